Background: an optimization exercise with open tools, aiming at small area, a short achievable clock period and few clock cycles per item. Do not read the settings as production practice.
RTL that was checked went through simulation tests only; none was proved equivalent to the original.
Runs are listed by start time; runs that overlapped did not see each other's results, and the first one shown may already differ from the original design.
Not every run is shown, and edits may drop behaviour that the tests do not exercise.
No functional check of the RTL was part of runs 3, 4, 8 to 10 and 12.
Power is estimated from default activity; no workload was simulated.

**flow/design.v**
```verilog
module cp1_responder #(
    parameter int NREG = 32,
    parameter int W    = 32
) (
    input  logic                    clk,
    input  logic                    rst,
    input  logic                    flag_clr,
    output logic                    flag_ovf,
    output logic                    flag_unf,
    input  logic                    req_valid,
    output logic                    req_ready,
    input  logic [1:0]              req_op,
    input  logic [$clog2(NREG)-1:0] req_fd,
    input  logic [$clog2(NREG)-1:0] req_fs,
    input  logic [$clog2(NREG)-1:0] req_ft,
    input  logic [W-1:0]            req_wdata,
    output logic                    rsp_valid,
    output logic [W-1:0]            rsp_data
);
    localparam int IW = $clog2(NREG);
    localparam logic [1:0] OP_ADD_S = 2'b00;
    localparam logic [1:0] OP_SUB_S = 2'b01;
    localparam logic [1:0] OP_MTC1  = 2'b10;
    localparam logic [1:0] OP_MFC1  = 2'b11;
    typedef enum logic [2:0] {
        S_IDLE,
        S_UNPACK,
        S_ALIGN,
        S_ADD,
        S_NORM
    } state_t;
    state_t        state_q, state_d;
    logic [W-1:0]  rf_q [NREG];
    logic          rf_we;
    logic [IW-1:0] rf_waddr;
    logic [W-1:0]  rf_wdata;
    logic [W-1:0]  op_a_q, op_a_d, op_b_q, op_b_d;
    logic          is_sub_q, is_sub_d;
    logic [IW-1:0] fd_q, fd_d;
    logic          sign_big_q, sign_big_d, sign_small_q, sign_small_d;
    logic [7:0]    exp_big_q, exp_big_d, exp_small_q, exp_small_d;
    logic [23:0]   man_big_q, man_big_d, man_small_q, man_small_d;
    logic [24:0]   sum_q, sum_d;
    logic          rsp_valid_q, rsp_valid_d;
    logic [W-1:0]  rsp_data_q, rsp_data_d;
    logic          b_sign;
    logic [23:0]   a_man, b_man;
    logic [30:0]   a_mag, b_mag;
    logic [7:0]    align_shift;
    logic [4:0]    lzc;
    logic          lzc_found;
    logic [23:0]   norm_shifted;
    logic          norm_zero, norm_ovf, norm_unf;
    logic [W-1:0]  norm_result;
    always_comb begin
        b_sign = op_b_q[31] ^ is_sub_q;
        a_man  = (op_a_q[30:23] == 8'd0) ? 24'd0 : {1'b1, op_a_q[22:0]};
        b_man  = (op_b_q[30:23] == 8'd0) ? 24'd0 : {1'b1, op_b_q[22:0]};
        a_mag  = {op_a_q[30:23], a_man[22:0]};
        b_mag  = {op_b_q[30:23], b_man[22:0]};
        align_shift = exp_big_q - exp_small_q;
    end
    always_comb begin
        lzc       = 5'd0;
        lzc_found = 1'b0;
        for (int i = 23; i >= 0; i--) begin
            if (!lzc_found && sum_q[i]) begin
                lzc       = 5'(23 - i);
                lzc_found = 1'b1;
            end
        end
        norm_shifted = sum_q[23:0] << lzc;
        norm_zero    = (sum_q == 25'd0);
        norm_ovf     = sum_q[24] && (exp_big_q >= 8'd254);
        norm_unf     = !sum_q[24] && !norm_zero && (exp_big_q <= {3'b000, lzc});
        if (norm_zero) begin
            norm_result = '0;
        end else if (norm_ovf) begin
            norm_result = {sign_big_q, 8'hFF, 23'd0};
        end else if (sum_q[24]) begin
            norm_result = {sign_big_q, exp_big_q + 8'd1, sum_q[23:1]};
        end else if (norm_unf) begin
            norm_result = {sign_big_q, 31'd0};
        end else begin
            norm_result = {sign_big_q, exp_big_q - {3'b000, lzc}, norm_shifted[22:0]};
        end
    end
    always_comb begin
        state_d      = state_q;
        rf_we        = 1'b0;
        rf_waddr     = req_fd;
        rf_wdata     = req_wdata;
        op_a_d       = op_a_q;
        op_b_d       = op_b_q;
        is_sub_d     = is_sub_q;
        fd_d         = fd_q;
        sign_big_d   = sign_big_q;
        sign_small_d = sign_small_q;
        exp_big_d    = exp_big_q;
        exp_small_d  = exp_small_q;
        man_big_d    = man_big_q;
        man_small_d  = man_small_q;
        sum_d        = sum_q;
        rsp_valid_d  = 1'b0;
        rsp_data_d   = rsp_data_q;
        case (state_q)
            S_IDLE: begin
                if (req_valid) begin
                    case (req_op)
                        OP_MTC1: begin
                            rf_we        = 1'b1;
                            rf_waddr     = req_fd;
                            rf_wdata     = req_wdata;
                            rsp_valid_d  = 1'b1;
                            rsp_data_d   = req_wdata;
                        end
                        OP_MFC1: begin
                            rsp_valid_d = 1'b1;
                            rsp_data_d  = rf_q[req_fs];
                        end
                        default: begin
                            op_a_d   = rf_q[req_fs];
                            op_b_d   = rf_q[req_ft];
                            is_sub_d = (req_op == OP_SUB_S);
                            fd_d     = req_fd;
                            state_d  = S_UNPACK;
                        end
                    endcase
                end
            end
            S_UNPACK: begin
                if (b_mag > a_mag) begin
                    sign_big_d   = b_sign;
                    exp_big_d    = op_b_q[30:23];
                    man_big_d    = b_man;
                    sign_small_d = op_a_q[31];
                    exp_small_d  = op_a_q[30:23];
                    man_small_d  = a_man;
                end else begin
                    sign_big_d   = op_a_q[31];
                    exp_big_d    = op_a_q[30:23];
                    man_big_d    = a_man;
                    sign_small_d = b_sign;
                    exp_small_d  = op_b_q[30:23];
                    man_small_d  = b_man;
                end
                state_d = S_ALIGN;
            end
            S_ALIGN: begin
                man_small_d = (align_shift >= 8'd25) ? 24'd0 : (man_small_q >> align_shift);
                state_d     = S_ADD;
            end
            S_ADD: begin
                if (sign_big_q != sign_small_q) begin
                    sum_d = {1'b0, man_big_q} - {1'b0, man_small_q};
                end else begin
                    sum_d = {1'b0, man_big_q} + {1'b0, man_small_q};
                end
                state_d = S_NORM;
            end
            S_NORM: begin
                rf_we       = 1'b1;
                rf_waddr    = fd_q;
                rf_wdata    = norm_result;
                rsp_valid_d = 1'b1;
                rsp_data_d  = norm_result;
                state_d     = S_IDLE;
            end
            default: state_d = S_IDLE;
        endcase
    end
    always_ff @(posedge clk) begin
        if (rst) begin
            state_q      <= S_IDLE;
            op_a_q       <= '0;
            op_b_q       <= '0;
            is_sub_q     <= 1'b0;
            fd_q         <= '0;
            sign_big_q   <= 1'b0;
            sign_small_q <= 1'b0;
            exp_big_q    <= '0;
            exp_small_q  <= '0;
            man_big_q    <= '0;
            man_small_q  <= '0;
            sum_q        <= '0;
            rsp_valid_q  <= 1'b0;
            rsp_data_q   <= '0;
        end else begin
            state_q      <= state_d;
            op_a_q       <= op_a_d;
            op_b_q       <= op_b_d;
            is_sub_q     <= is_sub_d;
            fd_q         <= fd_d;
            sign_big_q   <= sign_big_d;
            sign_small_q <= sign_small_d;
            exp_big_q    <= exp_big_d;
            exp_small_q  <= exp_small_d;
            man_big_q    <= man_big_d;
            man_small_q  <= man_small_d;
            sum_q        <= sum_d;
            rsp_valid_q  <= rsp_valid_d;
            rsp_data_q   <= rsp_data_d;
        end
    end
    always_ff @(posedge clk) begin
        if (rst) begin
            for (int i = 0; i < NREG; i++) rf_q[i] <= '0;
        end else if (rf_we) begin
            rf_q[rf_waddr] <= rf_wdata;
        end
    end
    assign req_ready = (state_q == S_IDLE);
    assign rsp_valid = rsp_valid_q;
    assign rsp_data  = rsp_data_q;
    logic flag_ovf_q, flag_ovf_d, flag_unf_q, flag_unf_d;
    always_comb begin
        flag_ovf_d = flag_ovf_q;
        flag_unf_d = flag_unf_q;
        if (flag_clr) begin
            flag_ovf_d = 1'b0;
            flag_unf_d = 1'b0;
        end
        if (state_q == S_NORM) begin
            if (norm_ovf) flag_ovf_d = 1'b1;
            if (norm_unf) flag_unf_d = 1'b1;
        end
    end
    always_ff @(posedge clk) begin
        if (rst) begin
            flag_ovf_q <= 1'b0;
            flag_unf_q <= 1'b0;
        end else begin
            flag_ovf_q <= flag_ovf_d;
            flag_unf_q <= flag_unf_d;
        end
    end
    assign flag_ovf = flag_ovf_q;
    assign flag_unf = flag_unf_q;
endmodule
```
**flow/run.sh**
```bash
#!/bin/bash
# synth_recipe.tcl (not shown) runs the flow's synth.tcl, then flattens the netlist and writes it again
# the make line also repeats each setting of config.mk as NAME=value (left out here)
make -C /OpenROAD-flow-scripts/flow DESIGN_CONFIG=/design/flow/config.mk WORK_HOME=/design/flow/orfs CLKGATE_MAP_FILE= SYNTH_SCRIPT=/design/flow/synth_recipe.tcl finish
```
**flow/config.mk**
```make
export PLATFORM = sky130hd
export DESIGN_NAME = cp1_responder
export DESIGN_NICKNAME = cp1_responder
export VERILOG_FILES = /design/flow/design.v
export SDC_FILE = /design/flow/constraint.sdc
export NUM_CORES = 4
export LEC_CHECK = 0
export CAP_MARGIN = 20
export CORE_MARGIN = 2
export CORE_UTILIZATION = 40
export SLEW_MARGIN = 20
```
**flow/constraint.sdc**
```tcl
create_clock -name core_clock -period 7.0 [get_ports {clk}]
set_input_delay 1.4000 -clock core_clock [delete_from_list [all_inputs] [get_ports {clk}]]
set_output_delay 1.4000 -clock core_clock [all_outputs]
set_load 0.01 [all_outputs]
```
==> metrics.yaml, run 1 <==
sta:
  slew_headroom: 0.2099
  setup_ws_ns: 1.137
  setup_tns_ns: 0
  fin_crit_sh: 0.8375
  report.final.setup_viol: 0
  slew_viol_final: 0
  rsz0062_at_grt: "no"
  hold_viol: 0
  period_needed_ns: 5.863
  tightest_slew_ns: 1.185
  fmax_mhz: 170.6
  fin_worst_skew_ns: 0.05707
synth:
  synth-seq-cells: 1223
  synthCells: 5226
  synthArstFlopShare: 0
  syn-num-nets: 5352
  ys_warn_count: 1
  synth_ff_type: "edfxtp_1"
  yosysSeqAreaShare: 0.5166
  syn_area_um2: 67230
  yosysUniqueCellTypes: 104
  syn_area_per_cell_um2: 12.86
  synth_edf_count: 1024
setup_path:
  endpoint_kind: "flip-flop"
  worstPathRequired_ns: 7.51
  rr_worst_depth: 17
  r2r-end: "rf_q[4][13]"
  startpoint: "sum_q[8]"
  reg2reg_from: "sum_q[8]"
  crit_fanout: 32
  r2r_slack_ns: 1.14
  path_class: "reg2reg"
  cp-start-kind: "flip-flop"
  arrival_ns: 6.37
  crit_end: "rf_q[4][13]"
pwr:
  p_sw_mw: 5.973
  comb_power_share: 0.208
  power_density_nw_per_um2: 263.0
  pwr-share-clk: 0.367
  ir_worst_vdd_mv: 0.2704
  swShare: 0.3017
  internal_power_mw: 13.82
  fin_total_pwr_mw: 19.80
  seqPwrFrac: 0.425
  power_leakage_nw: 26.33
cts:
  clockBufferDepth: 3
  cts_made_buffers: 134
  cts_resized: 0
  cts_tree: "built"
  post_cts_buffers: 0
  cts.htree.levels: 4
  cts_root_buf: "clkbuf_16"
  clkTransAtPathRegs_ns: 0.06
  cts_hold_buf: 0
  clk_latency_ns: 0.81
  clock_sinks: 1223
placement:
  dp_cells: 7204
  postPlaceCellArea_um2: 70840
  dp_slack_ns: 1.246
  gp_congestion: 0.9471
  hpwl_mm: 158.8
  portBuffers: 88
floorplanning:
  coreArea_um2: 167000
  start_util: 0.4025
  ios: 89
  die_y_um: 414.0
  die_w_um: 414.0
  rows: 150
  dieArea_um2: 171400
global_routing:
  overflow: 0
  grt_pass1_vias: 46600
  grt_start_max_net_pins: 80
  grt_pass1_wl_mm: 351.4
  antenna_found_initial: 5
  grtUsageTotal: 0.2908
final_layout:
  final_cells: 7444
  nets: 5262
  fin_area_um2: 75260
  final_common_cell: "nor2_1"
  synthToLayoutAreaGrowth_pct: 11.95
  drive_gt1_frac: 0.2458
  layout_common_cells: "1232 x nor2_1, 1024 x edfxtp_1, 644 x mux4_2, 199 x dfxtp_1, 188 x nand2_1"
detailed_routing:
  detail_route.wl_per_cell_um: 33.60
  drt-initial-drc-count: 7477
  wirelength_mm: 250.2
  drtAntennaViolNets: 0
  drc: 0
  dr.pass1.iters: 5
  viasPerCell: 6.527
  vias: 48590
run_status:
  status: "no timing/DRC/antenna violations"
run:
  drv_cap: 0
hold_path:
  hp-start: "fd_q[0]"
  hold_class: "reg2reg"
[Yosys cell counts (60+ instances only)]
master       n  share of area
o21ai_0     89         0.0066
mux4_2     644           0.22
nand2_1    221          0.012
clkbuf_1   376          0.021
nor2_1    1232          0.069
nor2_2      60         0.0056
edfxtp_1  1024           0.46
nor3_1      90         0.0067
buf_1       67         0.0037
a21oi_1    175          0.013
mux2i_1    132          0.020
dfxtp_1    199          0.059
ha_1        70          0.013
inv_1       70         0.0039
a211oi_1   142          0.016
[per-stage QoR]
step,utilization,hold WS [ns]
3_5_place_dp,0.4241,0.4536
6_report,0.4506,0.4654
5_1_grt,0.4506,0.5041
3_3_place_gp,0.4241,0.4452
4_1_cts,0.4505,0.4646
2_1_floorplan,-,0.4357
[registers in the layout (all words and copies together), names as in the netlist]
signal / flops
fd_q: 5
rsp_valid_q: 1
rf_q: 1024
op_a_q: 32
sign_big_q: 1
op_b_q: 32
flag_unf_q: 1
rsp_data_q: 32
state_q: 3
sign_small_q: 1
exp_small_q: 8
flag_ovf_q: 1
sum_q: 25
is_sub_q: 1
exp_big_q: 8
man_big_q: 24
man_small_q: 24
[per-layer routing]
metal  share of wire  global-route usage  vias to the layer above
met2            0.47              0.4595                     3371
met3            0.12             0.07317                      574
met5        0.000064                   0                        -
met1            0.37              0.3823                    24930
met4           0.046              0.1224                        2
li1                -                   -                    19710
[worst max-delay path, stage by stage, from the launching register on]
cell and delay (ns):
dfxtp_1 0.47, nor4_4 0.56, nand4_2 0.27, o21a_1 0.53, nand3_4 0.36, ha_1 0.25
fa_1 0.22, nor2b_1 0.07, o31a_1 0.27, o31a_1 0.28, nor4_1 0.58, buf_4 0.25
nor3_1 0.11, nand2_1 0.16, o221ai_2 0.12, a222oi_1 0.61, buf_12 0.29, nor2_1 0.07
[how the worst min path moves through the flow]
stage | to | slack (ns) | cells after the start
after CTS | fd_q[0] | 0.46 | 2
after global placement | fd_q[1] | 0.45 | 2
after detailed placement | fd_q[0] | 0.45 | 2
final | fd_q[0] | 0.47 | 2
after floorplan | fd_q[0] | 0.44 | 2
after global routing | rsp_data_q[28] | 0.50 | 2
[cells by family (layout without fill, tap and decap cells)]
group / Yosys count / after routing / share of synthesized area
AOI/OAI and AO/OA: 637 / 637 / 0.06518
xor gates and xnor gates: 56 / 56 / 0.007295
adders and majority gates: 73 / 73 / 0.01392
buffers and inverters: 581 / 592 / 0.03597
DFF: 1223 / 1223 / 0.5166
muxes: 787 / 787 / 0.2372
other: 0 / 3 / 0
and+or+nand+nor: 1869 / 1869 / 0.1238
[area by class of cell]
cell class / count / area [um2]
Clock buffer: 170 / 3577
Tap cell: 2204 / 2758
Fill cell: 15080 / 91770
Antenna cell: 3 / 7.507
Multi-Input combinational cell: 3422 / 30470
Inverter: 73 / 276.5
Timing Repair Buffer: 282 / 2611
Clock inverter: 67 / 835.8
Sequential cell: 1223 / 34730
[power by group through the flow]
stage,Clock [mW],Combinational [mW],Sequential [mW]
2_1_floorplan,0,2.72,8.46
3_3_place_gp,0,4.03,8.54
3_5_place_dp,0,4.04,8.56
4_1_cts,7.30,4.05,8.40
5_1_grt,7.57,4.35,8.44
6_report,7.26,4.12,8.41
Testbench counts, summed over its fixed seeds: cycles 16,312, ops 4,800.
==> inputs of run 2 (changes only) <==
==> flow/design.v (replaced) <==
module cp1_responder #(
    parameter int NREG = 32,
    parameter int W    = 32
) (
    input  logic                    clk,
    input  logic                    rst,
    input  logic                    flag_clr,
    output logic                    flag_ovf,
    output logic                    flag_unf,
    input  logic                    req_valid,
    output logic                    req_ready,
    input  logic [1:0]              req_op,
    input  logic [$clog2(NREG)-1:0] req_fd,
    input  logic [$clog2(NREG)-1:0] req_fs,
    input  logic [$clog2(NREG)-1:0] req_ft,
    input  logic [W-1:0]            req_wdata,
    output logic                    rsp_valid,
    output logic [W-1:0]            rsp_data
);
    localparam int IW = $clog2(NREG);
    localparam logic [1:0] OP_ADD_S = 2'b00;
    localparam logic [1:0] OP_SUB_S = 2'b01;
    localparam logic [1:0] OP_MTC1  = 2'b10;
    localparam logic [1:0] OP_MFC1  = 2'b11;
    logic [W-1:0]  rf_q [NREG];
    logic [NREG-1:0] rf_vld_q;
    logic          rf_we;
    logic [IW-1:0] rf_waddr;
    logic          s1_valid_q, s1_arith_q, s1_sub_q, s1_we_q, s1_late_q;
    logic          s1_wait_a_q, s1_wait_b_q;
    logic [IW-1:0] s1_fd_q;
    logic [W-1:0]  op_a_q, op_b_q;
    logic          ready_q;
    logic          s2_valid_q, s2_arith_q, s2_we_q, s2_near_q, s2_sub_q;
    logic [IW-1:0] s2_fd_q;
    logic          s2_sign_q;
    logic [7:0]    s2_exp_q;
    logic [23:0]   s2_big_q, s2_small_q, s2_diff_q;
    logic          rsp_valid_q, res_we_q;
    logic [IW-1:0] res_fd_q;
    logic [W-1:0]  rsp_data_q;
    logic [W-1:0]  r_res;
    logic          r_ovf, r_unf;
    logic          accept, req_arith, req_mtc1, req_mfc1;
    logic          hit1_a, hit1_b, hit2_a, hit2_b, hit3_a, hit3_b;
    logic          haz_a, haz_b, wait_any;
    logic [W-1:0]  rd_a, rd_b, fwd_a, fwd_b;
    assign accept    = req_valid && ready_q;
    assign req_arith = !req_op[1];
    assign req_mtc1  = (req_op == OP_MTC1);
    assign req_mfc1  = (req_op == OP_MFC1);
    always_comb begin
        rd_a = '0;
        rd_b = '0;
        for (int i = 0; i < NREG; i++) begin
            rd_a = rd_a | ({W{(req_fs == IW'(i)) && rf_vld_q[i]}} & rf_q[i]);
            rd_b = rd_b | ({W{(req_ft == IW'(i)) && rf_vld_q[i]}} & rf_q[i]);
        end
    end
    assign hit1_a = s1_valid_q && s1_we_q && (s1_fd_q == req_fs);
    assign hit1_b = s1_valid_q && s1_we_q && (s1_fd_q == req_ft);
    assign hit2_a = s2_valid_q && s2_we_q && (s2_fd_q == req_fs);
    assign hit2_b = s2_valid_q && s2_we_q && (s2_fd_q == req_ft);
    assign hit3_a = rsp_valid_q && res_we_q && (res_fd_q == req_fs);
    assign hit3_b = rsp_valid_q && res_we_q && (res_fd_q == req_ft);
    assign haz_a    = hit1_a && s1_arith_q;
    assign haz_b    = hit1_b && s1_arith_q;
    assign wait_any = accept && req_arith && (haz_a || haz_b);
    always_comb begin
        if (hit1_a)      fwd_a = op_a_q;
        else if (hit2_a) fwd_a = r_res;
        else if (hit3_a) fwd_a = rsp_data_q;
        else             fwd_a = rd_a;
        if (hit1_b)      fwd_b = op_a_q;
        else if (hit2_b) fwd_b = r_res;
        else if (hit3_b) fwd_b = rsp_data_q;
        else             fwd_b = rd_b;
    end
    always_ff @(posedge clk) begin
        if (ready_q) begin
            op_a_q <= req_mtc1 ? req_wdata : fwd_a;
            op_b_q <= fwd_b;
            s1_arith_q  <= req_arith;
            s1_sub_q    <= (req_op == OP_SUB_S);
            s1_we_q     <= !req_mfc1;
            s1_fd_q     <= req_fd;
            s1_late_q   <= req_mfc1 && haz_a;
            s1_wait_a_q <= req_arith && haz_a;
            s1_wait_b_q <= req_arith && haz_b;
        end else begin
            if (s1_wait_a_q) op_a_q <= r_res;
            if (s1_wait_b_q) op_b_q <= r_res;
            s1_wait_a_q <= 1'b0;
            s1_wait_b_q <= 1'b0;
        end
    end
    always_ff @(posedge clk) begin
        if (rst) begin
            s1_valid_q <= 1'b0;
            ready_q    <= 1'b1;
        end else begin
            s1_valid_q <= ready_q ? accept : s1_valid_q;
            ready_q    <= !wait_any;
        end
    end
    logic          x_sa, x_sb, x_gt, x_eff_sub, x_near, x_age;
    logic [7:0]    x_ea, x_eb, x_dab, x_dba, x_d;
    logic [23:0]   x_ma, x_mb, x_big, x_small, x_sh_in, x_shifted, x_small_al, x_near_small;
    logic [23:0]   x_diff;
    logic [W-1:0]  x_pass;
    always_comb begin
        x_ea  = op_a_q[30:23];
        x_eb  = op_b_q[30:23];
        x_sa  = op_a_q[31];
        x_sb  = op_b_q[31] ^ s1_sub_q;
        x_ma  = (x_ea == 8'd0) ? 24'd0 : {1'b1, op_a_q[22:0]};
        x_mb  = (x_eb == 8'd0) ? 24'd0 : {1'b1, op_b_q[22:0]};
        x_gt  = {x_eb, x_mb[22:0]} > {x_ea, x_ma[22:0]};
        x_big   = x_gt ? x_mb : x_ma;
        x_small = x_gt ? x_ma : x_mb;
        x_eff_sub = x_sa ^ x_sb;
        x_age = (x_ea >= x_eb);
        x_dab = x_ea - x_eb;
        x_dba = x_eb - x_ea;
        x_d   = x_age ? x_dab : x_dba;
        x_sh_in   = x_age ? x_mb : x_ma;
        x_shifted = (x_d >= 8'd25) ? 24'd0 : (x_sh_in >> x_d[4:0]);
        x_small_al = (x_ea == x_eb) ? x_small : x_shifted;
        x_near = x_eff_sub && (x_d <= 8'd1);
        x_near_small = x_d[0] ? {1'b0, x_small[23:1]} : x_small;
        x_diff = x_big - x_near_small;
        x_pass = s1_late_q ? r_res : op_a_q;
    end
    always_ff @(posedge clk) begin
        s2_arith_q <= s1_arith_q;
        s2_we_q    <= s1_we_q;
        s2_fd_q    <= s1_fd_q;
        s2_near_q  <= x_near;
        s2_sub_q   <= x_eff_sub;
        s2_small_q <= x_small_al;
        s2_diff_q  <= x_diff;
        if (s1_arith_q) begin
            s2_sign_q <= x_gt ? x_sb : x_sa;
            s2_exp_q  <= x_gt ? x_eb : x_ea;
            s2_big_q  <= x_big;
        end else begin
            s2_sign_q <= x_pass[31];
            s2_exp_q  <= x_pass[30:23];
            s2_big_q  <= {1'b0, x_pass[22:0]};
        end
    end
    always_ff @(posedge clk) begin
        if (rst) s2_valid_q <= 1'b0;
        else     s2_valid_q <= s1_valid_q && !s1_wait_a_q && !s1_wait_b_q;
    end
    logic [24:0]   f_sum;
    logic [4:0]    n_lz;
    logic          n_found;
    logic [23:0]   n_shifted;
    logic [W-1:0]  f_res, n_res;
    logic          f_ovf, f_unf, n_unf;
    always_comb begin
        f_sum = {1'b0, s2_big_q} + ({1'b0, s2_small_q} ^ {25{s2_sub_q}}) + {24'd0, s2_sub_q};
        f_ovf = 1'b0;
        f_unf = 1'b0;
        if (f_sum[24]) begin
            if (s2_exp_q >= 8'd254) begin
                f_ovf = 1'b1;
                f_res = {s2_sign_q, 8'hFF, 23'd0};
            end else begin
                f_res = {s2_sign_q, s2_exp_q + 8'd1, f_sum[23:1]};
            end
        end else if (f_sum[23]) begin
            f_res = {s2_sign_q, s2_exp_q, f_sum[22:0]};
        end else if (f_sum[22]) begin
            if (s2_exp_q <= 8'd1) begin
                f_unf = 1'b1;
                f_res = {s2_sign_q, 31'd0};
            end else begin
                f_res = {s2_sign_q, s2_exp_q - 8'd1, f_sum[21:0], 1'b0};
            end
        end else begin
            f_res = '0;
        end
        n_lz    = 5'd0;
        n_found = 1'b0;
        for (int i = 23; i >= 0; i--) begin
            if (!n_found && s2_diff_q[i]) begin
                n_lz    = 5'(23 - i);
                n_found = 1'b1;
            end
        end
        n_shifted = s2_diff_q << n_lz;
        n_unf = 1'b0;
        if (!n_found) begin
            n_res = '0;
        end else if (s2_exp_q <= {3'b000, n_lz}) begin
            n_unf = 1'b1;
            n_res = {s2_sign_q, 31'd0};
        end else begin
            n_res = {s2_sign_q, s2_exp_q - {3'b000, n_lz}, n_shifted[22:0]};
        end
        if (!s2_arith_q) begin
            r_res = {s2_sign_q, s2_exp_q, s2_big_q[22:0]};
            r_ovf = 1'b0;
            r_unf = 1'b0;
        end else if (s2_near_q) begin
            r_res = n_res;
            r_ovf = 1'b0;
            r_unf = n_unf;
        end else begin
            r_res = f_res;
            r_ovf = f_ovf;
            r_unf = f_unf;
        end
    end
    always_ff @(posedge clk) begin
        rsp_data_q <= r_res;
        res_we_q   <= s2_we_q;
        res_fd_q   <= s2_fd_q;
    end
    always_ff @(posedge clk) begin
        if (rst) rsp_valid_q <= 1'b0;
        else     rsp_valid_q <= s2_valid_q;
    end
    assign rf_we    = rsp_valid_q && res_we_q;
    assign rf_waddr = res_fd_q;
    always_ff @(posedge clk) begin
        if (rf_we) rf_q[rf_waddr] <= rsp_data_q;
    end
    always_ff @(posedge clk) begin
        if (rst) begin
            rf_vld_q <= '0;
        end else if (rf_we) begin
            rf_vld_q[rf_waddr] <= 1'b1;
        end
    end
    assign req_ready = ready_q;
    assign rsp_valid = rsp_valid_q;
    assign rsp_data  = rsp_data_q;
    logic flag_ovf_q, flag_unf_q;
    always_ff @(posedge clk) begin
        if (rst) begin
            flag_ovf_q <= 1'b0;
            flag_unf_q <= 1'b0;
        end else begin
            flag_ovf_q <= (flag_ovf_q && !flag_clr) || (s2_valid_q && r_ovf);
            flag_unf_q <= (flag_unf_q && !flag_clr) || (s2_valid_q && r_unf);
        end
    end
    assign flag_ovf = flag_ovf_q;
    assign flag_unf = flag_unf_q;
endmodule
==> run 2 against run 1 <==
  * Worst hold slack got worse by 0.093 ns
  * Non-clock buffer count up 90
  * Core utilization increased by 1.3 points
  * Largest power group unchanged
  * Via count is 16% higher
  * Synthesized area shrank 8.5%
  * Setup slack lost 0.74 ns
  * Final area down 6.2%
  * Die area down 8.4%
  * Critical path type unchanged
  * Final cell count shrank 1.2%
==> metrics.yaml, run 2 <==
cts:
  clock_sinks: 1265  # was 1223
  cts.htree.levels: 4  # unchanged
  cts_tree: "built"  # unchanged
  cts_root_buf: "clkbuf_16"  # unchanged
  cts_made_buffers: 137  # was 134
  cts_hold_buf: 0  # unchanged
  clkTransAtPathRegs_ns: 0.06  # about the same
  clockBufferDepth: 3  # unchanged
  clk_latency_ns: 0.80  # was 0.81 ns
setup_path:
  slowest_delay_ns: 0.48  # was 0.61 ns
  endpoint_kind: "flip-flop"  # unchanged
  path_class: "reg2reg"  # unchanged
  worstPathRequired_ns: 7.64  # was 7.51 ns
  reg2reg_from: "op_a_q[30]"  # was sum_q[8]
  rr_worst_depth: 31  # was 17
  r2r_slack_ns: 0.40  # was 1.14 ns
  crit_fanout: 14  # was 32
  path_common_cell: "a21oi_1"  # was o31a_1
  startpoint: "op_a_q[30]"  # was sum_q[8]
  cp-start-kind: "flip-flop"  # unchanged
  r2r-end: "s2_diff_q[22]"  # was rf_q[4][13]
  crit_slowest_cell: "fa_1"  # was a222oi_1
  arrival_ns: 7.25  # was 6.37 ns
sta:
  hold_viol: 0  # unchanged
  tightest_slew_ns: 1.389  # was 1.185 ns
  slew_headroom: 0.06658  # was 0.2099
  holdWs_ns: 0.3722  # was 0.4654 ns
  setup_ws_ns: 0.3972  # was 1.137 ns
  report.final.setup_viol: 0  # unchanged
  fin_worst_skew_ns: 0.05110  # was 0.05707 ns
  fmax_mhz: 151.5  # was 170.6 MHz
  period_needed_ns: 6.603  # was 5.863 ns
  fin_crit_sh: 0.9433  # was 0.8375
  slew_viol_final: 0  # unchanged
pwr:
  power_leakage_nw: 24.26  # was 26.33 nW
  ir_worst_vdd_mv: 0.2470  # was 0.2704 mV
  power_density_nw_per_um2: 284.8  # was 263.0 nW/um2
  fin_total_pwr_mw: 20.12  # was 19.80 mW
detailed_routing:
  viasPerCell: 7.637  # was 6.527
  routedLengthMet1_mm: 102.3  # was 91.74 mm
  detail_route.wl_per_cell_um: 43.21  # was 33.60 um
  drc: 0  # unchanged
  wirelength_mm: 317.7  # was 250.2 mm
  met2_length_mm: 129.2  # was 117.0 mm
  routed.top_layer: "met5"  # unchanged
  dr_wl_met3_mm: 51.47  # was 29.84 mm
  drtAntennaViolNets: 0  # unchanged
  vias: 56160  # was 48.59k
  drt-initial-drc-count: 13080  # was 7477
  dr.pass1.iters: 12  # was 5
global_routing:
  grt_pass1_wl_mm: 427.3  # was 351.4 mm
  antenna_found_initial: 20  # was 5
  grt_pass1_vias: 51510  # was 46.60k
  overflow: 0  # unchanged
  grtUsageTotal: 0.3918  # was 0.2908
  grt_start_max_net_pins: 59  # was 80
synth:
  synth.top_cells.by_count: "1097 x edfxtp_1, 581 x a22oi_1, 352 x clkbuf_1, 301 x nor2_1, 241 x a22o_1"  # was 1232 x nor2_1, 1024 x edfxtp_1, 644 x mux4_2, 376 x clkbuf_1, 221 x nand2_1
  syn_area_um2: 61540  # was 67230 um2
  yosysSeqAreaShare: 0.5899  # was 0.5166
  synthArstFlopShare: 0  # unchanged
  synth-seq-cells: 1265  # was 1223
  synth_top_area_share: 0.5353  # was 0.4574
  syn-num-nets: 5257  # was 5352
  yosysMostFrequentCell: "edfxtp_1"  # was nor2_1
  syn_area_per_cell_um2: 12.06  # was 12.86 um2
  synth_ff_type: "edfxtp_1"  # unchanged
  synthCells: 5101  # was 5226
  synth_area_leaders: "edfxtp_1 54%, a22oi_1 7.1%, dfxtp_1 5.5%"  # was edfxtp_1 46%, mux4_2 22%, nor2_1 6.9%
  synth_top_area_cell: "edfxtp_1"  # unchanged
  synth_edf_count: 1097  # was 1024
  ys_warn_count: 1  # unchanged
  yosysUniqueCellTypes: 115  # was 104
hold_path:
  hold_class: "reg2reg"  # unchanged
  hp-start: "s2_fd_q[0]"  # was fd_q[0]
  hold-path-cell-count: 0  # was 2
  min_to: "res_fd_q[0]"  # was fd_q[0]
floorplanning:
  rows: 143  # was 150
  die_y_um: 396.2  # was 414.0 um
  die_w_um: 396.2  # was 414.0 um
  dieArea_um2: 157000  # was 171400 um2
  ios: 89  # unchanged
  start_util: 0.4037  # was 0.4025
  coreArea_um2: 152400  # was 167000 um2
final_layout:
  synthToLayoutAreaGrowth_pct: 14.77  # was 11.95%
  fin_area_um2: 70630  # was 75260 um2
  largest_reg_flops: 1024  # unchanged
  nets: 5354  # was 5262
  layout_common_cells: "1097 x edfxtp_1, 581 x a22oi_1, 268 x nor2_1, 268 x buf_4, 241 x a22o_1"  # was 1232 x nor2_1, 1024 x edfxtp_1, 644 x mux4_2, 199 x dfxtp_1, 188 x nand2_1
  final_cells: 7354  # was 7444
  largest-register: "rf_q"  # unchanged
  drive_gt1_frac: 0.1390  # was 0.2458
  final_common_cell: "edfxtp_1"  # was nor2_1
placement:
  hpwl_mm: 200.4  # was 158.8 mm
  dp_slack_ns: 0.04284  # was 1.246 ns
  portBuffers: 88  # unchanged
  postPlaceCellArea_um2: 65930  # was 70840 um2
  gp_congestion: 1.032  # was 0.9471
  dp_cells: 7077  # was 7204
run_status:
  status: "no timing/DRC/antenna violations"  # unchanged
run:
  drv_cap: 0  # unchanged
==> run 2: cell count changes after synthesis, sizes merged, moves of 46 or more <==
cell / delta
a211oi: -108
a221oi: +226
a22o: +239
a22oi: +568
and3: +75
buf: -71
edfxtp: +73
inv: +46
mux2i: -91
mux4: -625
nand3: +55
nand4: +179
nor2: -989
o22ai: +76
==> run 2: what timing repair did <==
item	in CTS	in global routing
setup endpoints to repair	1	4
hold endpoints to repair	0	0
cloned	0	1
pin swaps	0	6
resized for setup	1	27
setup buffers	0	10
==> run 2: kinds of logic after synthesis <==
family                   count (synthesis)  share of synthesized area
AO/OA/AOI/OAI                         1799                     0.2202
multiplexers                            90                    0.01911
buffers and inverters                  535                    0.03381
adder cells (fa/ha/maj)                103                    0.02155
AND/OR/NAND/NOR                       1201                    0.09997
flip-flops                            1265                     0.5899
XOR/XNOR                               108                    0.01537
==> run 2: metrics by stage <==
step,util,setup TNS (ns)
4_1_cts,0.4615,0
2_1_floorplan,-,0
3_5_place_dp,0.4325,0
6_report,0.4633,0
3_3_place_gp,0.4324,-0.1034
5_1_grt,0.4631,-0.02683
==> run 2: worst max-delay path by stage <==
stage,end,cells after the start
CTS,s2_diff_q[23],33
finish,s2_diff_q[22],31
global route,s2_diff_q[23],32
floorplan,s2_diff_q[23],30
detailed placement,s2_diff_q[23],30
global placement,s2_diff_q[23],33
==> run 2: per-layer routing <==
| layer | up-vias | GRT usage |
|---|---|---|
| met2 | 6440 | 0.5617 |
| met1 | 26680 | 0.4593 |
| met5 | - | 0.01909 |
| li1 | 20940 | - |
| met4 | 30 | 0.3140 |
| met3 | 2064 | 0.1618 |
==> run 2: cell type report <==
class,instances,area (um2)
timing repair buffer,372,3174
clock buffer,169,3632
inverter,121,459.2
sequential,1265,36310
tap,2030,2540
multi-input combinational,3301,23680
antenna,20,50.05
clock inverter,76,787.0
fill,13720,81810
==> run 2: power by group <==
part           switching [mW]  internal, mW  leakage (nW)
logic                    2.64          1.11          10.6
clock network            3.25          4.00          2.15
registers               0.268          8.85          11.6
total                    6.15          14.0          24.3
==> run 2: critical path, delay by kind of cell, from the launching register on <==
kind,cells,cell delay [ns]
and+or+nand+nor,5,0.77
xor gates and xnor gates,1,0.13
buffers and inverters,4,0.61
muxes,1,0.14
adders and majority gates,3,1.01
AOI/OAI and AO/OA,17,3.39
DFF,1,0.40
Testbench counts for the RTL of run 2, summed over its fixed seeds: cycles 5,618, ops 4,800.
==> inputs of run 3 (changes only) <==
--- a/flow/design.v
+++ b/flow/design.v
@@ -104,8 +104,7 @@
         end
     end
-    logic          x_sa, x_sb, x_gt, x_eff_sub, x_near, x_age;
+    logic          x_sa, x_sb, x_gt, x_eff_sub, x_near, x_age, x_agt, x_bgt;
     logic [7:0]    x_ea, x_eb, x_dab, x_dba, x_d;
-    logic [23:0]   x_ma, x_mb, x_big, x_small, x_sh_in, x_shifted, x_small_al, x_near_small;
-    logic [23:0]   x_diff;
+    logic [23:0]   x_ma, x_mb, x_sh_in, x_shifted, x_d_ab, x_d_ba, x_d_ab1, x_d_ba1, x_diff;
     logic [W-1:0]  x_pass;
     always_comb begin
@@ -114,20 +113,25 @@
         x_sa  = op_a_q[31];
         x_sb  = op_b_q[31] ^ s1_sub_q;
-        x_ma  = (x_ea == 8'd0) ? 24'd0 : {1'b1, op_a_q[22:0]};
-        x_mb  = (x_eb == 8'd0) ? 24'd0 : {1'b1, op_b_q[22:0]};
-        x_gt  = {x_eb, x_mb[22:0]} > {x_ea, x_ma[22:0]};
-        x_big   = x_gt ? x_mb : x_ma;
-        x_small = x_gt ? x_ma : x_mb;
+        x_ma  = {x_ea != 8'd0, op_a_q[22:0] & {23{x_ea != 8'd0}}};
+        x_mb  = {x_eb != 8'd0, op_b_q[22:0] & {23{x_eb != 8'd0}}};
+        x_gt  = (op_b_q[30:0] > op_a_q[30:0]) && (x_eb != 8'd0);
         x_eff_sub = x_sa ^ x_sb;
-        x_age = (x_ea >= x_eb);
         x_dab = x_ea - x_eb;
         x_dba = x_eb - x_ea;
+        x_age = (x_ea >= x_eb);
+        x_agt = (x_ea > x_eb);
+        x_bgt = (x_eb > x_ea);
         x_d   = x_age ? x_dab : x_dba;
         x_sh_in   = x_age ? x_mb : x_ma;
         x_shifted = (x_d >= 8'd25) ? 24'd0 : (x_sh_in >> x_d[4:0]);
-        x_small_al = (x_ea == x_eb) ? x_small : x_shifted;
         x_near = x_eff_sub && (x_d <= 8'd1);
-        x_near_small = x_d[0] ? {1'b0, x_small[23:1]} : x_small;
-        x_diff = x_big - x_near_small;
+        x_d_ab  = x_ma - x_mb;
+        x_d_ba  = x_mb - x_ma;
+        x_d_ab1 = x_ma - {1'b0, x_mb[23:1]};
+        x_d_ba1 = x_mb - {1'b0, x_ma[23:1]};
+        if (x_agt)      x_diff = x_d_ab1;
+        else if (x_bgt) x_diff = x_d_ba1;
+        else if (x_gt)  x_diff = x_d_ba;
+        else            x_diff = x_d_ab;
         x_pass = s1_late_q ? r_res : op_a_q;
     end
@@ -138,10 +142,10 @@
         s2_near_q  <= x_near;
         s2_sub_q   <= x_eff_sub;
-        s2_small_q <= x_small_al;
+        s2_small_q <= x_shifted ^ {24{x_eff_sub}};
         s2_diff_q  <= x_diff;
         if (s1_arith_q) begin
-            s2_sign_q <= x_gt ? x_sb : x_sa;
-            s2_exp_q  <= x_gt ? x_eb : x_ea;
-            s2_big_q  <= x_big;
+            s2_sign_q <= x_near ? (x_gt ? x_sb : x_sa) : (x_age ? x_sa : x_sb);
+            s2_exp_q  <= x_age ? x_ea : x_eb;
+            s2_big_q  <= x_age ? x_ma : x_mb;
         end else begin
             s2_sign_q <= x_pass[31];
@@ -159,7 +163,12 @@
     logic [23:0]   n_shifted;
     logic [W-1:0]  f_res, n_res;
-    logic          f_ovf, f_unf, n_unf;
-    always_comb begin
-        f_sum = {1'b0, s2_big_q} + ({1'b0, s2_small_q} ^ {25{s2_sub_q}}) + {24'd0, s2_sub_q};
+    logic          f_ovf, f_unf, n_unf, n_small;
+    logic [31:0]   n_v32;
+    logic [15:0]   n_v16;
+    logic [7:0]    n_v8;
+    logic [3:0]    n_v4;
+    logic [1:0]    n_v2;
+    always_comb begin
+        f_sum = {1'b0, s2_big_q} + {s2_sub_q, s2_small_q} + {24'd0, s2_sub_q};
         f_ovf = 1'b0;
         f_unf = 1'b0;
@@ -183,17 +192,21 @@
             f_res = '0;
         end
-        n_lz    = 5'd0;
-        n_found = 1'b0;
-        for (int i = 23; i >= 0; i--) begin
-            if (!n_found && s2_diff_q[i]) begin
-                n_lz    = 5'(23 - i);
-                n_found = 1'b1;
-            end
-        end
+        n_found = (s2_diff_q != 24'd0);
+        n_v32   = {s2_diff_q, 8'hFF};
+        n_lz[4] = (n_v32[31:16] == 16'd0);
+        n_v16   = n_lz[4] ? n_v32[15:0] : n_v32[31:16];
+        n_lz[3] = (n_v16[15:8] == 8'd0);
+        n_v8    = n_lz[3] ? n_v16[7:0] : n_v16[15:8];
+        n_lz[2] = (n_v8[7:4] == 4'd0);
+        n_v4    = n_lz[2] ? n_v8[3:0] : n_v8[7:4];
+        n_lz[1] = (n_v4[3:2] == 2'd0);
+        n_v2    = n_lz[1] ? n_v4[1:0] : n_v4[3:2];
+        n_lz[0] = !n_v2[1];
         n_shifted = s2_diff_q << n_lz;
         n_unf = 1'b0;
+        n_small = (s2_exp_q >= 8'd24) ? 1'b0 : ((s2_diff_q & (24'hFFFFFF << (5'd24 - s2_exp_q[4:0]))) == 24'd0);
         if (!n_found) begin
             n_res = '0;
-        end else if (s2_exp_q <= {3'b000, n_lz}) begin
+        end else if (n_small) begin
             n_unf = 1'b1;
             n_res = {s2_sign_q, 31'd0};
--- a/flow/config.mk
+++ b/flow/config.mk
@@ -9,3 +9,4 @@
 export CORE_MARGIN = 2
 export CORE_UTILIZATION = 40
+export SETUP_SLACK_MARGIN = 3
 export SLEW_MARGIN = 20
==> run 3 against run 2 <==
  * Sequential cell count unchanged
  * Via count grew 8.5%
  * Count of clock-buffer cells in the layout down 5
  * Total power is 18% higher
  * Synthesized cell count is 8.7% higher
  * Synthesized area is 4.5% higher
  * Critical path type unchanged
  * Largest cell class unchanged
  * Highest routed layer unchanged
==> metrics.yaml, run 3 <==
placement:
  portBuffers: 88  # unchanged
  gp_congestion: 1.043  # was 1.032
  hpwl_mm: 213.4  # was 200.4 mm
  dp_slack_ns: 1.338  # was 0.04284 ns
setup_path:
  worstPathRequired_ns: 7.51  # was 7.64 ns
  crit_end: "op_b_q[30]"  # was s2_diff_q[22]
  reg2reg_from: "s2_diff_q[0]"  # was op_a_q[30]
  cp-start-kind: "flip-flop"  # unchanged
  arrival_ns: 4.95  # was 7.25 ns
  r2r-end: "op_b_q[30]"  # was s2_diff_q[22]
  rr_worst_depth: 19  # was 31
  startpoint: "s2_diff_q[0]"  # was op_a_q[30]
  path_class: "reg2reg"  # unchanged
  crit_fanout: 5  # was 14
  r2r_slack_ns: 2.56  # was 0.40 ns
  endpoint_kind: "flip-flop"  # unchanged
final_layout:
  final_common_cell: "edfxtp_1"  # unchanged
  layout_common_cells: "1097 x edfxtp_1, 549 x a22oi_1, 461 x buf_4, 253 x a22o_1, 252 x a221oi_1"  # was 1097 x edfxtp_1, 581 x a22oi_1, 268 x nor2_1, 268 x buf_4, 241 x a22o_1
  seqCellArea_um2: 36350  # was 36310 um2
  final_util: 0.5056  # was 0.4633
  nets: 6177  # was 5354
  drive_gt1_frac: 0.2621  # was 0.1390
  synthToLayoutAreaGrowth_pct: 25.94  # was 14.77%
  largest-register: "rf_q"  # unchanged
  multi_input_area_um2: 30210  # was 23680 um2
  largest_reg_flops: 1024  # unchanged
  nFillCells: 13940  # was 13.72k
synth:
  yosysSeqAreaShare: 0.5645  # was 0.5899
  synth_top_area_share: 0.5122  # was 0.5353
  synth-seq-cells: 1265  # unchanged
  synthCells: 5546  # was 5101
  syn_area_per_cell_um2: 11.60  # was 12.06 um2
  synth.top_cells.by_count: "1097 x edfxtp_1, 566 x a22oi_1, 377 x clkbuf_1, 306 x nor2_1, 279 x a21oi_1"  # was 1097 x edfxtp_1, 581 x a22oi_1, 352 x clkbuf_1, 301 x nor2_1, 241 x a22o_1
  syn_area_um2: 64310  # was 61540 um2
  synth_edf_count: 1097  # unchanged
  yosysUniqueCellTypes: 95  # was 115
  ys_warn_count: 1  # unchanged
  synthArstFlopShare: 0  # unchanged
  syn-num-nets: 5777  # was 5257
  synth_area_leaders: "edfxtp_1 51%, a22oi_1 6.6%, dfxtp_1 5.2%"  # was edfxtp_1 54%, a22oi_1 7.1%, dfxtp_1 5.5%
  yosysMostFrequentCell: "edfxtp_1"  # unchanged
  synth_ff_type: "edfxtp_1"  # unchanged
  synth_top_area_cell: "edfxtp_1"  # unchanged
cts:
  clock_sinks: 1265  # unchanged
  clkTransAtPathRegs_ns: 0.06  # about the same
  cts_root_buf: "clkbuf_16"  # unchanged
  clk_latency_ns: 0.83  # was 0.80 ns
  cts_tree: "built"  # unchanged
  cts_hold_buf: 0  # unchanged
  clockBufferDepth: 3  # unchanged
  cts.htree.levels: 4  # unchanged
  cts_made_buffers: 136  # was 137
floorplanning:
  coreArea_um2: 160200  # was 152400 um2
  die_w_um: 405.0  # was 396.2 um
  ios: 89  # unchanged
  rows: 147  # was 143
  dieArea_um2: 164000  # was 157000 um2
  die_y_um: 405.0  # was 396.2 um
  start_util: 0.4014  # was 0.4037
sta:
  report.final.setup_viol: 0  # unchanged
  setup_ws_ns: 2.563  # was 0.3972 ns
  fin_worst_skew_ns: 0.05620  # was 0.05110 ns
  rsz0062_at_grt: "yes"
  slew_viol_final: 0  # unchanged
  fin_crit_sh: 0.6339  # was 0.9433
  period_needed_ns: 4.437  # was 6.603 ns
  tightest_slew_ns: 1.273  # was 1.389 ns
  hold_viol: 0  # unchanged
  slew_headroom: 0.1443  # was 0.06658
  fmax_mhz: 225.4  # was 151.5 MHz
  setup_tns_ns: 0  # unchanged
pwr:
  fin_total_pwr_mw: 23.69  # was 20.12 mW
  power_leakage_nw: 28.35  # was 24.26 nW
  power_density_nw_per_um2: 292.5  # was 284.8 nW/um2
  ir_worst_vdd_mv: 0.2809  # was 0.2470 mV
global_routing:
  grt_pass1_vias: 56630  # was 51.51k
  grt_start_max_net_pins: 74  # was 59
  grt_pass1_wl_mm: 465.0  # was 427.3 mm
  grtUsageTotal: 0.4111  # was 0.3918
  antenna_found_initial: 17  # was 20
  overflow: 0  # unchanged
detailed_routing:
  drc: 0  # unchanged
  vias: 60960  # was 56.16k
  viasPerCell: 7.405  # was 7.637
  wirelength_mm: 351.1  # was 317.7 mm
  drt-initial-drc-count: 12380  # was 13.08k
  drtAntennaViolNets: 0  # unchanged
  dr.pass1.iters: 10  # was 12
  detail_route.wl_per_cell_um: 42.65  # was 43.21 um
run:
  drv_cap: 0  # unchanged
run_status:
  status: "no timing/DRC/antenna violations"  # unchanged
hold_path:
  hold_class: "reg2reg"  # unchanged
==> run 3: changes by cell type after synthesis, sizes merged, moves of 36 or more <==
cell   delta
ha       +71
a21oi    +77
nand3    -36
o21ai    +40
xnor2    +53
nand2    +83
a21o     +39
inv      +51
==> run 3: worst min-delay path by stage <==
stage | start | slack (ns) | end | cells past startpoint
6_report | s1_we_q | 0.38 | s2_we_q | 0
5_1_grt | s1_we_q | 0.40 | s2_we_q | 0
4_1_cts | s1_we_q | 0.38 | s2_we_q | 0
3_5_place_dp | s1_we_q | 0.37 | s2_we_q | 0
3_3_place_gp | s1_we_q | 0.36 | s2_we_q | 0
2_1_floorplan | s1_arith_q | 0.35 | s2_arith_q | 0
==> run 3: routing by layer <==
metal  wire [um]  GRT usage  share of wire  vias up
met3       51690     0.1714           0.15     2118
met1      113300     0.4622           0.32    29440
met2      147800     0.6145           0.42     6206
met4       37910     0.3252           0.11       20
li1            -          -              -    23180
met5         410   0.005947         0.0012        -
==> run 3: worst max-delay path, cell delays in order, from the launching register on <==
cell and delay, ns:
dfxtp_2 0.33, buf_6 0.11, or4_4 0.61, nor4_4 0.28, o31a_1 0.21, buf_6 0.12
a211oi_2 0.03, buf_4 0.18, nor2_4 0.12, clkinv_4 0.12, ha_4 0.22, a21o_1 0.18
a21o_1 0.18, a21o_1 0.15, a211o_1 0.30, nor3_2 0.14, xnor2_1 0.16, nor2_1 0.09
a311oi_4 0.42, a22oi_1 0.18
==> run 3: cells by family after synthesis <==
group                    share of synthesized area
adder cells (fa/ha/maj)                    0.03568
buffers and inverters                      0.03609
AND/OR/NAND/NOR                            0.09847
multiplexers                               0.01580
flip-flops                                  0.5645
AO/OA/AOI/OAI                               0.2283
XOR/XNOR                                   0.02111
==> run 3: layout make-up <==
class / count / area share
Timing Repair Buffer: 689 / 0.07853
Inverter: 170 / 0.008929
Tap cell: 2160 / 0.03337
Antenna cell: 14 / 0.0004326
Multi-Input combinational cell: 3684 / 0.3730
Clock inverter: 86 / 0.01191
Sequential cell: 1265 / 0.4488
Clock buffer: 164 / 0.04499
==> run 3: power by group <==
part           switching [mW]  internal, mW  total (mW)
Clock                    3.27          4.31        7.58
Sequential              0.326          8.99        9.31
Combinational            4.17          2.63        6.80
Total                    7.76          15.9        23.7
==> run 3: what timing repair did <==
item / in CTS / in global routing
setup buffers: 194 / 133
cloned: 6 / 8
pin swaps: 173 / 220
resized for setup: 636 / 435
endpoints found under the setup margin: 178 / 168
==> run 3: metrics by stage <==
| step | hold WS, ns | std cells | area, um2 |
|---|---|---|---|
| 6_report | 0.3799 | 8232 | 80990 |
| 5_1_grt | 0.3984 | 8219 | 80960 |
| 4_1_cts | 0.3807 | 8076 | 77720 |
| 3_5_place_dp | 0.3662 | 7626 | 68910 |
| 3_3_place_gp | 0.3586 | 7626 | 68900 |
| 2_1_floorplan | 0.3462 | 5546 | 64400 |
==> inputs of run 4 (changes only) <==
--- a/flow/design.v
+++ b/flow/design.v
@@ -104,7 +104,7 @@
         end
     end
-    logic          x_sa, x_sb, x_gt, x_eff_sub, x_near, x_age, x_agt, x_bgt;
+    logic          x_sa, x_sb, x_gt, x_eff_sub, x_near, x_age, x_odd;
     logic [7:0]    x_ea, x_eb, x_dab, x_dba, x_d;
-    logic [23:0]   x_ma, x_mb, x_sh_in, x_shifted, x_d_ab, x_d_ba, x_d_ab1, x_d_ba1, x_diff;
+    logic [23:0]   x_ma, x_mb, x_sh_in, x_shifted, x_d_ab, x_d_ba, x_diff;
     logic [W-1:0]  x_pass;
     always_comb begin
@@ -120,18 +120,12 @@
         x_dba = x_eb - x_ea;
         x_age = (x_ea >= x_eb);
-        x_agt = (x_ea > x_eb);
-        x_bgt = (x_eb > x_ea);
         x_d   = x_age ? x_dab : x_dba;
         x_sh_in   = x_age ? x_mb : x_ma;
         x_shifted = (x_d >= 8'd25) ? 24'd0 : (x_sh_in >> x_d[4:0]);
         x_near = x_eff_sub && (x_d <= 8'd1);
-        x_d_ab  = x_ma - x_mb;
-        x_d_ba  = x_mb - x_ma;
-        x_d_ab1 = x_ma - {1'b0, x_mb[23:1]};
-        x_d_ba1 = x_mb - {1'b0, x_ma[23:1]};
-        if (x_agt)      x_diff = x_d_ab1;
-        else if (x_bgt) x_diff = x_d_ba1;
-        else if (x_gt)  x_diff = x_d_ba;
-        else            x_diff = x_d_ab;
+        x_odd   = x_ea[0] ^ x_eb[0];
+        x_d_ab  = x_ma - (x_odd ? {1'b0, x_mb[23:1]} : x_mb);
+        x_d_ba  = x_mb - (x_odd ? {1'b0, x_ma[23:1]} : x_ma);
+        x_diff  = x_gt ? x_d_ba : x_d_ab;
         x_pass = s1_late_q ? r_res : op_a_q;
     end
--- a/flow/config.mk
+++ b/flow/config.mk
@@ -9,4 +9,6 @@
 export CORE_MARGIN = 2
 export CORE_UTILIZATION = 40
-export SETUP_SLACK_MARGIN = 3
+export CTS_BUF_LIST = sky130_fd_sc_hd__clkbuf_8
+export CTS_CLUSTER_SIZE = 24
+export SETUP_SLACK_MARGIN = 2
 export SLEW_MARGIN = 20
==> run 4 against run 3 <==
  * Non-clock buffer count fell by 321
  * Synthesized cell count fell by 3.9%
  * Still clean
  * First-iteration DRC count decreased by 1.3%
  * Count of clock-buffer cells in the layout grew 57
==> metrics.yaml, run 4 <==
run_status:
  status: "no timing/DRC/antenna violations"  # unchanged
global_routing:
  grtUsageTotal: 0.3936  # was 0.4111
  grt_pass1_vias: 54240  # was 56.63k
  grtUsageMet2: 0.5760  # was 0.6145
  antenna_found_initial: 20  # was 17
  grtUsageMet3: 0.1694  # was 0.1714
  overflow: 0  # unchanged
  grt.busiest_layer: "met2"  # unchanged
  met1_usage: 0.4552  # was 0.4622
  grt_pass1_wl_mm: 442.0  # was 465.0 mm
  grt_start_max_net_pins: 66  # was 74
cts:
  cts_made_buffers: 204  # was 136
  cts_tree: "built"  # unchanged
  clkTransAtPathRegs_ns: 0.07  # was 0.06 ns
  cts.htree.levels: 4  # unchanged
  cts_hold_buf: 0  # unchanged
  cts_root_buf: "clkbuf_8"  # was clkbuf_16
  clock_sinks: 1265  # unchanged
  clk_latency_ns: 1.01  # was 0.83 ns
  clockBufferDepth: 3  # unchanged
placement:
  postPlaceCellArea_um2: 67280  # was 68910 um2
  dp_cells: 7303  # was 7626
  portBuffers: 88  # unchanged
  gp_congestion: 1.028  # was 1.043
  hpwl_mm: 205.1  # was 213.4 mm
setup_path:
  r2r-end: "s2_diff_q[23]"  # was op_b_q[30]
  endpoint_kind: "flip-flop"  # unchanged
  critPathBufInv: 2  # was 4
  rr_worst_depth: 19  # unchanged
  cp_cell_sequence: "clkdlybuf4s50_1, and3_1, and3_2, buf_4, a22o_1, a221oi_1, nand4_1, nor3_1, a21oi_1, o22ai_1, a22oi_1"  # was buf_6, or4_4, nor4_4, o31a_1, buf_6, a211oi_2, buf_4, nor2_4, clkinv_4, ha_4, a21o_1, a21o_1, a21o_1, a211o_1, nor3_2, xnor2_1, nor2_1, a311oi_4, a22oi_1
  slowest_delay_ns: 0.85  # was 0.61 ns
  path_class: "in2reg"  # was reg2reg
  crit_fanout: 20  # was 5
  crit_cells: 11  # was 19
  arrival_ns: 5.68  # was 4.95 ns
  crit_family: "simple AND/OR/NAND/NOR gates"  # was compound AO/OA/AOI/OAI gates
  cp-start-kind: "primary input"  # was flip-flop
  reg2reg_from: "op_a_q[30]"  # was s2_diff_q[0]
  crit_slowest_cell: "nor3_1"  # was or4_4
  worstPathRequired_ns: 7.68  # was 7.51 ns
  crit_end: "op_b_q[31]"  # was op_b_q[30]
  r2r_slack_ns: 2.10  # was 2.56 ns
  startpoint: "req_ft[1]"  # was s2_diff_q[0]
floorplanning:
  die_w_um: 400.6  # was 405.0 um
  coreArea_um2: 156200  # was 160200 um2
  dieArea_um2: 160400  # was 164000 um2
  ios: 89  # unchanged
  start_util: 0.4027  # was 0.4014
  rows: 145  # was 147
  die_y_um: 400.6  # was 405.0 um
final_layout:
  fin_area_um2: 72300  # was 80990 um2
  largest-register: "rf_q"  # unchanged
  synthToLayoutAreaGrowth_pct: 14.95  # was 25.94%
  final_common_cell: "edfxtp_1"  # unchanged
  drive_gt1_frac: 0.1507  # was 0.2621
  nets: 5673  # was 6177
  largest_reg_flops: 1024  # unchanged
  final_cells: 7741  # was 8232
  layout_common_cells: "1097 x edfxtp_1, 589 x a22oi_1, 272 x a22o_1, 266 x nand2_1, 251 x buf_4"  # was 1097 x edfxtp_1, 549 x a22oi_1, 461 x buf_4, 253 x a22o_1, 252 x a221oi_1
sta:
  fin_worst_skew_ns: 0.1141  # was 0.05620 ns
  slew_viol_final: 0  # unchanged
  tightest_slew_ns: 1.286  # was 1.273 ns
  slew_headroom: 0.1336  # was 0.1443
  hold_viol: 0  # unchanged
  rsz0062_at_grt: "yes"  # unchanged
  period_needed_ns: 5.008  # was 4.437 ns
  setup_tns_ns: 0  # unchanged
  fmax_mhz: 199.7  # was 225.4 MHz
  report.final.setup_viol: 0  # unchanged
  fin_crit_sh: 0.7155  # was 0.6339
synth:
  synth_top_area_cell: "edfxtp_1"  # unchanged
  synth-seq-cells: 1265  # unchanged
  yosysUniqueCellTypes: 114  # was 95
  syn_area_um2: 62900  # was 64310 um2
  ys_warn_count: 1  # unchanged
  synthArstFlopShare: 0  # unchanged
  yosysSeqAreaShare: 0.5772  # was 0.5645
  synth.top_cells.by_count: "1097 x edfxtp_1, 589 x a22oi_1, 340 x clkbuf_1, 280 x nor2_1, 272 x a22o_1"  # was 1097 x edfxtp_1, 566 x a22oi_1, 377 x clkbuf_1, 306 x nor2_1, 279 x a21oi_1
  yosysMostFrequentCell: "edfxtp_1"  # unchanged
  syn-num-nets: 5514  # was 5777
  syn_area_per_cell_um2: 11.80  # was 11.60 um2
  synth_edf_count: 1097  # unchanged
  synth_area_leaders: "edfxtp_1 52%, a22oi_1 7.0%, dfxtp_1 5.3%"  # was edfxtp_1 51%, a22oi_1 6.6%, dfxtp_1 5.2%
  synth_top_area_share: 0.5237  # was 0.5122
  synth_ff_type: "edfxtp_1"  # unchanged
  synthCells: 5331  # was 5546
detailed_routing:
  wirelength_mm: 328.7  # was 351.1 mm
  drc: 0  # unchanged
  detail_route.wl_per_cell_um: 42.46  # was 42.65 um
  vias: 57870  # was 60.96k
  dr.pass1.iters: 11  # was 10
  viasPerCell: 7.476  # was 7.405
  drt-initial-drc-count: 12220  # was 12.38k
  drtAntennaViolNets: 0  # unchanged
run:
  drv_cap: 0  # unchanged
pwr:
  power_density_nw_per_um2: 272.7  # was 292.5 nW/um2
  power_leakage_nw: 25.21  # was 28.35 nW
  ir_worst_vdd_mv: 0.1639  # was 0.2809 mV
hold_path:
  hold_class: "reg2reg"  # unchanged
==> run 4: changes by cell type after synthesis, moves of 26 or more <==
cell and delta:
o21ai_0 +50, inv_1 -43, o22ai_1 -27, a21oi_1 -83
a21o_1 -32, o21ai_1 +26, ha_1 -46, nor2_1 -26
clkbuf_1 -37
==> run 4: cell type report <==
type / count / area [um2]
Fill cell: 14190 / 83900
Sequential cell: 1265 / 36320
Multi-Input combinational cell: 3521 / 25310
Timing Repair Buffer: 368 / 3353
Clock buffer: 221 / 3042
Tap cell: 2058 / 2575
Clock inverter: 162 / 1165
Inverter: 130 / 504.2
Antenna cell: 16 / 40.04
==> run 4: metal layers <==
| metal | part of all wire | vias to the layer above |
|---|---|---|
| li1 | - | 21880 |
| met1 | 0.33 | 27830 |
| met2 | 0.42 | 6223 |
| met3 | 0.16 | 1911 |
| met4 | 0.097 | 25 |
| met5 | 0.00080 | - |
==> run 4: how the worst min path moves through the flow <==
stage                  from       end  slack [ns]  cells after the start
floorplan           s2_we_q  res_we_q        0.35                      0
global placement    s2_we_q  res_we_q        0.36                      0
detailed placement  s2_we_q  res_we_q        0.36                      0
CTS                 s2_we_q  res_we_q        0.37                      0
global route        s2_we_q  res_we_q        0.39                      0
finish              s2_we_q  res_we_q        0.37                      0
==> run 4: stage by stage <==
stage / worst slack, ns / total power, mW / hold WS (ns) / util
2_1_floorplan: 1.922 / 11.26 / 0.3503 / -
3_3_place_gp: 1.325 / 12.84 / 0.3643 / 0.4304
3_5_place_dp: 1.407 / 12.81 / 0.3644 / 0.4307
4_1_cts: 1.938 / 19.41 / 0.3734 / 0.4591
5_1_grt: 1.915 / 20.19 / 0.3878 / 0.4627
6_report: 1.992 / 19.71 / 0.3708 / 0.4629
==> run 4: cell families (layout without fill, tap and decap cells) <==
kind of cell	Yosys count	in the layout	share of synthesized area
mux	109	109	0.01796
other cells	0	16	0
fa+ha+maj	130	130	0.02669
flops	1265	1265	0.5772
compound gates	1900	1901	0.2250
simple gates	1253	1253	0.1011
xor+xnor	128	128	0.01806
buf+inv	546	881	0.03399
==> run 4: what timing repair did <==
item	CTS	global route
cloned	1	1
endpoints found under the setup margin	82	115
resized for setup	29	52
pin swaps	5	12
setup buffers	6	30
==> run 4: worst reg2reg max path: cells and delay by family (launching register included) <==
family          cells  cell delay [ns]
simple gates        9             2.07
flops               1             0.45
buf+inv             3             0.48
fa+ha+maj           1             0.27
compound gates      6             1.47
==> run 4: report_power, final <==
part	switching [mW]	leakage [nW]	internal [mW]
clock network	3.29	2.36	3.44
registers	0.261	11.6	8.84
logic	2.70	11.3	1.20
==> inputs of run 5 (changes only) <==
--- a/flow/design.v
+++ b/flow/design.v
@@ -23,27 +23,29 @@
     localparam logic [1:0] OP_MTC1  = 2'b10;
     localparam logic [1:0] OP_MFC1  = 2'b11;
-    logic [W-1:0]  rf_q [NREG];
+    logic [W-1:0]    rf_q [NREG];
     logic [NREG-1:0] rf_vld_q;
-    logic          rf_we;
-    logic [IW-1:0] rf_waddr;
+    logic            rf_we;
+    logic [IW-1:0]   rf_waddr;
     logic          s1_valid_q, s1_arith_q, s1_sub_q, s1_we_q, s1_late_q;
-    logic          s1_wait_a_q, s1_wait_b_q;
+    logic          s1_wait_a_q, s1_wait_b_q, s1_fa_q, s1_fb_q;
     logic [IW-1:0] s1_fd_q;
     logic [W-1:0]  op_a_q, op_b_q;
+    logic          za_q, zb_q;
     logic          ready_q;
-    logic          s2_valid_q, s2_arith_q, s2_we_q, s2_near_q, s2_sub_q;
+    logic          s2_valid_q, s2_arith_q, s2_we_q, s2_near_q, s2_sub_q, s2_late_q;
     logic [IW-1:0] s2_fd_q;
     logic          s2_sign_q;
     logic [7:0]    s2_exp_q;
     logic [23:0]   s2_big_q, s2_small_q, s2_diff_q;
-    logic          rsp_valid_q, res_we_q;
+    logic          rsp_valid_q, res_we_q, rsp_ez_q;
     logic [IW-1:0] res_fd_q;
     logic [W-1:0]  rsp_data_q;
     logic [W-1:0]  r_res;
-    logic          r_ovf, r_unf;
+    logic          r_ovf, r_unf, r_ez;
     logic          accept, req_arith, req_mtc1, req_mfc1;
     logic          hit1_a, hit1_b, hit2_a, hit2_b, hit3_a, hit3_b;
     logic          haz_a, haz_b, wait_any;
     logic [W-1:0]  rd_a, rd_b, fwd_a, fwd_b;
+    logic          fwd_za, fwd_zb;
     assign accept    = req_valid && ready_q;
     assign req_arith = !req_op[1];
@@ -68,17 +70,33 @@
     assign wait_any = accept && req_arith && (haz_a || haz_b);
     always_comb begin
-        if (hit1_a)      fwd_a = op_a_q;
-        else if (hit2_a) fwd_a = r_res;
-        else if (hit3_a) fwd_a = rsp_data_q;
-        else             fwd_a = rd_a;
-        if (hit1_b)      fwd_b = op_a_q;
-        else if (hit2_b) fwd_b = r_res;
-        else if (hit3_b) fwd_b = rsp_data_q;
-        else             fwd_b = rd_b;
+        if (hit1_a) begin
+            fwd_a  = op_a_q;
+            fwd_za = za_q;
+        end else if (hit3_a && !hit2_a) begin
+            fwd_a  = rsp_data_q;
+            fwd_za = rsp_ez_q;
+        end else begin
+            fwd_a  = rd_a;
+            fwd_za = (rd_a[30:23] == 8'd0);
+        end
+        if (hit1_b) begin
+            fwd_b  = op_a_q;
+            fwd_zb = za_q;
+        end else if (hit3_b && !hit2_b) begin
+            fwd_b  = rsp_data_q;
+            fwd_zb = rsp_ez_q;
+        end else begin
+            fwd_b  = rd_b;
+            fwd_zb = (rd_b[30:23] == 8'd0);
+        end
     end
     always_ff @(posedge clk) begin
         if (ready_q) begin
-            op_a_q <= req_mtc1 ? req_wdata : fwd_a;
-            op_b_q <= fwd_b;
+            op_a_q      <= req_mtc1 ? req_wdata : fwd_a;
+            za_q        <= req_mtc1 ? (req_wdata[30:23] == 8'd0) : fwd_za;
+            op_b_q      <= fwd_b;
+            zb_q        <= fwd_zb;
+            s1_fa_q     <= !req_mtc1 && !hit1_a && hit2_a;
+            s1_fb_q     <= !hit1_b && hit2_b;
             s1_arith_q  <= req_arith;
             s1_sub_q    <= (req_op == OP_SUB_S);
@@ -89,6 +107,14 @@
             s1_wait_b_q <= req_arith && haz_b;
         end else begin
-            if (s1_wait_a_q) op_a_q <= r_res;
-            if (s1_wait_b_q) op_b_q <= r_res;
+            if (s1_fa_q) begin
+                op_a_q <= rsp_data_q;
+                za_q   <= rsp_ez_q;
+            end
+            if (s1_fb_q) begin
+                op_b_q <= rsp_data_q;
+                zb_q   <= rsp_ez_q;
+            end
+            s1_fa_q     <= s1_wait_a_q;
+            s1_fb_q     <= s1_wait_b_q;
             s1_wait_a_q <= 1'b0;
             s1_wait_b_q <= 1'b0;
@@ -104,16 +130,21 @@
         end
     end
+    logic [W-1:0]  x_a, x_b;
+    logic          x_za, x_zb;
     logic          x_sa, x_sb, x_gt, x_eff_sub, x_near, x_age, x_odd;
     logic [7:0]    x_ea, x_eb, x_dab, x_dba, x_d;
     logic [23:0]   x_ma, x_mb, x_sh_in, x_shifted, x_d_ab, x_d_ba, x_diff;
-    logic [W-1:0]  x_pass;
-    always_comb begin
-        x_ea  = op_a_q[30:23];
-        x_eb  = op_b_q[30:23];
-        x_sa  = op_a_q[31];
-        x_sb  = op_b_q[31] ^ s1_sub_q;
-        x_ma  = {x_ea != 8'd0, op_a_q[22:0] & {23{x_ea != 8'd0}}};
-        x_mb  = {x_eb != 8'd0, op_b_q[22:0] & {23{x_eb != 8'd0}}};
-        x_gt  = (op_b_q[30:0] > op_a_q[30:0]) && (x_eb != 8'd0);
+    always_comb begin
+        x_a   = s1_fa_q ? rsp_data_q : op_a_q;
+        x_b   = s1_fb_q ? rsp_data_q : op_b_q;
+        x_za  = s1_fa_q ? rsp_ez_q : za_q;
+        x_zb  = s1_fb_q ? rsp_ez_q : zb_q;
+        x_ea  = x_a[30:23];
+        x_eb  = x_b[30:23];
+        x_sa  = x_a[31];
+        x_sb  = x_b[31] ^ s1_sub_q;
+        x_ma  = x_za ? 24'd0 : {1'b1, x_a[22:0]};
+        x_mb  = x_zb ? 24'd0 : {1'b1, x_b[22:0]};
+        x_gt  = (x_b[30:0] > x_a[30:0]) && !x_zb;
         x_eff_sub = x_sa ^ x_sb;
         x_dab = x_ea - x_eb;
@@ -128,5 +159,4 @@
         x_d_ba  = x_mb - (x_odd ? {1'b0, x_ma[23:1]} : x_ma);
         x_diff  = x_gt ? x_d_ba : x_d_ab;
-        x_pass = s1_late_q ? r_res : op_a_q;
     end
     always_ff @(posedge clk) begin
@@ -134,4 +164,5 @@
         s2_we_q    <= s1_we_q;
         s2_fd_q    <= s1_fd_q;
+        s2_late_q  <= s1_late_q;
         s2_near_q  <= x_near;
         s2_sub_q   <= x_eff_sub;
@@ -143,7 +174,7 @@
             s2_big_q  <= x_age ? x_ma : x_mb;
         end else begin
-            s2_sign_q <= x_pass[31];
-            s2_exp_q  <= x_pass[30:23];
-            s2_big_q  <= {1'b0, x_pass[22:0]};
+            s2_sign_q <= x_a[31];
+            s2_exp_q  <= x_a[30:23];
+            s2_big_q  <= {1'b0, x_a[22:0]};
         end
     end
@@ -209,13 +240,16 @@
         end
         if (!s2_arith_q) begin
-            r_res = {s2_sign_q, s2_exp_q, s2_big_q[22:0]};
+            r_res = s2_late_q ? rsp_data_q : {s2_sign_q, s2_exp_q, s2_big_q[22:0]};
+            r_ez  = s2_late_q ? rsp_ez_q : (s2_exp_q == 8'd0);
             r_ovf = 1'b0;
             r_unf = 1'b0;
         end else if (s2_near_q) begin
             r_res = n_res;
+            r_ez  = !n_found || n_small;
             r_ovf = 1'b0;
             r_unf = n_unf;
         end else begin
             r_res = f_res;
+            r_ez  = (s2_exp_q == 8'd0);
             r_ovf = f_ovf;
             r_unf = f_unf;
@@ -224,4 +258,5 @@
     always_ff @(posedge clk) begin
         rsp_data_q <= r_res;
+        rsp_ez_q   <= r_ez;
         res_we_q   <= s2_we_q;
         res_fd_q   <= s2_fd_q;
--- a/flow/config.mk
+++ b/flow/config.mk
@@ -6,9 +6,8 @@
 export NUM_CORES = 4
 export LEC_CHECK = 0
-export CAP_MARGIN = 20
+export CAP_MARGIN = 25
 export CORE_MARGIN = 2
 export CORE_UTILIZATION = 40
 export CTS_BUF_LIST = sky130_fd_sc_hd__clkbuf_8
-export CTS_CLUSTER_SIZE = 24
-export SETUP_SLACK_MARGIN = 2
+export SETUP_SLACK_MARGIN = 3.5
 export SLEW_MARGIN = 20
==> run 5 against run 4 <==
  * Still clean
  * Combinational power increased by 16%
  * Core utilization increased by 5.5 points
  * Sequential power decreased by 2%
==> metrics.yaml, run 5 <==
global_routing:
  grt_pass1_wl_mm: 456.0  # was 442.0 mm
  grt_pass1_vias: 55470  # was 54.24k
  overflow: 0  # unchanged
  antenna_found_initial: 25  # was 20
  grt_start_max_net_pins: 90  # was 66
  grtUsageTotal: 0.4145  # was 0.3936
pwr:
  power_leakage_nw: 28.93  # was 25.21 nW
  power_density_nw_per_um2: 250.1  # was 272.7 nW/um2
  ir_worst_vdd_mv: 0.2025  # was 0.1639 mV
  fin_total_pwr_mw: 20.20  # was 19.71 mW
cts:
  clockBufferDepth: 3  # unchanged
  clkTransAtPathRegs_ns: 0.07  # about the same
  cts_tree: "built"  # unchanged
  cts_made_buffers: 204  # unchanged
  cts_hold_buf: 0  # unchanged
  clock_sinks: 1271  # was 1265
  cts_root_buf: "clkbuf_8"  # unchanged
  cts.htree.levels: 4  # unchanged
  clk_latency_ns: 1.06  # was 1.01 ns
synth:
  syn-num-nets: 5403  # was 5514
  yosysSeqAreaShare: 0.5808  # was 0.5772
  yosysMostFrequentCell: "edfxtp_1"  # unchanged
  synth-seq-cells: 1271  # was 1265
  ys_warn_count: 1  # unchanged
  synth.top_cells.by_count: "1099 x edfxtp_1, 541 x a22oi_1, 336 x clkbuf_1, 311 x nor2_1, 265 x nand2_1"  # was 1097 x edfxtp_1, 589 x a22oi_1, 340 x clkbuf_1, 280 x nor2_1, 272 x a22o_1
  synth_area_leaders: "edfxtp_1 53%, a22oi_1 6.5%, dfxtp_1 5.5%"  # was edfxtp_1 52%, a22oi_1 7.0%, dfxtp_1 5.3%
  synthCells: 5220  # was 5331
  synth_edf_count: 1099  # was 1097
  synth_top_area_cell: "edfxtp_1"  # unchanged
  syn_area_per_cell_um2: 12.02  # was 11.80 um2
  syn_area_um2: 62750  # was 62900 um2
  synth_ff_type: "edfxtp_1"  # unchanged
  yosysUniqueCellTypes: 92  # was 114
  synthArstFlopShare: 0  # unchanged
  synth_top_area_share: 0.5259  # was 0.5237
final_layout:
  layout_common_cells: "1099 x edfxtp_1, 529 x a22oi_1, 504 x buf_4, 250 x nor2_1, 249 x a22o_1"  # was 1097 x edfxtp_1, 589 x a22oi_1, 272 x a22o_1, 266 x nand2_1, 251 x buf_4
  nFillCells: 13250  # was 14.19k
  largest-register: "rf_q"  # unchanged
  synthToLayoutAreaGrowth_pct: 28.67  # was 14.95%
  nets: 6008  # was 5673
  final_common_cell: "edfxtp_1"  # unchanged
  seqCellArea_um2: 36520  # was 36320 um2
  drive_gt1_frac: 0.2887  # was 0.1507
  multi_input_area_um2: 28700  # was 25310 um2
  final_cells: 8062  # was 7741
  largest_reg_flops: 1024  # unchanged
  final_util: 0.5175  # was 0.4629
floorplanning:
  ios: 89  # unchanged
  die_y_um: 400.1  # was 400.6 um
  rows: 145  # unchanged
  die_w_um: 400.1  # was 400.6 um
  dieArea_um2: 160100  # was 160400 um2
  start_util: 0.4022  # was 0.4027
  coreArea_um2: 156000  # was 156200 um2
detailed_routing:
  drtAntennaViolNets: 0  # unchanged
  wirelength_mm: 348.6  # was 328.7 mm
  viasPerCell: 7.533  # was 7.476
  drc: 0  # unchanged
  detail_route.wl_per_cell_um: 43.24  # was 42.46 um
  drt-initial-drc-count: 13970  # was 12.22k
  dr.pass1.iters: 15  # was 11
  vias: 60730  # was 57.87k
placement:
  dp_cells: 7214  # was 7303
  dp_slack_ns: 1.537  # was 1.407 ns
  gp_congestion: 1.031  # was 1.028
  hpwl_mm: 205.7  # was 205.1 mm
  portBuffers: 88  # unchanged
sta:
  slew_headroom: 0.2261  # was 0.1336
  rsz0062_at_grt: "yes"  # unchanged
  report.final.setup_viol: 0  # unchanged
  tightest_slew_ns: 1.161  # was 1.286 ns
  fin_worst_skew_ns: 0.1374  # was 0.1141 ns
  fin_crit_sh: 0.6247  # was 0.7155
  setup_tns_ns: 0  # unchanged
  setup_ws_ns: 2.627  # was 1.992 ns
  period_needed_ns: 4.373  # was 5.008 ns
  slew_viol_final: 0  # unchanged
  hold_viol: 0  # unchanged
  fmax_mhz: 228.7  # was 199.7 MHz
setup_path:
  crit_fanout: 4  # was 20
  worstPathRequired_ns: 7.88  # was 7.68 ns
  arrival_ns: 5.25  # was 5.68 ns
  path_class: "reg2reg"  # was in2reg
  endpoint_kind: "flip-flop"  # unchanged
  cp-start-kind: "flip-flop"  # was primary input
run_status:
  status: "no timing/DRC/antenna violations"  # unchanged
run:
  drv_cap: 0  # unchanged
hold_path:
  hold_class: "reg2reg"  # unchanged
[run 5: cells by family after synthesis]
family | after synthesis | share of synthesized area
xor+xnor | 130 | 0.01814
compound gates | 1712 | 0.2037
fa+ha+maj | 130 | 0.02676
flops | 1271 | 0.5808
simple gates | 1219 | 0.09651
mux | 222 | 0.04098
buf+inv | 536 | 0.03310
[run 5: final timing paths]
kind / start / end / slack (ns) / cells after the start
max: rsp_data_q[23] / s2_small_q[0] / 2.63 / 19
min: s2_we_q / res_we_q / 0.35 / 0
max reg2reg: rsp_data_q[23] / s2_small_q[0] / 2.63 / 19
min reg2reg: s2_we_q / res_we_q / 0.35 / 0
[run 5: layout make-up]
type / count / area share
Antenna cell: 11 / 0.0003409
Multi-Input combinational cell: 3424 / 0.3554
Inverter: 122 / 0.006276
Clock inverter: 163 / 0.01584
Timing Repair Buffer: 801 / 0.1019
Timing Repair inverter: 1 / 0.0001085
Tap cell: 2058 / 0.03189
Sequential cell: 1271 / 0.4522
Clock buffer: 211 / 0.03597
[run 5: through the flow]
| stage | hold slack [ns] | area [um2] |
|---|---|---|
| finish | 0.3518 | 80740 |
| floorplan | 0.3233 | 64260 |
| CTS | 0.3521 | 77930 |
| detailed placement | 0.3413 | 67740 |
| global route | 0.3584 | 80720 |
| global placement | 0.3339 | 67580 |
[run 5: per-layer routing]
metal | vias to the layer above | part of all wire | track usage
met1 | 29450 | 0.35 | 0.5369
met4 | 52 | 0.088 | 0.2634
met5 | - | 0.0035 | 0.009080
li1 | 22380 | - | -
met2 | 6860 | 0.38 | 0.5414
met3 | 1990 | 0.18 | 0.2064
[run 5: report_power, final]
part / switching (mW) / internal (mW) / total [mW]
logic: 2.59 / 1.91 / 4.51
registers: 0.277 / 8.68 / 8.96
clock network: 3.38 / 3.35 / 6.73
[run 5: worst max-delay path, stage by stage, from the launching register on]
cell      delay, ns
edfxtp_1       0.47
mux2_4         0.33
buf_4          0.14
buf_6          0.11
ha_4           0.17
fa_2           0.37
nand3b_1       0.23
a21boi_2       0.26
a211oi_4       0.12
buf_6          0.16
buf_12         0.13
buf_12         0.12
buf_12         0.12
mux4_2         0.49
nor2_4         0.14
a21oi_2        0.04
mux4_2         0.46
nor2_2         0.11
o21ai_2        0.11
xnor2_2        0.16
[run 5: timing repair]
item                       CTS  global route
setup buffers              277           147
pin swaps                  166           157
setup endpoints to repair  253           189
cloned                      29             7
gates resized for setup    785           299
Testbench counts for the RTL of run 5, summed over its fixed seeds: cycles 5,618, ops 4,800.
==> inputs of run 6 (changes only) <==
--- a/flow/config.mk
+++ b/flow/config.mk
@@ -10,4 +10,4 @@
 export CORE_UTILIZATION = 40
 export CTS_BUF_LIST = sky130_fd_sc_hd__clkbuf_8
-export SETUP_SLACK_MARGIN = 3.5
+export SETUP_SLACK_MARGIN = 3
 export SLEW_MARGIN = 20
==> run 6 against run 5 <==
  * Total power fell by 5.3%
  * Still clean
  * Synthesized cell count did not move
  * Highest routed layer unchanged
  * Final cell count fell by 3.4%
  * Worst hold slack improved by 0.0039 ns
  * Global-route usage fell by 2.7 points
  * Die area did not move
  * Sequential cell count did not move
  * Synthesized area did not move
  * Routed wire length fell by 7.1%
==> metrics.yaml, run 6 <==
final_layout:
  nets: 5722  # was 6008
  multi_input_area_um2: 26360  # was 28700 um2
  synthToLayoutAreaGrowth_pct: 19.67  # was 28.67%
  nFillCells: 13980  # was 13.25k
  final_common_cell: "edfxtp_1"  # unchanged
  largest_reg_flops: 1024  # unchanged
  seqCellArea_um2: 36520  # about the same
  fin_area_um2: 75090  # was 80740 um2
  final_util: 0.4813  # was 0.5175
  drive_gt1_frac: 0.2054  # was 0.2887
  largest-register: "rf_q"  # unchanged
  layout_common_cells: "1099 x edfxtp_1, 541 x a22oi_1, 328 x buf_4, 263 x nor2_1, 255 x nand2_1"  # was 1099 x edfxtp_1, 529 x a22oi_1, 504 x buf_4, 250 x nor2_1, 249 x a22o_1
  final_cells: 7786  # was 8062
sta:
  fmax_mhz: 228.2  # was 228.7 MHz
  setup_tns_ns: 0  # unchanged
  slew_headroom: 0.1757  # was 0.2261
  tightest_slew_ns: 1.236  # was 1.161 ns
  fin_crit_sh: 0.6260  # was 0.6247
  hold_viol: 0  # unchanged
  slew_viol_final: 0  # unchanged
  period_needed_ns: 4.382  # was 4.373 ns
  report.final.setup_viol: 0  # unchanged
  fin_worst_skew_ns: 0.07515  # was 0.1374 ns
  rsz0062_at_grt: "yes"  # unchanged
synth:
  synth_ff_type: "edfxtp_1"  # unchanged
  synth.top_cells.by_count: "1099 x edfxtp_1, 541 x a22oi_1, 336 x clkbuf_1, 311 x nor2_1, 265 x nand2_1"  # unchanged
  synthCells: 5220  # unchanged
  yosysSeqAreaShare: 0.5808  # unchanged
  syn_area_per_cell_um2: 12.02  # unchanged
  synth-seq-cells: 1271  # unchanged
  synth_top_area_cell: "edfxtp_1"  # unchanged
  synth_top_area_share: 0.5259  # unchanged
  syn_area_um2: 62750  # unchanged
  ys_warn_count: 1  # unchanged
  synthArstFlopShare: 0  # unchanged
  synth_area_leaders: "edfxtp_1 53%, a22oi_1 6.5%, dfxtp_1 5.5%"  # unchanged
  yosysUniqueCellTypes: 92  # unchanged
  synth_edf_count: 1099  # unchanged
  syn-num-nets: 5403  # unchanged
  yosysMostFrequentCell: "edfxtp_1"  # unchanged
global_routing:
  antenna_found_initial: 20  # was 25
  grt_pass1_wl_mm: 429.3  # was 456.0 mm
  grt_start_max_net_pins: 86  # was 90
  grt_pass1_vias: 53000  # was 55.47k
  overflow: 0  # unchanged
  grtUsageTotal: 0.3878  # was 0.4145
setup_path:
  cp-start-kind: "flip-flop"  # unchanged
  arrival_ns: 5.15  # was 5.25 ns
  slowest_delay_ns: 0.49  # about the same
  endpoint_kind: "flip-flop"  # unchanged
  worstPathRequired_ns: 7.76  # was 7.88 ns
  path_class: "reg2reg"  # unchanged
  crit_fanout: 4  # unchanged
  startpoint: "rsp_data_q[23]"  # unchanged
  cp_cell_sequence: "mux2_4, ha_4, fa_2, nand3b_1, a21boi_2, a211oi_4, buf_4, buf_6, buf_12, mux2_4, xor2_4, buf_6, nor4_4, nand2_2, or3_4, a21bo_2, mux2i_1"  # was mux2_4, buf_4, buf_6, ha_4, fa_2, nand3b_1, a21boi_2, a211oi_4, buf_6, buf_12, buf_12, buf_12, mux4_2, nor2_4, a21oi_2, mux4_2, nor2_2, o21ai_2, xnor2_2
  crit_slowest_cell: "edfxtp_1"  # was mux4_2
  reg2reg_from: "rsp_data_q[23]"  # unchanged
floorplanning:
  die_w_um: 400.1  # unchanged
  die_y_um: 400.1  # unchanged
  coreArea_um2: 156000  # unchanged
  dieArea_um2: 160100  # unchanged
  rows: 145  # unchanged
  start_util: 0.4022  # unchanged
  ios: 89  # unchanged
detailed_routing:
  viasPerCell: 7.422  # was 7.533
  drc: 0  # unchanged
  vias: 57790  # was 60.73k
  drtAntennaViolNets: 0  # unchanged
  dr.pass1.iters: 12  # was 15
  wirelength_mm: 323.8  # was 348.6 mm
  drt-initial-drc-count: 12380  # was 13.97k
  detail_route.wl_per_cell_um: 41.58  # was 43.24 um
placement:
  dp_cells: 7181  # was 7214
  postPlaceCellArea_um2: 67190  # was 67740 um2
  portBuffers: 88  # unchanged
  gp_congestion: 0.9977  # was 1.031
  hpwl_mm: 201.2  # was 205.7 mm
pwr:
  power_density_nw_per_um2: 254.8  # was 250.1 nW/um2
  fin_total_pwr_mw: 19.13  # was 20.20 mW
  power_leakage_nw: 26.58  # was 28.93 nW
  ir_worst_vdd_mv: 0.1862  # was 0.2025 mV
cts:
  cts_hold_buf: 0  # unchanged
  cts_root_buf: "clkbuf_8"  # unchanged
  clockBufferDepth: 3  # unchanged
  clock_sinks: 1271  # unchanged
  cts.htree.levels: 4  # unchanged
  cts_tree: "built"  # unchanged
  clk_latency_ns: 0.98  # was 1.06 ns
  cts_made_buffers: 211  # was 204
  clkTransAtPathRegs_ns: 0.06  # was 0.07 ns
run:
  drv_cap: 0  # unchanged
hold_path:
  hp-start: "s2_we_q"  # unchanged
  hold_class: "reg2reg"  # unchanged
run_status:
  status: "no timing/DRC/antenna violations"  # unchanged
run 6: cell counts after synthesis:
No cell type changed its count.
run 6: final cells by class:
class	instances	share of cell area
diodes	11	0.0003666
clock buffers	222	0.04069
clock inverters	169	0.01438
inverters	122	0.006715
multi-input cells	3417	0.3511
flip-flops and latches	1271	0.4864
well taps	2058	0.03429
repair buffers	515	0.06598
repair inverters	1	0.0001166
run 6: routing by layer:
metal | up-vias | wire length, um | GRT usage
met4 | 38 | 24370 | 0.2217
met3 | 1632 | 57670 | 0.1722
li1 | 21790 | - | -
met5 | - | 356 | 0.005751
met1 | 28030 | 117000 | 0.5178
met2 | 6297 | 124400 | 0.5160
run 6: kinds of logic after synthesis:
family	share of synthesized area
AOI/OAI and AO/OA	0.2037
xor gates and xnor gates	0.01814
adders and majority gates	0.02676
buffers and inverters	0.03310
DFF	0.5808
muxes	0.04098
and+or+nand+nor	0.09651
run 6: critical path: cells and delay by family (launching register included):
family | cells | cell delay (ns)
buffers and inverters | 4 | 0.53
and+or+nand+nor | 4 | 1.01
DFF | 1 | 0.49
xor gates and xnor gates | 1 | 0.16
AOI/OAI and AO/OA | 3 | 0.62
adders and majority gates | 2 | 0.55
muxes | 3 | 0.80
run 6: what timing repair did:
item / 4_1_cts / 5_1_grt
setup buffers: 94 / 92
gates resized for setup: 281 / 220
cloned: 6 / 6
pin swaps: 60 / 101
setup endpoints to repair: 162 / 113
run 6: path summary, 6_finish.rpt:
check                   end  slack [ns]  cells past startpoint
setup / recovery  s2_sign_q        2.62                     17
setup reg to reg  s2_sign_q        2.62                     17
hold reg to reg    res_we_q        0.36                      0
hold / removal     res_we_q        0.36                      0
run 6: report_power, final:
part           leakage (nW)  switching, mW  internal (mW)
clock network          2.33           3.33           3.34
logic                  12.6           2.14           1.40
registers              11.6          0.238           8.69
run 6: per-stage QoR:
step,hold WS [ns],setup slack [ns]
after floorplan,0.3233,2.320
after global placement,0.3461,1.297
after detailed placement,0.3376,1.359
after CTS,0.3561,2.646
after global routing,0.3641,2.507
final,0.3557,2.618
==> inputs of run 7 (changes only) <==
--- a/flow/config.mk
+++ b/flow/config.mk
@@ -8,5 +8,5 @@
 export CAP_MARGIN = 25
 export CORE_MARGIN = 2
-export CORE_UTILIZATION = 40
+export CORE_UTILIZATION = 55
 export CTS_BUF_LIST = sky130_fd_sc_hd__clkbuf_8
 export SETUP_SLACK_MARGIN = 3
==> run 7 against run 6 <==
  * Final cell count fell by 7.3%
  * Register-to-register slack got worse by 0.07 ns
  * Non-clock buffer count rose by 17
  * Fmax fell by 1.6%
  * Synthesized cell count did not move
  * Total power fell by 2.0%
  * Routed wire length fell by 3.7%
  * Critical endpoint is now s2_diff_q[23]
==> metrics.yaml, run 7 <==
run_status:
  status: "no timing/DRC/antenna violations"  # unchanged
global_routing:
  grt_start_max_net_pins: 94  # was 86
  overflow: 0  # unchanged
  grt_pass1_wl_mm: 416.4  # was 429.3 mm
  grtUsageTotal: 0.5155  # was 0.3878
  grt_pass1_vias: 53140  # was 53.00k
  antenna_found_initial: 18  # was 20
setup_path:
  cp-start-kind: "flip-flop"  # unchanged
  crit_end: "s2_diff_q[23]"  # was s2_sign_q
  startpoint: "rsp_data_q[23]"  # unchanged
  path_class: "reg2reg"  # unchanged
  r2r-end: "s2_diff_q[23]"  # was s2_sign_q
  r2r_slack_ns: 2.55  # was 2.62 ns
  crit_fanout: 6  # was 4
  endpoint_kind: "flip-flop"  # unchanged
  reg2reg_from: "rsp_data_q[23]"  # unchanged
  arrival_ns: 5.33  # was 5.15 ns
  rr_worst_depth: 16  # was 17
  worstPathRequired_ns: 7.87  # was 7.76 ns
sta:
  setup_ws_ns: 2.545  # was 2.618 ns
  fmax_mhz: 224.5  # was 228.2 MHz
  setup_tns_ns: 0  # unchanged
  fin_worst_skew_ns: 0.04772  # was 0.07515 ns
  slew_headroom: 0.1715  # was 0.1757
  rsz0062_at_grt: "yes"  # unchanged
  tightest_slew_ns: 1.233  # was 1.236 ns
  slew_viol_final: 0  # unchanged
  fin_crit_sh: 0.6364  # was 0.6260
  period_needed_ns: 4.455  # was 4.382 ns
  holdWs_ns: 0.3578  # was 0.3557 ns
  hold_viol: 0  # unchanged
  report.final.setup_viol: 0  # unchanged
placement:
  portBuffers: 88  # unchanged
  gp_congestion: 1.038  # was 0.9977
  dp_cells: 6616  # was 7181
  dp_slack_ns: 1.473  # was 1.359 ns
  hpwl_mm: 187.7  # was 201.2 mm
  postPlaceCellArea_um2: 66270  # was 67190 um2
pwr:
  comb_power_share: 0.187  # was 0.185
  ir_worst_vdd_mv: 0.1966  # was 0.1862 mV
  swShare: 0.2959  # was 0.2984
  pwr-share-clk: 0.339  # was 0.349
  seqPwrFrac: 0.474  # was 0.466
  power_density_nw_per_um2: 251.1  # was 254.8 nW/um2
  internal_power_mw: 13.20  # was 13.42 mW
  p_sw_mw: 5.546  # was 5.710 mW
  fin_total_pwr_mw: 18.74  # was 19.13 mW
  power_leakage_nw: 26.62  # was 26.58 nW
final_layout:
  fin_area_um2: 74630  # was 75090 um2
  nets: 5730  # was 5722
  largest-register: "rf_q"  # unchanged
  final_cells: 7215  # was 7786
  final_util: 0.6616  # was 0.4813
  synthToLayoutAreaGrowth_pct: 18.93  # was 19.67%
  seqCellArea_um2: 36480  # was 36520 um2
  largest_reg_flops: 1024  # unchanged
  final_common_cell: "edfxtp_1"  # unchanged
  nFillCells: 8476  # was 13.98k
  drive_gt1_frac: 0.2083  # was 0.2054
  multi_input_area_um2: 26870  # was 26360 um2
  layout_common_cells: "1099 x edfxtp_1, 541 x a22oi_1, 366 x buf_4, 262 x nor2_1, 252 x nand2_1"  # was 1099 x edfxtp_1, 541 x a22oi_1, 328 x buf_4, 263 x nor2_1, 255 x nand2_1
synth:
  yosysUniqueCellTypes: 92  # unchanged
  syn_area_um2: 62750  # unchanged
  synthArstFlopShare: 0  # unchanged
  yosysMostFrequentCell: "edfxtp_1"  # unchanged
  synth_ff_type: "edfxtp_1"  # unchanged
  synth_area_leaders: "edfxtp_1 53%, a22oi_1 6.5%, dfxtp_1 5.5%"  # unchanged
  yosysSeqAreaShare: 0.5808  # unchanged
  syn-num-nets: 5403  # unchanged
  synth_top_area_cell: "edfxtp_1"  # unchanged
  synth-seq-cells: 1271  # unchanged
  ys_warn_count: 1  # unchanged
  syn_area_per_cell_um2: 12.02  # unchanged
  synth.top_cells.by_count: "1099 x edfxtp_1, 541 x a22oi_1, 336 x clkbuf_1, 311 x nor2_1, 265 x nand2_1"  # unchanged
  synth_edf_count: 1099  # unchanged
  synthCells: 5220  # unchanged
  synth_top_area_share: 0.5259  # unchanged
floorplanning:
  dieArea_um2: 116800  # was 160100 um2
  coreArea_um2: 112800  # was 156000 um2
  die_y_um: 341.8  # was 400.1 um
  die_w_um: 341.8  # was 400.1 um
  start_util: 0.5563  # was 0.4022
  rows: 123  # was 145
  ios: 89  # unchanged
detailed_routing:
  detail_route.wl_per_cell_um: 43.22  # was 41.58 um
  vias: 58350  # was 57.79k
  drtAntennaViolNets: 0  # unchanged
  dr.pass1.iters: 17  # was 12
  wirelength_mm: 311.8  # was 323.8 mm
  viasPerCell: 8.087  # was 7.422
  drc: 0  # unchanged
  drt-initial-drc-count: 14470  # was 12.38k
cts:
  cts_root_buf: "clkbuf_8"  # unchanged
  clock_sinks: 1271  # unchanged
  clk_latency_ns: 0.98  # about the same
  clockBufferDepth: 3  # unchanged
  cts_hold_buf: 0  # unchanged
  clkTransAtPathRegs_ns: 0.07  # was 0.06 ns
  cts_tree: "built"  # unchanged
  cts.htree.levels: 4  # unchanged
  cts_made_buffers: 202  # was 211
hold_path:
  hold_class: "reg2reg"  # unchanged
run:
  drv_cap: 0  # unchanged
## run 7: metal layers
metal / global-route usage / up-vias / share of wire / wire (um)
met1: 0.6752 / 27760 / 0.34 / 105900
met5: 0.01021 / - / 0.00058 / 182
met3: 0.2551 / 1932 / 0.19 / 60660
li1: - / 21780 / - / -
met2: 0.6716 / 6861 / 0.38 / 118800
met4: 0.3287 / 16 / 0.084 / 26300
## run 7: timing repair
action,in CTS,in global routing
setup buffers,136,69
gates cloned,11,7
resized for setup,359,202
pin swaps,75,91
endpoints found under the setup margin,137,122
## run 7: how the worst min path moves through the flow
stage,slack (ns),startpoint,to,cells past startpoint
6_report,0.36,s1_late_q,s2_late_q,0
4_1_cts,0.36,s1_late_q,s2_late_q,0
3_5_place_dp,0.34,s1_late_q,s2_late_q,0
5_1_grt,0.36,s1_late_q,s2_late_q,0
3_3_place_gp,0.34,s1_late_q,s2_late_q,0
2_1_floorplan,0.32,s1_late_q,s2_late_q,0
## run 7: cell families after synthesis
| kind of cell | Yosys count | share of synthesized area |
|---|---|---|
| buffers and inverters | 536 | 0.03310 |
| adders and majority gates | 130 | 0.02676 |
| AOI/OAI and AO/OA | 1712 | 0.2037 |
| DFF | 1271 | 0.5808 |
| muxes | 222 | 0.04098 |
| and+or+nand+nor | 1219 | 0.09651 |
| xor gates and xnor gates | 130 | 0.01814 |
## run 7: critical path, stage by stage (launching register included)
cell	delay (ns)
edfxtp_1	0.44
mux2_4	0.30
inv_2	0.07
ha_4	0.27
buf_12	0.16
o211ai_1	0.23
ha_1	0.28
nor2b_4	0.13
o31a_1	0.31
or4_4	0.46
a221oi_4	0.33
a211oi_4	0.13
o31ai_4	0.30
a2111oi_4	0.14
o31a_1	0.29
o21ai_1	0.14
and4b_2	0.37
## run 7: cell type report
cell class	count	share of cell area
tap	1500	0.02515
multi-input combinational	3416	0.3600
inverter	122	0.006538
clock inverter	147	0.01316
timing repair buffer	532	0.06706
clock buffer	209	0.03854
timing repair inverter	2	0.0002682
antenna	16	0.0005365
sequential	1271	0.4888
## run 7: power by group through the flow
stage | Sequential [mW] | Clock [mW] | Combinational (mW)
floorplan | 9.14 | 0 | 1.49
CTS | 8.86 | 6.27 | 3.17
finish | 8.89 | 6.35 | 3.50
detailed placement | 9.01 | 0 | 2.63
global placement | 9.03 | 0 | 2.60
global route | 8.89 | 6.61 | 3.63
==> inputs of run 8 (changes only) <==
--- a/flow/design.v
+++ b/flow/design.v
@@ -33,5 +33,5 @@
     logic          za_q, zb_q;
     logic          ready_q;
-    logic          s2_valid_q, s2_arith_q, s2_we_q, s2_near_q, s2_sub_q, s2_late_q;
+    logic          s2_valid_q, s2_arith_q, s2_we_q, s2_near_q, s2_sub_q, s2_late_q, s2_far0_q;
     logic [IW-1:0] s2_fd_q;
     logic          s2_sign_q;
@@ -153,5 +153,5 @@
         x_d   = x_age ? x_dab : x_dba;
         x_sh_in   = x_age ? x_mb : x_ma;
-        x_shifted = (x_d >= 8'd25) ? 24'd0 : (x_sh_in >> x_d[4:0]);
+        x_shifted = x_sh_in >> x_d[4:0];
         x_near = x_eff_sub && (x_d <= 8'd1);
         x_odd   = x_ea[0] ^ x_eb[0];
@@ -167,8 +167,9 @@
         s2_near_q  <= x_near;
         s2_sub_q   <= x_eff_sub;
-        s2_small_q <= x_shifted ^ {24{x_eff_sub}};
+        s2_small_q <= x_shifted;
+        s2_far0_q  <= (x_d >= 8'd25);
         s2_diff_q  <= x_diff;
         if (s1_arith_q) begin
-            s2_sign_q <= x_near ? (x_gt ? x_sb : x_sa) : (x_age ? x_sa : x_sb);
+            s2_sign_q <= x_gt ? x_sb : x_sa;
             s2_exp_q  <= x_age ? x_ea : x_eb;
             s2_big_q  <= x_age ? x_ma : x_mb;
@@ -184,4 +185,5 @@
     end
     logic [24:0]   f_sum;
+    logic [23:0]   f_small;
     logic [4:0]    n_lz;
     logic          n_found;
@@ -195,5 +197,6 @@
     logic [1:0]    n_v2;
     always_comb begin
-        f_sum = {1'b0, s2_big_q} + {s2_sub_q, s2_small_q} + {24'd0, s2_sub_q};
+        f_small = (s2_small_q & {24{!s2_far0_q}}) ^ {24{s2_sub_q}};
+        f_sum = {1'b0, s2_big_q} + {s2_sub_q, f_small} + {24'd0, s2_sub_q};
         f_ovf = 1'b0;
         f_unf = 1'b0;
--- a/flow/config.mk
+++ b/flow/config.mk
@@ -8,5 +8,5 @@
 export CAP_MARGIN = 25
 export CORE_MARGIN = 2
-export CORE_UTILIZATION = 55
+export CORE_UTILIZATION = 40
 export CTS_BUF_LIST = sky130_fd_sc_hd__clkbuf_8
 export SETUP_SLACK_MARGIN = 3
==> run 8 against run 7 <==
  * Still clean on timing, DRC and antenna
  * Synthesized cell count rose by 6.6%
  * Routed wire length rose by 7.7%
  * Combinational power rose by 4%
  * Worst hold slack got worse by 0.0093 ns
  * Synthesized area rose by 2.5%
  * First-iteration DRC count fell by 0.28%
  * Register-to-register slack improved by 0.07 ns
  * Sequential cell count rose by 1
  * Via count rose by 3.5%
==> metrics.yaml, run 8 <==
detailed_routing:
  drc: 0  # unchanged
  detail_route.wl_per_cell_um: 40.81  # was 43.22 um
  drt-initial-drc-count: 14420  # was 14.47k
  wirelength_mm: 335.8  # was 311.8 mm
  dr.pass1.iters: 13  # was 17
  viasPerCell: 7.340  # was 8.087
  drtAntennaViolNets: 0  # unchanged
  vias: 60400  # was 58.35k
global_routing:
  grt.busiest_layer: "met1"  # unchanged
  overflow: 0  # unchanged
  grtUsageTotal: 0.3957  # was 0.5155
  grtUsageMet3: 0.1951  # was 0.2551
  antenna_found_initial: 17  # was 18
  grt_pass1_wl_mm: 449.6  # was 416.4 mm
  met1_usage: 0.5271  # was 0.6752
  grt_pass1_vias: 55350  # was 53.14k
  grt_start_max_net_pins: 94  # unchanged
  grtUsageMet2: 0.5122  # was 0.6716
sta:
  setup_tns_ns: 0  # unchanged
  slew_viol_final: 0  # unchanged
  report.final.setup_viol: 0  # unchanged
  slew_headroom: 0.1598  # was 0.1715
  tightest_slew_ns: 1.257  # was 1.233 ns
  fmax_mhz: 227.9  # was 224.5 MHz
  fin_crit_sh: 0.6268  # was 0.6364
  holdWs_ns: 0.3485  # was 0.3578 ns
  period_needed_ns: 4.388  # was 4.455 ns
  fin_worst_skew_ns: 0.08485  # was 0.04772 ns
  rsz0062_at_grt: "yes"  # unchanged
  hold_viol: 0  # unchanged
run_status:
  status: "no timing/DRC/antenna violations"  # unchanged
synth:
  syn_area_per_cell_um2: 11.57  # was 12.02 um2
  synth_ff_type: "edfxtp_1"  # unchanged
  synth-seq-cells: 1272  # was 1271
  synth_area_leaders: "edfxtp_1 51%, a22oi_1 7.1%, dfxtp_1 5.4%"  # was edfxtp_1 53%, a22oi_1 6.5%, dfxtp_1 5.5%
  synth.top_cells.by_count: "1099 x edfxtp_1, 605 x a22oi_1, 342 x clkbuf_1, 339 x nor2_1, 285 x nand2_1"  # was 1099 x edfxtp_1, 541 x a22oi_1, 336 x clkbuf_1, 311 x nor2_1, 265 x nand2_1
  synth_comb_area_leader: "compound AO/OA/AOI/OAI gates"  # unchanged
  yosysSeqAreaShare: 0.5668  # was 0.5808
  synthArstFlopShare: 0  # unchanged
  synth_compound_area_frac: 0.2119  # was 0.2037
  synthCells: 5562  # was 5220
  yosysUniqueCellTypes: 93  # was 92
  syn-num-nets: 5744  # was 5403
  synthAdderAreaFrac: 0.02579  # was 0.02676
  synth_mux_area_frac: 0.03164  # was 0.04098
  synth_edf_count: 1099  # unchanged
  syn_area_um2: 64340  # was 62750 um2
  yosys.area_share.simple: 0.1103  # was 0.09651
  yosysMostFrequentCell: "edfxtp_1"  # unchanged
  ys_warn_count: 1  # unchanged
  synth_top_area_share: 0.5129  # was 0.5259
  synth_xor_area_frac: 0.01756  # was 0.01814
  synth_top_area_cell: "edfxtp_1"  # unchanged
final_layout:
  drive_gt1_frac: 0.2055  # was 0.2083
  nets: 6063  # was 5730
  largest-register: "rf_q"  # unchanged
  fin_area_um2: 77240  # was 74630 um2
  layout_common_cells: "1099 x edfxtp_1, 604 x a22oi_1, 374 x buf_4, 294 x nor2_1, 274 x nand2_1"  # was 1099 x edfxtp_1, 541 x a22oi_1, 366 x buf_4, 262 x nor2_1, 252 x nand2_1
  final_common_cell: "edfxtp_1"  # unchanged
  synthToLayoutAreaGrowth_pct: 20.04  # was 18.93%
  largest_reg_flops: 1024  # unchanged
cts:
  clkTransAtPathRegs_ns: 0.07  # about the same
  clock_sinks: 1272  # was 1271
  cts.htree.levels: 4  # unchanged
  cts_tree: "built"  # unchanged
  cts_made_buffers: 209  # was 202
  cts_hold_buf: 0  # unchanged
  cts_root_buf: "clkbuf_8"  # unchanged
  clockBufferDepth: 3  # unchanged
  clk_latency_ns: 1.00  # was 0.98 ns
floorplanning:
  dieArea_um2: 164100  # was 116800 um2
  die_y_um: 405.1  # was 341.8 um
  ios: 89  # unchanged
  rows: 147  # was 123
  coreArea_um2: 160200  # was 112800 um2
  die_w_um: 405.1  # was 341.8 um
  start_util: 0.4016  # was 0.5563
hold_path:
  hold-path-cell-count: 0  # unchanged
  hp-start: "s1_late_q"  # unchanged
  hold_class: "reg2reg"  # unchanged
  min_to: "s2_late_q"  # unchanged
setup_path:
  arrival_ns: 5.24  # was 5.33 ns
  path_common_cell: "buf_4"  # was o31a_1
  crit_fanout: 8  # was 6
  crit_family: "compound AO/OA/AOI/OAI gates"  # unchanged
  cp_cell_sequence: "mux2_4, ha_4, buf_12, buf_4, buf_4, nand2_1, o211ai_1, ha_2, a211o_1, o31ai_4, a211oi_4, a31oi_4, a211oi_2, a41o_1, o41ai_4, xnor2_1, a221oi_2"  # was mux2_4, inv_2, ha_4, buf_12, o211ai_1, ha_1, nor2b_4, o31a_1, or4_4, a221oi_4, a211oi_4, o31ai_4, a2111oi_4, o31a_1, o21ai_1, and4b_2
  reg2reg_from: "rsp_data_q[23]"  # unchanged
  cp-start-kind: "flip-flop"  # unchanged
  r2r_slack_ns: 2.61  # was 2.55 ns
  rr_worst_depth: 17  # was 16
  r2r-end: "s2_diff_q[23]"  # unchanged
  crit_slowest_cell: "ha_4"  # was or4_4
  slowest_delay_ns: 0.43  # was 0.46 ns
  endpoint_kind: "flip-flop"  # unchanged
  worstPathRequired_ns: 7.85  # was 7.87 ns
  crit_cells: 17  # was 16
  path_class: "reg2reg"  # unchanged
  critPathBufInv: 3  # was 2
pwr:
  fin_total_pwr_mw: 19.10  # was 18.74 mW
  swShare: 0.3043  # was 0.2959
  comb_power_share: 0.191  # was 0.187
  pwr-share-clk: 0.344  # was 0.339
  seqPwrFrac: 0.465  # was 0.474
  power_leakage_nw: 27.81  # was 26.62 nW
  p_sw_mw: 5.811  # was 5.546 mW
  ir_worst_vdd_mv: 0.2262  # was 0.1966 mV
  internal_power_mw: 13.29  # was 13.20 mW
  power_density_nw_per_um2: 247.3  # was 251.1 nW/um2
placement:
  portBuffers: 88  # unchanged
  postPlaceCellArea_um2: 68760  # was 66270 um2
  gp_congestion: 1.022  # was 1.038
  hpwl_mm: 208.0  # was 187.7 mm
run:
  drv_cap: 0  # unchanged
==> run 8: cell types whose count changed in the layout (fill, tap and decap cells not counted), moves of 31 or more <==
| cell | delta |
|---|---|
| a22o_1 | -50 |
| o21ai_0 | +34 |
| a221oi_1 | -49 |
| nand4_1 | -31 |
| and3_1 | +49 |
| nand3_1 | +44 |
| a22oi_1 | +63 |
| nor2_1 | +32 |
| inv_1 | +57 |
==> run 8: routing by layer <==
| layer | routed length, um | part of all wire | up-vias |
|---|---|---|---|
| li1 | - | - | 23000 |
| met1 | 123700 | 0.37 | 29300 |
| met2 | 126000 | 0.38 | 6437 |
| met3 | 60290 | 0.18 | 1630 |
| met4 | 25120 | 0.075 | 28 |
| met5 | 735 | 0.0022 | - |
==> run 8: what timing repair did <==
item,CTS,global route
resized for setup,379,188
cloned,12,0
setup endpoints to repair,184,112
setup buffers,132,59
pin swaps,111,102
==> run 8: cells by family after synthesis <==
logic type	after synthesis
AOI/OAI and AO/OA	1849
xor gates and xnor gates	129
adders and majority gates	129
buffers and inverters	604
DFF	1272
muxes	175
and+or+nand+nor	1404
==> run 8: final cells by class <==
| class | instances | area (um2) |
|---|---|---|
| timing repair buffer | 547 | 5130 |
| tap | 2160 | 2703 |
| clock buffer | 220 | 3028 |
| clock inverter | 160 | 1033 |
| antenna | 19 | 47.55 |
| inverter | 162 | 636.9 |
| sequential | 1272 | 36520 |
| timing repair inverter | 1 | 8.758 |
| multi-input combinational | 3688 | 28130 |
| fill | 14370 | 82960 |
==> run 8: stage by stage <==
step,setup slack [ns],cells,util
CTS,2.622,8144,0.4738
global route,2.452,8214,0.4819
floorplan,2.428,5562,-
detailed placement,1.365,7620,0.4292
global placement,1.335,7613,0.4285
finish,2.612,8229,0.4821
==> run 8: power by group through the flow <==
| stage | combinational (mW) | sequential (mW) | clock [mW] |
|---|---|---|---|
| 2_1_floorplan | 1.54 | 9.07 | 0 |
| 3_3_place_gp | 2.68 | 9.01 | 0 |
| 3_5_place_dp | 2.72 | 9.00 | 0 |
| 4_1_cts | 3.29 | 8.86 | 6.54 |
| 5_1_grt | 3.81 | 8.88 | 6.88 |
| 6_report | 3.65 | 8.87 | 6.58 |
==> run 8: how the worst max path moves through the flow <==
stage	startpoint	slack, ns	end
after detailed placement	req_ft[4]	1.36	op_b_q[0]
after CTS	rsp_data_q[23]	2.62	s2_diff_q[23]
after global placement	req_ft[4]	1.33	op_b_q[2]
after global routing	rsp_data_q[23]	2.45	s2_diff_q[20]
after floorplan	rsp_data_q[23]	2.43	s2_diff_q[22]
final	rsp_data_q[23]	2.61	s2_diff_q[23]
==> inputs of run 9 (changes only) <==
--- a/flow/design.v
+++ b/flow/design.v
@@ -38,9 +38,11 @@
     logic [7:0]    s2_exp_q;
     logic [23:0]   s2_big_q, s2_small_q, s2_diff_q;
-    logic          rsp_valid_q, res_we_q, rsp_ez_q;
+    logic          rsp_valid_q, res_we_q, fwd_ez_q;
     logic [IW-1:0] res_fd_q;
     logic [W-1:0]  rsp_data_q;
+    logic [W-1:0]  fwd_q;
     logic [W-1:0]  r_res;
-    logic          r_ovf, r_unf, r_ez;
+    logic [W-1:0]  w_res;
+    logic          r_ovf, r_unf, w_ez;
     logic          accept, req_arith, req_mtc1, req_mfc1;
     logic          hit1_a, hit1_b, hit2_a, hit2_b, hit3_a, hit3_b;
@@ -74,6 +76,6 @@
             fwd_za = za_q;
         end else if (hit3_a && !hit2_a) begin
-            fwd_a  = rsp_data_q;
-            fwd_za = rsp_ez_q;
+            fwd_a  = fwd_q;
+            fwd_za = fwd_ez_q;
         end else begin
             fwd_a  = rd_a;
@@ -84,6 +86,6 @@
             fwd_zb = za_q;
         end else if (hit3_b && !hit2_b) begin
-            fwd_b  = rsp_data_q;
-            fwd_zb = rsp_ez_q;
+            fwd_b  = fwd_q;
+            fwd_zb = fwd_ez_q;
         end else begin
             fwd_b  = rd_b;
@@ -108,10 +110,10 @@
         end else begin
             if (s1_fa_q) begin
-                op_a_q <= rsp_data_q;
-                za_q   <= rsp_ez_q;
+                op_a_q <= fwd_q;
+                za_q   <= fwd_ez_q;
             end
             if (s1_fb_q) begin
-                op_b_q <= rsp_data_q;
-                zb_q   <= rsp_ez_q;
+                op_b_q <= fwd_q;
+                zb_q   <= fwd_ez_q;
             end
             s1_fa_q     <= s1_wait_a_q;
@@ -136,8 +138,8 @@
     logic [23:0]   x_ma, x_mb, x_sh_in, x_shifted, x_d_ab, x_d_ba, x_diff;
     always_comb begin
-        x_a   = s1_fa_q ? rsp_data_q : op_a_q;
-        x_b   = s1_fb_q ? rsp_data_q : op_b_q;
-        x_za  = s1_fa_q ? rsp_ez_q : za_q;
-        x_zb  = s1_fb_q ? rsp_ez_q : zb_q;
+        x_a   = s1_fa_q ? fwd_q : op_a_q;
+        x_b   = s1_fb_q ? fwd_q : op_b_q;
+        x_za  = s1_fa_q ? fwd_ez_q : za_q;
+        x_zb  = s1_fb_q ? fwd_ez_q : zb_q;
         x_ea  = x_a[30:23];
         x_eb  = x_b[30:23];
@@ -243,23 +245,25 @@
         end
         if (!s2_arith_q) begin
-            r_res = s2_late_q ? rsp_data_q : {s2_sign_q, s2_exp_q, s2_big_q[22:0]};
-            r_ez  = s2_late_q ? rsp_ez_q : (s2_exp_q == 8'd0);
+            w_res = {s2_sign_q, s2_exp_q, s2_big_q[22:0]};
+            w_ez  = (s2_exp_q == 8'd0);
             r_ovf = 1'b0;
             r_unf = 1'b0;
         end else if (s2_near_q) begin
-            r_res = n_res;
-            r_ez  = !n_found || n_small;
+            w_res = n_res;
+            w_ez  = !n_found || n_small;
             r_ovf = 1'b0;
             r_unf = n_unf;
         end else begin
-            r_res = f_res;
-            r_ez  = (s2_exp_q == 8'd0);
+            w_res = f_res;
+            w_ez  = (s2_exp_q == 8'd0);
             r_ovf = f_ovf;
             r_unf = f_unf;
         end
+        r_res = s2_late_q ? fwd_q : w_res;
     end
     always_ff @(posedge clk) begin
         rsp_data_q <= r_res;
-        rsp_ez_q   <= r_ez;
+        fwd_q      <= w_res;
+        fwd_ez_q   <= w_ez;
         res_we_q   <= s2_we_q;
         res_fd_q   <= s2_fd_q;
==> run 9 against run 8 <==
  * Count of clock-buffer cells in the layout rose by 7
  * First-iteration DRC count decreased by 12%
  * Global-route usage is 1.2 points lower
  * Clock power grew 6.5%
  * Clock skew fell by 0.019 ns
  * Worst hold slack worse by 0.0015 ns
  * Largest cell class unchanged
  * Sequential power increased by 5.6%
==> metrics.yaml, run 9 <==
synth:
  yosysSeqAreaShare: 0.5718  # was 0.5668
  synthCells: 5482  # was 5562
  ys_warn_count: 1  # unchanged
  synth_top_area_share: 0.4977  # was 0.5129
  synth_ff_type: "edfxtp_1"  # unchanged
  yosysMostFrequentCell: "edfxtp_1"  # unchanged
  synth-seq-cells: 1304  # was 1272
  synth_top_area_cell: "edfxtp_1"  # unchanged
  synth.top_cells.by_count: "1066 x edfxtp_1, 508 x a22oi_1, 351 x clkbuf_1, 338 x nor2_1, 294 x nand2_1"  # was 1099 x edfxtp_1, 605 x a22oi_1, 342 x clkbuf_1, 339 x nor2_1, 285 x nand2_1
  syn_area_per_cell_um2: 11.73  # was 11.57 um2
  synth_edf_count: 1066  # was 1099
  syn_area_um2: 64320  # was 64340 um2
  syn-num-nets: 5665  # was 5744
  yosysUniqueCellTypes: 105  # was 93
  synth_area_leaders: "edfxtp_1 50%, dfxtp_1 7.4%, a22oi_1 5.9%"  # was edfxtp_1 51%, a22oi_1 7.1%, dfxtp_1 5.4%
  synthArstFlopShare: 0  # unchanged
final_layout:
  nFillCells: 13990  # was 14.37k
  final_common_cell: "edfxtp_1"  # unchanged
  seqCellArea_um2: 36860  # was 36520 um2
  synthToLayoutAreaGrowth_pct: 22.30  # was 20.04%
  multi_input_area_um2: 28420  # was 28130 um2
  nets: 6027  # was 6063
  largest-register: "rf_q"  # unchanged
  drive_gt1_frac: 0.2372  # was 0.2055
  layout_common_cells: "1066 x edfxtp_1, 508 x a22oi_1, 380 x buf_4, 288 x nor2_1, 284 x nand2_1"  # was 1099 x edfxtp_1, 604 x a22oi_1, 374 x buf_4, 294 x nor2_1, 274 x nand2_1
  largest_reg_flops: 1024  # unchanged
  final_cells: 8203  # was 8229
detailed_routing:
  vias: 59650  # was 60.40k
  wirelength_mm: 327.5  # was 335.8 mm
  drc: 0  # unchanged
  dr.pass1.iters: 15  # was 13
  drt-initial-drc-count: 12720  # was 14.42k
  drtAntennaViolNets: 0  # unchanged
  viasPerCell: 7.272  # was 7.340
  detail_route.wl_per_cell_um: 39.92  # was 40.81 um
cts:
  cts_made_buffers: 207  # was 209
  clkTransAtPathRegs_ns: 0.06  # was 0.07 ns
  cts.htree.levels: 4  # unchanged
  clockBufferDepth: 3  # unchanged
  cts_root_buf: "clkbuf_8"  # unchanged
  clk_latency_ns: 1.01  # was 1.00 ns
  clock_sinks: 1304  # was 1272
  cts_tree: "built"  # unchanged
  cts_hold_buf: 0  # unchanged
global_routing:
  grt_pass1_vias: 55130  # was 55.35k
  grtUsageMet2: 0.5562  # was 0.5122
  antenna_found_initial: 23  # was 17
  grtUsageMet3: 0.1877  # was 0.1951
  grt_start_max_net_pins: 78  # was 94
  overflow: 0  # unchanged
  grtUsageTotal: 0.3842  # was 0.3957
  grt_pass1_wl_mm: 439.4  # was 449.6 mm
  met1_usage: 0.4445  # was 0.5271
  grt.busiest_layer: "met2"  # was met1
setup_path:
  worstPathRequired_ns: 7.84  # was 7.85 ns
  r2r_slack_ns: 2.74  # was 2.61 ns
  crit_fanout: 5  # was 8
  startpoint: "s1_fb_q"  # was rsp_data_q[23]
  r2r-end: "s2_diff_q[23]"  # unchanged
  endpoint_kind: "flip-flop"  # unchanged
  cp-start-kind: "flip-flop"  # unchanged
  reg2reg_from: "s1_fb_q"  # was rsp_data_q[23]
  path_class: "reg2reg"  # unchanged
  arrival_ns: 5.10  # was 5.24 ns
  crit_end: "s2_diff_q[23]"  # unchanged
  rr_worst_depth: 17  # unchanged
run:
  drv_cap: 0  # unchanged
placement:
  hpwl_mm: 195.1  # was 208.0 mm
  portBuffers: 88  # unchanged
  gp_congestion: 0.9859  # was 1.022
  dp_cells: 7527  # was 7620
pwr:
  ir_worst_vdd_mv: 0.1483  # was 0.2262 mV
  fin_total_pwr_mw: 20.76  # was 19.10 mW
  power_density_nw_per_um2: 263.9  # was 247.3 nW/um2
  power_leakage_nw: 27.84  # was 27.81 nW
floorplanning:
  ios: 89  # unchanged
  start_util: 0.4015  # was 0.4016
  coreArea_um2: 160200  # unchanged
  dieArea_um2: 164000  # was 164100 um2
  die_w_um: 405  # was 405.1 um
  die_y_um: 405  # was 405.1 um
  rows: 147  # unchanged
hold_path:
  hold_class: "reg2reg"  # unchanged
sta:
  report.final.setup_viol: 0  # unchanged
  fin_crit_sh: 0.6093  # was 0.6268
  period_needed_ns: 4.265  # was 4.388 ns
  hold_viol: 0  # unchanged
  slew_headroom: 0.2248  # was 0.1598
  rsz0062_at_grt: "yes"  # unchanged
  slew_viol_final: 0  # unchanged
  tightest_slew_ns: 1.163  # was 1.257 ns
  fin_worst_skew_ns: 0.06540  # was 0.08485 ns
  setup_tns_ns: 0  # unchanged
  fmax_mhz: 234.5  # was 227.9 MHz
run_status:
  status: "no timing/DRC/antenna violations"  # unchanged
-- run 9: what timing repair did --
action | CTS | global route
setup endpoints to repair | 206 | 148
endpoints found under the hold margin | 0 | 0
pin swaps | 86 | 148
resized for setup | 357 | 316
setup buffers | 114 | 128
gates cloned | 13 | 7
-- run 9: critical path: stages (launching register included) --
cell and delay [ns]:
dfxtp_4 0.38, mux2_4 0.34, ha_4 0.30, buf_6 0.12, buf_12 0.10, nor2_1 0.04
or3_4 0.38, ha_4 0.19, or3_4 0.39, o2111ai_4 0.27, a211oi_2 0.13, nor2_2 0.18
a211o_1 0.27, o2111ai_2 0.16, a31o_2 0.24, a21oi_2 0.15, xnor2_1 0.11, mux2i_4 0.36
-- run 9: layout make-up --
cell class | count | area share
timing repair inverter | 4 | 0.0006203
multi-input combinational | 3631 | 0.3613
sequential | 1304 | 0.4685
timing repair buffer | 580 | 0.07277
clock buffer | 227 | 0.03972
tap | 2160 | 0.03435
inverter | 116 | 0.006283
clock inverter | 162 | 0.01581
antenna | 19 | 0.0006044
-- run 9: worst min-delay path by stage --
stage | startpoint | end | cells past startpoint
global placement | s1_late_q | s2_late_q | 0
floorplan | s1_late_q | s2_late_q | 0
CTS | s2_we_q | res_we_q | 0
detailed placement | s1_late_q | s2_late_q | 0
finish | s1_late_q | s2_late_q | 0
global route | s2_we_q | res_we_q | 0
-- run 9: power breakdown --
part | switching [mW] | leakage [nW] | internal [mW]
Combinational | 2.61 | 13.7 | 1.77
Sequential | 0.427 | 11.7 | 8.95
Clock | 3.36 | 2.38 | 3.65
-- run 9: cell families after synthesis --
kind of cell    synth area share
xor+xnor                 0.01770
fa+ha+maj                0.02599
simple gates              0.1009
flops                     0.5718
buf+inv                  0.03321
mux                      0.03554
compound gates            0.2149
-- run 9: through the flow --
step	area, um2	util	setup WS, ns	hold slack (ns)
5_1_grt	78620	0.4908	2.729	0.3605
4_1_cts	75900	0.4738	2.661	0.3487
3_3_place_gp	68560	0.4280	1.479	0.3247
2_1_floorplan	64690	-	2.662	0.3233
6_report	78670	0.4911	2.735	0.3470
3_5_place_dp	68910	0.4301	1.558	0.3365
-- run 9: per-layer routing --
| metal | vias up | share of wire | wire length, um |
|---|---|---|---|
| met5 | - | 0.00057 | 186 |
| met4 | 28 | 0.097 | 31760 |
| met3 | 2068 | 0.16 | 53080 |
| met2 | 6235 | 0.41 | 134100 |
| met1 | 28520 | 0.33 | 108300 |
| li1 | 22810 | - | - |
==> inputs of run 10 (changes only) <==
--- a/flow/config.mk
+++ b/flow/config.mk
@@ -12,2 +12,3 @@
 export SETUP_SLACK_MARGIN = 3
 export SLEW_MARGIN = 20
+export TNS_END_PERCENT = 30
==> run 10 against run 9 <==
  * Still clean on timing, DRC and antenna
  * Routed wire length fell by 0.14%
  * Non-clock buffer count decreased by 58
  * Count of clock-buffer cells in the layout increased by 16
  * Largest cell class unchanged
==> metrics.yaml, run 10 <==
synth:
  yosysSeqAreaShare: 0.5718  # unchanged
  syn_area_um2: 64320  # unchanged
  ys_warn_count: 1  # unchanged
  yosysUniqueCellTypes: 105  # unchanged
  synth_top_area_share: 0.4977  # unchanged
  synthArstFlopShare: 0  # unchanged
  synth_ff_type: "edfxtp_1"  # unchanged
  synth_edf_count: 1066  # unchanged
  synthCells: 5482  # unchanged
  yosysMostFrequentCell: "edfxtp_1"  # unchanged
  synth_top_area_cell: "edfxtp_1"  # unchanged
  synth.top_cells.by_count: "1066 x edfxtp_1, 508 x a22oi_1, 351 x clkbuf_1, 338 x nor2_1, 294 x nand2_1"  # unchanged
  syn-num-nets: 5665  # unchanged
  syn_area_per_cell_um2: 11.73  # unchanged
  synth-seq-cells: 1304  # unchanged
  synth_area_leaders: "edfxtp_1 50%, dfxtp_1 7.4%, a22oi_1 5.9%"  # unchanged
global_routing:
  grt_pass1_wl_mm: 441.4  # was 439.4 mm
  overflow: 0  # unchanged
  antenna_found_initial: 22  # was 23
  grtUsageMet2: 0.5654  # was 0.5562
  grtUsageMet3: 0.1619  # was 0.1877
  grt.busiest_layer: "met2"  # unchanged
  grtUsageTotal: 0.3854  # was 0.3842
  met1_usage: 0.4540  # was 0.4445
  grt_start_max_net_pins: 81  # was 78
  grt_pass1_vias: 55360  # was 55.13k
final_layout:
  layout_common_cells: "1066 x edfxtp_1, 508 x a22oi_1, 353 x buf_4, 293 x nor2_1, 286 x nand2_1"  # was 1066 x edfxtp_1, 508 x a22oi_1, 380 x buf_4, 288 x nor2_1, 284 x nand2_1
  largest-register: "rf_q"  # unchanged
  synthToLayoutAreaGrowth_pct: 20.39  # was 22.30%
  nFillCells: 14170  # was 13.99k
  final_common_cell: "edfxtp_1"  # unchanged
  largest_reg_flops: 1024  # unchanged
  final_cells: 8142  # was 8203
  drive_gt1_frac: 0.2176  # was 0.2372
  seqCellArea_um2: 36850  # was 36860 um2
  multi_input_area_um2: 27930  # was 28420 um2
  nets: 5975  # was 6027
cts:
  clkTransAtPathRegs_ns: 0.07  # was 0.06 ns
  cts_made_buffers: 212  # was 207
  cts.htree.levels: 4  # unchanged
  cts_tree: "built"  # unchanged
  clk_latency_ns: 1.02  # was 1.01 ns
  cts_root_buf: "clkbuf_8"  # unchanged
  clock_sinks: 1304  # unchanged
  clockBufferDepth: 3  # unchanged
setup_path:
  crit_fanout: 7  # was 5
  cp_cell_sequence: "buf_6, buf_4, mux2i_1, inv_1, ha_1, nor2b_1, o21a_1, o21a_1, o21a_1, o21a_1, o21ai_0, a21o_1, a2111oi_4, o21ai_4, buf_4, o21ai_0"  # was mux2_4, ha_4, buf_6, buf_12, nor2_1, or3_4, ha_4, or3_4, o2111ai_4, a211oi_2, nor2_2, a211o_1, o2111ai_2, a31o_2, a21oi_2, xnor2_1, mux2i_4
  critPathBufInv: 4  # was 2
  worstPathRequired_ns: 7.80  # was 7.84 ns
  slowest_delay_ns: 0.73  # was 0.39 ns
  endpoint_kind: "flip-flop"  # unchanged
  arrival_ns: 5.15  # was 5.10 ns
  cp-start-kind: "flip-flop"  # unchanged
  crit_slowest_cell: "o21ai_0"  # was or3_4
  crit_family: "compound AO/OA/AOI/OAI gates"  # unchanged
  path_common_cell: "o21a_1"
  path_class: "reg2reg"  # unchanged
detailed_routing:
  viasPerCell: 7.236  # was 7.272
  detail_route.wl_per_cell_um: 40.17  # was 39.92 um
  vias: 58910  # was 59.65k
  drt-initial-drc-count: 12570  # was 12.72k
  drtAntennaViolNets: 0  # unchanged
  drc: 0  # unchanged
  wirelength_mm: 327.0  # was 327.5 mm
  dr.pass1.iters: 9  # was 15
sta:
  holdWs_ns: 0.3438  # was 0.3470 ns
  fin_worst_skew_ns: 0.09208  # was 0.06540 ns
  fmax_mhz: 229.4  # was 234.5 MHz
  slew_viol_final: 0  # unchanged
  slew_headroom: 0.1928  # was 0.2248
  setup_ws_ns: 2.641  # was 2.735 ns
  period_needed_ns: 4.359  # was 4.265 ns
  setup_tns_ns: 0  # unchanged
  tightest_slew_ns: 1.208  # was 1.163 ns
  fin_crit_sh: 0.6228  # was 0.6093
  hold_viol: 0  # unchanged
  report.final.setup_viol: 0  # unchanged
  rsz0062_at_grt: "yes"  # unchanged
floorplanning:
  start_util: 0.4015  # unchanged
  ios: 89  # unchanged
  rows: 147  # unchanged
  coreArea_um2: 160200  # unchanged
  die_w_um: 405  # unchanged
  die_y_um: 405  # unchanged
  dieArea_um2: 164000  # unchanged
placement:
  dp_cells: 7516  # was 7527
  portBuffers: 88  # unchanged
  hpwl_mm: 194.5  # was 195.1 mm
  gp_congestion: 0.9845  # was 0.9859
  dp_slack_ns: 1.500  # was 1.558 ns
pwr:
  ir_worst_vdd_mv: 0.1735  # was 0.1483 mV
  fin_total_pwr_mw: 20.69  # was 20.76 mW
  power_density_nw_per_um2: 267.2  # was 263.9 nW/um2
  power_leakage_nw: 27.40  # was 27.84 nW
run_status:
  status: "no timing/DRC/antenna violations"  # unchanged
run:
  drv_cap: 0  # unchanged
hold_path:
  hold_class: "reg2reg"  # unchanged
run 10: cell counts after synthesis:
No cell type changed its count.
run 10: power breakdown:
group | internal [mW] | total [mW] | switching (mW)
sequential | 8.95 | 9.37 | 0.428
clock | 3.78 | 7.17 | 3.39
combinational | 1.59 | 4.14 | 2.55
run 10: kinds of logic after synthesis:
family	synth area share
AOI/OAI and AO/OA	0.2149
xor gates and xnor gates	0.01770
adders and majority gates	0.02599
buffers and inverters	0.03321
DFF	0.5718
muxes	0.03554
and+or+nand+nor	0.1009
run 10: final timing paths:
check,depth (start not counted),end,slack [ns],startpoint
setup reg to reg,16,s2_diff_q[9],2.64,s1_fb_q
hold / removal,0,s2_late_q,0.34,s1_late_q
hold reg to reg,0,s2_late_q,0.34,s1_late_q
setup / recovery,16,s2_diff_q[9],2.64,s1_fb_q
run 10: area by class of cell:
cell class | count | share of cell area
flip-flops and latches | 1304 | 0.4758
multi-input cells | 3633 | 0.3607
repair buffers | 522 | 0.06366
clock buffers | 243 | 0.04319
well taps | 2160 | 0.03490
clock inverters | 154 | 0.01487
inverters | 116 | 0.006318
repair inverters | 3 | 0.0003393
diodes | 7 | 0.0002262
run 10: per-layer routing:
metal,routed length (um),part of all wire,vias up
li1,-,-,22670
met1,109300,0.33,28470
met2,135800,0.42,5934
met3,51620,0.16,1812
met4,30050,0.092,28
met5,220,0.00067,-
run 10: timing repair:
action / CTS / global route
hold endpoints to repair: 0 / 0
pin swaps: 99 / 71
gates resized for setup: 343 / 190
cloned: 18 / 5
setup endpoints to repair: 220 / 187
setup buffers: 147 / 47
hold buffers: 0 / 0
run 10: stage by stage:
| stage | instance area, um2 | util |
|---|---|---|
| after floorplan | 64680 | - |
| after global placement | 68470 | 0.4274 |
| after detailed placement | 68630 | 0.4284 |
| after CTS | 76150 | 0.4754 |
| after global routing | 77420 | 0.4833 |
| final | 77440 | 0.4834 |
run 10: worst reg2reg max path, delay by kind of cell, from the launching register on:
kind                     cells  cell delay [ns]
multiplexers                 1             0.47
adder cells (fa/ha/maj)      1             0.32
flip-flops                   1             0.36
AND/OR/NAND/NOR              1             0.13
buffers and inverters        4             0.70
AO/OA/AOI/OAI                9             2.22
==> inputs of run 11 (changes only) <==
==> flow/design.v: back to that of run 5 <==
==> run 11 against run 10 <==
  * Still clean on timing, DRC and antenna
  * Combinational power shrank 24%
  * Worst hold slack gained 0.013 ns
  * Sequential cell count shrank 33
  * Largest power group unchanged
==> metrics.yaml, run 11 <==
synth:
  synthArstFlopShare: 0  # unchanged
  ys_warn_count: 1  # unchanged
  synthCells: 5220  # was 5482
  synth.top_cells.by_count: "1099 x edfxtp_1, 541 x a22oi_1, 336 x clkbuf_1, 311 x nor2_1, 265 x nand2_1"  # was 1066 x edfxtp_1, 508 x a22oi_1, 351 x clkbuf_1, 338 x nor2_1, 294 x nand2_1
  synth_edf_count: 1099  # was 1066
  syn_area_per_cell_um2: 12.02  # was 11.73 um2
  synth_area_leaders: "edfxtp_1 53%, a22oi_1 6.5%, dfxtp_1 5.5%"  # was edfxtp_1 50%, dfxtp_1 7.4%, a22oi_1 5.9%
  synth_ff_type: "edfxtp_1"  # unchanged
  yosysMostFrequentCell: "edfxtp_1"  # unchanged
  synth_top_area_cell: "edfxtp_1"  # unchanged
  synth_top_area_share: 0.5259  # was 0.4977
  syn-num-nets: 5403  # was 5665
  yosysSeqAreaShare: 0.5808  # was 0.5718
  yosysUniqueCellTypes: 92  # was 105
  synth-seq-cells: 1271  # was 1304
  syn_area_um2: 62750  # was 64320 um2
final_layout:
  layout_common_cells: "1099 x edfxtp_1, 541 x a22oi_1, 305 x buf_4, 270 x nor2_1, 260 x nand2_1"  # was 1066 x edfxtp_1, 508 x a22oi_1, 353 x buf_4, 293 x nor2_1, 286 x nand2_1
  final_util: 0.4748  # was 0.4834
  nFillCells: 13950  # was 14.17k
  largest_reg_flops: 1024  # unchanged
  largest-register: "rf_q"  # unchanged
  multi_input_area_um2: 25970  # was 27930 um2
  drive_gt1_frac: 0.1860  # was 0.2176
  final_common_cell: "edfxtp_1"  # unchanged
  synthToLayoutAreaGrowth_pct: 18.05  # was 20.39%
  nets: 5651  # was 5975
  seqCellArea_um2: 36480  # was 36850 um2
hold_path:
  hold-path-cell-count: 0  # unchanged
  min_to: "res_we_q"  # was s2_late_q
  hold_class: "reg2reg"  # unchanged
  hp-start: "s2_we_q"  # was s1_late_q
setup_path:
  cp_cell_sequence: "mux2i_2, inv_2, ha_4, buf_4, buf_6, buf_12, nor2_1, a211oi_2, ha_2, buf_4, nor2b_1, o2111ai_1, nand3_1, o211ai_1, nand3_2, buf_4, a31oi_4, o21bai_1, a21oi_1, xor2_1, mux2i_1"  # was buf_6, buf_4, mux2i_1, inv_1, ha_1, nor2b_1, o21a_1, o21a_1, o21a_1, o21a_1, o21ai_0, a21o_1, a2111oi_4, o21ai_4, buf_4, o21ai_0
  slowest_delay_ns: 0.48  # was 0.73 ns
  crit_fanout: 11  # was 7
  critPathBufInv: 6  # was 4
  reg2reg_from: "rsp_data_q[23]"  # was s1_fb_q
  arrival_ns: 5.17  # was 5.15 ns
  crit_slowest_cell: "edfxtp_1"  # was o21ai_0
  path_class: "reg2reg"  # unchanged
  crit_family: "compound AO/OA/AOI/OAI gates"  # unchanged
  r2r-end: "s2_diff_q[15]"  # was s2_diff_q[9]
  path_common_cell: "buf_4"  # was o21a_1
  startpoint: "rsp_data_q[23]"  # was s1_fb_q
  rr_worst_depth: 21  # was 16
  cp-start-kind: "flip-flop"  # unchanged
  r2r_slack_ns: 2.70  # was 2.64 ns
  worstPathRequired_ns: 7.87  # was 7.80 ns
  endpoint_kind: "flip-flop"  # unchanged
sta:
  setup_tns_ns: 0  # unchanged
  fin_worst_skew_ns: 0.05911  # was 0.09208 ns
  rsz0062_at_grt: "yes"  # unchanged
  slew_viol_final: 0  # unchanged
  fmax_mhz: 232.6  # was 229.4 MHz
  period_needed_ns: 4.299  # was 4.359 ns
  report.final.setup_viol: 0  # unchanged
  fin_crit_sh: 0.6141  # was 0.6228
  hold_viol: 0  # unchanged
  tightest_slew_ns: 1.310  # was 1.208 ns
  slew_headroom: 0.1264  # was 0.1928
  holdWs_ns: 0.3566  # was 0.3438 ns
cts:
  cts_made_buffers: 211  # was 212
  clockBufferDepth: 3  # unchanged
  cts_tree: "built"  # unchanged
  clkTransAtPathRegs_ns: 0.06  # was 0.07 ns
  cts_hold_buf: 0  # unchanged
  clock_sinks: 1271  # was 1304
  cts_root_buf: "clkbuf_8"  # unchanged
  cts.htree.levels: 4  # unchanged
  clk_latency_ns: 1.02  # about the same
placement:
  hpwl_mm: 198.9  # was 194.5 mm
  gp_congestion: 1.007  # was 0.9845
  portBuffers: 88  # unchanged
detailed_routing:
  drt-initial-drc-count: 13640  # was 12.57k
  wirelength_mm: 318.9  # was 327.0 mm
  vias: 57140  # was 58.91k
  drtAntennaViolNets: 0  # unchanged
  detail_route.wl_per_cell_um: 41.33  # was 40.17 um
  drc: 0  # unchanged
  viasPerCell: 7.404  # was 7.236
  dr.pass1.iters: 11  # was 9
pwr:
  power_leakage_nw: 26.23  # was 27.40 nW
  power_density_nw_per_um2: 256.0  # was 267.2 nW/um2
  fin_total_pwr_mw: 18.96  # was 20.69 mW
  ir_worst_vdd_mv: 0.1960  # was 0.1735 mV
global_routing:
  grtUsageTotal: 0.3856  # was 0.3854
  grt_start_max_net_pins: 92  # was 81
  overflow: 0  # unchanged
  antenna_found_initial: 17  # was 22
  grt_pass1_wl_mm: 426.3  # was 441.4 mm
  grt_pass1_vias: 52540  # was 55.36k
floorplanning:
  dieArea_um2: 160100  # was 164000 um2
  start_util: 0.4022  # was 0.4015
  die_w_um: 400.1  # was 405 um
  ios: 89  # unchanged
  die_y_um: 400.1  # was 405 um
  coreArea_um2: 156000  # was 160200 um2
  rows: 145  # was 147
run:
  drv_cap: 0  # unchanged
run_status:
  status: "no timing/DRC/antenna violations"  # unchanged
[run 11: cell types whose count changed in the layout (fill, tap and decap cells not counted), sizes merged, moves of 33 or more]
cell / delta
or4: -33
o21ai: -136
mux2: -36
edfxtp: +33
a22oi: +33
dfxtp: -66
buf: -75
[run 11: through the flow]
step	instances	setup slack (ns)	cell area [um2]
2_1_floorplan	5220	2.320	63050
3_3_place_gp	7188	1.247	67000
3_5_place_dp	7194	1.294	67110
4_1_cts	7670	2.675	73270
5_1_grt	7705	2.580	74050
6_report	7717	2.701	74080
[run 11: worst max path at each step]
stage	end	slack, ns	cells after the start
after floorplan	s2_diff_q[23]	2.32	18
after global placement	zb_q	1.25	12
after detailed placement	zb_q	1.29	12
after CTS	op_a_q[17]	2.68	11
after global routing	s2_diff_q[23]	2.58	18
final	s2_diff_q[15]	2.70	21
[run 11: cells by family after synthesis]
group,synth area share
compound gates,0.2037
simple gates,0.09651
flops,0.5808
xor+xnor,0.01814
buf+inv,0.03310
mux,0.04098
fa+ha+maj,0.02676
[run 11: cell type report]
cell class / count / area share
Antenna cell: 15 / 0.0005067
Clock buffer: 217 / 0.04032
Clock inverter: 172 / 0.01777
Inverter: 122 / 0.006351
Multi-Input combinational cell: 3414 / 0.3506
Sequential cell: 1271 / 0.4925
Tap cell: 2058 / 0.03476
Timing Repair Buffer: 448 / 0.05722
[run 11: where the power goes]
group	internal (mW)	switching, mW
combinational	1.17	1.98
sequential	8.68	0.236
clock	3.56	3.35
total	13.4	5.56
[run 11: what timing repair did]
item,CTS,global route
pin swaps,54,52
setup buffers,79,26
setup endpoints to repair,169,147
gates resized for setup,229,117
gates cloned,8,2
[run 11: layer usage]
layer	wire length, um	vias up	track usage
met2	123200	6109	0.5142
met5	247	-	0.003027
met1	115300	27760	0.5133
met4	24310	24	0.2202
met3	55840	1618	0.1724
li1	-	21630	-
Testbench counts for the RTL of run 11, summed over its fixed seeds: cycles 5,618, ops 4,800.
==> inputs of run 12 (changes only) <==
--- a/flow/design.v
+++ b/flow/design.v
@@ -37,5 +37,6 @@
     logic          s2_sign_q;
     logic [7:0]    s2_exp_q;
-    logic [23:0]   s2_big_q, s2_small_q, s2_diff_q;
+    logic [23:0]   s2_big_q, s2_small_q, s2_dab_q, s2_dba_q, s2_diff;
+    logic          s2_gt_q;
     logic          rsp_valid_q, res_we_q, rsp_ez_q;
     logic [IW-1:0] res_fd_q;
@@ -134,5 +135,5 @@
     logic          x_sa, x_sb, x_gt, x_eff_sub, x_near, x_age, x_odd;
     logic [7:0]    x_ea, x_eb, x_dab, x_dba, x_d;
-    logic [23:0]   x_ma, x_mb, x_sh_in, x_shifted, x_d_ab, x_d_ba, x_diff;
+    logic [23:0]   x_ma, x_mb, x_sh_in, x_shifted, x_d_ab, x_d_ba;
     always_comb begin
         x_a   = s1_fa_q ? rsp_data_q : op_a_q;
@@ -158,5 +159,4 @@
         x_d_ab  = x_ma - (x_odd ? {1'b0, x_mb[23:1]} : x_mb);
         x_d_ba  = x_mb - (x_odd ? {1'b0, x_ma[23:1]} : x_ma);
-        x_diff  = x_gt ? x_d_ba : x_d_ab;
     end
     always_ff @(posedge clk) begin
@@ -168,7 +168,9 @@
         s2_sub_q   <= x_eff_sub;
         s2_small_q <= x_shifted ^ {24{x_eff_sub}};
-        s2_diff_q  <= x_diff;
+        s2_dab_q   <= x_d_ab;
+        s2_dba_q   <= x_d_ba;
+        s2_gt_q    <= x_gt;
         if (s1_arith_q) begin
-            s2_sign_q <= x_near ? (x_gt ? x_sb : x_sa) : (x_age ? x_sa : x_sb);
+            s2_sign_q <= x_gt ? x_sb : x_sa;
             s2_exp_q  <= x_age ? x_ea : x_eb;
             s2_big_q  <= x_age ? x_ma : x_mb;
@@ -217,6 +219,7 @@
             f_res = '0;
         end
-        n_found = (s2_diff_q != 24'd0);
-        n_v32   = {s2_diff_q, 8'hFF};
+        s2_diff = s2_gt_q ? s2_dba_q : s2_dab_q;
+        n_found = (s2_diff != 24'd0);
+        n_v32   = {s2_diff, 8'hFF};
         n_lz[4] = (n_v32[31:16] == 16'd0);
         n_v16   = n_lz[4] ? n_v32[15:0] : n_v32[31:16];
@@ -228,7 +231,7 @@
         n_v2    = n_lz[1] ? n_v4[1:0] : n_v4[3:2];
         n_lz[0] = !n_v2[1];
-        n_shifted = s2_diff_q << n_lz;
+        n_shifted = s2_diff << n_lz;
         n_unf = 1'b0;
-        n_small = (s2_exp_q >= 8'd24) ? 1'b0 : ((s2_diff_q & (24'hFFFFFF << (5'd24 - s2_exp_q[4:0]))) == 24'd0);
+        n_small = (s2_exp_q >= 8'd24) ? 1'b0 : ((s2_diff & (24'hFFFFFF << (5'd24 - s2_exp_q[4:0]))) == 24'd0);
         if (!n_found) begin
             n_res = '0;
==> run 12 against run 11 <==
  * Still clean
  * Clock power barely moved
  * Register-to-register slack got worse by 0.29 ns
  * Final area rose by 3.0%
  * Critical path depth fell by 1
  * Combinational power rose by 31%
  * Total power rose by 6.8%
  * Fmax fell by 6.4%
  * Routed wire length rose by 1.3%
  * Critical endpoint is now s2_small_q[18]
  * Largest cell class unchanged
==> metrics.yaml, run 12 <==
run_status:
  status: "no timing/DRC/antenna violations"  # unchanged
cts:
  clock_sinks: 1296  # was 1271
  cts_hold_buf: 0  # unchanged
  clockBufferDepth: 3  # unchanged
  cts_root_buf: "clkbuf_8"  # unchanged
  cts_tree: "built"  # unchanged
  clk_latency_ns: 1.03  # was 1.02 ns
  cts.htree.levels: 4  # unchanged
  cts_made_buffers: 211  # unchanged
  clkTransAtPathRegs_ns: 0.07  # was 0.06 ns
placement:
  dp_cells: 7447  # was 7194
  gp_congestion: 1.022  # was 1.007
  portBuffers: 88  # unchanged
  hpwl_mm: 197.7  # was 198.9 mm
floorplanning:
  die_w_um: 404.4  # was 400.1 um
  ios: 89  # unchanged
  coreArea_um2: 158700  # was 156000 um2
  start_util: 0.4040  # was 0.4022
  rows: 146  # was 145
  dieArea_um2: 163500  # was 160100 um2
  die_y_um: 404.4  # was 400.1 um
detailed_routing:
  detail_route.wl_per_cell_um: 40.20  # was 41.33 um
  viasPerCell: 7.278  # was 7.404
  drc: 0  # unchanged
  drt-initial-drc-count: 12010  # was 13.64k
  drtAntennaViolNets: 0  # unchanged
  wirelength_mm: 323.1  # was 318.9 mm
  dr.pass1.iters: 14  # was 11
  vias: 58500  # was 57.14k
final_layout:
  final_util: 0.4808  # was 0.4748
  nets: 5958  # was 5651
  final_common_cell: "edfxtp_1"  # unchanged
  largest_reg_flops: 1024  # unchanged
  drive_gt1_frac: 0.1975  # was 0.1860
  layout_common_cells: "1099 x edfxtp_1, 565 x a22oi_1, 324 x buf_4, 302 x nor2_1, 246 x a21oi_1"  # was 1099 x edfxtp_1, 541 x a22oi_1, 305 x buf_4, 270 x nor2_1, 260 x nand2_1
  final_cells: 8038  # was 7717
  largest-register: "rf_q"  # unchanged
  nFillCells: 14090  # was 13.95k
  synthToLayoutAreaGrowth_pct: 19.02  # was 18.05%
hold_path:
  hold_class: "reg2reg"  # unchanged
pwr:
  swShare: 0.3067  # was 0.2933
  seqPwrFrac: 0.456  # was 0.470
  p_sw_mw: 6.213  # was 5.562 mW
  internal_power_mw: 14.04  # was 13.40 mW
  power_leakage_nw: 26.95  # was 26.23 nW
  power_density_nw_per_um2: 265.3  # was 256.0 nW/um2
  comb_power_share: 0.203  # was 0.166
  pwr-share-clk: 0.341  # was 0.364
  fin_total_pwr_mw: 20.25  # was 18.96 mW
  ir_worst_vdd_mv: 0.1979  # was 0.1960 mV
setup_path:
  arrival_ns: 5.48  # was 5.17 ns
  crit_fanout: 8  # was 11
  path_class: "reg2reg"  # unchanged
  cp-start-kind: "flip-flop"  # unchanged
  endpoint_kind: "flip-flop"  # unchanged
  worstPathRequired_ns: 7.89  # was 7.87 ns
sta:
  fmax_mhz: 217.8  # was 232.6 MHz
  slew_viol_final: 0  # unchanged
  tightest_slew_ns: 1.138  # was 1.310 ns
  hold_viol: 0  # unchanged
  fin_worst_skew_ns: 0.06263  # was 0.05911 ns
  setup_tns_ns: 0  # unchanged
  fin_crit_sh: 0.6559  # was 0.6141
  report.final.setup_viol: 0  # unchanged
  period_needed_ns: 4.591  # was 4.299 ns
  slew_headroom: 0.2412  # was 0.1264
  rsz0062_at_grt: "yes"  # unchanged
synth:
  synth.top_cells.by_count: "1099 x edfxtp_1, 567 x a22oi_1, 351 x nor2_1, 349 x clkbuf_1, 273 x a21oi_1"  # was 1099 x edfxtp_1, 541 x a22oi_1, 336 x clkbuf_1, 311 x nor2_1, 265 x nand2_1
  yosysMostFrequentCell: "edfxtp_1"  # unchanged
  yosysSeqAreaShare: 0.5761  # was 0.5808
  synth_ff_type: "edfxtp_1"  # unchanged
  synth_top_area_cell: "edfxtp_1"  # unchanged
  synth_area_leaders: "edfxtp_1 51%, a22oi_1 6.6%, dfxtp_1 6.1%"  # was edfxtp_1 53%, a22oi_1 6.5%, dfxtp_1 5.5%
  syn-num-nets: 5665  # was 5403
  synth-seq-cells: 1296  # was 1271
  synthCells: 5482  # was 5220
  synthArstFlopShare: 0  # unchanged
  ys_warn_count: 1  # unchanged
  yosysUniqueCellTypes: 93  # was 92
  synth_edf_count: 1099  # unchanged
  syn_area_per_cell_um2: 11.70  # was 12.02 um2
  synth_top_area_share: 0.5146  # was 0.5259
  syn_area_um2: 64130  # was 62750 um2
global_routing:
  grtUsageTotal: 0.3836  # was 0.3856
  antenna_found_initial: 17  # unchanged
  overflow: 0  # unchanged
  grt_start_max_net_pins: 73  # was 92
  grt_pass1_vias: 55620  # was 52.54k
  grt_pass1_wl_mm: 438.9  # was 426.3 mm
run:
  drv_cap: 0  # unchanged
[run 12: cell count changes after synthesis, moves of 26 or more]
cell      before  now
mux2_2        35   78
o211ai_1      69   24
nor2_1       311  351
a22oi_1      541  567
mux2i_1      161  125
o21ai_0       88  212
a21oi_1      221  273
nor3_1       105  143
[run 12: layout make-up]
type / count / area [um2] / area share
clock buffer: 222 / 3055 / 0.04003
clock inverter: 171 / 1252 / 0.01641
timing repair buffer: 500 / 4679 / 0.06131
tap: 2072 / 2592 / 0.03396
sequential: 1296 / 36970 / 0.4844
multi-input combinational: 3646 / 27230 / 0.3568
antenna: 11 / 27.53 / 0.0003606
timing repair inverter: 2 / 32.53 / 0.0004262
inverter: 118 / 485.5 / 0.006360
[run 12: worst max-delay path: stages, from the launching register on]
cell,delay [ns]
edfxtp_1,0.49
mux2_4,0.33
buf_6,0.12
buf_6,0.10
buf_6,0.11
ha_4,0.16
fa_2,0.43
nor2b_4,0.14
o21a_1,0.18
buf_4,0.13
o21a_4,0.15
o211ai_4,0.10
buf_6,0.15
nand3_2,0.06
o211ai_1,0.13
xor2_1,0.19
or3_1,0.35
a221o_2,0.50
or2_4,0.37
nor3_4,0.14
xnor2_1,0.16
[run 12: final timing paths]
path                  startpoint        endpoint  slack, ns  cells past startpoint
setup reg to reg  rsp_data_q[23]  s2_small_q[18]       2.41                     20
hold reg to reg        s1_late_q       s2_late_q       0.35                      0
setup / recovery  rsp_data_q[23]  s2_small_q[18]       2.41                     20
hold / removal         s1_late_q       s2_late_q       0.35                      0
[run 12: cell families after synthesis]
group | synth area share
simple gates | 0.1013
mux | 0.03602
fa+ha+maj | 0.02618
flops | 0.5761
buf+inv | 0.03280
xor+xnor | 0.01775
compound gates | 0.2098
[run 12: layer usage]
metal,global-route usage,up-vias,part of all wire
met5,0.002974,-,0.0014
met3,0.1431,1895,0.15
met2,0.5667,6032,0.42
met4,0.2895,22,0.10
met1,0.4538,27910,0.33
li1,-,22640,-
[run 12: power groups by stage]
stage,registers (mW),logic (mW),clock network [mW]
after global routing,9.23,4.31,7.22
after global placement,9.38,3.20,0
final,9.23,4.12,6.91
after floorplan,9.55,1.74,0
after detailed placement,9.38,3.22,0
after CTS,9.22,3.91,6.90
[run 12: what timing repair did]
action                     CTS  global route
setup buffers              154            16
gates cloned                11             1
pin swaps                  137            42
resized for setup          363            82
setup endpoints to repair  181           171
[run 12: stage by stage]
step / instance area (um2) / hold WS (ns) / worst slack (ns)
2_1_floorplan: 64400 / 0.3233 / 2.094
3_3_place_gp: 68360 / 0.3309 / 1.260
3_5_place_dp: 68440 / 0.3472 / 1.404
4_1_cts: 75820 / 0.3512 / 2.485
5_1_grt: 76310 / 0.3600 / 2.256
6_report: 76330 / 0.3478 / 2.409
==> inputs of run 13 (changes only) <==
--- a/flow/design.v
+++ b/flow/design.v
@@ -37,6 +37,5 @@
     logic          s2_sign_q;
     logic [7:0]    s2_exp_q;
-    logic [23:0]   s2_big_q, s2_small_q, s2_dab_q, s2_dba_q, s2_diff;
-    logic          s2_gt_q;
+    logic [23:0]   s2_big_q, s2_small_q, s2_diff_q;
     logic          rsp_valid_q, res_we_q, rsp_ez_q;
     logic [IW-1:0] res_fd_q;
@@ -135,5 +134,5 @@
     logic          x_sa, x_sb, x_gt, x_eff_sub, x_near, x_age, x_odd;
     logic [7:0]    x_ea, x_eb, x_dab, x_dba, x_d;
-    logic [23:0]   x_ma, x_mb, x_sh_in, x_shifted, x_d_ab, x_d_ba;
+    logic [23:0]   x_ma, x_mb, x_sh_in, x_shifted, x_d_ab, x_d_ba, x_diff;
     always_comb begin
         x_a   = s1_fa_q ? rsp_data_q : op_a_q;
@@ -159,4 +158,5 @@
         x_d_ab  = x_ma - (x_odd ? {1'b0, x_mb[23:1]} : x_mb);
         x_d_ba  = x_mb - (x_odd ? {1'b0, x_ma[23:1]} : x_ma);
+        x_diff  = x_gt ? x_d_ba : x_d_ab;
     end
     always_ff @(posedge clk) begin
@@ -168,9 +168,7 @@
         s2_sub_q   <= x_eff_sub;
         s2_small_q <= x_shifted ^ {24{x_eff_sub}};
-        s2_dab_q   <= x_d_ab;
-        s2_dba_q   <= x_d_ba;
-        s2_gt_q    <= x_gt;
+        s2_diff_q  <= x_diff;
         if (s1_arith_q) begin
-            s2_sign_q <= x_gt ? x_sb : x_sa;
+            s2_sign_q <= x_near ? (x_gt ? x_sb : x_sa) : (x_age ? x_sa : x_sb);
             s2_exp_q  <= x_age ? x_ea : x_eb;
             s2_big_q  <= x_age ? x_ma : x_mb;
@@ -219,7 +217,6 @@
             f_res = '0;
         end
-        s2_diff = s2_gt_q ? s2_dba_q : s2_dab_q;
-        n_found = (s2_diff != 24'd0);
-        n_v32   = {s2_diff, 8'hFF};
+        n_found = (s2_diff_q != 24'd0);
+        n_v32   = {s2_diff_q, 8'hFF};
         n_lz[4] = (n_v32[31:16] == 16'd0);
         n_v16   = n_lz[4] ? n_v32[15:0] : n_v32[31:16];
@@ -231,7 +228,7 @@
         n_v2    = n_lz[1] ? n_v4[1:0] : n_v4[3:2];
         n_lz[0] = !n_v2[1];
-        n_shifted = s2_diff << n_lz;
+        n_shifted = s2_diff_q << n_lz;
         n_unf = 1'b0;
-        n_small = (s2_exp_q >= 8'd24) ? 1'b0 : ((s2_diff & (24'hFFFFFF << (5'd24 - s2_exp_q[4:0]))) == 24'd0);
+        n_small = (s2_exp_q >= 8'd24) ? 1'b0 : ((s2_diff_q & (24'hFFFFFF << (5'd24 - s2_exp_q[4:0]))) == 24'd0);
         if (!n_found) begin
             n_res = '0;
--- a/flow/config.mk
+++ b/flow/config.mk
@@ -12,3 +12,3 @@
 export SETUP_SLACK_MARGIN = 3
 export SLEW_MARGIN = 20
-export TNS_END_PERCENT = 30
+export TNS_END_PERCENT = 10
==> run 13 against run 12 <==
  * Non-clock buffer count shrank 64
  * Still clean on timing, DRC and antenna
  * Final cell count shrank 4.1%
  * Combinational power shrank 25%
  * Global-route usage shrank 0.12 points
  * Largest power group unchanged
  * Count of clock-buffer cells in the layout shrank 1
  * Register-to-register slack gained 0.32 ns
  * Clock skew grew 0.021 ns
  * Largest cell class unchanged
  * Fmax grew 2.9%
  * Sequential cell count shrank 25
  * Total power shrank 6.5%
==> metrics.yaml, run 13 <==
synth:
  syn_area_per_cell_um2: 12.02  # was 11.70 um2
  syn_area_um2: 62750  # was 64130 um2
  synth_area_leaders: "edfxtp_1 53%, a22oi_1 6.5%, dfxtp_1 5.5%"  # was edfxtp_1 51%, a22oi_1 6.6%, dfxtp_1 6.1%
  yosysUniqueCellTypes: 92  # was 93
  synth_edf_count: 1099  # unchanged
  yosysMostFrequentCell: "edfxtp_1"  # unchanged
  yosysSeqAreaShare: 0.5808  # was 0.5761
  synth-seq-cells: 1271  # was 1296
  ys_warn_count: 1  # unchanged
  synthArstFlopShare: 0  # unchanged
  synth_top_area_share: 0.5259  # was 0.5146
  synth_top_area_cell: "edfxtp_1"  # unchanged
  synth_ff_type: "edfxtp_1"  # unchanged
  syn-num-nets: 5403  # was 5665
  synth.top_cells.by_count: "1099 x edfxtp_1, 541 x a22oi_1, 336 x clkbuf_1, 311 x nor2_1, 265 x nand2_1"  # was 1099 x edfxtp_1, 567 x a22oi_1, 351 x nor2_1, 349 x clkbuf_1, 273 x a21oi_1
  synthCells: 5220  # was 5482
sta:
  tightest_slew_ns: 1.234  # was 1.138 ns
  hold_viol: 0  # unchanged
  fin_crit_sh: 0.6373  # was 0.6559
  setup_tns_ns: 0  # unchanged
  setup_ws_ns: 2.539  # was 2.409 ns
  period_needed_ns: 4.461  # was 4.591 ns
  fmax_mhz: 224.1  # was 217.8 MHz
  rsz0062_at_grt: "yes"  # unchanged
  slew_viol_final: 0  # unchanged
  report.final.setup_viol: 0  # unchanged
  holdWs_ns: 0.3548  # was 0.3478 ns
  slew_headroom: 0.1708  # was 0.2412
  fin_worst_skew_ns: 0.08350  # was 0.06263 ns
global_routing:
  grt.busiest_layer: "met2"  # unchanged
  grtUsageTotal: 0.3824  # was 0.3836
  antenna_found_initial: 14  # was 17
  grt_pass1_wl_mm: 425.1  # was 438.9 mm
  grtUsageMet2: 0.5095  # was 0.5667
  grt_pass1_vias: 52680  # was 55.62k
  grtUsageMet3: 0.1758  # was 0.1431
  overflow: 0  # unchanged
  met1_usage: 0.5052  # was 0.4538
  grt_start_max_net_pins: 91  # was 73
final_layout:
  seqCellArea_um2: 36470  # was 36970 um2
  nets: 5639  # was 5958
  largest-register: "rf_q"  # unchanged
  final_common_cell: "edfxtp_1"  # unchanged
  multi_input_area_um2: 25820  # was 27230 um2
  nFillCells: 14060  # was 14.09k
  largest_reg_flops: 1024  # unchanged
  synthToLayoutAreaGrowth_pct: 17.55  # was 19.02%
  fin_area_um2: 73760  # was 76330 um2
  drive_gt1_frac: 0.1783  # was 0.1975
  layout_common_cells: "1099 x edfxtp_1, 541 x a22oi_1, 291 x buf_4, 268 x nor2_1, 261 x nand2_1"  # was 1099 x edfxtp_1, 565 x a22oi_1, 324 x buf_4, 302 x nor2_1, 246 x a21oi_1
run:
  drv_cap: 0  # unchanged
pwr:
  ir_worst_vdd_mv: 0.1956  # was 0.1979 mV
  power_leakage_nw: 26.02  # was 26.95 nW
  power_density_nw_per_um2: 256.8  # was 265.3 nW/um2
setup_path:
  crit_fanout: 13  # was 8
  cp-start-kind: "primary input"  # was flip-flop
  path_class: "in2reg"  # was reg2reg
  endpoint_kind: "flip-flop"  # unchanged
  worstPathRequired_ns: 7.81  # was 7.89 ns
  arrival_ns: 5.27  # was 5.48 ns
  r2r_slack_ns: 2.73  # was 2.41 ns
detailed_routing:
  viasPerCell: 7.464  # was 7.278
  vias: 57520  # was 58.50k
  drt-initial-drc-count: 13220  # was 12.01k
  dr.pass1.iters: 13  # was 14
  drc: 0  # unchanged
  detail_route.wl_per_cell_um: 41.12  # was 40.20 um
  drtAntennaViolNets: 0  # unchanged
  wirelength_mm: 316.9  # was 323.1 mm
placement:
  hpwl_mm: 193.3  # was 197.7 mm
  postPlaceCellArea_um2: 66900  # was 68440 um2
  dp_slack_ns: 1.509  # was 1.404 ns
  portBuffers: 88  # unchanged
  gp_congestion: 0.9977  # was 1.022
run_status:
  status: "no timing/DRC/antenna violations"  # unchanged
floorplanning:
  ios: 89  # unchanged
  dieArea_um2: 160100  # was 163500 um2
  die_y_um: 400.1  # was 404.4 um
  die_w_um: 400.1  # was 404.4 um
  coreArea_um2: 156000  # was 158700 um2
  start_util: 0.4022  # was 0.4040
  rows: 145  # was 146
cts:
  cts_hold_buf: 0  # unchanged
  clockBufferDepth: 3  # unchanged
  cts.htree.levels: 4  # unchanged
  cts_made_buffers: 210  # was 211
  cts_tree: "built"  # unchanged
  clk_latency_ns: 1.01  # was 1.03 ns
  clock_sinks: 1271  # was 1296
  cts_root_buf: "clkbuf_8"  # unchanged
  clkTransAtPathRegs_ns: 0.06  # was 0.07 ns
hold_path:
  hold_class: "reg2reg"  # unchanged
-- run 13: layer usage --
metal  wire length, um  vias up  part of all wire
met5               120        -           0.00038
met4             24980       10             0.079
met3             55160     1651              0.17
met2            121900     6369              0.38
met1            114700    27880              0.36
li1                  -    21610                 -
-- run 13: logic make-up (layout without fill, tap and decap cells) --
| logic type | Yosys count | count (layout) | synth area share |
|---|---|---|---|
| other | 0 | 11 | 0 |
| DFF | 1271 | 1271 | 0.5808 |
| and+or+nand+nor | 1219 | 1220 | 0.09651 |
| AOI/OAI and AO/OA | 1712 | 1713 | 0.2037 |
| xor gates and xnor gates | 130 | 130 | 0.01814 |
| buffers and inverters | 536 | 951 | 0.03310 |
| adders and majority gates | 130 | 130 | 0.02676 |
| muxes | 222 | 222 | 0.04098 |
-- run 13: layout make-up --
cell class | instances | area share
clock buffers | 221 | 0.04124
flip-flops and latches | 1271 | 0.4945
diodes | 11 | 0.0003732
clock inverters | 172 | 0.01708
inverters | 122 | 0.006463
well taps | 2058 | 0.03491
multi-input cells | 3415 | 0.3500
repair buffers | 436 | 0.05545
-- run 13: report_power, final --
group	internal (mW)	total (mW)	switching [mW]
Combinational	1.13	3.10	1.97
Sequential	8.68	8.93	0.253
Clock	3.56	6.92	3.36
Total	13.4	18.9	5.58
-- run 13: worst paths after layout --
| check | end | cells past startpoint | from |
|---|---|---|---|
| max | op_b_q[2] | 11 | req_ft[2] |
| min | res_we_q | 0 | s2_we_q |
| max reg2reg | s2_diff_q[23] | 14 | s1_fb_q |
| min reg2reg | res_we_q | 0 | s2_we_q |
-- run 13: metrics by stage --
stage	total power, mW	util	instances
final	18.94	0.4728	7706
after global routing	19.39	0.4726	7696
after CTS	18.64	0.4668	7654
after detailed placement	11.60	0.4288	7177
after global placement	11.60	0.4279	7170
after floorplan	10.58	-	5220
-- run 13: critical path: stages --
cell	delay [ns]
dlygate4sd2_1	0.50
and3b_1	0.28
and3_2	0.50
buf_4	0.38
a22o_1	0.22
a221oi_1	0.32
nand4_1	0.13
nor3_1	0.73
a21oi_1	0.41
mux2i_1	0.26
a21oi_1	0.09
-- run 13: repair_timing --
action / in CTS / in global routing
setup buffers: 79 / 32
endpoints found under the setup margin: 169 / 141
resized for setup: 200 / 118
pin swaps: 31 / 40
gates cloned: 5 / 3
Testbench counts for the RTL of run 13, summed over its fixed seeds: cycles 5,618, ops 4,800.
==> inputs of run 14 (changes only) <==
--- a/flow/config.mk
+++ b/flow/config.mk
@@ -10,5 +10,5 @@
 export CORE_UTILIZATION = 40
 export CTS_BUF_LIST = sky130_fd_sc_hd__clkbuf_8
-export SETUP_SLACK_MARGIN = 3
+export SETUP_SLACK_MARGIN = 3.3
 export SLEW_MARGIN = 20
-export TNS_END_PERCENT = 10
+export TNS_END_PERCENT = 30
==> run 14 against run 13 <==
  * Worst hold slack improved by 0.0044 ns
  * Clock skew rose by 0.0081 ns
  * Clock power fell by 4.8%
  * Fmax rose by 6.1%
  * Core utilization rose by 1.5 points
  * Final cell count rose by 1.6%
  * Critical endpoint is now s2_sign_q
  * Final area rose by 3.2%
  * Critical path type is now reg2reg
  * Global-route usage rose by 0.76 points
  * Total power rose by 1.2%
  * Sequential share of layout area fell by 1.5 points
  * Sequential power barely moved
==> metrics.yaml, run 14 <==
final_layout:
  layout_common_cells: "1099 x edfxtp_1, 541 x a22oi_1, 376 x buf_4, 259 x nor2_1, 250 x a221oi_1"  # was 1099 x edfxtp_1, 541 x a22oi_1, 291 x buf_4, 268 x nor2_1, 261 x nand2_1
  largest_reg_flops: 1024  # unchanged
  synthToLayoutAreaGrowth_pct: 21.28  # was 17.55%
  final_util: 0.4878  # was 0.4728
  drive_gt1_frac: 0.2257  # was 0.1783
  nets: 5769  # was 5639
  final_common_cell: "edfxtp_1"  # unchanged
  largest-register: "rf_q"  # unchanged
global_routing:
  antenna_found_initial: 9  # was 14
  grt_pass1_wl_mm: 432.2  # was 425.1 mm
  grt_pass1_vias: 53520  # was 52.68k
  grt_start_max_net_pins: 98  # was 91
  grtUsageTotal: 0.3900  # was 0.3824
  overflow: 0  # unchanged
detailed_routing:
  dr.pass1.iters: 14  # was 13
  drc: 0  # unchanged
  vias: 58290  # was 57.52k
  drt-initial-drc-count: 13260  # was 13.22k
  viasPerCell: 7.445  # was 7.464
  wirelength_mm: 323.0  # was 316.9 mm
  drtAntennaViolNets: 0  # unchanged
  detail_route.wl_per_cell_um: 41.26  # was 41.12 um
cts:
  clkTransAtPathRegs_ns: 0.06  # about the same
  clock_sinks: 1271  # unchanged
  cts_made_buffers: 210  # unchanged
  clockBufferDepth: 3  # unchanged
  cts_tree: "built"  # unchanged
  clk_latency_ns: 1.00  # was 1.01 ns
  cts.htree.levels: 4  # unchanged
  cts_root_buf: "clkbuf_8"  # unchanged
  cts_hold_buf: 0  # unchanged
floorplanning:
  die_w_um: 400.1  # unchanged
  start_util: 0.4022  # unchanged
  dieArea_um2: 160100  # unchanged
  coreArea_um2: 156000  # unchanged
  rows: 145  # unchanged
  ios: 89  # unchanged
  die_y_um: 400.1  # unchanged
synth:
  synth_ff_type: "edfxtp_1"  # unchanged
  synth_area_leaders: "edfxtp_1 53%, a22oi_1 6.5%, dfxtp_1 5.5%"  # unchanged
  syn_area_um2: 62750  # unchanged
  synth_top_area_cell: "edfxtp_1"  # unchanged
  synthArstFlopShare: 0  # unchanged
  yosysUniqueCellTypes: 92  # unchanged
  synth_edf_count: 1099  # unchanged
  ys_warn_count: 1  # unchanged
  yosysSeqAreaShare: 0.5808  # unchanged
  synth-seq-cells: 1271  # unchanged
  yosysMostFrequentCell: "edfxtp_1"  # unchanged
  syn_area_per_cell_um2: 12.02  # unchanged
  syn-num-nets: 5403  # unchanged
  synthCells: 5220  # unchanged
  synth_top_area_share: 0.5259  # unchanged
  synth.top_cells.by_count: "1099 x edfxtp_1, 541 x a22oi_1, 336 x clkbuf_1, 311 x nor2_1, 265 x nand2_1"  # unchanged
sta:
  slew_headroom: 0.1190  # was 0.1708
  setup_tns_ns: 0  # unchanged
  period_needed_ns: 4.206  # was 4.461 ns
  report.final.setup_viol: 0  # unchanged
  fmax_mhz: 237.8  # was 224.1 MHz
  hold_viol: 0  # unchanged
  fin_crit_sh: 0.6009  # was 0.6373
  fin_worst_skew_ns: 0.09161  # was 0.08350 ns
  slew_viol_final: 0  # unchanged
  tightest_slew_ns: 1.311  # was 1.234 ns
  rsz0062_at_grt: "yes"  # unchanged
setup_path:
  path_common_cell: "buf_12"  # was a21oi_1
  arrival_ns: 4.98  # was 5.27 ns
  crit_fanout: 5  # was 13
  r2r_slack_ns: 2.79  # was 2.73 ns
  slowest_delay_ns: 0.44  # was 0.73 ns
  worstPathRequired_ns: 7.77  # was 7.81 ns
  cp_cell_sequence: "buf_12, mux2_4, buf_6, ha_4, fa_2, nand3b_1, a21boi_2, a211oi_4, buf_6, buf_12, buf_12, mux2i_4, xor2_4, nor4_2, nand2_1, or3_1, a21bo_2, mux2i_1"  # was dlygate4sd2_1, and3b_1, and3_2, buf_4, a22o_1, a221oi_1, nand4_1, nor3_1, a21oi_1, mux2i_1, a21oi_1
  cp-start-kind: "flip-flop"  # was primary input
  crit_slowest_cell: "edfxtp_1"  # was nor3_1
  endpoint_kind: "flip-flop"  # unchanged
  path_class: "reg2reg"  # was in2reg
placement:
  gp_congestion: 1.022  # was 0.9977
  portBuffers: 88  # unchanged
  hpwl_mm: 198.6  # was 193.3 mm
hold_path:
  hold_class: "reg2reg"  # unchanged
pwr:
  power_density_nw_per_um2: 252.0  # was 256.8 nW/um2
  power_leakage_nw: 26.89  # was 26.02 nW
  ir_worst_vdd_mv: 0.1786  # was 0.1956 mV
run:
  drv_cap: 0  # unchanged
run_status:
  status: "no timing/DRC/antenna violations"  # unchanged
## run 14: cell count changes in the layout (fill, tap and decap cells not counted), sizes merged, moves of 3 or more
cell | before | now
buf | 342 | 475
clkinv | 83 | 90
inv | 189 | 176
dlygate4sd2 | 5 | 0
clkinvlp | 6 | 9
diode | 11 | 15
clkbuf | 227 | 230
bufinv | 16 | 8
## run 14: per-stage QoR
stage          hold WS (ns)  std cells  setup WS [ns]  area [um2]  total power [mW]
3_5_place_dp         0.3430       7183          1.464       67080             11.62
4_1_cts              0.3646       7736          2.726       74470             18.70
5_1_grt              0.3736       7816          2.634       76070             19.67
6_report             0.3592       7829          2.794       76100             19.18
3_3_place_gp         0.3348       7178          1.338       66990             11.62
2_1_floorplan        0.3233       5220          2.321       63130             10.62
## run 14: worst max-delay path: cells and delay by family (launching register included)
kind,cells,cell delay (ns)
AND/OR/NAND/NOR,4,0.93
buffers and inverters,5,0.73
multiplexers,3,0.72
AO/OA/AOI/OAI,3,0.55
adder cells (fa/ha/maj),2,0.52
flip-flops,1,0.44
XOR/XNOR,1,0.14
## run 14: layout make-up
cell class / count / area, um2
repair inverters: 1 / 8.758
diodes: 15 / 37.54
fillers: 13790 / 79920
clock buffers: 222 / 3055
well taps: 2058 / 2575
multi-input cells: 3414 / 27000
inverters: 122 / 514.2
repair buffers: 566 / 5356
clock inverters: 160 / 1044
flip-flops and latches: 1271 / 36510
## run 14: logic make-up after synthesis
family / share of synthesized area
AO/OA/AOI/OAI: 0.2037
XOR/XNOR: 0.01814
flip-flops: 0.5808
adder cells (fa/ha/maj): 0.02676
AND/OR/NAND/NOR: 0.09651
multiplexers: 0.04098
buffers and inverters: 0.03310
## run 14: worst paths after layout
check                 start        end  cells after the start
max reg2reg  rsp_data_q[23]  s2_sign_q                     18
min reg2reg       s1_late_q  s2_late_q                      0
max          rsp_data_q[23]  s2_sign_q                     18
min               s1_late_q  s2_late_q                      0
## run 14: timing repair
action,4_1_cts,5_1_grt
setup buffers,161,72
hold endpoints to repair,0,0
gates resized for setup,420,223
setup endpoints to repair,272,260
pin swaps,77,91
cloned,10,3
## run 14: power by group
part | switching [mW] | internal [mW]
Sequential | 0.213 | 8.68
Combinational | 2.22 | 1.48
Clock | 3.31 | 3.27
## run 14: metal layers
| metal | global-route usage | part of all wire | vias to the layer above |
|---|---|---|---|
| met5 | 0.01059 | 0.00081 | - |
| met2 | 0.5137 | 0.38 | 6372 |
| met4 | 0.2341 | 0.082 | 10 |
| met1 | 0.5090 | 0.36 | 28290 |
| li1 | - | - | 21860 |
| met3 | 0.1906 | 0.18 | 1757 |
==> inputs of run 15 (changes only) <==
--- a/flow/config.mk
+++ b/flow/config.mk
@@ -10,5 +10,5 @@
 export CORE_UTILIZATION = 40
 export CTS_BUF_LIST = sky130_fd_sc_hd__clkbuf_8
-export SETUP_SLACK_MARGIN = 3.3
+export SETUP_SLACK_MARGIN = 3
 export SLEW_MARGIN = 20
-export TNS_END_PERCENT = 30
+export TNS_END_PERCENT = 50
==> run 15 against run 14 <==
  * Synthesized area stayed put
  * Total power shrank 1.1%
  * Non-clock buffer count down 99
  * First-iteration DRC count decreased by 3.9%
  * Routed wire length shrank 2.7%
  * Die area is the same
  * Fmax is 2.3% lower
  * Synthesized cell count is the same
  * Count of clock-buffer cells in the layout down 1
  * Clock power grew 1%
==> metrics.yaml, run 15 <==
run_status:
  status: "no timing/DRC/antenna violations"  # unchanged
setup_path:
  cp-start-kind: "flip-flop"  # unchanged
  arrival_ns: 5.09  # was 4.98 ns
  r2r-end: "s2_sign_q"  # unchanged
  path_class: "reg2reg"  # unchanged
  reg2reg_from: "rsp_data_q[23]"  # unchanged
  worstPathRequired_ns: 7.78  # was 7.77 ns
  slowest_delay_ns: 0.43  # was 0.44 ns
  r2r_slack_ns: 2.69  # was 2.79 ns
  cp_cell_sequence: "buf_12, mux2_4, buf_6, buf_6, ha_4, fa_2, nand3b_1, a21boi_2, a211oi_4, buf_6, buf_12, mux2_4, xor2_4, buf_8, nor4_4, nand2_1, or3_1, a21bo_2, mux2i_1"  # was buf_12, mux2_4, buf_6, ha_4, fa_2, nand3b_1, a21boi_2, a211oi_4, buf_6, buf_12, buf_12, mux2i_4, xor2_4, nor4_2, nand2_1, or3_1, a21bo_2, mux2i_1
  rr_worst_depth: 19  # was 18
  crit_slowest_cell: "edfxtp_1"  # unchanged
  endpoint_kind: "flip-flop"  # unchanged
  crit_fanout: 8  # was 5
  path_common_cell: "buf_6"  # was buf_12
detailed_routing:
  drc: 0  # unchanged
  wirelength_mm: 314.3  # was 323.0 mm
  viasPerCell: 7.406  # was 7.445
  vias: 57120  # was 58.29k
  drt-initial-drc-count: 12740  # was 13.26k
  drtAntennaViolNets: 0  # unchanged
  dr.pass1.iters: 11  # was 14
  detail_route.wl_per_cell_um: 40.76  # was 41.26 um
synth:
  synthCells: 5220  # unchanged
  synth_comb_area_leader: "compound AO/OA/AOI/OAI gates"  # unchanged
  synthArstFlopShare: 0  # unchanged
  synth_top_area_cell: "edfxtp_1"  # unchanged
  synth_area_leaders: "edfxtp_1 53%, a22oi_1 6.5%, dfxtp_1 5.5%"  # unchanged
  synth_top_area_share: 0.5259  # unchanged
  yosys.area_share.simple: 0.09651  # unchanged
  synth_ff_type: "edfxtp_1"  # unchanged
  synth.top_cells.by_count: "1099 x edfxtp_1, 541 x a22oi_1, 336 x clkbuf_1, 311 x nor2_1, 265 x nand2_1"  # unchanged
  synthAdderAreaFrac: 0.02676  # unchanged
  yosysUniqueCellTypes: 92  # unchanged
  synth_edf_count: 1099  # unchanged
  ys_warn_count: 1  # unchanged
  synth-seq-cells: 1271  # unchanged
  syn_area_per_cell_um2: 12.02  # unchanged
  synth_compound_area_frac: 0.2037  # unchanged
  synth_mux_area_frac: 0.04098  # unchanged
  syn_area_um2: 62750  # unchanged
  synth_xor_area_frac: 0.01814  # unchanged
  yosysMostFrequentCell: "edfxtp_1"  # unchanged
  syn-num-nets: 5403  # unchanged
  yosysSeqAreaShare: 0.5808  # unchanged
global_routing:
  antenna_found_initial: 14  # was 9
  grt_pass1_wl_mm: 422.7  # was 432.2 mm
  grt_start_max_net_pins: 95  # was 98
  overflow: 0  # unchanged
  grt_pass1_vias: 52560  # was 53.52k
  grtUsageTotal: 0.3793  # was 0.3900
final_layout:
  final_cells: 7712  # was 7829
  synthToLayoutAreaGrowth_pct: 18.56  # was 21.28%
  largest-register: "rf_q"  # unchanged
  fin_area_um2: 74400  # was 76100 um2
  final_common_cell: "edfxtp_1"  # unchanged
  layout_common_cells: "1099 x edfxtp_1, 540 x a22oi_1, 309 x buf_4, 266 x nor2_1, 257 x nand2_1"  # was 1099 x edfxtp_1, 541 x a22oi_1, 376 x buf_4, 259 x nor2_1, 250 x a221oi_1
  drive_gt1_frac: 0.1926  # was 0.2257
  nets: 5666  # was 5769
  largest_reg_flops: 1024  # unchanged
sta:
  slew_viol_final: 0  # unchanged
  setup_tns_ns: 0  # unchanged
  fmax_mhz: 232.2  # was 237.8 MHz
  hold_viol: 0  # unchanged
  fin_crit_sh: 0.6151  # was 0.6009
  rsz0062_at_grt: "yes"  # unchanged
  report.final.setup_viol: 0  # unchanged
  tightest_slew_ns: 1.164  # was 1.311 ns
  slew_headroom: 0.2182  # was 0.1190
  period_needed_ns: 4.306  # was 4.206 ns
  fin_worst_skew_ns: 0.08336  # was 0.09161 ns
floorplanning:
  ios: 89  # unchanged
  dieArea_um2: 160100  # unchanged
  die_y_um: 400.1  # unchanged
  rows: 145  # unchanged
  start_util: 0.4022  # unchanged
  coreArea_um2: 156000  # unchanged
  die_w_um: 400.1  # unchanged
placement:
  hpwl_mm: 194.4  # was 198.6 mm
  gp_congestion: 0.9989  # was 1.022
  portBuffers: 88  # unchanged
  dp_cells: 7177  # was 7183
  postPlaceCellArea_um2: 66910  # was 67080 um2
cts:
  clk_latency_ns: 1.01  # was 1.00 ns
  clockBufferDepth: 3  # unchanged
  cts_root_buf: "clkbuf_8"  # unchanged
  cts_tree: "built"  # unchanged
  clock_sinks: 1271  # unchanged
  cts.htree.levels: 4  # unchanged
  cts_made_buffers: 207  # was 210
  clkTransAtPathRegs_ns: 0.06  # about the same
  cts_hold_buf: 0  # unchanged
hold_path:
  hp-start: "s1_late_q"  # unchanged
  hold_class: "reg2reg"  # unchanged
  min_to: "s2_late_q"  # unchanged
  hold-path-cell-count: 0  # unchanged
pwr:
  ir_worst_vdd_mv: 0.1967  # was 0.1786 mV
  power_leakage_nw: 26.24  # was 26.89 nW
  power_density_nw_per_um2: 254.9  # was 252.0 nW/um2
run:
  drv_cap: 0  # unchanged
==> run 15: cell count changes in the layout (fill, tap and decap cells not counted), moves of 12 or more <==
cell / before / now
nand2_1: 245 / 257
clkinv_1: 51 / 38
inv_1: 150 / 166
buf_6: 41 / 29
buf_4: 376 / 309
and3_4: 50 / 35
buf_12: 38 / 22
and3_2: 15 / 30
nor3_1: 71 / 85
==> run 15: through the flow <==
| stage | hold WS, ns | setup WS (ns) | power [mW] | util |
|---|---|---|---|---|
| 2_1_floorplan | 0.3233 | 2.320 | 10.61 | - |
| 3_3_place_gp | 0.3348 | 1.529 | 11.60 | 0.4284 |
| 3_5_place_dp | 0.3316 | 1.551 | 11.61 | 0.4289 |
| 4_1_cts | 0.3472 | 2.688 | 18.48 | 0.4669 |
| 5_1_grt | 0.3526 | 2.572 | 19.44 | 0.4767 |
| 6_report | 0.3479 | 2.694 | 18.97 | 0.4768 |
==> run 15: cell type report <==
class / count / area [um2]
clock inverter: 148 / 1064
fill: 13920 / 81630
timing repair buffer: 467 / 4365
antenna: 11 / 27.53
timing repair inverter: 1 / 8.758
multi-input combinational: 3413 / 26330
sequential: 1271 / 36490
clock buffer: 221 / 3042
tap: 2058 / 2575
inverter: 122 / 494.2
==> run 15: how the worst max path moves through the flow <==
stage | slack (ns) | endpoint | start | cells after the start
final | 2.69 | s2_sign_q | rsp_data_q[23] | 19
after global routing | 2.57 | s2_diff_q[23] | rsp_data_q[23] | 18
after CTS | 2.69 | za_q | req_fs[0] | 12
after detailed placement | 1.55 | zb_q | req_ft[2] | 11
after global placement | 1.53 | zb_q | req_ft[2] | 11
after floorplan | 2.32 | s2_diff_q[23] | rsp_data_q[23] | 18
==> run 15: logic make-up after synthesis <==
group / count (synthesis)
xor+xnor: 130
buf+inv: 536
flops: 1271
simple gates: 1219
mux: 222
compound gates: 1712
fa+ha+maj: 130
==> run 15: layer usage <==
layer  track usage  up-vias  share of wire
li1              -    21620              -
met1        0.5044    27850           0.36
met2        0.5052     6062           0.39
met3        0.1667     1573           0.17
met4        0.2243       12          0.076
met5      0.002724        -        0.00053
==> run 15: where the power goes <==
part	internal [mW]	switching, mW
clock network	3.39	3.27
logic	1.31	2.06
registers	8.68	0.259
==> run 15: critical path, delay by kind of cell, from the launching register on <==
kind | cells | cell delay [ns]
compound gates | 3 | 0.56
xor+xnor | 1 | 0.20
fa+ha+maj | 2 | 0.50
buf+inv | 6 | 0.85
flops | 1 | 0.43
mux | 3 | 0.74
simple gates | 4 | 0.86
==> run 15: repair_timing <==
action                                  in CTS  in global routing
pin swaps                                   48                 70
setup buffers                               82                 60
endpoints found under the setup margin     162                126
gates cloned                                 6                  4
resized for setup                          236                218

what the ideal ports hide:
How much do the figures lean on ideal ports? The routed layouts below were timed once more, with nothing changed but the port constraints.
Step 1: set_driving_cell puts a clkbuf_16 on clk and a buf_2 on each other input, an assumption about the parent block.
Step 2 adds t to the input delays and takes it off the output delays; t is the mean of the earliest and latest rising clock arrival at the registers after step 1. Input paths then give back, and output paths get back, about the clock's delay inside the block.
a / b / c = ideal / step 1 / step 2; a / b = the first two.
run	t (ns)	slack for setup (ns)	hold slack, ns	worst data-port slew with drivers (ns)	cell pins on the clock port's net
run 1	0.867	1.137 / 1.137 / 1.137	0.465 / 0.465 / 0.465	0.11	1
run 2	0.867	0.397 / 0.397 / 0.397	0.372 / 0.372 / 0.372	0.06	1
run 3	0.881	2.563 / 2.563 / 1.868	0.380 / 0.380 / 0.380	0.08	1
run 4	1.029	1.992 / 2.047 / 1.018	0.371 / 0.371 / 0.371	0.09	1
run 5	1.071	2.627 / 2.627 / 2.392	0.352 / 0.352 / 0.352	0.04	1
run 6	1.030	2.618 / 2.618 / 1.881	0.356 / 0.356 / 0.356	0.07	1
run 7	1.031	2.545 / 2.545 / 2.019	0.358 / 0.358 / 0.358	0.10	1
run 8	1.052	2.612 / 2.612 / 1.820	0.348 / 0.348 / 0.348	0.11	1
run 9	1.060	2.735 / 2.735 / 1.827	0.347 / 0.347 / 0.347	0.16	1
run 10	1.053	2.641 / 2.641 / 1.954	0.344 / 0.344 / 0.344	0.17	1
run 11	1.072	2.701 / 2.701 / 1.893	0.357 / 0.357 / 0.357	0.11	1
run 12	1.067	2.409 / 2.409 / 1.738	0.348 / 0.348 / 0.348	0.10	1
run 13	1.050	2.539 / 2.604 / 1.554	0.355 / 0.355 / 0.355	0.09	1
run 14	1.050	2.794 / 2.794 / 1.881	0.359 / 0.359 / 0.359	0.09	1
run 15	1.052	2.694 / 2.694 / 1.878	0.348 / 0.348 / 0.348	0.10	1
After both steps setup and hold are still met in every run listed. The setup slack of run 13, which loses most, moves by +0.065 ns with the drivers and by -0.985 ns with both steps.
